Background: an optimization exercise with open tools, aiming at small area and a short achievable clock period. Do not read the settings as production practice.
Where RTL was checked, it was by simulation tests only, not by an equivalence proof against the original.
Runs are listed by start time; runs that overlapped did not see each other's results, and the first one shown may already differ from the original design.
Some runs may be left out. An edit can pass the tests and still lose a function that they never use.
Function not checked in runs 3, 4, 6, 10 to 15, 20, 21 and 24: the RTL went through the layout flow alone.
Power is estimated from default activity; no workload was simulated.

**flow/design.v**
```verilog
module fetch_queue #(
  parameter int DEPTH = 16,
  parameter int XLEN  = 64
) (
  input  logic                     clk,
  input  logic                     rst,
  input  logic [XLEN-1:0]          in_instr1,
  input  logic [XLEN-1:0]          in_instr2,
  input  logic [XLEN-1:0]          in_instr3,
  input  logic [XLEN-1:0]          in_instr4,
  input  logic [XLEN-1:0]          in_target1,
  input  logic [XLEN-1:0]          in_target2,
  input  logic [XLEN-1:0]          in_target3,
  input  logic [XLEN-1:0]          in_target4,
  input  logic                     in_taken1,
  input  logic                     in_taken2,
  input  logic                     in_taken3,
  input  logic                     in_taken4,
  input  logic                     in_valid1,
  input  logic                     in_valid2,
  input  logic                     in_valid3,
  input  logic                     in_valid4,
  output logic                     in_ready,
  output logic                     fetch_stall,
  input  logic                     flush,
  output logic [XLEN-1:0]          out_instr1,
  output logic [XLEN-1:0]          out_instr2,
  output logic [XLEN-1:0]          out_target1,
  output logic [XLEN-1:0]          out_target2,
  output logic                     out_taken1,
  output logic                     out_taken2,
  output logic                     out_valid1,
  output logic                     out_valid2,
  input  logic                     dec_ready,
  output logic [$clog2(DEPTH):0]   count
);
  localparam int AW = $clog2(DEPTH);
  localparam int CW = AW + 1;
  logic [XLEN-1:0]  r_instr  [DEPTH];
  logic [XLEN-1:0]  r_target [DEPTH];
  logic [DEPTH-1:0] r_taken;
  logic [AW-1:0]    r_head;
  logic [AW-1:0]    r_tail;
  logic [CW-1:0]    r_count;
  logic [XLEN-1:0]  w_slot_instr  [4];
  logic [XLEN-1:0]  w_slot_target [4];
  logic [3:0]       w_slot_taken;
  logic [3:0]       w_slot_vld;
  logic [2:0]       w_off [4];
  logic [2:0]       w_n_enq;
  logic [1:0]       w_n_deq;
  logic             w_enq;
  logic [CW-1:0]    w_count_nxt;
  logic [AW-1:0]    w_rd2;
  assign w_slot_instr[0]  = in_instr1;
  assign w_slot_instr[1]  = in_instr2;
  assign w_slot_instr[2]  = in_instr3;
  assign w_slot_instr[3]  = in_instr4;
  assign w_slot_target[0] = in_target1;
  assign w_slot_target[1] = in_target2;
  assign w_slot_target[2] = in_target3;
  assign w_slot_target[3] = in_target4;
  assign w_slot_taken     = {in_taken4, in_taken3, in_taken2, in_taken1};
  assign w_slot_vld       = {in_valid4, in_valid3, in_valid2, in_valid1};
  assign w_off[0] = 3'd0;
  assign w_off[1] = 3'(w_slot_vld[0]);
  assign w_off[2] = 3'(w_slot_vld[0]) + 3'(w_slot_vld[1]);
  assign w_off[3] = 3'(w_slot_vld[0]) + 3'(w_slot_vld[1]) + 3'(w_slot_vld[2]);
  assign w_n_enq  = w_off[3] + 3'(w_slot_vld[3]);
  assign in_ready    = (r_count <= CW'(DEPTH - 4));
  assign fetch_stall = !in_ready;
  assign w_enq       = in_ready && (w_slot_vld != 4'd0);
  assign w_n_deq     = !dec_ready            ? 2'd0 :
                       (r_count >= CW'(2))   ? 2'd2 : r_count[1:0];
  assign w_count_nxt = r_count + (w_enq ? CW'(w_n_enq) : CW'(0)) - CW'(w_n_deq);
  always_ff @(posedge clk) begin
    if (rst) begin
      r_head  <= '0;
      r_tail  <= '0;
      r_count <= '0;
      r_taken <= '0;
      for (int i = 0; i < DEPTH; i++) begin
        r_instr[i]  <= '0;
        r_target[i] <= '0;
      end
    end else if (flush) begin
      r_head  <= '0;
      r_tail  <= '0;
      r_count <= '0;
    end else begin
      if (w_enq) begin
        for (int k = 0; k < 4; k++) begin
          if (w_slot_vld[k]) begin
            r_instr[r_tail + AW'(w_off[k])]  <= w_slot_instr[k];
            r_target[r_tail + AW'(w_off[k])] <= w_slot_target[k];
            r_taken[r_tail + AW'(w_off[k])]  <= w_slot_taken[k];
          end
        end
        r_tail <= r_tail + AW'(w_n_enq);
      end
      r_head  <= r_head + AW'(w_n_deq);
      r_count <= w_count_nxt;
    end
  end
  assign w_rd2       = r_head + AW'(1);
  assign out_instr1  = r_instr[r_head];
  assign out_instr2  = r_instr[w_rd2];
  assign out_target1 = r_target[r_head];
  assign out_target2 = r_target[w_rd2];
  assign out_taken1  = r_taken[r_head];
  assign out_taken2  = r_taken[w_rd2];
  assign out_valid1  = (r_count != CW'(0));
  assign out_valid2  = (r_count >= CW'(2));
  assign count       = r_count;
endmodule
```
**flow/run.sh**
```bash
#!/bin/bash
# synth_recipe.tcl (not shown) runs the flow's synth.tcl, then flattens the netlist and writes it again
# the make line also repeats each setting of config.mk as NAME=value (left out here)
make -C /OpenROAD-flow-scripts/flow DESIGN_CONFIG=/design/flow/config.mk WORK_HOME=/design/flow/orfs CLKGATE_MAP_FILE= SYNTH_SCRIPT=/design/flow/synth_recipe.tcl finish
```
**flow/config.mk**
```make
export PLATFORM = sky130hd
export DESIGN_NAME = fetch_queue
export DESIGN_NICKNAME = fetch_queue
export VERILOG_FILES = /design/flow/design.v
export SDC_FILE = /design/flow/constraint.sdc
export NUM_CORES = 8
export LEC_CHECK = 0
export CAP_MARGIN = 20
export CORE_MARGIN = 2
export CORE_UTILIZATION = 30
export PLACE_DENSITY = 0.45
export SLEW_MARGIN = 20
```
**flow/constraint.sdc**
```tcl
create_clock -name core_clock -period 6.0 [get_ports {clk}]
set_input_delay 1.2000 -clock core_clock [delete_from_list [all_inputs] [get_ports {clk}]]
set_output_delay 1.2000 -clock core_clock [all_outputs]
set_load 0.01 [all_outputs]
```
==> results of run 1 <==
## cell usage after synthesis (18+ instances only)
cell type,n
sky130_fd_sc_hd__a21boi_0,127
sky130_fd_sc_hd__a21o_1,126
sky130_fd_sc_hd__a21oi_1,1153
sky130_fd_sc_hd__a221o_1,1646
sky130_fd_sc_hd__a221oi_1,255
sky130_fd_sc_hd__a22oi_1,131
sky130_fd_sc_hd__a31oi_1,142
sky130_fd_sc_hd__buf_1,212
sky130_fd_sc_hd__buf_2,197
sky130_fd_sc_hd__buf_4,18
sky130_fd_sc_hd__clkbuf_1,2239
sky130_fd_sc_hd__dfxtp_1,29
sky130_fd_sc_hd__edfxtp_1,2048
sky130_fd_sc_hd__ha_1,40
sky130_fd_sc_hd__inv_1,43
sky130_fd_sc_hd__mux2_2,138
sky130_fd_sc_hd__mux2i_1,400
sky130_fd_sc_hd__mux4_2,903
sky130_fd_sc_hd__nand2_1,2804
sky130_fd_sc_hd__nand3_1,953
sky130_fd_sc_hd__nand4_1,27
sky130_fd_sc_hd__nor2_1,540
sky130_fd_sc_hd__nor3_1,59
sky130_fd_sc_hd__o21ai_0,1547
sky130_fd_sc_hd__o21ai_1,30
sky130_fd_sc_hd__or3_1,27
sky130_fd_sc_hd__xnor2_1,18
## timing repair
| action | CTS | global route |
|---|---|---|
| hold buffers | 0 | 0 |
| resized for setup | 1 | 0 |
| endpoints found under the setup margin | 2 | 0 |
| setup buffers | 6 | 0 |
## worst max-delay path: stages, from the launching register on
cell and delay (ps):
sky130_fd_sc_hd__dfxtp_4 400, sky130_fd_sc_hd__buf_4 750, sky130_fd_sc_hd__buf_4 850, sky130_fd_sc_hd__mux4_2 620
sky130_fd_sc_hd__a22oi_1 200, sky130_fd_sc_hd__nand2_1 170, sky130_fd_sc_hd__clkdlybuf4s50_1 520
## kinds of logic (layout without fill, tap and decap cells)
logic type	count (synthesis)	after routing
AOI/OAI and AO/OA	5261	5261
and+or+nand+nor	4526	4526
buffers and inverters	2711	2058
DFF	2077	2077
muxes	1441	1441
adders and majority gates	48	48
xor gates and xnor gates	26	26
other	0	87
## path summary, 6_finish.rpt
| check | startpoint | end | slack [ps] | cells past startpoint |
|---|---|---|---|---|
| setup / recovery | r_head[1] | out_instr1[63] | 130 | 6 |
| setup reg to reg | r_tail[1] | r_instr[1][10] | 1230 | 10 |
| hold reg to reg | r_taken[2] | r_taken[2] | 620 | 2 |
| hold / removal | r_taken[2] | r_taken[2] | 620 | 2 |
## sequential cells by signal, summed over array words and instances (netlist names)
name / count
r_count: 5
r_head: 4
r_instr: 1024
r_tail: 4
r_taken: 16
r_target: 1024
## layout make-up
type | count | area [µm²] | share of cell area (%)
Multi-Input combinational cell | 11300 | 83500 | 45.8
Clock buffer | 355 | 7500 | 4.12
Timing Repair Buffer | 1512 | 18700 | 10.3
Inverter | 45 | 171 | 0.0941
Tap cell | 6916 | 8650 | 4.75
Sequential cell | 2077 | 62100 | 34.1
Antenna cell | 87 | 218 | 0.119
Clock inverter | 146 | 1430 | 0.787
## power breakdown
| part | internal, mW | switching [mW] |
|---|---|---|
| registers | 17.2 | 0.665 |
| clock network | 9.61 | 7.70 |
| logic | 5.41 | 7.83 |
| total | 32.3 | 16.2 |
## routing by layer
metal  wire [µm]  track usage [%]
met2      417000             52.7
met1      362000             45.5
met5         525                0
met4       61200             19.6
met3      124000             10.3
## per-stage QoR
step / total power [mW] / cell area [µm²] / cells / worst slack, ps
floorplan: 24.9 / 155000 / 16100 / -2670
global placement: 31.1 / 173000 / 21800 / -287
detailed placement: 31.1 / 173000 / 21800 / -285
CTS: 48.2 / 182000 / 22400 / 193
global route: 49.4 / 182000 / 22400 / 117
finish: 48.5 / 182000 / 22400 / 126
==> impl_metrics.ini, run 1 <==
[synth]
mappedNetlistNets = 16700
yosys_most_used_dff = sky130_fd_sc_hd__edfxtp_1
ys_seq_elements = 2077
synth.yosys.warnings = 4
synth_edf_count = 2048
synthesized_area_fraction_occupied_by_and_or_nand_nor_cells_pct = 12.1
synth.top_cells.by_area = sky130_fd_sc_hd__edfxtp_1 (40%), sky130_fd_sc_hd__mux4_2 (13%), sky130_fd_sc_hd__a221o_1 (11%)
ys_async_sr_fraction_pct = 0
yosysTopAreaCellShare_pct = 39.6
syn_avg_cell_area_um2 = 9.65
synth_comb_area_leader = compound AO/OA/AOI/OAI gates
synth_xor_area_share_pct = 0.152
synth-compound-area-share_pct = 23.8
post_syn_area_um2 = 155000
postSynthCellCount = 16100
multiplexer_share_of_the_synthesized_area_pct = 16.7
synth-adder-area-share_pct = 0.426
synth_area_leader_cell = sky130_fd_sc_hd__edfxtp_1
synthDistinctLibCells = 86
synth-seq-area-share_pct = 40.0

[final_layout]
utilization_pct = 35.3
final_cell_mix = sky130_fd_sc_hd__nand2_1 (2799), sky130_fd_sc_hd__edfxtp_1 (2048), sky130_fd_sc_hd__a221o_1 (1646)
leading_cell_type_in_the_layout_fill_and_taps_excluded = sky130_fd_sc_hd__nand2_1
layout-drive-gt1-share_pct = 14.8
nets = 15800
syn2layout_area_growth_pct = 17.4
fillCellCount = 50900

[clock_tree]
tritoncts.num_buffers = 287
tritoncts = done
insertion_delay_ps = 1030
clock_pin_transition_on_the_worst_setup_and_hold_timing_paths_ps = 60
cts_max_path_buffers = 4
clock_sink_count = 2077
cts.htree.levels = 5
cts-root-buf = sky130_fd_sc_hd__clkbuf_16

[routing]
post-route-drc-count = 0
routed-via-count = 156000
drt_first_pass_iters = 9
viasPerCell = 6.94
drt-total-wl_um = 964000
dr.first_iter.drc_count = 25800
drt-wirelength-per-cell_um = 43.0
drtAntennaViolNets = 0

[timing]
period_share_pct = 97.9
maxSlewHeadroom_pct = 10.9
final_max_slew_viol_count = 0
max_slew.worst_pin.slew_ps = 1340
setup_viol = 0
fmax_mhz = 170
finalClockSkew_ps = 61.4
setup_tns_final_ps = 0
grt_setup_unrepaired = no
period_needed_ps = 5870
hold_slack_ps = 619
hold_viol_final = 0

[floorplanning]
floorplan.die_area_um2 = 523000
core_area_um2 = 516000
dieHeight_um = 723
die_x_um = 723
fp-row-count = 264
ios = 791
effective_utilization_at_floorplan_pct = 30.1

[global_route]
track_usage_pct = 35.2
grt_first_pass_wirelength_um = 1290000
grt_max_degree = 131
grt_pass1_vias = 145000
grt_antenna_before_repair = 161
global_route.overflow_total = 0

[outcome]
status = complete, no violations

[pwr]
total_leakage_power_nw = 60.5
worst_ir_drop_vdd_mv = 0.241
p_per_area_nw_per_um2 = 266

[placement]
port_buffers = 790
dp_hpwl_um = 556000
gp_routability_congestion = 0.926

[worst_hold_path]
kind_of_path_behind_the_tightest_hold_check = register to register

[critical_path]
worstPathRequired_ps = 4800
worstSetupStartpointType = register
timing.critical_path.arrival_ps = 4670
worst-path-max-fanout = 46
timing_worst_setup_path_type = register to output pin
crit_path_end_kind = output pin

[job]
cap_violations = 0
==> inputs of run 2 (changes only) <==
==> flow/design.v (replaced) <==
module fetch_queue #(
  parameter int DEPTH = 16,
  parameter int XLEN  = 64
) (
  input  logic                     clk,
  input  logic                     rst,
  input  logic [XLEN-1:0]          in_instr1,
  input  logic [XLEN-1:0]          in_instr2,
  input  logic [XLEN-1:0]          in_instr3,
  input  logic [XLEN-1:0]          in_instr4,
  input  logic [XLEN-1:0]          in_target1,
  input  logic [XLEN-1:0]          in_target2,
  input  logic [XLEN-1:0]          in_target3,
  input  logic [XLEN-1:0]          in_target4,
  input  logic                     in_taken1,
  input  logic                     in_taken2,
  input  logic                     in_taken3,
  input  logic                     in_taken4,
  input  logic                     in_valid1,
  input  logic                     in_valid2,
  input  logic                     in_valid3,
  input  logic                     in_valid4,
  output logic                     in_ready,
  output logic                     fetch_stall,
  input  logic                     flush,
  output logic [XLEN-1:0]          out_instr1,
  output logic [XLEN-1:0]          out_instr2,
  output logic [XLEN-1:0]          out_target1,
  output logic [XLEN-1:0]          out_target2,
  output logic                     out_taken1,
  output logic                     out_taken2,
  output logic                     out_valid1,
  output logic                     out_valid2,
  input  logic                     dec_ready,
  output logic [$clog2(DEPTH):0]   count
);
  localparam int AW = $clog2(DEPTH);
  localparam int CW = AW + 1;
  localparam int EW = 2 * XLEN + 1;    
  localparam int NB = 4;               
  localparam int NR = DEPTH / NB;      
  logic [AW-1:0] r_head, r_tail;
  logic [CW-1:0] r_count;
  logic          r_rdy, r_v1, r_v2;
  logic [NB-1:0] r_tb;                 
  logic [NR-1:0] r_wrow [NB];          
  logic [NR-1:0] r_rrow [NB];          
  logic [NB-1:0] r_o1, r_o2;           
  logic [EW-1:0] w_slot [4];
  logic [3:0]    w_v;
  logic [2:0]    w_off [4];
  logic [2:0]    w_n_enq;
  logic          w_enq;
  logic [1:0]    w_m;                  
  logic [1:0]    w_n_deq;
  assign w_slot[0] = {in_taken1, in_target1, in_instr1};
  assign w_slot[1] = {in_taken2, in_target2, in_instr2};
  assign w_slot[2] = {in_taken3, in_target3, in_instr3};
  assign w_slot[3] = {in_taken4, in_target4, in_instr4};
  assign w_v       = {in_valid4, in_valid3, in_valid2, in_valid1};
  assign w_off[0] = 3'd0;
  assign w_off[1] = 3'(w_v[0]);
  assign w_off[2] = 3'(w_v[0]) + 3'(w_v[1]);
  assign w_off[3] = 3'(w_v[0]) + 3'(w_v[1]) + 3'(w_v[2]);
  assign w_n_enq  = w_off[3] + 3'(w_v[3]);
  assign w_enq    = r_rdy && (w_v != 4'd0);
  assign w_m     = (r_count >= CW'(2)) ? 2'd2 : r_count[1:0];
  assign w_n_deq = dec_ready ? w_m : 2'd0;
  logic [3:0]    w_sel [NB];           
  logic [NB-1:0] w_wb;                 
  logic [EW-1:0] w_wdata [NB];
  always_comb begin
    for (int b = 0; b < NB; b++) begin
      w_wb[b] = 1'b0;
      for (int k = 0; k < 4; k++) w_sel[b][k] = 1'b0;
      for (int d = 0; d < NB; d++) begin
        if (r_tb[(b - d + NB) % NB]) begin
          w_wb[b] = (w_n_enq > 3'(d));
          for (int k = 0; k < 4; k++)
            if (w_v[k] && w_off[k] == 3'(d)) w_sel[b][k] = 1'b1;
        end
      end
    end
  end
  for (genvar b = 0; b < NB; b++) begin : g_wd
    assign w_wdata[b] = ({EW{w_sel[b][0]}} & w_slot[0]) | ({EW{w_sel[b][1]}} & w_slot[1]) |
                        ({EW{w_sel[b][2]}} & w_slot[2]) | ({EW{w_sel[b][3]}} & w_slot[3]);
  end
  logic [EW-1:0] w_bank_rd [NB];
  for (genvar b = 0; b < NB; b++) begin : g_bank
    logic [EW-1:0] r_e [NR];
    for (genvar r = 0; r < NR; r++) begin : g_row
      always_ff @(posedge clk)
        if (w_enq && w_wb[b] && r_wrow[b][r]) r_e[r] <= w_wdata[b];
    end
    always_comb begin
      w_bank_rd[b] = '0;
      for (int r = 0; r < NR; r++) w_bank_rd[b] = w_bank_rd[b] | ({EW{r_rrow[b][r]}} & r_e[r]);
    end
  end
  logic [EW-1:0] w_out1, w_out2;
  always_comb begin
    w_out1 = '0;
    w_out2 = '0;
    for (int b = 0; b < NB; b++) begin
      w_out1 = w_out1 | ({EW{r_o1[b]}} & w_bank_rd[b]);
      w_out2 = w_out2 | ({EW{r_o2[b]}} & w_bank_rd[b]);
    end
  end
  assign {out_taken1, out_target1, out_instr1} = w_out1;
  assign {out_taken2, out_target2, out_instr2} = w_out2;
  function automatic logic [NR-1:0] row_of(input logic [AW-1:0] p);
    row_of = NR'(1) << p[AW-1:2];
  endfunction
  logic [AW-1:0] w_tail_nxt, w_head_a, w_head_nxt;
  logic [CW-1:0] w_count_nxt;
  logic [1:0]    w_tdist [NB], w_hdist [NB];    
  logic [NB-1:0] w_o1_nxt;
  for (genvar b = 0; b < NB; b++) begin : g_dist
    assign w_tdist[b] = 2'(b) - w_tail_nxt[1:0];
    assign w_hdist[b] = 2'(b) - w_head_nxt[1:0];
  end
  assign w_o1_nxt = NB'(1) << w_head_nxt[1:0];
  assign w_tail_nxt  = r_tail + (w_enq ? AW'(w_n_enq) : AW'(0));
  assign w_head_a    = r_head + AW'(w_m);
  assign w_head_nxt  = dec_ready ? w_head_a : r_head;
  assign w_count_nxt = r_count + (w_enq ? CW'(w_n_enq) : CW'(0)) - CW'(w_n_deq);
  always_ff @(posedge clk) begin
    if (rst || flush) begin
      r_head  <= '0;
      r_tail  <= '0;
      r_count <= '0;
      r_rdy   <= 1'b1;
      r_v1    <= 1'b0;
      r_v2    <= 1'b0;
      r_tb    <= NB'(1);
      r_o1    <= NB'(1);
      r_o2    <= NB'(2);
      for (int b = 0; b < NB; b++) begin
        r_wrow[b] <= NR'(1);
        r_rrow[b] <= NR'(1);
      end
    end else begin
      r_head  <= w_head_nxt;
      r_tail  <= w_tail_nxt;
      r_count <= w_count_nxt;
      r_rdy   <= (w_count_nxt <= CW'(DEPTH - 4));
      r_v1    <= (w_count_nxt != CW'(0));
      r_v2    <= (w_count_nxt >= CW'(2));
      r_tb    <= NB'(1) << w_tail_nxt[1:0];
      r_o1    <= w_o1_nxt;
      r_o2    <= {w_o1_nxt[NB-2:0], w_o1_nxt[NB-1]};
      for (int b = 0; b < NB; b++) begin
        r_wrow[b] <= row_of(w_tail_nxt + AW'(w_tdist[b]));
        r_rrow[b] <= row_of(w_head_nxt + AW'(w_hdist[b]));
      end
    end
  end
  assign in_ready    = r_rdy;
  assign fetch_stall = !r_rdy;
  assign out_valid1  = r_v1;
  assign out_valid2  = r_v2;
  assign count       = r_count;
endmodule
==> run 2 against run 1 <==
Still clean; sequential power is 9% higher; sequential cell count is 43 higher; first-iteration DRC count is 53% lower; synthesized cell count is 58% lower; global-route usage is 12 points lower; sequential share of layout area is 22 points higher; worst setup slack better by 1000 ps; maximum frequency is 21% higher; clock power is about 20% lower; wire length is 61% lower; utilization is 1.9 points higher; largest power group unchanged.
==> impl_metrics.ini, run 2 <==
[outcome]
status = complete, no violations

[critical_path]
timing.critical_path.arrival_ps = 5400
slowest_cell_delay_on_critical_path_ps = 990
timing_worst_setup_path_type = primary input to register
reg2reg_slack_ps = 2230
worst_setup_path_endpoint = g_bank[2].r_e[2][75]
critical-path-top-cell-by-count = sky130_fd_sc_hd__fa_1
worstSetupStartpointType = primary input
crit_buf_inv = 3
crit_slowest_cell = sky130_fd_sc_hd__nor2_4
setup.worst_path.start = in_valid1
worst-path-stages = 10
rr_startpoint = r_count[3]
path_cells = clkdlybuf4s50_1 > fa_1 > ha_1 > fa_1 > buf_4 > o21ai_0 > a21oi_1 > o21bai_1 > nor2_4 > buf_12
crit_path_end_kind = register
worst-path-max-fanout = 34
worstPathRequired_ps = 6540
crit_family = adder cells
endpoint_of_the_worst_slack_reg_to_reg_timing_path = r_rrow[2][0]
rr_worst_depth = 14

[final_layout]
largest_registers = g_bank.r_e: 2064 flops, r_rrow: 16 flops, r_wrow: 16 flops
biggest_register = g_bank.r_e
nets = 8090
layout.cells.non_filler = 11700
final_cell_mix = sky130_fd_sc_hd__edfxtp_1 (2064), sky130_fd_sc_hd__nand2_1 (1819), sky130_fd_sc_hd__a22oi_1 (1548)
syn2layout_area_growth_pct = 23.4
largest_register_ff_count = 2064
leading_cell_type_in_the_layout_fill_and_taps_excluded = sky130_fd_sc_hd__edfxtp_1
fillCellCount = 28600
utilization_pct = 37.1
design_area_um2 = 112000
layout-drive-gt1-share_pct = 8.28

[timing]
worst_slack_ps = 1140
setup_viol = 0
period_needed_ps = 4860
max_slew.worst_pin.slew_ps = 1160
finalClockSkew_ps = 66.3
hold_viol_final = 0
fmax_mhz = 206
grt_setup_unrepaired = no
final_max_slew_viol_count = 0
maxSlewHeadroom_pct = 22.8
period_share_pct = 81.0

[routing]
drtAntennaViolNets = 0
drt-wirelength-per-cell_um = 32.3
drt_first_pass_iters = 14
dr.first_iter.drc_count = 12200
viasPerCell = 5.89
post-route-drc-count = 0
drt-total-wl_um = 379000
routed-via-count = 69100

[synth]
synth.top_cells.by_area = sky130_fd_sc_hd__edfxtp_1 (68%), sky130_fd_sc_hd__a22oi_1 (13%), sky130_fd_sc_hd__nand2_1 (7.5%)
post_syn_area_um2 = 91100
ys_async_sr_fraction_pct = 0
yosysTopAreaCellShare_pct = 68.1
synth_area_leader_cell = sky130_fd_sc_hd__edfxtp_1
syn_avg_cell_area_um2 = 13.3
yosys_most_used_dff = sky130_fd_sc_hd__edfxtp_1
synth-seq-area-share_pct = 69.3
most_used_standard_cells_in_the_synthesized_netlist = sky130_fd_sc_hd__edfxtp_1 (2064), sky130_fd_sc_hd__nand2_1 (1819), sky130_fd_sc_hd__a22oi_1 (1548)
postSynthCellCount = 6828
synth_edf_count = 2064
synthDistinctLibCells = 52
mappedNetlistNets = 7387
yosys.cell_count.top_type = sky130_fd_sc_hd__edfxtp_1
ys_seq_elements = 2120
synth.yosys.warnings = 14

[placement]
gp_routability_congestion = 0.820
port_buffers = 790
post_dp_cell_area_um2 = 105000
dp_hpwl_um = 245000
pre_cts_ws_ps = 304
placed_cells = 11300

[clock_tree]
cts.htree.levels = 4
postCtsSetupRepairBufs = 0
tritoncts.num_buffers = 228
tritoncts = done
clock_pin_transition_on_the_worst_setup_and_hold_timing_paths_ps = 60
clock_sink_count = 2120
cts-root-buf = sky130_fd_sc_hd__clkbuf_16
number_of_buffers_added_to_fix_hold_violations_after_cts = 0
cts_max_path_buffers = 3
cts_resized = 0
insertion_delay_ps = 900

[global_route]
track_usage_pct = 23.6
global_route.overflow_total = 0
grt_max_degree = 102
grt_first_pass_wirelength_um = 520000
grt_pass1_vias = 66600
grt_antenna_before_repair = 28

[floorplanning]
ios = 791
effective_utilization_at_floorplan_pct = 30.1
fp-row-count = 202
dieHeight_um = 555
floorplan.die_area_um2 = 308000
die_x_um = 555
core_area_um2 = 303000

[pwr]
total_leakage_power_nw = 39.3
worst_ir_drop_vdd_mv = 0.267
p_per_area_nw_per_um2 = 412

[worst_hold_path]
kind_of_path_behind_the_tightest_hold_check = register to register

[job]
cap_violations = 0
==> run 2: cell count changes in the layout (fill, tap and decap cells not counted), moves of 520 or more <==
cell	change
sky130_fd_sc_hd__a221o_1	-1646
sky130_fd_sc_hd__o21ai_0	-1534
sky130_fd_sc_hd__a22oi_1	+1417
sky130_fd_sc_hd__a21oi_1	-1134
sky130_fd_sc_hd__nand2_1	-980
sky130_fd_sc_hd__nand3_1	-945
sky130_fd_sc_hd__mux4_2	-901
sky130_fd_sc_hd__a222oi_1	+520
==> run 2: kinds of logic (layout without fill, tap and decap cells) <==
logic type,Yosys count,count (layout),share of synthesized area [%]
DFF,2120,2120,69.3
muxes,7,7,0.141
AOI/OAI and AO/OA,2112,2112,18.8
buffers and inverters,611,1511,2.94
xor gates and xnor gates,17,17,0.187
adders and majority gates,35,35,0.530
and+or+nand+nor,1926,1926,8.13
other,0,14,0
==> run 2: metrics by stage <==
step | power, mW | hold WS, ps | setup TNS [ps]
after floorplan | 25.8 | 580 | -1396390
after global placement | 32.6 | 661 | 0
after detailed placement | 32.7 | 646 | 0
after CTS | 46.5 | 583 | 0
after global routing | 48.0 | 609 | 0
final | 46.3 | 598 | 0
==> run 2: routing by layer <==
layer	part of all wire, %	global-route usage, %
met4	2.8	7.24
met2	44	35.9
met3	9.4	5.16
met5	0.0058	0
met1	43	33.5
==> run 2: how the worst min path moves through the flow <==
| stage | to | slack [ps] | cells past startpoint | startpoint |
|---|---|---|---|---|
| floorplan | r_tb[2] | 580 | 2 | r_tail[0] |
| global placement | g_bank[1].r_e[2][6] | 660 | 1 | r_wrow[1][2] |
| detailed placement | r_tb[2] | 650 | 2 | r_tail[0] |
| CTS | g_bank[1].r_e[2][0] | 580 | 1 | r_wrow[1][2] |
| global route | g_bank[1].r_e[2][4] | 610 | 1 | r_wrow[1][2] |
| finish | g_bank[1].r_e[2][0] | 600 | 1 | r_wrow[1][2] |
==> run 2: layout make-up <==
class                      count  area (µm²)  area share [%]
antenna                       14        35.0          0.0312
clock buffer                 286        6040            5.37
clock inverter               141        1300            1.15
inverter                      38         143           0.127
multi-input combinational   4097       25500            22.7
sequential                  2120       63200            56.2
tap                         3978        4980            4.43
timing repair buffer        1046       11300            10.0
==> run 2: power breakdown <==
group | internal, mW | switching, mW | leakage, nW | total, mW
clock network | 7.78 | 6.01 | 3.56 | 13.8
registers | 19.0 | 0.542 | 19.9 | 19.6
logic | 4.47 | 8.49 | 15.9 | 13.0
total | 31.3 | 15.0 | 39.3 | 46.3
==> inputs of run 3 (changes only) <==
==> flow/design.v (replaced) <==
module fetch_queue #(
  parameter int DEPTH = 16,
  parameter int XLEN  = 64
) (
  input  logic                     clk,
  input  logic                     rst,
  input  logic [XLEN-1:0]          in_instr1,
  input  logic [XLEN-1:0]          in_instr2,
  input  logic [XLEN-1:0]          in_instr3,
  input  logic [XLEN-1:0]          in_instr4,
  input  logic [XLEN-1:0]          in_target1,
  input  logic [XLEN-1:0]          in_target2,
  input  logic [XLEN-1:0]          in_target3,
  input  logic [XLEN-1:0]          in_target4,
  input  logic                     in_taken1,
  input  logic                     in_taken2,
  input  logic                     in_taken3,
  input  logic                     in_taken4,
  input  logic                     in_valid1,
  input  logic                     in_valid2,
  input  logic                     in_valid3,
  input  logic                     in_valid4,
  output logic                     in_ready,
  output logic                     fetch_stall,
  input  logic                     flush,
  output logic [XLEN-1:0]          out_instr1,
  output logic [XLEN-1:0]          out_instr2,
  output logic [XLEN-1:0]          out_target1,
  output logic [XLEN-1:0]          out_target2,
  output logic                     out_taken1,
  output logic                     out_taken2,
  output logic                     out_valid1,
  output logic                     out_valid2,
  input  logic                     dec_ready,
  output logic [$clog2(DEPTH):0]   count
);
  localparam int AW = $clog2(DEPTH);
  localparam int CW = AW + 1;
  localparam int EW = 2 * XLEN + 1;    
  localparam int NB = 4;               
  localparam int NR = DEPTH / NB;      
  localparam int NH = DEPTH / 2;       
  logic [AW-1:0] r_head, r_tail;
  logic [CW-1:0] r_count;
  logic          r_rdy, r_v1, r_v2;
  logic [NB-1:0] r_tb;                 
  logic [NR-1:0] r_wrow [NB];          
  logic          r_v3, r_v4;           
  logic [NH-1:0] r_es, r_os;           
  logic          r_hodd;               
  logic [EW-1:0] r_o1, r_o2;           
  logic [EW-1:0] w_slot [4];
  logic [3:0]    w_v;
  assign w_slot[0] = {in_taken1, in_target1, in_instr1};
  assign w_slot[1] = {in_taken2, in_target2, in_instr2};
  assign w_slot[2] = {in_taken3, in_target3, in_instr3};
  assign w_slot[3] = {in_taken4, in_target4, in_instr4};
  assign w_v       = {in_valid4, in_valid3, in_valid2, in_valid1};
  logic [4:0] w_ex [5];
  always_comb begin
    w_ex[0] = 5'b00001;
    for (int k = 0; k < 4; k++)
      w_ex[k+1] = w_v[k] ? {w_ex[k][3:0], 1'b0} : w_ex[k];
  end
  logic [3:0]    w_sel [NB];           
  logic [NB-1:0] w_wb;                 
  logic [EW-1:0] w_wdata [NB];
  always_comb begin
    for (int b = 0; b < NB; b++) begin
      w_wb[b] = 1'b0;
      for (int k = 0; k < 4; k++) w_sel[b][k] = 1'b0;
      for (int d = 0; d < NB; d++) begin
        w_wb[b] = w_wb[b] | (r_tb[(b - d + NB) % NB] & ((w_ex[4] >> (d + 1)) != 5'd0));
        for (int k = 0; k < 4; k++)
          w_sel[b][k] = w_sel[b][k] | (r_tb[(b - d + NB) % NB] & w_v[k] & w_ex[k][d]);
      end
    end
  end
  for (genvar b = 0; b < NB; b++) begin : g_wd
    assign w_wdata[b] = ({EW{w_sel[b][0]}} & w_slot[0]) | ({EW{w_sel[b][1]}} & w_slot[1]) |
                        ({EW{w_sel[b][2]}} & w_slot[2]) | ({EW{w_sel[b][3]}} & w_slot[3]);
  end
  logic [EW-1:0] r_e [DEPTH];
  logic [EW-1:0] w_rd_even, w_rd_odd;  
  for (genvar p = 0; p < DEPTH; p++) begin : g_ent
    always_ff @(posedge clk)
      if (r_rdy && w_wb[p % NB] && r_wrow[p % NB][p / NB]) r_e[p] <= w_wdata[p % NB];
  end
  always_comb begin
    w_rd_even = '0;
    w_rd_odd  = '0;
    for (int i = 0; i < NH; i++) begin
      w_rd_even = w_rd_even | ({EW{r_es[i]}} & r_e[2 * i]);
      w_rd_odd  = w_rd_odd  | ({EW{r_os[i]}} & r_e[2 * i + 1]);
    end
  end
  logic       w_o1_hold, w_o1_s2;
  logic       w_o2_hold, w_o2_s3, w_o2_c0;
  logic [6:0] w_o1_sel, w_o2_sel;      
  logic [3:0] w_c0, w_c1;              
  for (genvar k = 0; k < 4; k++) begin : g_c
    assign w_c0[k] = w_v[k] & w_ex[k][0];
    assign w_c1[k] = w_v[k] & w_ex[k][1];
  end
  assign w_o1_hold = !dec_ready & r_v1;
  assign w_o1_s2   = dec_ready & r_v3;
  assign w_o2_hold = !dec_ready & r_v2;
  assign w_o2_s3   = dec_ready & r_v4;
  assign w_o2_c0   = dec_ready ? (r_v3 & !r_v4) : (r_v1 & !r_v2);
  assign w_o1_sel = {{4{!w_o1_hold & !w_o1_s2}} & w_c0,
                     w_o1_s2 & r_hodd, w_o1_s2 & !r_hodd, w_o1_hold};
  assign w_o2_sel = {({4{w_o2_c0}} & w_c0) | ({4{!w_o2_hold & !w_o2_s3 & !w_o2_c0}} & w_c1),
                     w_o2_s3 & !r_hodd, w_o2_s3 & r_hodd, w_o2_hold};
  always_ff @(posedge clk) begin
    r_o1 <= ({EW{w_o1_sel[0]}} & r_o1)      | ({EW{w_o1_sel[1]}} & w_rd_even) |
            ({EW{w_o1_sel[2]}} & w_rd_odd)  | ({EW{w_o1_sel[3]}} & w_slot[0]) |
            ({EW{w_o1_sel[4]}} & w_slot[1]) | ({EW{w_o1_sel[5]}} & w_slot[2]) |
            ({EW{w_o1_sel[6]}} & w_slot[3]);
    r_o2 <= ({EW{w_o2_sel[0]}} & r_o2)      | ({EW{w_o2_sel[1]}} & w_rd_even) |
            ({EW{w_o2_sel[2]}} & w_rd_odd)  | ({EW{w_o2_sel[3]}} & w_slot[0]) |
            ({EW{w_o2_sel[4]}} & w_slot[1]) | ({EW{w_o2_sel[5]}} & w_slot[2]) |
            ({EW{w_o2_sel[6]}} & w_slot[3]);
  end
  assign {out_taken1, out_target1, out_instr1} = r_o1;
  assign {out_taken2, out_target2, out_instr2} = r_o2;
  logic [4:0] w_esel;                  
  logic [2:0] w_dsel;                  
  logic [6:0] w_delta;                 
  logic       w_clr;
  assign w_clr   = rst | flush;
  assign w_esel  = r_rdy ? w_ex[4] : 5'b00001;
  assign w_dsel  = dec_ready ? {r_v2, r_v1 & ~r_v2, ~r_v1} : 3'b001;
  always_comb begin
    w_delta = '0;
    for (int n = 0; n < 5; n++)
      for (int j = 0; j < 3; j++)
        w_delta[n - j + 2] = w_delta[n - j + 2] | (w_esel[n] & w_dsel[j]);
  end
  function automatic logic [NR-1:0] row_of(input logic [AW-1:0] p);
    row_of = NR'(1) << p[AW-1:2];
  endfunction
  logic [CW-1:0] w_count_nxt;
  logic          w_rdy_nxt, w_v1_nxt, w_v2_nxt, w_v3_nxt, w_v4_nxt;
  logic [AW-1:0] w_head_nxt, w_tail_nxt;
  logic [NB-1:0] w_tb_nxt;
  logic [NR-1:0] w_wrow_nxt [NB];
  logic [NH-1:0] w_es_nxt, w_os_nxt;
  logic          w_hodd_nxt;
  always_comb begin
    logic [CW-1:0] c;
    logic [AW-1:0] p;
    w_count_nxt = '0;
    w_rdy_nxt   = 1'b0;
    w_v1_nxt    = 1'b0;
    w_v2_nxt    = 1'b0;
    w_v3_nxt    = 1'b0;
    w_v4_nxt    = 1'b0;
    for (int e = 0; e < 7; e++) begin
      c = r_count + CW'(e) - CW'(2);
      w_count_nxt = w_count_nxt | ({CW{w_delta[e]}} & c);
      w_rdy_nxt   = w_rdy_nxt | (w_delta[e] & (c <= CW'(DEPTH - 4)));
      w_v1_nxt    = w_v1_nxt  | (w_delta[e] & (c != CW'(0)));
      w_v2_nxt    = w_v2_nxt  | (w_delta[e] & (c >= CW'(2)));
      w_v3_nxt    = w_v3_nxt  | (w_delta[e] & (c >= CW'(3)));
      w_v4_nxt    = w_v4_nxt  | (w_delta[e] & (c >= CW'(4)));
    end
    w_tail_nxt = '0;
    w_tb_nxt   = '0;
    for (int b = 0; b < NB; b++) w_wrow_nxt[b] = '0;
    for (int n = 0; n < 5; n++) begin
      p = r_tail + AW'(n);
      w_tail_nxt = w_tail_nxt | ({AW{w_esel[n]}} & p);
      w_tb_nxt   = w_tb_nxt   | ({NB{w_esel[n]}} & (NB'(1) << p[1:0]));
      for (int b = 0; b < NB; b++)
        w_wrow_nxt[b] = w_wrow_nxt[b] | ({NR{w_esel[n]}} & row_of(p + AW'(2'(2'(b) - p[1:0]))));
    end
    w_head_nxt = '0;
    w_es_nxt   = '0;
    w_os_nxt   = '0;
    w_hodd_nxt = 1'b0;
    for (int j = 0; j < 3; j++) begin
      p = r_head + AW'(j);
      w_head_nxt = w_head_nxt | ({AW{w_dsel[j]}} & p);
      w_es_nxt   = w_es_nxt | ({NH{w_dsel[j]}} & (NH'(1) << (AW-1)'((AW'(p) + AW'(3)) >> 1)));
      w_os_nxt   = w_os_nxt | ({NH{w_dsel[j]}} & (NH'(1) << (AW-1)'((AW'(p) + AW'(2)) >> 1)));
      w_hodd_nxt = w_hodd_nxt | (w_dsel[j] & p[0]);
    end
  end
  always_ff @(posedge clk) begin
    if (w_clr) begin
      r_head  <= '0;
      r_tail  <= '0;
      r_count <= '0;
      r_rdy   <= 1'b1;
      r_v1    <= 1'b0;
      r_v2    <= 1'b0;
      r_v3    <= 1'b0;
      r_v4    <= 1'b0;
      r_tb    <= NB'(1);
      r_es    <= NH'(2);
      r_os    <= NH'(2);
      r_hodd  <= 1'b0;
      for (int b = 0; b < NB; b++) r_wrow[b] <= NR'(1);
    end else begin
      r_head  <= w_head_nxt;
      r_tail  <= w_tail_nxt;
      r_count <= w_count_nxt;
      r_rdy   <= w_rdy_nxt;
      r_v1    <= w_v1_nxt;
      r_v2    <= w_v2_nxt;
      r_v3    <= w_v3_nxt;
      r_v4    <= w_v4_nxt;
      r_tb    <= w_tb_nxt;
      r_es    <= w_es_nxt;
      r_os    <= w_os_nxt;
      r_hodd  <= w_hodd_nxt;
      for (int b = 0; b < NB; b++) r_wrow[b] <= w_wrow_nxt[b];
    end
  end
  assign in_ready    = r_rdy;
  assign fetch_stall = !r_rdy;
  assign out_valid1  = r_v1;
  assign out_valid2  = r_v2;
  assign count       = r_count;
endmodule
--- a/flow/config.mk
+++ b/flow/config.mk
@@ -8,5 +8,6 @@
 export CAP_MARGIN = 20
 export CORE_MARGIN = 2
-export CORE_UTILIZATION = 30
-export PLACE_DENSITY = 0.45
+export CORE_UTILIZATION = 45
+export PLACE_DENSITY = 0.6
+export SETUP_SLACK_MARGIN = 3.4
 export SLEW_MARGIN = 20
==> run 3 against run 2 <==
Sequential cell count rose by 256; area after synthesis grew 13%; still clean on timing, DRC and antenna; register-to-register slack improved by 960 ps; combinational power shrank about 30%; die area shrank 25%; via count grew 37%; total power is 3.5% lower; global-route usage is 18 points higher; clock skew down 19 ps; sequential power increased by 3%; largest power group unchanged; critical endpoint is now r_e[6][94].
==> impl_metrics.ini, run 3 <==
[synth]
syn_avg_cell_area_um2 = 13.2
postSynthCellCount = 7737
yosys.cell_count.top_type = sky130_fd_sc_hd__edfxtp_1
ys_seq_elements = 2376
mappedNetlistNets = 8314
synthDistinctLibCells = 83
yosys_most_used_dff = sky130_fd_sc_hd__edfxtp_1
ys_async_sr_fraction_pct = 0
most_used_standard_cells_in_the_synthesized_netlist = sky130_fd_sc_hd__edfxtp_1 (2064), sky130_fd_sc_hd__nand2_1 (1222), sky130_fd_sc_hd__a22oi_1 (1179)
synth-seq-area-share_pct = 66.6
synth_area_leader_cell = sky130_fd_sc_hd__edfxtp_1
yosysTopAreaCellShare_pct = 60.5
synth.yosys.warnings = 8
post_syn_area_um2 = 102000
synth_edf_count = 2064
synth.top_cells.by_area = sky130_fd_sc_hd__edfxtp_1 (60%), sky130_fd_sc_hd__a22oi_1 (8.6%), sky130_fd_sc_hd__a222oi_1 (6.4%)

[final_layout]
nets = 9692
leading_cell_type_in_the_layout_fill_and_taps_excluded = sky130_fd_sc_hd__edfxtp_1
largest_registers = r_e: 2064 flops, r_o1: 129 flops, r_o2: 129 flops
biggest_register = r_e
final_cell_mix = sky130_fd_sc_hd__edfxtp_1 (2064), sky130_fd_sc_hd__a22oi_1 (1067), sky130_fd_sc_hd__nand2_1 (882)
syn2layout_area_growth_pct = 38.8
layout-drive-gt1-share_pct = 27.5
largest_register_ff_count = 2064

[global_route]
global_route.overflow_total = 0
grt_max_degree = 107
grt_pass1_vias = 85200
track_usage_pct = 41.5
grt_first_pass_wirelength_um = 679000
grt_antenna_before_repair = 32

[clock_tree]
clock_pin_transition_on_the_worst_setup_and_hold_timing_paths_ps = 70
cts.htree.levels = 4
cts_max_path_buffers = 3
tritoncts.num_buffers = 239
cts-root-buf = sky130_fd_sc_hd__clkbuf_16
clock_sink_count = 2376
tritoncts = done
insertion_delay_ps = 940

[critical_path]
timing_worst_setup_path_type = primary input to register
worstPathRequired_ps = 6570
timing.critical_path.arrival_ps = 3670
worst-path-max-fanout = 80
crit_path_end_kind = register
worstSetupStartpointType = primary input

[placement]
port_buffers = 790
pre_cts_ws_ps = 806
gp_routability_congestion = 0.906
dp_hpwl_um = 257000

[floorplanning]
dieHeight_um = 481
ios = 791
fp-row-count = 175
die_x_um = 481
floorplan.die_area_um2 = 232000
core_area_um2 = 227000
effective_utilization_at_floorplan_pct = 45.2

[timing]
setup_viol = 0
final_max_slew_viol_count = 0
period_needed_ps = 3100
max_slew.worst_pin.slew_ps = 1010
hold_viol_final = 0
setup_tns_final_ps = 0
grt_setup_unrepaired = yes
finalClockSkew_ps = 47.2
fmax_mhz = 322
period_share_pct = 51.7
maxSlewHeadroom_pct = 32.4
worst_slack_ps = 2900

[routing]
viasPerCell = 7.63
dr.first_iter.drc_count = 22900
routed-via-count = 94300
drtAntennaViolNets = 0
drt-wirelength-per-cell_um = 43.3
post-route-drc-count = 0
drt_first_pass_iters = 17
drt-total-wl_um = 536000

[job]
cap_violations = 0

[worst_hold_path]
kind_of_path_behind_the_tightest_hold_check = register to register

[pwr]
power_mw = 44.7
worst_ir_drop_vdd_mv = 0.266
total_leakage_power_nw = 48.4
p_per_area_nw_per_um2 = 314

[outcome]
status = complete, no violations
run 3: cell count changes in the layout (fill, tap and decap cells not counted), moves of 258 or more:
cell                              previous run  this run
sky130_fd_sc_hd__clkdlybuf4s50_1           790       518
sky130_fd_sc_hd__nand2_1                  1819       882
sky130_fd_sc_hd__and4_1                      0       258
sky130_fd_sc_hd__buf_6                       0       299
sky130_fd_sc_hd__buf_16                      0       264
sky130_fd_sc_hd__a221oi_1                    0       263
sky130_fd_sc_hd__a22oi_1                  1548      1067
run 3: timing repair:
item / CTS / global route
pin swaps: 372 / 369
hold buffers: 0 / 0
cloned: 233 / 120
setup endpoints to repair: 4699 / 4410
endpoints found under the hold margin: 0 / 0
setup buffers: 300 / 144
resized for setup: 2235 / 795
run 3: per-stage QoR:
stage	area [µm²]	util (%)	cells	hold slack, ps
finish	142000	62.7	12400	480
global route	142000	62.7	12300	502
CTS	135000	59.5	12100	480
detailed placement	115000	50.6	11100	480
global placement	115000	50.6	11100	472
floorplan	103000	-	7737	528
run 3: path summary, 6_finish.rpt:
check	from	endpoint	slack, ps	cells after the start
setup / recovery	in_valid1	r_e[6][94]	2900	10
setup reg to reg	r_tb[1]	r_e[6][94]	3190	6
hold / removal	r_o2[14]	r_o2[14]	480	2
hold reg to reg	r_o2[14]	r_o2[14]	480	2
run 3: kinds of logic (layout without fill, tap and decap cells):
| family | Yosys count | in the layout | share of synthesized area [%] |
|---|---|---|---|
| compound gates | 2571 | 2579 | 20.5 |
| flops | 2376 | 2376 | 66.6 |
| simple gates | 1937 | 1961 | 8.83 |
| buf+inv | 738 | 2295 | 2.86 |
| fa+ha+maj | 53 | 53 | 0.647 |
| xor+xnor | 51 | 51 | 0.458 |
| mux | 11 | 11 | 0.131 |
| other cells | 0 | 38 | 0 |
run 3: layout make-up:
type | count | area (µm²)
Inverter | 29 | 144
Tap cell | 3009 | 3760
Clock buffer | 296 | 6310
Clock inverter | 156 | 1710
Fill cell | 16400 | 84600
Antenna cell | 38 | 95.1
Multi-Input combinational cell | 4655 | 34500
Sequential cell | 2376 | 68700
Timing Repair Buffer | 1814 | 27100
run 3: power breakdown:
part | switching, mW | internal [mW]
combinational | 5.41 | 3.66
clock | 6.82 | 8.73
sequential | 0.576 | 19.5
run 3: per-layer routing:
| metal | vias up | wire (µm) | global-route usage [%] |
|---|---|---|---|
| li1 | 35500 | - | - |
| met3 | 2330 | 91500 | 14.4 |
| met5 | - | 52 | 0 |
| met4 | 6 | 47500 | 25.1 |
| met2 | 10400 | 221000 | 60.5 |
| met1 | 46100 | 176000 | 53.4 |
run 3: worst max-delay path: stages:
cell                         delay, ps
sky130_fd_sc_hd__buf_12             80
sky130_fd_sc_hd__clkinvlp_4        100
sky130_fd_sc_hd__ha_4              290
sky130_fd_sc_hd__buf_6             120
sky130_fd_sc_hd__mux2_2            300
sky130_fd_sc_hd__a221oi_2          380
sky130_fd_sc_hd__a21boi_4          130
sky130_fd_sc_hd__buf_12            200
sky130_fd_sc_hd__nand2_1           270
sky130_fd_sc_hd__nand2_1           240
==> inputs of run 4 (changes only) <==
--- a/flow/design.v
+++ b/flow/design.v
@@ -43,5 +43,5 @@
   logic [AW-1:0] r_head, r_tail;
   logic [CW-1:0] r_count;
-  logic          r_rdy, r_v1, r_v2;
+  logic          r_rdy, r_stall, r_v1, r_v2;
   logic [NB-1:0] r_tb;                 
   logic [NR-1:0] r_wrow [NB];          
@@ -58,4 +58,5 @@
   assign w_v       = {in_valid4, in_valid3, in_valid2, in_valid1};
   logic [4:0] w_ex [5];
+  logic [3:0] w_atl;
   always_comb begin
     w_ex[0] = 5'b00001;
@@ -63,13 +64,20 @@
       w_ex[k+1] = w_v[k] ? {w_ex[k][3:0], 1'b0} : w_ex[k];
   end
+  assign w_atl[0] = |w_v;
+  assign w_atl[1] = (w_v[0] & w_v[1]) | (w_v[0] & w_v[2]) | (w_v[0] & w_v[3]) |
+                    (w_v[1] & w_v[2]) | (w_v[1] & w_v[3]) | (w_v[2] & w_v[3]);
+  assign w_atl[2] = (w_v[0] & w_v[1] & w_v[2]) | (w_v[0] & w_v[1] & w_v[3]) |
+                    (w_v[0] & w_v[2] & w_v[3]) | (w_v[1] & w_v[2] & w_v[3]);
+  assign w_atl[3] = &w_v;
   logic [3:0]    w_sel [NB];           
-  logic [NB-1:0] w_wb;                 
+  logic [NR-1:0] w_we [NB];            
   logic [EW-1:0] w_wdata [NB];
   always_comb begin
     for (int b = 0; b < NB; b++) begin
-      w_wb[b] = 1'b0;
       for (int k = 0; k < 4; k++) w_sel[b][k] = 1'b0;
+      for (int r = 0; r < NR; r++) w_we[b][r] = 1'b0;
       for (int d = 0; d < NB; d++) begin
-        w_wb[b] = w_wb[b] | (r_tb[(b - d + NB) % NB] & ((w_ex[4] >> (d + 1)) != 5'd0));
+        for (int r = 0; r < NR; r++)
+          w_we[b][r] = w_we[b][r] | (r_rdy & r_wrow[b][r] & r_tb[(b - d + NB) % NB] & w_atl[d]);
         for (int k = 0; k < 4; k++)
           w_sel[b][k] = w_sel[b][k] | (r_tb[(b - d + NB) % NB] & w_v[k] & w_ex[k][d]);
@@ -85,5 +93,5 @@
   for (genvar p = 0; p < DEPTH; p++) begin : g_ent
     always_ff @(posedge clk)
-      if (r_rdy && w_wb[p % NB] && r_wrow[p % NB][p / NB]) r_e[p] <= w_wdata[p % NB];
+      if (w_we[p % NB][p / NB]) r_e[p] <= w_wdata[p % NB];
   end
   always_comb begin
@@ -193,4 +201,5 @@
       r_count <= '0;
       r_rdy   <= 1'b1;
+      r_stall <= 1'b0;
       r_v1    <= 1'b0;
       r_v2    <= 1'b0;
@@ -207,4 +216,5 @@
       r_count <= w_count_nxt;
       r_rdy   <= w_rdy_nxt;
+      r_stall <= !w_rdy_nxt;
       r_v1    <= w_v1_nxt;
       r_v2    <= w_v2_nxt;
@@ -219,5 +229,5 @@
   end
   assign in_ready    = r_rdy;
-  assign fetch_stall = !r_rdy;
+  assign fetch_stall = r_stall;
   assign out_valid1  = r_v1;
   assign out_valid2  = r_v2;
==> flow/flow/run.sh (new file) <==
#!/bin/bash
# The standard layout, with plain buffers (instead of the delay-cell buffers buffer_ports
# picks by default) on the input and output ports.
set -euo pipefail
export BUFFER_PORTS_ARGS="-buffer_cell sky130_fd_sc_hd__buf_2"
bash standard.sh > standard.log 2>&1
==> flow/standard.sh (new file) <==
#!/bin/bash
# synth_recipe.tcl (not shown) runs the flow's synth.tcl, then flattens the netlist and writes it again
# the make line also repeats each setting of config.mk as NAME=value (left out here)
make -C /OpenROAD-flow-scripts/flow DESIGN_CONFIG=/design/flow/config.mk WORK_HOME=/design/flow/orfs CLKGATE_MAP_FILE= SYNTH_SCRIPT=/design/flow/synth_recipe.tcl "${@:-finish}"
--- a/flow/config.mk
+++ b/flow/config.mk
@@ -8,6 +8,8 @@
 export CAP_MARGIN = 20
 export CORE_MARGIN = 2
-export CORE_UTILIZATION = 45
-export PLACE_DENSITY = 0.6
-export SETUP_SLACK_MARGIN = 3.4
+export CORE_UTILIZATION = 38
+export CTS_CLUSTER_DIAMETER = 80
+export CTS_CLUSTER_SIZE = 25
+export PLACE_DENSITY = 0.5
+export SETUP_SLACK_MARGIN = 3.3
 export SLEW_MARGIN = 20
removed: flow/run.sh
==> run 4 against run 3 <==
Still clean; critical path depth is the same; worst hold slack gained 48 ps; area after synthesis shrank 0.28%; clock-buffer cell count shrank 132; largest cell class unchanged; highest routed layer unchanged.
==> impl_metrics.ini, run 4 <==
[pwr]
switching_share_pct = 30.1
total_leakage_power_nw = 40.8
worst_ir_drop_vdd_mv = 0.307
p_per_area_nw_per_um2 = 321
p_switching_mw = 11.6
power_frac_comb_pct = 17.6
power_report.internal_total_mw = 26.8
pwr-share-seq_pct = 52.9
clock_power_share_pct = 29.5
power_mw = 38.4

[worst_hold_path]
kind_of_path_behind_the_tightest_hold_check = register to register
timing.hold.worst.start = r_o1[38]
hold-path-cell-count = 2
whs_endpoint = r_o1[38]

[final_layout]
nets = 8966
final_cell_mix = sky130_fd_sc_hd__edfxtp_1 (2064), sky130_fd_sc_hd__nand2_1 (1333), sky130_fd_sc_hd__a22oi_1 (1297)
biggest_register = r_e
layout-drive-gt1-share_pct = 19.6
regArea_um2 = 68400
design_area_um2 = 120000
multiInputGateArea_um2 = 31900
leading_cell_type_in_the_layout_fill_and_taps_excluded = sky130_fd_sc_hd__edfxtp_1
fillCellCount = 24300
largest_registers = r_e: 2064 flops, r_o1: 129 flops, r_o2: 129 flops
syn2layout_area_growth_pct = 17.0
largest_register_ff_count = 2064
layout.cells.non_filler = 12100

[timing]
max_slew.worst_pin.slew_ps = 1200
setup_tns_final_ps = 0
maxSlewHeadroom_pct = 19.8
period_share_pct = 48.8
final_max_slew_viol_count = 0
hold_viol_final = 0
finalClockSkew_ps = 53.9
period_needed_ps = 2930
grt_setup_unrepaired = yes
fmax_mhz = 342
setup_viol = 0

[synth]
synth_area_leader_cell = sky130_fd_sc_hd__edfxtp_1
most_used_standard_cells_in_the_synthesized_netlist = sky130_fd_sc_hd__edfxtp_1 (2064), sky130_fd_sc_hd__nand2_1 (1358), sky130_fd_sc_hd__a22oi_1 (1314)
postSynthCellCount = 7757
mappedNetlistNets = 8334
yosysTopAreaCellShare_pct = 60.7
synth_edf_count = 2064
ys_async_sr_fraction_pct = 0
synthDistinctLibCells = 81
post_syn_area_um2 = 102000
syn_avg_cell_area_um2 = 13.2
synth.top_cells.by_area = sky130_fd_sc_hd__edfxtp_1 (61%), sky130_fd_sc_hd__a22oi_1 (9.7%), sky130_fd_sc_hd__a222oi_1 (7.7%)
ys_seq_elements = 2377
yosys_most_used_dff = sky130_fd_sc_hd__edfxtp_1
synth.yosys.warnings = 9
synth-seq-area-share_pct = 66.8
yosys.cell_count.top_type = sky130_fd_sc_hd__edfxtp_1

[global_route]
track_usage_pct = 33.2
global_route.overflow_total = 0
grt_max_degree = 130
grt_first_pass_wirelength_um = 644000
grt_pass1_vias = 80400
grt_antenna_before_repair = 19

[critical_path]
reg2reg_slack_ps = 3230
crit_path_end_kind = register
setup.worst_path.start = in_valid1
endpoint_of_the_worst_slack_reg_to_reg_timing_path = r_e[15][86]
worstPathRequired_ps = 6550
timing_worst_setup_path_type = primary input to register
rr_startpoint = r_tb[2]
rr_worst_depth = 6
worstSetupStartpointType = primary input
timing.critical_path.arrival_ps = 3470
worst-path-max-fanout = 77

[clock_tree]
tritoncts = done
clock_sink_count = 2377
cts.htree.levels = 4
insertion_delay_ps = 880
cts_max_path_buffers = 3
number_of_buffers_added_to_fix_hold_violations_after_cts = 0
cts-root-buf = sky130_fd_sc_hd__clkbuf_16
clock_pin_transition_on_the_worst_setup_and_hold_timing_paths_ps = 100
tritoncts.num_buffers = 141

[routing]
viasPerCell = 7.06
drtAntennaViolNets = 0
post-route-drc-count = 0
routed-via-count = 85200
drt_first_pass_iters = 14
drt-total-wl_um = 482000
drt-wirelength-per-cell_um = 39.9
dr.first_iter.drc_count = 19000

[placement]
placed_cells = 11600
post_dp_cell_area_um2 = 111000
dp_hpwl_um = 264000
port_buffers = 790
gp_routability_congestion = 0.870

[floorplanning]
ios = 791
core_area_um2 = 268000
floorplan.die_area_um2 = 273000
fp-row-count = 190
die_x_um = 523
effective_utilization_at_floorplan_pct = 38.2
dieHeight_um = 523

[outcome]
status = complete, no violations

[job]
cap_violations = 0
## run 4: cell type report
cell class              count  share of cell area, %
diodes                     14                 0.0293
flip-flops and latches   2377                   57.2
clock buffers             164                   3.08
well taps                3552                   3.72
multi-input cells        4664                   26.7
inverters                  31                  0.111
repair buffers           1174                   8.13
clock inverters            88                   1.00
## run 4: metrics by stage
step / utilization, % / setup WS, ps / hold WS [ps]
3_5_place_dp: 41.4 / 1650 / 508
6_report: 44.7 / 3070 / 528
3_3_place_gp: 41.4 / 1640 / 498
4_1_cts: 44.2 / 3290 / 531
2_1_floorplan: - / 2500 / 559
5_1_grt: 44.7 / 3170 / 566
## run 4: how the worst max path moves through the flow
stage	endpoint	slack [ps]	cells past startpoint
floorplan	r_e[11][0]	2500	8
global placement	r_e[0][83]	1640	9
detailed placement	r_e[0][94]	1650	9
CTS	count[2]	3290	2
global route	r_e[1][56]	3170	8
finish	r_e[15][86]	3070	10
## run 4: critical path: stages
cell                         delay [ps]
sky130_fd_sc_hd__buf_16             100
sky130_fd_sc_hd__clkinvlp_4         110
sky130_fd_sc_hd__ha_4               200
sky130_fd_sc_hd__buf_6              120
sky130_fd_sc_hd__buf_4              130
sky130_fd_sc_hd__a22oi_2            190
sky130_fd_sc_hd__a21boi_4           110
sky130_fd_sc_hd__buf_12             240
sky130_fd_sc_hd__a222oi_1           620
sky130_fd_sc_hd__nand2_1            250
## run 4: per-layer routing
metal	vias up	global-route usage [%]	part of all wire, %
li1	33700	-	-
met4	8	16.0	5.5
met1	43200	44.2	38
met3	1056	7.89	13
met2	7241	50.7	44
met5	-	0	0.011
## run 4: what timing repair did
item | in CTS | in global routing
endpoints found under the setup margin | 4320 | 2127
pin swaps | 48 | 91
gates cloned | 37 | 23
setup buffers | 113 | 43
resized for setup | 174 | 98
## run 4: logic make-up (layout without fill, tap and decap cells)
| kind of cell | after synthesis | count (layout) | share of synthesized area (%) |
|---|---|---|---|
| AO/OA/AOI/OAI | 2460 | 2462 | 20.2 |
| XOR/XNOR | 53 | 53 | 0.484 |
| buffers and inverters | 739 | 1457 | 2.96 |
| AND/OR/NAND/NOR | 2069 | 2090 | 8.84 |
| flip-flops | 2377 | 2377 | 66.8 |
| multiplexers | 6 | 6 | 0.0673 |
| other | 0 | 14 | 0 |
| adder cells (fa/ha/maj) | 53 | 53 | 0.649 |
## run 4: power groups by stage
stage | clock, mW | sequential (mW) | combinational [mW]
5_1_grt | 12.0 | 20.4 | 6.97
4_1_cts | 11.4 | 20.3 | 6.31
3_5_place_dp | 0 | 20.6 | 5.90
6_report | 11.3 | 20.3 | 6.75
3_3_place_gp | 0 | 20.6 | 5.83
2_1_floorplan | 0 | 20.6 | 2.84
==> inputs of run 5 (changes only) <==
--- a/flow/design.v
+++ b/flow/design.v
@@ -43,8 +43,9 @@
   logic [AW-1:0] r_head, r_tail;
   logic [CW-1:0] r_count;
-  logic          r_rdy, r_stall, r_v1, r_v2;
+  logic          r_rdy, r_stall, r_v1, r_v2;    
+  logic [DEPTH:0] r_coh;               
+  logic          w_rdy, w_v1, w_v2, w_v3, w_v4;   
   logic [NB-1:0] r_tb;                 
   logic [NR-1:0] r_wrow [NB];          
-  logic          r_v3, r_v4;           
   logic [NH-1:0] r_es, r_os;           
   logic          r_hodd;               
@@ -57,4 +58,9 @@
   assign w_slot[3] = {in_taken4, in_target4, in_instr4};
   assign w_v       = {in_valid4, in_valid3, in_valid2, in_valid1};
+  assign w_rdy = |r_coh[DEPTH-4:0];
+  assign w_v1  = !r_coh[0];
+  assign w_v2  = !(r_coh[0] | r_coh[1]);
+  assign w_v3  = !(r_coh[0] | r_coh[1] | r_coh[2]);
+  assign w_v4  = !(r_coh[0] | r_coh[1] | r_coh[2] | r_coh[3]);
   logic [4:0] w_ex [5];
   logic [3:0] w_atl;
@@ -79,5 +85,5 @@
       for (int d = 0; d < NB; d++) begin
         for (int r = 0; r < NR; r++)
-          w_we[b][r] = w_we[b][r] | (r_rdy & r_wrow[b][r] & r_tb[(b - d + NB) % NB] & w_atl[d]);
+          w_we[b][r] = w_we[b][r] | (w_rdy & r_wrow[b][r] & r_tb[(b - d + NB) % NB] & w_atl[d]);
         for (int k = 0; k < 4; k++)
           w_sel[b][k] = w_sel[b][k] | (r_tb[(b - d + NB) % NB] & w_v[k] & w_ex[k][d]);
@@ -111,9 +117,9 @@
     assign w_c1[k] = w_v[k] & w_ex[k][1];
   end
-  assign w_o1_hold = !dec_ready & r_v1;
-  assign w_o1_s2   = dec_ready & r_v3;
-  assign w_o2_hold = !dec_ready & r_v2;
-  assign w_o2_s3   = dec_ready & r_v4;
-  assign w_o2_c0   = dec_ready ? (r_v3 & !r_v4) : (r_v1 & !r_v2);
+  assign w_o1_hold = !dec_ready & w_v1;
+  assign w_o1_s2   = dec_ready & w_v3;
+  assign w_o2_hold = !dec_ready & w_v2;
+  assign w_o2_s3   = dec_ready & w_v4;
+  assign w_o2_c0   = dec_ready ? (w_v3 & !w_v4) : (w_v1 & !w_v2);
   assign w_o1_sel = {{4{!w_o1_hold & !w_o1_s2}} & w_c0,
                      w_o1_s2 & r_hodd, w_o1_s2 & !r_hodd, w_o1_hold};
@@ -137,6 +143,6 @@
   logic       w_clr;
   assign w_clr   = rst | flush;
-  assign w_esel  = r_rdy ? w_ex[4] : 5'b00001;
-  assign w_dsel  = dec_ready ? {r_v2, r_v1 & ~r_v2, ~r_v1} : 3'b001;
+  assign w_esel  = w_rdy ? w_ex[4] : 5'b00001;
+  assign w_dsel  = dec_ready ? {w_v2, w_v1 & ~w_v2, ~w_v1} : 3'b001;
   always_comb begin
     w_delta = '0;
@@ -149,5 +155,6 @@
   endfunction
   logic [CW-1:0] w_count_nxt;
-  logic          w_rdy_nxt, w_v1_nxt, w_v2_nxt, w_v3_nxt, w_v4_nxt;
+  logic          w_rdy_nxt, w_v1_nxt, w_v2_nxt;
+  logic [DEPTH:0] w_coh_nxt;
   logic [AW-1:0] w_head_nxt, w_tail_nxt;
   logic [NB-1:0] w_tb_nxt;
@@ -156,20 +163,30 @@
   logic          w_hodd_nxt;
   always_comb begin
-    logic [CW-1:0] c;
     logic [AW-1:0] p;
+    logic [CW-1:0] cc;
+    logic          cr, c1, c2;
     w_count_nxt = '0;
     w_rdy_nxt   = 1'b0;
     w_v1_nxt    = 1'b0;
     w_v2_nxt    = 1'b0;
-    w_v3_nxt    = 1'b0;
-    w_v4_nxt    = 1'b0;
+    w_coh_nxt   = '0;
     for (int e = 0; e < 7; e++) begin
-      c = r_count + CW'(e) - CW'(2);
-      w_count_nxt = w_count_nxt | ({CW{w_delta[e]}} & c);
-      w_rdy_nxt   = w_rdy_nxt | (w_delta[e] & (c <= CW'(DEPTH - 4)));
-      w_v1_nxt    = w_v1_nxt  | (w_delta[e] & (c != CW'(0)));
-      w_v2_nxt    = w_v2_nxt  | (w_delta[e] & (c >= CW'(2)));
-      w_v3_nxt    = w_v3_nxt  | (w_delta[e] & (c >= CW'(3)));
-      w_v4_nxt    = w_v4_nxt  | (w_delta[e] & (c >= CW'(4)));
+      cc = '0;
+      cr = 1'b0;
+      c1 = 1'b0;
+      c2 = 1'b0;
+      for (int k = 0; k <= DEPTH; k++) begin
+        if (k + e - 2 >= 0 && k + e - 2 <= DEPTH) begin
+          cc = cc | ({CW{r_coh[k]}} & CW'(k + e - 2));
+          cr = cr | (r_coh[k] & (k + e - 2 <= DEPTH - 4));
+          c1 = c1 | (r_coh[k] & (k + e - 2 >= 1));
+          c2 = c2 | (r_coh[k] & (k + e - 2 >= 2));
+          w_coh_nxt[k + e - 2] = w_coh_nxt[k + e - 2] | (w_delta[e] & r_coh[k]);
+        end
+      end
+      w_count_nxt = w_count_nxt | ({CW{w_delta[e]}} & cc);
+      w_rdy_nxt   = w_rdy_nxt | (w_delta[e] & cr);
+      w_v1_nxt    = w_v1_nxt  | (w_delta[e] & c1);
+      w_v2_nxt    = w_v2_nxt  | (w_delta[e] & c2);
     end
     w_tail_nxt = '0;
@@ -204,6 +221,5 @@
       r_v1    <= 1'b0;
       r_v2    <= 1'b0;
-      r_v3    <= 1'b0;
-      r_v4    <= 1'b0;
+      r_coh   <= (DEPTH+1)'(1);
       r_tb    <= NB'(1);
       r_es    <= NH'(2);
@@ -219,6 +235,5 @@
       r_v1    <= w_v1_nxt;
       r_v2    <= w_v2_nxt;
-      r_v3    <= w_v3_nxt;
-      r_v4    <= w_v4_nxt;
+      r_coh   <= w_coh_nxt;
       r_tb    <= w_tb_nxt;
       r_es    <= w_es_nxt;
--- a/flow/config.mk
+++ b/flow/config.mk
@@ -12,4 +12,4 @@
 export CTS_CLUSTER_SIZE = 25
 export PLACE_DENSITY = 0.5
-export SETUP_SLACK_MARGIN = 3.3
+export SETUP_SLACK_MARGIN = 3.5
 export SLEW_MARGIN = 20
==> run 5 against run 4 <==
Cell count is 9.2% higher; clock skew is 1.5 ps lower; area after synthesis is 0.91% higher; wire length is 33% higher.
==> impl_metrics.ini, run 5 <==
[final_layout]
largest_register_ff_count = 2064
syn2layout_area_growth_pct = 42.0
leading_cell_type_in_the_layout_fill_and_taps_excluded = sky130_fd_sc_hd__edfxtp_1
nets = 9966
largest_registers = r_e: 2064 flops, r_o1: 129 flops, r_o2: 129 flops
biggest_register = r_e
layout-drive-gt1-share_pct = 36.1
layout.cells.non_filler = 13200
final_cell_mix = sky130_fd_sc_hd__edfxtp_1 (2064), sky130_fd_sc_hd__a22oi_1 (1085), sky130_fd_sc_hd__nand2_1 (750)
design_area_um2 = 146000

[synth]
ys_seq_elements = 2391
most_used_standard_cells_in_the_synthesized_netlist = sky130_fd_sc_hd__edfxtp_1 (2064), sky130_fd_sc_hd__nand2_1 (1258), sky130_fd_sc_hd__a22oi_1 (1099)
synth.top_cells.by_area = sky130_fd_sc_hd__edfxtp_1 (60%), sky130_fd_sc_hd__a22oi_1 (8.0%), sky130_fd_sc_hd__dfxtp_1 (6.3%)
synth_edf_count = 2064
syn_avg_cell_area_um2 = 13.2
ys_async_sr_fraction_pct = 0
synth_area_leader_cell = sky130_fd_sc_hd__edfxtp_1
mappedNetlistNets = 8402
post_syn_area_um2 = 103000
synthDistinctLibCells = 68
yosys_most_used_dff = sky130_fd_sc_hd__edfxtp_1
yosys.cell_count.top_type = sky130_fd_sc_hd__edfxtp_1
synth-seq-area-share_pct = 66.5
synth.yosys.warnings = 9
yosysTopAreaCellShare_pct = 60.1
postSynthCellCount = 7841

[critical_path]
rr_worst_depth = 7
crit_family = buffers and inverters
worst-path-stages = 15
worst-path-max-fanout = 8
reg2reg_slack_ps = 3000
crit_slowest_cell = sky130_fd_sc_hd__a221oi_4
crit_buf_inv = 9
slowest_cell_delay_on_critical_path_ps = 330
path_cells = buf_16 > buf_6 > ha_4 > buf_4 > buf_6 > buf_6 > and2_4 > nand2b_4 > buf_6 > a221oi_4 > nor2_4 > and2_4 > buf_12 > clkbuf_16 > buf_16
crit_path_end_kind = register
worstSetupStartpointType = primary input
timing.critical_path.arrival_ps = 3740
worstPathRequired_ps = 6590
critical-path-top-cell-by-count = sky130_fd_sc_hd__buf_6
timing_worst_setup_path_type = primary input to register

[placement]
port_buffers = 790
placed_cells = 11700
gp_routability_congestion = 0.864
dp_hpwl_um = 274000
post_dp_cell_area_um2 = 112000

[clock_tree]
cts-root-buf = sky130_fd_sc_hd__clkbuf_16
clock_pin_transition_on_the_worst_setup_and_hold_timing_paths_ps = 100
number_of_buffers_added_to_fix_hold_violations_after_cts = 0
tritoncts = done
insertion_delay_ps = 860
clock_sink_count = 2391
cts.htree.levels = 4
tritoncts.num_buffers = 137
cts_max_path_buffers = 3

[timing]
max_slew.worst_pin.slew_ps = 1190
hold_viol_final = 0
setup_tns_final_ps = 0
grt_setup_unrepaired = yes
final_max_slew_viol_count = 0
fmax_mhz = 317
period_share_pct = 52.5
maxSlewHeadroom_pct = 20.3
period_needed_ps = 3150
setup_viol = 0
finalClockSkew_ps = 52.4

[routing]
drt_first_pass_iters = 17
viasPerCell = 7.64
drtAntennaViolNets = 0
routed-via-count = 101000
dr.first_iter.drc_count = 25500
drt-total-wl_um = 641000
post-route-drc-count = 0
drt-wirelength-per-cell_um = 48.7

[worst_hold_path]
kind_of_path_behind_the_tightest_hold_check = register to register
hold-path-cell-count = 2

[floorplanning]
floorplan.die_area_um2 = 276000
ios = 791
dieHeight_um = 525
core_area_um2 = 270000
fp-row-count = 191
die_x_um = 525
effective_utilization_at_floorplan_pct = 38.2

[global_route]
track_usage_pct = 42.1
grt_antenna_before_repair = 97
grt_first_pass_wirelength_um = 798000
grt_max_degree = 107
global_route.overflow_total = 0
grt_pass1_vias = 88500

[pwr]
p_per_area_nw_per_um2 = 276
worst_ir_drop_vdd_mv = 0.291
total_leakage_power_nw = 52.7

[job]
cap_violations = 0

[outcome]
status = complete, no violations
## run 5: cell count changes after synthesis, moves of 26 or more
cell | before | now
sky130_fd_sc_hd__a22oi_1 | 1314 | 1099
sky130_fd_sc_hd__o21ai_0 | 22 | 108
sky130_fd_sc_hd__a221o_1 | 131 | 347
sky130_fd_sc_hd__nand4_1 | 264 | 137
sky130_fd_sc_hd__a31oi_1 | 30 | 200
sky130_fd_sc_hd__a222oi_1 | 782 | 544
sky130_fd_sc_hd__clkbuf_1 | 539 | 672
sky130_fd_sc_hd__a22o_1 | 2 | 139
sky130_fd_sc_hd__buf_2 | 120 | 4
sky130_fd_sc_hd__buf_1 | 28 | 54
sky130_fd_sc_hd__nand2_1 | 1358 | 1258
sky130_fd_sc_hd__a221oi_1 | 14 | 229
sky130_fd_sc_hd__nand3_1 | 282 | 211
## run 5: per-stage QoR
| stage | worst slack (ps) | hold WS (ps) | power [mW] | utilization (%) |
|---|---|---|---|---|
| 2_1_floorplan | 2360 | 541 | 22.4 | - |
| 3_3_place_gp | 1400 | 483 | 25.0 | 41.4 |
| 3_5_place_dp | 1280 | 485 | 25.1 | 41.4 |
| 4_1_cts | 3060 | 511 | 39.1 | 51.6 |
| 5_1_grt | 2830 | 532 | 40.9 | 54.1 |
| 6_report | 2850 | 508 | 40.5 | 54.2 |
## run 5: what timing repair did
| action | 4_1_cts | 5_1_grt |
|---|---|---|
| gates resized for setup | 2362 | 558 |
| endpoints found under the hold margin | 0 | 0 |
| setup endpoints to repair | 4710 | 4659 |
| gates cloned | 370 | 115 |
| setup buffers | 450 | 214 |
| pin swaps | 652 | 355 |
## run 5: final cells by class
class | count | area, µm²
inverters | 20 | 95.1
flip-flops and latches | 2391 | 69200
clock inverters | 81 | 1010
fillers | 21800 | 124000
multi-input cells | 4751 | 37300
well taps | 3570 | 4470
repair buffers | 2104 | 30500
diodes | 86 | 215
clock buffers | 165 | 3700
## run 5: final timing paths
path,start,endpoint
max,in_valid1,r_e[2][77]
min,r_o1[110],r_o1[110]
max reg2reg,r_coh[8],r_rdy
min reg2reg,r_o1[110],r_o1[110]
## run 5: cells by family (layout without fill, tap and decap cells)
kind of cell	after synthesis	in the layout	synth area share (%)
other	0	86	0
buffers and inverters	752	2370	2.75
AND/OR/NAND/NOR	1801	1843	7.41
XOR/XNOR	41	41	0.348
AO/OA/AOI/OAI	2806	2817	22.5
flip-flops	2391	2391	66.5
adder cells (fa/ha/maj)	37	37	0.449
multiplexers	13	13	0.129
## run 5: worst register-to-register path: cells and delay by family (launching register included)
| kind | cells | cell delay (ps) |
|---|---|---|
| AND/OR/NAND/NOR | 4 | 1830 |
| flip-flops | 1 | 390 |
| AO/OA/AOI/OAI | 1 | 340 |
| buffers and inverters | 2 | 300 |
## run 5: power by group
group	total, mW	switching [mW]	internal (mW)	leakage [nW]
clock	11.3	6.35	4.94	2.27
sequential	20.1	0.599	19.5	22.1
combinational	9.05	5.38	3.68	28.3
total	40.5	12.3	28.2	52.7
## run 5: per-layer routing
| metal | share of wire, % | vias to the layer above | wire, µm | global-route usage (%) |
|---|---|---|---|---|
| met2 | 40 | 11400 | 255000 | 58.6 |
| met1 | 33 | 49800 | 214000 | 53.2 |
| li1 | - | 36500 | - | - |
| met5 | 0.097 | - | 621 | 0.277 |
| met3 | 18 | 2752 | 114000 | 17.6 |
| met4 | 9.0 | 64 | 57500 | 28.2 |
==> inputs of run 6 (changes only) <==
==> flow/design.v (replaced) <==
module fetch_queue #(
  parameter int DEPTH = 16,
  parameter int XLEN  = 64
) (
  input  logic                     clk,
  input  logic                     rst,
  input  logic [XLEN-1:0]          in_instr1,
  input  logic [XLEN-1:0]          in_instr2,
  input  logic [XLEN-1:0]          in_instr3,
  input  logic [XLEN-1:0]          in_instr4,
  input  logic [XLEN-1:0]          in_target1,
  input  logic [XLEN-1:0]          in_target2,
  input  logic [XLEN-1:0]          in_target3,
  input  logic [XLEN-1:0]          in_target4,
  input  logic                     in_taken1,
  input  logic                     in_taken2,
  input  logic                     in_taken3,
  input  logic                     in_taken4,
  input  logic                     in_valid1,
  input  logic                     in_valid2,
  input  logic                     in_valid3,
  input  logic                     in_valid4,
  output logic                     in_ready,
  output logic                     fetch_stall,
  input  logic                     flush,
  output logic [XLEN-1:0]          out_instr1,
  output logic [XLEN-1:0]          out_instr2,
  output logic [XLEN-1:0]          out_target1,
  output logic [XLEN-1:0]          out_target2,
  output logic                     out_taken1,
  output logic                     out_taken2,
  output logic                     out_valid1,
  output logic                     out_valid2,
  input  logic                     dec_ready,
  output logic [$clog2(DEPTH):0]   count
);
  localparam int AW = $clog2(DEPTH);
  localparam int CW = AW + 1;
  localparam int EW = 2 * XLEN + 1;    
  localparam int NB = 4;               
  localparam int NR = DEPTH / NB;      
  localparam int NH = DEPTH / 2;       
  logic [CW-1:0]  r_count;
  logic           r_rdy, r_stall, r_v1, r_v2;    
  logic [DEPTH:0] r_coh;               
  logic [AW-1:0]  r_head, r_tail;
  logic [NB-1:0]  r_tb;                
  logic [NR-1:0]  r_wrow [NB];         
  logic [NH-1:0]  r_es, r_os;          
  logic           r_hodd;              
  logic [EW-1:0]  r_o1, r_o2;          
  logic [EW-1:0]  r_e [DEPTH];         
  logic [EW-1:0] w_slot [4];
  logic [3:0]    w_v;
  logic          w_rdy, w_v1, w_v2, w_v3, w_v4;   
  logic [3:0]    w_env;                
  assign w_slot[0] = {in_taken1, in_target1, in_instr1};
  assign w_slot[1] = {in_taken2, in_target2, in_instr2};
  assign w_slot[2] = {in_taken3, in_target3, in_instr3};
  assign w_slot[3] = {in_taken4, in_target4, in_instr4};
  assign w_v       = {in_valid4, in_valid3, in_valid2, in_valid1};
  assign w_rdy = |r_coh[DEPTH-4:0];
  assign w_v1  = !r_coh[0];
  assign w_v2  = !(r_coh[0] | r_coh[1]);
  assign w_v3  = !(r_coh[0] | r_coh[1] | r_coh[2]);
  assign w_v4  = !(r_coh[0] | r_coh[1] | r_coh[2] | r_coh[3]);
  assign w_env = {4{w_rdy}} & w_v;
  logic [3:0]    w_sel [NB];           
  logic [NB-1:0] w_wb;                 
  logic [EW-1:0] w_wdata [NB];
  always_comb begin
    logic [NB-1:0] x;
    for (int b = 0; b < NB; b++) begin
      for (int k = 0; k < 4; k++) begin
        for (int d = 0; d < NB; d++) x[d] = r_tb[(b - d + NB) % NB];    
        for (int j = 0; j < k; j++) x = w_v[j] ? (x >> 1) : x;
        w_sel[b][k] = w_v[k] & x[0];
      end
      w_wb[b] = w_rdy & (|w_sel[b]);
    end
  end
  for (genvar b = 0; b < NB; b++) begin : g_wd
    assign w_wdata[b] = ({EW{w_sel[b][0]}} & w_slot[0]) | ({EW{w_sel[b][1]}} & w_slot[1]) |
                        ({EW{w_sel[b][2]}} & w_slot[2]) | ({EW{w_sel[b][3]}} & w_slot[3]);
  end
  logic [EW-1:0] w_rd_even, w_rd_odd;  
  for (genvar p = 0; p < DEPTH; p++) begin : g_ent
    always_ff @(posedge clk)
      if (w_wb[p % NB] && r_wrow[p % NB][p / NB]) r_e[p] <= w_wdata[p % NB];
  end
  always_comb begin
    w_rd_even = '0;
    w_rd_odd  = '0;
    for (int i = 0; i < NH; i++) begin
      w_rd_even = w_rd_even | ({EW{r_es[i]}} & r_e[2 * i]);
      w_rd_odd  = w_rd_odd  | ({EW{r_os[i]}} & r_e[2 * i + 1]);
    end
  end
  logic       w_o1_hold, w_o1_s2, w_o1_c0;
  logic       w_o2_hold, w_o2_s3, w_o2_c0, w_o2_c1;
  logic [6:0] w_o1_sel, w_o2_sel;      
  assign w_o1_hold = !dec_ready & w_v1;
  assign w_o1_s2   = dec_ready & w_v3;
  assign w_o1_c0   = !w_o1_hold & !w_o1_s2;
  assign w_o2_hold = !dec_ready & w_v2;
  assign w_o2_s3   = dec_ready & w_v4;
  assign w_o2_c0   = dec_ready ? (w_v3 & !w_v4) : (w_v1 & !w_v2);
  assign w_o2_c1   = !w_o2_hold & !w_o2_s3 & !w_o2_c0;
  always_comb begin
    logic [1:0] x;
    for (int k = 0; k < 4; k++) begin
      x = {w_o2_c1, w_o2_c0};          
      for (int j = 0; j < k; j++) x = w_v[j] ? {1'b0, x[1]} : x;
      w_o2_sel[3 + k] = w_v[k] & x[0];
      w_o1_sel[3 + k] = w_v[k] & w_o1_c0 & ((w_v & ((4'd1 << k) - 4'd1)) == 4'd0);
    end
  end
  assign w_o1_sel[2:0] = {w_o1_s2 & r_hodd, w_o1_s2 & !r_hodd, w_o1_hold};
  assign w_o2_sel[2:0] = {w_o2_s3 & !r_hodd, w_o2_s3 & r_hodd, w_o2_hold};
  always_ff @(posedge clk) begin
    r_o1 <= ({EW{w_o1_sel[0]}} & r_o1)      | ({EW{w_o1_sel[1]}} & w_rd_even) |
            ({EW{w_o1_sel[2]}} & w_rd_odd)  | ({EW{w_o1_sel[3]}} & w_slot[0]) |
            ({EW{w_o1_sel[4]}} & w_slot[1]) | ({EW{w_o1_sel[5]}} & w_slot[2]) |
            ({EW{w_o1_sel[6]}} & w_slot[3]);
    r_o2 <= ({EW{w_o2_sel[0]}} & r_o2)      | ({EW{w_o2_sel[1]}} & w_rd_even) |
            ({EW{w_o2_sel[2]}} & w_rd_odd)  | ({EW{w_o2_sel[3]}} & w_slot[0]) |
            ({EW{w_o2_sel[4]}} & w_slot[1]) | ({EW{w_o2_sel[5]}} & w_slot[2]) |
            ({EW{w_o2_sel[6]}} & w_slot[3]);
  end
  assign {out_taken1, out_target1, out_instr1} = r_o1;
  assign {out_taken2, out_target2, out_instr2} = r_o2;
  function automatic logic [NR-1:0] row_of(input logic [AW-1:0] p);
    row_of = NR'(1) << p[AW-1:2];
  endfunction
  localparam int TW = AW + NB + NB * NR;
  logic [TW-1:0] w_tc [5];
  logic [TW-1:0] w_t_nxt;
  always_comb begin
    logic [AW-1:0] p;
    logic [NB*NR-1:0] wr;
    for (int n = 0; n < 5; n++) begin
      p = r_tail + AW'(n);
      for (int b = 0; b < NB; b++) wr[b*NR +: NR] = row_of(p + AW'(2'(2'(b) - p[1:0])));
      w_tc[n] = {p, NB'(1) << p[1:0], wr};
    end
    for (int j = 0; j < 4; j++)
      for (int n = 0; n < 4; n++)
        w_tc[n] = w_env[j] ? w_tc[n+1] : w_tc[n];
    w_t_nxt = w_tc[0];
  end
  localparam int KW = CW + 3 + DEPTH + 1;
  logic [KW-1:0] w_kc [7];
  logic [KW-1:0] w_kd [5];
  logic [KW-1:0] w_k_nxt;
  logic [2:0]    w_dsel;               
  assign w_dsel = dec_ready ? {w_v2, w_v1 & ~w_v2, ~w_v1} : 3'b001;
  always_comb begin
    logic [CW-1:0]  cc;
    logic           cr, c1, c2;
    logic [DEPTH:0] co;
    for (int e = 0; e < 7; e++) begin
      cc = '0;
      cr = 1'b0;
      c1 = 1'b0;
      c2 = 1'b0;
      co = '0;
      for (int k = 0; k <= DEPTH; k++) begin
        if (k + e - 2 >= 0 && k + e - 2 <= DEPTH) begin
          cc = cc | ({CW{r_coh[k]}} & CW'(k + e - 2));
          cr = cr | (r_coh[k] & (k + e - 2 <= DEPTH - 4));
          c1 = c1 | (r_coh[k] & (k + e - 2 >= 1));
          c2 = c2 | (r_coh[k] & (k + e - 2 >= 2));
          co[k + e - 2] = r_coh[k];
        end
      end
      w_kc[e] = {cc, cr, c1, c2, co};
    end
    for (int n = 0; n < 5; n++)
      w_kd[n] = ({KW{w_dsel[0]}} & w_kc[n + 2]) | ({KW{w_dsel[1]}} & w_kc[n + 1]) |
                ({KW{w_dsel[2]}} & w_kc[n]);
    for (int j = 0; j < 4; j++)
      for (int n = 0; n < 4; n++)
        w_kd[n] = w_env[j] ? w_kd[n+1] : w_kd[n];
    w_k_nxt = w_kd[0];
  end
  localparam int HW = AW + 2 * NH + 1;
  logic [HW-1:0] w_h_nxt;
  always_comb begin
    logic [AW-1:0] p;
    w_h_nxt = '0;
    for (int j = 0; j < 3; j++) begin
      p = r_head + AW'(j);
      w_h_nxt = w_h_nxt | ({HW{w_dsel[j]}} & {p, NH'(1) << (AW-1)'((p + AW'(3)) >> 1),
                                                 NH'(1) << (AW-1)'((p + AW'(2)) >> 1), p[0]});
    end
  end
  always_ff @(posedge clk) begin
    if (rst || flush) begin
      r_count <= '0;
      r_rdy   <= 1'b1;
      r_stall <= 1'b0;
      r_v1    <= 1'b0;
      r_v2    <= 1'b0;
      r_coh   <= (DEPTH+1)'(1);
      r_tail  <= '0;
      r_tb    <= NB'(1);
      for (int b = 0; b < NB; b++) r_wrow[b] <= NR'(1);
      r_head  <= '0;
      r_es    <= NH'(2);
      r_os    <= NH'(2);
      r_hodd  <= 1'b0;
    end else begin
      {r_count, r_rdy, r_v1, r_v2, r_coh} <= w_k_nxt;
      r_stall <= !w_k_nxt[DEPTH + 3];
      {r_tail, r_tb} <= w_t_nxt[TW-1 -: AW + NB];
      for (int b = 0; b < NB; b++) r_wrow[b] <= w_t_nxt[b*NR +: NR];
      {r_head, r_es, r_os, r_hodd} <= w_h_nxt;
    end
  end
  assign in_ready    = r_rdy;
  assign fetch_stall = r_stall;
  assign out_valid1  = r_v1;
  assign out_valid2  = r_v2;
  assign count       = r_count;
endmodule
==> run 6 against run 5 <==
Non-clock buffer count decreased by 402; sequential share of layout area increased by 4.1 points; first-iteration DRC count decreased by 23%; combinational power shrank 1%; synthesized cell count increased by 3.8%; clock power hardly changed; still clean; total power up 1.1%; utilization is 5.1 points lower; sequential cell count stayed put; cell count down 1.6%; area after synthesis is 1.3% higher; critical endpoint is now r_e[14][12].
==> impl_metrics.ini, run 6 <==
[critical_path]
critical-path-top-cell-by-count = sky130_fd_sc_hd__buf_16
setup.worst_path.start = in_valid1
crit_buf_inv = 3
crit_slowest_cell = sky130_fd_sc_hd__buf_8
worst-path-max-fanout = 86
reg2reg_slack_ps = 3220
slowest_cell_delay_on_critical_path_ps = 460
worst-path-stages = 6
path_cells = buf_16 > and2_4 > buf_16 > buf_8 > a222oi_1 > nand2_1
rr_startpoint = r_os[1]
rr_worst_depth = 7
worstSetupStartpointType = primary input
timing.critical_path.arrival_ps = 3300
endpoint_of_the_worst_slack_reg_to_reg_timing_path = r_o2[75]
crit_family = buffers and inverters
worst_setup_path_endpoint = r_e[14][12]
crit_path_end_kind = register
worstPathRequired_ps = 6520
timing_worst_setup_path_type = primary input to register

[floorplanning]
floorplan.die_area_um2 = 279000
effective_utilization_at_floorplan_pct = 38.2
fp-row-count = 192
die_x_um = 528
dieHeight_um = 528
core_area_um2 = 274000
ios = 791

[routing]
routed-via-count = 92100
drt-wirelength-per-cell_um = 41.3
drt-total-wl_um = 535000
post-route-drc-count = 0
drtAntennaViolNets = 0
dr.first_iter.drc_count = 19600
drt_first_pass_iters = 15
viasPerCell = 7.11

[worst_hold_path]
kind_of_path_behind_the_tightest_hold_check = register to register

[final_layout]
fillCellCount = 23500
final_cell_mix = sky130_fd_sc_hd__edfxtp_1 (2064), sky130_fd_sc_hd__nand2_1 (1359), sky130_fd_sc_hd__a22oi_1 (1281)
design_area_um2 = 134000
leading_cell_type_in_the_layout_fill_and_taps_excluded = sky130_fd_sc_hd__edfxtp_1
nets = 9817
syn2layout_area_growth_pct = 28.5
layout-drive-gt1-share_pct = 27.7
layout.cells.non_filler = 13000
largest_registers = r_e: 2064 flops, r_o1: 129 flops, r_o2: 129 flops
biggest_register = r_e
utilization_pct = 49.1
largest_register_ff_count = 2064

[placement]
post_dp_cell_area_um2 = 113000
gp_routability_congestion = 0.881
dp_hpwl_um = 275000
pre_cts_ws_ps = 1350
placed_cells = 12000
port_buffers = 790

[synth]
synth_edf_count = 2064
synth_area_leader_cell = sky130_fd_sc_hd__edfxtp_1
mappedNetlistNets = 8702
syn_avg_cell_area_um2 = 12.8
synth-adder-area-share_pct = 0.441
multiplexer_share_of_the_synthesized_area_pct = 0.633
synth_xor_area_share_pct = 0.401
synth-seq-area-share_pct = 65.6
ys_async_sr_fraction_pct = 0
most_used_standard_cells_in_the_synthesized_netlist = sky130_fd_sc_hd__edfxtp_1 (2064), sky130_fd_sc_hd__nand2_1 (1390), sky130_fd_sc_hd__a22oi_1 (1308)
synth.yosys.warnings = 11
post_syn_area_um2 = 105000
postSynthCellCount = 8142
ys_seq_elements = 2391
synth_comb_area_leader = compound AO/OA/AOI/OAI gates
synth-compound-area-share_pct = 21.2
yosys_most_used_dff = sky130_fd_sc_hd__edfxtp_1
synthDistinctLibCells = 77
synthesized_area_fraction_occupied_by_and_or_nand_nor_cells_pct = 8.86
yosys.cell_count.top_type = sky130_fd_sc_hd__edfxtp_1
synth.top_cells.by_area = sky130_fd_sc_hd__edfxtp_1 (59%), sky130_fd_sc_hd__a22oi_1 (9.4%), sky130_fd_sc_hd__dfxtp_1 (6.3%)
yosysTopAreaCellShare_pct = 59.3

[clock_tree]
cts.htree.levels = 4
tritoncts.num_buffers = 150
tritoncts = done
cts_max_path_buffers = 4
clock_sink_count = 2391
insertion_delay_ps = 900
cts-root-buf = sky130_fd_sc_hd__clkbuf_16
clock_pin_transition_on_the_worst_setup_and_hold_timing_paths_ps = 90

[timing]
max_slew.worst_pin.slew_ps = 1130
setup_tns_final_ps = 0
period_share_pct = 46.5
worst_slack_ps = 3210
hold_slack_ps = 517
final_max_slew_viol_count = 0
period_needed_ps = 2790
maxSlewHeadroom_pct = 24.9
setup_viol = 0
grt_setup_unrepaired = yes
fmax_mhz = 359
finalClockSkew_ps = 88.4
hold_viol_final = 0

[global_route]
grt_max_degree = 130
grt_first_pass_wirelength_um = 675000
grt_antenna_before_repair = 20
grt_pass1_vias = 84400
track_usage_pct = 33.9
global_route.overflow_total = 0

[pwr]
total_leakage_power_nw = 47.0
power_mw = 40.9
p_per_area_nw_per_um2 = 305
worst_ir_drop_vdd_mv = 0.195

[job]
cap_violations = 0

[outcome]
status = complete, no violations
run 6: changes by cell type in the layout (fill, tap and decap cells not counted), moves of 133 or more:
| cell | change |
|---|---|
| sky130_fd_sc_hd__nand4_1 | +133 |
| sky130_fd_sc_hd__a31oi_1 | -169 |
| sky130_fd_sc_hd__nand2_1 | +609 |
| sky130_fd_sc_hd__buf_16 | -263 |
| sky130_fd_sc_hd__nand2_4 | -371 |
| sky130_fd_sc_hd__a22oi_1 | +196 |
| sky130_fd_sc_hd__a221o_1 | -215 |
run 6: cell type report:
type	instances	area (µm²)	share of cell area (%)
Clock buffer	163	3890	2.89
Sequential cell	2391	69000	51.4
Tap cell	3589	4490	3.34
Timing Repair Buffer	1702	20900	15.5
Clock inverter	85	1010	0.751
Multi-Input combinational cell	4986	34800	25.9
Inverter	24	134	0.0997
Timing Repair inverter	2	32.5	0.0242
Antenna cell	9	22.5	0.0168
run 6: cell families after synthesis:
kind of cell / count (synthesis)
fa+ha+maj: 37
compound gates: 2688
mux: 63
xor+xnor: 47
simple gates: 2133
buf+inv: 783
flops: 2391
run 6: worst min path at each step:
stage              from        to  depth (start not counted)
2_1_floorplan   r_o1[0]   r_o1[0]                          2
3_3_place_gp   r_o1[34]  r_o1[34]                          2
3_5_place_dp   r_o1[38]  r_o1[38]                          2
4_1_cts        r_o1[38]  r_o1[38]                          2
5_1_grt        r_o1[73]  r_o1[73]                          2
6_report       r_o1[73]  r_o1[73]                          2
run 6: timing repair:
item                                    4_1_cts  5_1_grt
setup buffers                               310      133
endpoints found under the setup margin     4690     2753
gates cloned                                116      135
hold endpoints to repair                      0        0
pin swaps                                   108      167
gates resized for setup                    1049      425
hold buffers                                  0        0
run 6: tightest hold or removal path: stages (launching register included):
cell,delay (ps)
sky130_fd_sc_hd__dfxtp_2,340
sky130_fd_sc_hd__a222oi_1,80
sky130_fd_sc_hd__nand3_1,70
run 6: where the power goes:
part / switching, mW / leakage, nW / internal, mW
clock: 6.31 / 2.37 / 5.19
combinational: 5.59 / 22.7 / 3.37
sequential: 0.563 / 22.0 / 19.9
run 6: metal layers:
metal / wire, µm / vias to the layer above / part of all wire, % / GRT usage [%]
met3: 73500 / 1405 / 14 / 8.42
li1: - / 36200 / - / -
met4: 29800 / 12 / 5.6 / 14.6
met5: 211 / - / 0.039 / 0
met2: 234000 / 8168 / 44 / 51.5
met1: 198000 / 46300 / 37 / 46.0
==> inputs of run 7 (changes only) <==
--- a/flow/design.v
+++ b/flow/design.v
@@ -44,5 +44,5 @@
   logic           r_rdy, r_stall, r_v1, r_v2;    
   logic [DEPTH:0] r_coh;               
-  logic [AW-1:0]  r_head, r_tail;
+  logic [DEPTH-1:0] r_hoh, r_toh;      
   logic [NB-1:0]  r_tb;                
   logic [NR-1:0]  r_wrow [NB];         
@@ -60,5 +60,5 @@
   assign w_slot[3] = {in_taken4, in_target4, in_instr4};
   assign w_v       = {in_valid4, in_valid3, in_valid2, in_valid1};
-  assign w_rdy = |r_coh[DEPTH-4:0];
+  assign w_rdy = !(|r_coh[DEPTH:DEPTH-3]);
   assign w_v1  = !r_coh[0];
   assign w_v2  = !(r_coh[0] | r_coh[1]);
@@ -130,17 +130,26 @@
   assign {out_taken1, out_target1, out_instr1} = r_o1;
   assign {out_taken2, out_target2, out_instr2} = r_o2;
-  function automatic logic [NR-1:0] row_of(input logic [AW-1:0] p);
-    row_of = NR'(1) << p[AW-1:2];
+  function automatic logic [DEPTH-1:0] rotl(input logic [DEPTH-1:0] x, input int n);
+    rotl = (x << n) | (x >> (DEPTH - n));
   endfunction
-  localparam int TW = AW + NB + NB * NR;
+  localparam int TW = DEPTH + NB + NB * NR;
   logic [TW-1:0] w_tc [5];
   logic [TW-1:0] w_t_nxt;
   always_comb begin
-    logic [AW-1:0] p;
+    logic [DEPTH-1:0] t;
+    logic [NB-1:0]    tb;
     logic [NB*NR-1:0] wr;
     for (int n = 0; n < 5; n++) begin
-      p = r_tail + AW'(n);
-      for (int b = 0; b < NB; b++) wr[b*NR +: NR] = row_of(p + AW'(2'(2'(b) - p[1:0])));
-      w_tc[n] = {p, NB'(1) << p[1:0], wr};
+      t = rotl(r_toh, n);
+      for (int j = 0; j < NB; j++) begin
+        tb[j] = 1'b0;
+        for (int r = 0; r < NR; r++) tb[j] = tb[j] | t[NB * r + j];
+      end
+      for (int b = 0; b < NB; b++)
+        for (int r = 0; r < NR; r++) begin
+          wr[b*NR + r] = 1'b0;
+          for (int d = 0; d < NB; d++) wr[b*NR + r] = wr[b*NR + r] | t[(NB * r + b - d + DEPTH) % DEPTH];
+        end
+      w_tc[n] = {t, tb, wr};
     end
     for (int j = 0; j < 4; j++)
@@ -184,13 +193,20 @@
     w_k_nxt = w_kd[0];
   end
-  localparam int HW = AW + 2 * NH + 1;
+  localparam int HW = DEPTH + 2 * NH + 1;
   logic [HW-1:0] w_h_nxt;
   always_comb begin
-    logic [AW-1:0] p;
+    logic [DEPTH-1:0] h;
+    logic [NH-1:0]    es, os;
+    logic             ho;
     w_h_nxt = '0;
     for (int j = 0; j < 3; j++) begin
-      p = r_head + AW'(j);
-      w_h_nxt = w_h_nxt | ({HW{w_dsel[j]}} & {p, NH'(1) << (AW-1)'((p + AW'(3)) >> 1),
-                                                 NH'(1) << (AW-1)'((p + AW'(2)) >> 1), p[0]});
+      h  = rotl(r_hoh, j);
+      ho = 1'b0;
+      for (int i = 0; i < NH; i++) begin
+        es[i] = h[(2 * i - 2 + DEPTH) % DEPTH] | h[(2 * i - 3 + DEPTH) % DEPTH];
+        os[i] = h[(2 * i - 1 + DEPTH) % DEPTH] | h[(2 * i - 2 + DEPTH) % DEPTH];
+        ho    = ho | h[2 * i + 1];
+      end
+      w_h_nxt = w_h_nxt | ({HW{w_dsel[j]}} & {h, es, os, ho});
     end
   end
@@ -203,8 +219,8 @@
       r_v2    <= 1'b0;
       r_coh   <= (DEPTH+1)'(1);
-      r_tail  <= '0;
+      r_toh   <= DEPTH'(1);
       r_tb    <= NB'(1);
       for (int b = 0; b < NB; b++) r_wrow[b] <= NR'(1);
-      r_head  <= '0;
+      r_hoh   <= DEPTH'(1);
       r_es    <= NH'(2);
       r_os    <= NH'(2);
@@ -213,7 +229,7 @@
       {r_count, r_rdy, r_v1, r_v2, r_coh} <= w_k_nxt;
       r_stall <= !w_k_nxt[DEPTH + 3];
-      {r_tail, r_tb} <= w_t_nxt[TW-1 -: AW + NB];
+      {r_toh, r_tb} <= w_t_nxt[TW-1 -: DEPTH + NB];
       for (int b = 0; b < NB; b++) r_wrow[b] <= w_t_nxt[b*NR +: NR];
-      {r_head, r_es, r_os, r_hodd} <= w_h_nxt;
+      {r_hoh, r_es, r_os, r_hodd} <= w_h_nxt;
     end
   end
==> run 7 against run 6 <==
Utilization increased by 2.9 points; register-to-register slack got worse by 50 ps; sequential power increased by 4%; area after synthesis decreased by 0.86%; global-route usage increased by 2.9 points; via count increased by 3.5%; die area decreased by 0.86%; sequential cell count increased by 25; non-clock buffer count increased by 327; first-iteration DRC count increased by 15%; largest cell class unchanged.
==> impl_metrics.ini, run 7 <==
[critical_path]
endpoint_of_the_worst_slack_reg_to_reg_timing_path = r_e[6][92]
rr_startpoint = r_tb[1]
rr_worst_depth = 9
reg2reg_slack_ps = 3170
timing_worst_setup_path_type = primary input to register
crit_path_end_kind = register
worstSetupStartpointType = primary input
worstPathRequired_ps = 6540
timing.critical_path.arrival_ps = 3450
worst-path-max-fanout = 14

[timing]
period_needed_ps = 2910
worst_slack_ps = 3090
setup_tns_final_ps = 0
hold_viol_final = 0
hold_slack_ps = 551
grt_setup_unrepaired = yes
max_slew.worst_pin.slew_ps = 1120
setup_viol = 0
maxSlewHeadroom_pct = 25.0
fmax_mhz = 344
finalClockSkew_ps = 69.7
period_share_pct = 48.4
final_max_slew_viol_count = 0

[synth]
synth-seq-area-share_pct = 66.6
synth.top_cells.by_area = sky130_fd_sc_hd__edfxtp_1 (60%), sky130_fd_sc_hd__a22oi_1 (8.5%), sky130_fd_sc_hd__dfxtp_1 (6.8%)
ys_async_sr_fraction_pct = 0
yosysTopAreaCellShare_pct = 59.8
synth_edf_count = 2064
mappedNetlistNets = 8234
ys_seq_elements = 2416
postSynthCellCount = 7710
synthDistinctLibCells = 69
synth_area_leader_cell = sky130_fd_sc_hd__edfxtp_1
synth.yosys.warnings = 11
syn_avg_cell_area_um2 = 13.4
post_syn_area_um2 = 104000
yosys_most_used_dff = sky130_fd_sc_hd__edfxtp_1
yosys.cell_count.top_type = sky130_fd_sc_hd__edfxtp_1
most_used_standard_cells_in_the_synthesized_netlist = sky130_fd_sc_hd__edfxtp_1 (2064), sky130_fd_sc_hd__a22oi_1 (1177), sky130_fd_sc_hd__clkbuf_1 (696)

[final_layout]
final_cell_mix = sky130_fd_sc_hd__edfxtp_1 (2064), sky130_fd_sc_hd__a22oi_1 (1137), sky130_fd_sc_hd__a222oi_1 (648)
design_area_um2 = 141000
regArea_um2 = 69500
largest_registers = r_e: 2064 flops, r_o1: 129 flops, r_o2: 129 flops
utilization_pct = 52.0
fillCellCount = 22400
leading_cell_type_in_the_layout_fill_and_taps_excluded = sky130_fd_sc_hd__edfxtp_1
nets = 9642
layout-drive-gt1-share_pct = 33.1
largest_register_ff_count = 2064
multiInputGateArea_um2 = 34200
biggest_register = r_e
layout.cells.non_filler = 12800
syn2layout_area_growth_pct = 36.0

[global_route]
track_usage_pct = 36.8
grt.met1_usage_pct = 47.6
grt_max_degree = 85
gr-usage-met3_pct = 11.6
grt_pass1_vias = 85200
most_used_routing_layer_in_global_routing = met2
grt_antenna_before_repair = 39
grt_first_pass_wirelength_um = 716000
global_route.overflow_total = 0
grt_util_met2_pct = 54.3

[floorplanning]
core_area_um2 = 271000
ios = 791
fp-row-count = 191
die_x_um = 526
floorplan.die_area_um2 = 277000
effective_utilization_at_floorplan_pct = 38.2
dieHeight_um = 526

[routing]
post-route-drc-count = 0
drt-total-wl_um = 585000
drtAntennaViolNets = 0
viasPerCell = 7.44
routed-via-count = 95300
dr.first_iter.drc_count = 22600
drt-wirelength-per-cell_um = 45.6
drt_first_pass_iters = 15

[pwr]
worst_ir_drop_vdd_mv = 0.309
power_mw = 45.7
p_per_area_nw_per_um2 = 324
total_leakage_power_nw = 48.8

[placement]
gp_routability_congestion = 0.855
post_dp_cell_area_um2 = 112000
pre_cts_ws_ps = 1170
placed_cells = 11500
port_buffers = 790
dp_hpwl_um = 268000

[clock_tree]
cts_max_path_buffers = 3
cts.htree.levels = 4
clock_pin_transition_on_the_worst_setup_and_hold_timing_paths_ps = 90
clock_sink_count = 2416
cts-root-buf = sky130_fd_sc_hd__clkbuf_16
number_of_buffers_added_to_fix_hold_violations_after_cts = 0
tritoncts.num_buffers = 138
insertion_delay_ps = 880
tritoncts = done

[worst_hold_path]
kind_of_path_behind_the_tightest_hold_check = register to register
hold-path-cell-count = 2
timing.hold.worst.start = r_hoh[13]
whs_endpoint = r_es[0]

[job]
cap_violations = 0

[outcome]
status = complete, no violations
## run 7: cell count changes after synthesis, sizes merged, moves of 28 or more
| cell | before | now |
|---|---|---|
| nand3 | 153 | 33 |
| a22oi | 1308 | 1177 |
| nand2 | 1390 | 480 |
| a221o | 132 | 260 |
| inv | 19 | 154 |
| xnor2 | 32 | 4 |
| o21ai | 64 | 580 |
| ha | 36 | 0 |
## run 7: worst max path at each step
stage | cells past startpoint | slack [ps] | start | to
after floorplan | 10 | -270 | in_valid1 | r_e[14][0]
after global placement | 10 | 1180 | in_valid1 | r_e[13][60]
after detailed placement | 9 | 1170 | in_valid1 | r_e[7][64]
after CTS | 10 | 3320 | in_valid1 | r_e[8][88]
after global routing | 15 | 3130 | in_valid2 | r_e[3][57]
final | 10 | 3090 | in_valid1 | r_e[6][92]
## run 7: kinds of logic after synthesis
family	share of synthesized area (%)
and+or+nand+nor	5.00
AOI/OAI and AO/OA	23.9
muxes	0.946
xor gates and xnor gates	0.0495
DFF	66.6
buffers and inverters	3.46
## run 7: what timing repair did
item / in CTS / in global routing
endpoints found under the setup margin: 4710 / 4519
gates cloned: 243 / 186
gates resized for setup: 1527 / 878
pin swaps: 135 / 316
setup buffers: 415 / 231
## run 7: worst max-delay path: stages
cell                       delay [ps]
sky130_fd_sc_hd__buf_16           130
sky130_fd_sc_hd__and2_4           150
sky130_fd_sc_hd__a21oi_4          170
sky130_fd_sc_hd__nor2_4            60
sky130_fd_sc_hd__o21a_4           240
sky130_fd_sc_hd__buf_12           130
sky130_fd_sc_hd__buf_16           130
sky130_fd_sc_hd__buf_12           150
sky130_fd_sc_hd__a222oi_1         720
sky130_fd_sc_hd__o21ai_1          280
## run 7: report_power, final
group | total (mW) | switching [mW] | internal [mW]
registers | 21.4 | 0.773 | 20.7
logic | 13.2 | 7.88 | 5.36
clock network | 11.0 | 6.22 | 4.78
## run 7: final cells by class
type | instances | area share [%]
diodes | 28 | 0.0497
clock buffers | 167 | 2.61
clock inverters | 71 | 0.615
inverters | 154 | 0.427
multi-input cells | 4378 | 24.3
flip-flops and latches | 2416 | 49.3
well taps | 3570 | 3.17
repair buffers | 2029 | 19.5
repair inverters | 1 | 0.00622
## run 7: layer usage
layer	up-vias	routed length, µm
met5	-	436
met3	1869	92700
met2	9703	243000
met4	30	47700
met1	47700	201000
li1	36000	-
==> inputs of run 8 (changes only) <==
--- a/flow/config.mk
+++ b/flow/config.mk
@@ -14,2 +14,3 @@
 export SETUP_SLACK_MARGIN = 3.5
 export SLEW_MARGIN = 20
+export TNS_END_PERCENT = 0
==> run 8 against run 7 <==
Still clean on timing, DRC and antenna; die area did not move; clock-buffer cell count rose by 3; worst setup slack got worse by 49 ps; critical path depth rose by 1; register-to-register slack got worse by 70 ps; clock skew fell by 14 ps; synthesized cell count did not move; maximum frequency fell by 1.6%; clock power barely moved; utilization fell by 7.2 points; critical path type unchanged; largest cell class unchanged; highest routed layer unchanged.
==> impl_metrics.ini, run 8 <==
[synth]
yosys_most_used_dff = sky130_fd_sc_hd__edfxtp_1
synth.yosys.warnings = 11
synth_edf_count = 2064
synth-seq-area-share_pct = 66.6
ys_seq_elements = 2416
most_used_standard_cells_in_the_synthesized_netlist = sky130_fd_sc_hd__edfxtp_1 (2064), sky130_fd_sc_hd__a22oi_1 (1177), sky130_fd_sc_hd__clkbuf_1 (696)
yosysTopAreaCellShare_pct = 59.8
postSynthCellCount = 7710
synth.top_cells.by_area = sky130_fd_sc_hd__edfxtp_1 (60%), sky130_fd_sc_hd__a22oi_1 (8.5%), sky130_fd_sc_hd__dfxtp_1 (6.8%)
synthDistinctLibCells = 69
yosys.cell_count.top_type = sky130_fd_sc_hd__edfxtp_1
syn_avg_cell_area_um2 = 13.4
synth_area_leader_cell = sky130_fd_sc_hd__edfxtp_1
mappedNetlistNets = 8234
ys_async_sr_fraction_pct = 0
post_syn_area_um2 = 104000

[placement]
gp_routability_congestion = 0.856
port_buffers = 790
placed_cells = 11500
dp_hpwl_um = 263000

[routing]
drt-total-wl_um = 494000
viasPerCell = 7.25
dr.first_iter.drc_count = 18300
drt_first_pass_iters = 14
drtAntennaViolNets = 0
routed-via-count = 86700
drt-wirelength-per-cell_um = 41.3
post-route-drc-count = 0

[pwr]
clock_power_share_pct = 27.3
total_leakage_power_nw = 40.6
power_frac_comb_pct = 21.5
p_switching_mw = 13.1
switching_share_pct = 31.4
power_report.internal_total_mw = 28.5
power_mw = 41.6
pwr-share-seq_pct = 51.3
p_per_area_nw_per_um2 = 343
worst_ir_drop_vdd_mv = 0.284

[global_route]
track_usage_pct = 34.1
grt_first_pass_wirelength_um = 671000
global_route.overflow_total = 0
grt_max_degree = 130
grt_antenna_before_repair = 29
grt_pass1_vias = 82400

[timing]
period_share_pct = 49.2
max_slew.worst_pin.slew_ps = 1130
grt_setup_unrepaired = yes
fmax_mhz = 338
period_needed_ps = 2950
hold_viol_final = 0
final_max_slew_viol_count = 0
maxSlewHeadroom_pct = 24.7
setup_viol = 0
finalClockSkew_ps = 55.2

[floorplanning]
floorplan.die_area_um2 = 277000
ios = 791
effective_utilization_at_floorplan_pct = 38.2
fp-row-count = 191
die_x_um = 526
dieHeight_um = 526
core_area_um2 = 271000

[final_layout]
leading_cell_type_in_the_layout_fill_and_taps_excluded = sky130_fd_sc_hd__edfxtp_1
final_cell_mix = sky130_fd_sc_hd__edfxtp_1 (2064), sky130_fd_sc_hd__a22oi_1 (1175), sky130_fd_sc_hd__buf_2 (784)
syn2layout_area_growth_pct = 17.2
layout.cells.non_filler = 12000
fillCellCount = 24400
nets = 8794
biggest_register = r_e
utilization_pct = 44.8
largest_registers = r_e: 2064 flops, r_o1: 129 flops, r_o2: 129 flops
layout-drive-gt1-share_pct = 19.0
largest_register_ff_count = 2064

[clock_tree]
cts_max_path_buffers = 3
cts.htree.levels = 4
clock_sink_count = 2416
clock_pin_transition_on_the_worst_setup_and_hold_timing_paths_ps = 90
tritoncts = done
tritoncts.num_buffers = 140
cts-root-buf = sky130_fd_sc_hd__clkbuf_16
insertion_delay_ps = 860

[worst_hold_path]
kind_of_path_behind_the_tightest_hold_check = register to register

[critical_path]
worstSetupStartpointType = primary input
crit_slowest_cell = sky130_fd_sc_hd__o21ai_0
reg2reg_slack_ps = 3100
crit_path_end_kind = register
worstPathRequired_ps = 6520
timing.critical_path.arrival_ps = 3480
timing_worst_setup_path_type = primary input to register
worst-path-max-fanout = 32
path_cells = buf_16 > and2_4 > a21oi_4 > nor2_4 > o21bai_4 > and2_4 > o21ai_4 > buf_12 > buf_4 > buf_12 > o21ai_0
slowest_cell_delay_on_critical_path_ps = 800

[job]
cap_violations = 0

[outcome]
status = complete, no violations
[run 8: cell types whose count changed in the layout (fill, tap and decap cells not counted), moves of 63 or more]
cell / before / now
sky130_fd_sc_hd__clkbuf_16: 287 / 152
sky130_fd_sc_hd__o21ai_1: 277 / 132
sky130_fd_sc_hd__o21ai_4: 70 / 7
sky130_fd_sc_hd__dfxtp_1: 58 / 315
sky130_fd_sc_hd__o21ai_2: 180 / 8
sky130_fd_sc_hd__buf_4: 377 / 162
sky130_fd_sc_hd__buf_2: 523 / 784
sky130_fd_sc_hd__buf_12: 244 / 91
sky130_fd_sc_hd__dfxtp_2: 253 / 12
sky130_fd_sc_hd__buf_6: 376 / 38
sky130_fd_sc_hd__o21ai_0: 53 / 433
sky130_fd_sc_hd__buf_16: 287 / 71
[run 8: per-layer routing]
| layer | vias up | GRT usage [%] | wire, µm |
|---|---|---|---|
| met1 | 44200 | 45.7 | 187000 |
| met5 | - | 0.0173 | 128 |
| li1 | 34000 | - | - |
| met3 | 1033 | 8.95 | 64800 |
| met2 | 7407 | 52.1 | 219000 |
| met4 | 20 | 15.1 | 23700 |
[run 8: per-stage QoR]
step	setup TNS [ps]	setup slack (ps)	hold WS [ps]	instance area, µm²
floorplan	-493710	-269	478	104000
CTS	0	3300	534	121000
global route	0	3110	571	121000
finish	0	3050	542	121000
detailed placement	0	735	549	112000
global placement	0	681	546	112000
[run 8: cell families (layout without fill, tap and decap cells)]
family	after synthesis	count (layout)	share of synthesized area [%]
AO/OA/AOI/OAI	3170	3171	23.9
flip-flops	2416	2416	66.6
AND/OR/NAND/NOR	1090	1101	5.00
buffers and inverters	934	1586	3.46
multiplexers	95	95	0.946
XOR/XNOR	5	5	0.0495
other	0	14	0
[run 8: cell type report]
type	instances	area (µm²)	share of cell area (%)
Sequential cell	2416	69100	57.0
Multi-Input combinational cell	4372	31900	26.3
Timing Repair Buffer	1185	10400	8.59
Tap cell	3570	4470	3.68
Clock buffer	170	3840	3.16
Clock inverter	76	993	0.818
Inverter	154	602	0.496
Antenna cell	14	35.0	0.0289
Timing Repair inverter	1	8.76	0.00721
[run 8: path summary, 6_finish.rpt]
kind	from	endpoint	cells after the start
setup / recovery	in_valid1	r_e[6][55]	11
hold / removal	r_hoh[13]	r_es[0]	2
setup reg to reg	r_tb[3]	r_e[6][55]	10
hold reg to reg	r_hoh[13]	r_es[0]	2
[run 8: timing repair]
item                                    4_1_cts  5_1_grt
setup buffers                               148       10
hold buffers                                  0        0
resized for setup                           339       10
gates cloned                                 75        2
endpoints found under the setup margin     4726     4700
pin swaps                                    60        5
[run 8: power by group through the flow]
stage          combinational [mW]  sequential, mW  clock (mW)
2_1_floorplan                3.79            21.7           0
3_3_place_gp                 7.31            21.6           0
3_5_place_dp                 7.41            21.7           0
4_1_cts                      8.63            21.3        11.4
5_1_grt                      9.20            21.4        12.0
6_report                     8.94            21.3        11.3
[run 8: worst max-delay path: cells and delay by family]
kind                   cells  cell delay [ps]
buffers and inverters      4              580
AO/OA/AOI/OAI              4             1080
AND/OR/NAND/NOR            3              490
==> inputs of run 9 (changes only) <==
==> flow/flow/run.sh (replaced) <==
#!/bin/bash
# The standard layout, with two changes:
#  - plain buffers (instead of the delay-cell buffers buffer_ports picks by default) on the
#    input and output ports;
#  - sky130_fd_sc_hd__a222oi_1 (three series p-transistors, no stronger size to upsize to)
#    added to the platform's don't-use list, so synthesis maps the wide and-or muxes to
#    faster cells.
set -euo pipefail
export BUFFER_PORTS_ARGS="-buffer_cell sky130_fd_sc_hd__buf_2"
platform_dont_use=$(sed -n '/^export DONT_USE_CELLS/,/^#/p' "$FLOW_HOME/platforms/sky130hd/config.mk" \
  | grep -o 'sky130_fd_sc_hd__[a-z0-9_]*' | tr '\n' ' ')
bash standard.sh "DONT_USE_CELLS=sky130_fd_sc_hd__a222oi_1 $platform_dont_use" finish > standard.log 2>&1
--- a/flow/config.mk
+++ b/flow/config.mk
@@ -12,5 +12,5 @@
 export CTS_CLUSTER_SIZE = 25
 export PLACE_DENSITY = 0.5
-export SETUP_SLACK_MARGIN = 3.5
+export SETUP_SLACK_MARGIN = 3.8
 export SLEW_MARGIN = 20
 export TNS_END_PERCENT = 0
==> run 9 against run 8 <==
Worst hold slack gained 29 ps; highest routed layer unchanged; cell count grew 1.7%; utilization grew 0.095 points; via count is 0.46% higher; clock-buffer cell count is 1 higher; clock skew rose by 26 ps; die area is 1.8% higher.
==> impl_metrics.ini, run 9 <==
[timing]
hold_viol_final = 0
grt_setup_unrepaired = yes
finalClockSkew_ps = 80.8
period_share_pct = 47.8
period_needed_ps = 2870
setup_viol = 0
maxSlewHeadroom_pct = 29.9
max_slew.worst_pin.slew_ps = 1050
fmax_mhz = 349
final_max_slew_viol_count = 0
worst_slack_ps = 3130

[critical_path]
worstPathRequired_ps = 6770
timing_worst_setup_path_type = register to register
crit_slowest_cell = sky130_fd_sc_hd__dfxtp_4
crit_path_end_kind = register
path_cells = buf_6 > a22oi_1 > nand4_1 > a22oi_1 > nand2_1 > a221o_1 > a221o_1
timing.critical_path.arrival_ps = 3640
worst-path-max-fanout = 45
worstSetupStartpointType = register
slowest_cell_delay_on_critical_path_ps = 540

[synth]
synth_area_leader_cell = sky130_fd_sc_hd__edfxtp_1
synth-seq-area-share_pct = 65.4
mappedNetlistNets = 8214
most_used_standard_cells_in_the_synthesized_netlist = sky130_fd_sc_hd__edfxtp_1 (2064), sky130_fd_sc_hd__a22oi_1 (1308), sky130_fd_sc_hd__a221o_1 (775)
synthDistinctLibCells = 72
synth_edf_count = 2064
post_syn_area_um2 = 105000
ys_seq_elements = 2416
yosys_most_used_dff = sky130_fd_sc_hd__edfxtp_1
yosysTopAreaCellShare_pct = 58.8
synth.yosys.warnings = 11
synth.top_cells.by_area = sky130_fd_sc_hd__edfxtp_1 (59%), sky130_fd_sc_hd__a22oi_1 (9.3%), sky130_fd_sc_hd__a221o_1 (7.4%)
postSynthCellCount = 7690
yosys.cell_count.top_type = sky130_fd_sc_hd__edfxtp_1
ys_async_sr_fraction_pct = 0
syn_avg_cell_area_um2 = 13.7

[floorplanning]
fp-row-count = 193
ios = 791
floorplan.die_area_um2 = 282000
die_x_um = 531
effective_utilization_at_floorplan_pct = 38.2
dieHeight_um = 531
core_area_um2 = 276000

[pwr]
total_leakage_power_nw = 42.3
pwr-share-seq_pct = 49.8
power_mw = 43.6
power_report.internal_total_mw = 29.6
p_per_area_nw_per_um2 = 351
worst_ir_drop_vdd_mv = 0.202
p_switching_mw = 14.0
power_frac_comb_pct = 23.0
clock_power_share_pct = 27.2
switching_share_pct = 32.1

[final_layout]
largest_registers = r_e: 2064 flops, r_o1: 129 flops, r_o2: 129 flops
design_area_um2 = 124000
final_cell_mix = sky130_fd_sc_hd__edfxtp_1 (2064), sky130_fd_sc_hd__a22oi_1 (1306), sky130_fd_sc_hd__buf_2 (784)
leading_cell_type_in_the_layout_fill_and_taps_excluded = sky130_fd_sc_hd__edfxtp_1
biggest_register = r_e
nets = 8868
largest_register_ff_count = 2064
syn2layout_area_growth_pct = 17.6
layout-drive-gt1-share_pct = 20.2

[global_route]
grt_max_degree = 97
grt_pass1_vias = 81500
grt_first_pass_wirelength_um = 656000
track_usage_pct = 32.8
grt_antenna_before_repair = 21
global_route.overflow_total = 0

[job]
cap_violations = 0

[placement]
pre_cts_ws_ps = 973
dp_hpwl_um = 271000
post_dp_cell_area_um2 = 113000
gp_routability_congestion = 0.840
port_buffers = 790

[clock_tree]
clock_sink_count = 2416
insertion_delay_ps = 910
tritoncts = done
cts_max_path_buffers = 4
cts-root-buf = sky130_fd_sc_hd__clkbuf_16
clock_pin_transition_on_the_worst_setup_and_hold_timing_paths_ps = 90
cts.htree.levels = 4
tritoncts.num_buffers = 155
number_of_buffers_added_to_fix_hold_violations_after_cts = 0

[routing]
drt-wirelength-per-cell_um = 41.1
viasPerCell = 7.16
drtAntennaViolNets = 0
drt_first_pass_iters = 6
dr.first_iter.drc_count = 14400
post-route-drc-count = 0
drt-total-wl_um = 500000
routed-via-count = 87100

[worst_hold_path]
kind_of_path_behind_the_tightest_hold_check = register to register

[outcome]
status = complete, no violations
## run 9: through the flow
stage / TNS, ps / utilization (%) / hold WS (ps) / std cells
floorplan: -1860 / - / 478 / 7690
global placement: 0 / 41.0 / 540 / 11600
detailed placement: 0 / 41.0 / 547 / 11600
CTS: 0 / 44.0 / 545 / 12000
global route: 0 / 44.9 / 589 / 12200
finish: 0 / 44.9 / 571 / 12200
## run 9: critical path, delay by kind of cell (launching register included)
kind / cells / cell delay (ps)
AND/OR/NAND/NOR: 2 / 530
buffers and inverters: 1 / 430
AO/OA/AOI/OAI: 4 / 1100
flip-flops: 1 / 540
## run 9: final cells by class
cell class                 instances  area, µm²
timing repair buffer            1260      10900
clock inverter                    88       1110
inverter                          11       61.3
fill                           24800     152000
antenna                           11       27.5
clock buffer                     171       4010
multi-input combinational       4500      34200
sequential                      2416      69100
tap                             3705       4640
## run 9: path summary, 6_finish.rpt
check                           cells past startpoint  slack, ps       from  endpoint
worst max-delay path                                7       3130    r_es[7]  r_o2[97]
worst min-delay path                                2        570  r_hoh[13]   r_es[0]
worst max register to register                      7       3130    r_es[7]  r_o2[97]
worst min register to register                      2        570  r_hoh[13]   r_es[0]
## run 9: kinds of logic (layout without fill, tap and decap cells)
kind of cell              count (synthesis)  count (layout)  share of synthesized area, %
xor gates and xnor gates                  6               6                        0.0569
AOI/OAI and AO/OA                      3176            3186                          25.1
muxes                                    96              96                         0.941
DFF                                    2416            2416                          65.4
buffers and inverters                   793            1530                          3.01
and+or+nand+nor                        1203            1212                          5.49
other                                     0              11                             0
## run 9: timing repair
item | in CTS | in global routing
endpoints found under the setup margin | 4728 | 4716
resized for setup | 251 | 126
setup buffers | 116 | 93
endpoints found under the hold margin | 0 | 0
pin swaps | 36 | 63
cloned | 53 | 47
## run 9: power groups by stage
stage	Combinational [mW]	Sequential [mW]	Clock, mW
after detailed placement	8.33	22.0	0
after CTS	9.22	21.7	11.9
after global placement	8.23	22.0	0
after global routing	10.3	21.8	12.4
after floorplan	4.39	22.0	0
final	10.0	21.7	11.8
## run 9: per-layer routing
| metal | part of all wire (%) | up-vias | track usage [%] | wire length (µm) |
|---|---|---|---|---|
| met5 | 0.062 | - | 0.120 | 309 |
| met4 | 3.8 | 10 | 11.1 | 19100 |
| met3 | 13 | 942 | 7.97 | 64300 |
| met2 | 44 | 6900 | 50.1 | 220000 |
| met1 | 39 | 45100 | 45.6 | 196000 |
| li1 | - | 34200 | - | - |
==> inputs of run 10 (changes only) <==
--- a/flow/design.v
+++ b/flow/design.v
@@ -81,6 +81,11 @@
   end
   for (genvar b = 0; b < NB; b++) begin : g_wd
-    assign w_wdata[b] = ({EW{w_sel[b][0]}} & w_slot[0]) | ({EW{w_sel[b][1]}} & w_slot[1]) |
-                        ({EW{w_sel[b][2]}} & w_slot[2]) | ({EW{w_sel[b][3]}} & w_slot[3]);
+    for (genvar i = 0; i < EW; i++) begin : g_bit
+      fetch_queue_andor #(.N(4)) u_mux (
+        .sel(w_sel[b]),
+        .d  ({w_slot[3][i], w_slot[2][i], w_slot[1][i], w_slot[0][i]}),
+        .y  (w_wdata[b][i])
+      );
+    end
   end
   logic [EW-1:0] w_rd_even, w_rd_odd;  
@@ -89,11 +94,12 @@
       if (w_wb[p % NB] && r_wrow[p % NB][p / NB]) r_e[p] <= w_wdata[p % NB];
   end
-  always_comb begin
-    w_rd_even = '0;
-    w_rd_odd  = '0;
-    for (int i = 0; i < NH; i++) begin
-      w_rd_even = w_rd_even | ({EW{r_es[i]}} & r_e[2 * i]);
-      w_rd_odd  = w_rd_odd  | ({EW{r_os[i]}} & r_e[2 * i + 1]);
-    end
+  for (genvar i = 0; i < EW; i++) begin : g_rd
+    logic [NH-1:0] de, dod;
+    for (genvar k = 0; k < NH; k++) begin : g_k
+      assign de[k]  = r_e[2 * k][i];
+      assign dod[k] = r_e[2 * k + 1][i];
+    end
+    fetch_queue_andor #(.N(NH)) u_even (.sel(r_es), .d(de),  .y(w_rd_even[i]));
+    fetch_queue_andor #(.N(NH)) u_odd  (.sel(r_os), .d(dod), .y(w_rd_odd[i]));
   end
   logic       w_o1_hold, w_o1_s2, w_o1_c0;
@@ -118,13 +124,20 @@
   assign w_o1_sel[2:0] = {w_o1_s2 & r_hodd, w_o1_s2 & !r_hodd, w_o1_hold};
   assign w_o2_sel[2:0] = {w_o2_s3 & !r_hodd, w_o2_s3 & r_hodd, w_o2_hold};
+  logic [EW-1:0] w_o1_nxt, w_o2_nxt;
+  for (genvar i = 0; i < EW; i++) begin : g_o
+    fetch_queue_andor #(.N(7)) u_o1 (
+      .sel(w_o1_sel),
+      .d  ({w_slot[3][i], w_slot[2][i], w_slot[1][i], w_slot[0][i], w_rd_odd[i], w_rd_even[i], r_o1[i]}),
+      .y  (w_o1_nxt[i])
+    );
+    fetch_queue_andor #(.N(7)) u_o2 (
+      .sel(w_o2_sel),
+      .d  ({w_slot[3][i], w_slot[2][i], w_slot[1][i], w_slot[0][i], w_rd_odd[i], w_rd_even[i], r_o2[i]}),
+      .y  (w_o2_nxt[i])
+    );
+  end
   always_ff @(posedge clk) begin
-    r_o1 <= ({EW{w_o1_sel[0]}} & r_o1)      | ({EW{w_o1_sel[1]}} & w_rd_even) |
-            ({EW{w_o1_sel[2]}} & w_rd_odd)  | ({EW{w_o1_sel[3]}} & w_slot[0]) |
-            ({EW{w_o1_sel[4]}} & w_slot[1]) | ({EW{w_o1_sel[5]}} & w_slot[2]) |
-            ({EW{w_o1_sel[6]}} & w_slot[3]);
-    r_o2 <= ({EW{w_o2_sel[0]}} & r_o2)      | ({EW{w_o2_sel[1]}} & w_rd_even) |
-            ({EW{w_o2_sel[2]}} & w_rd_odd)  | ({EW{w_o2_sel[3]}} & w_slot[0]) |
-            ({EW{w_o2_sel[4]}} & w_slot[1]) | ({EW{w_o2_sel[5]}} & w_slot[2]) |
-            ({EW{w_o2_sel[6]}} & w_slot[3]);
+    r_o1 <= w_o1_nxt;
+    r_o2 <= w_o2_nxt;
   end
   assign {out_taken1, out_target1, out_instr1} = r_o1;
@@ -240,2 +253,11 @@
   assign count       = r_count;
 endmodule
+module fetch_queue_andor #(
+  parameter int N = 4
+) (
+  input  logic [N-1:0] sel,
+  input  logic [N-1:0] d,
+  output logic         y
+);
+  assign y = |(sel & d);
+endmodule
--- a/flow/config.mk
+++ b/flow/config.mk
@@ -14,3 +14,4 @@
 export SETUP_SLACK_MARGIN = 3.8
 export SLEW_MARGIN = 20
+export SYNTH_HIERARCHICAL = 1
 export TNS_END_PERCENT = 0
==> run 10 against run 9 <==
Sequential power about the same; design area down 3.1%; via count down 0.99%; synthesized cell count down 1.5%; wire length down 7.3%; total power down 4.9%; worst setup slack worse by 94 ps; combinational power down 16%; first-iteration DRC count down 11%; critical path depth up 1; area after synthesis down 2.8%; critical endpoint is now r_e[13][110]; largest cell class unchanged; largest power group unchanged.
==> impl_metrics.ini, run 10 <==
[outcome]
status = complete, no violations

[floorplanning]
fp-row-count = 190
core_area_um2 = 268000
ios = 791
floorplan.die_area_um2 = 274000
dieHeight_um = 523
die_x_um = 523
effective_utilization_at_floorplan_pct = 38.2

[final_layout]
layout-drive-gt1-share_pct = 17.2
largest_register_ff_count = 2064
biggest_register = r_e
fillCellCount = 24500
leading_cell_type_in_the_layout_fill_and_taps_excluded = sky130_fd_sc_hd__a22oi_1
final_cell_mix = sky130_fd_sc_hd__a22oi_1 (2850), sky130_fd_sc_hd__edfxtp_1 (2064), sky130_fd_sc_hd__nand2_1 (844)
layout.cells.non_filler = 12400
largest_registers = r_e: 2064 flops, r_o1: 129 flops, r_o2: 129 flops
nets = 9239
syn2layout_area_growth_pct = 17.2
utilization_pct = 44.8

[synth]
yosys_most_used_dff = sky130_fd_sc_hd__edfxtp_1
ys_seq_elements = 2416
synth-seq-area-share_pct = 67.4
yosysTopAreaCellShare_pct = 60.5
mappedNetlistNets = 8099
synthDistinctLibCells = 72
postSynthCellCount = 7575
post_syn_area_um2 = 102000
synth_edf_count = 2064
synth.yosys.warnings = 26
synth.top_cells.by_area = sky130_fd_sc_hd__edfxtp_1 (60%), sky130_fd_sc_hd__a22oi_1 (21%), sky130_fd_sc_hd__dfxtp_1 (6.9%)
ys_async_sr_fraction_pct = 0
syn_avg_cell_area_um2 = 13.5
most_used_standard_cells_in_the_synthesized_netlist = sky130_fd_sc_hd__a22oi_1 (2850), sky130_fd_sc_hd__edfxtp_1 (2064), sky130_fd_sc_hd__nand2_1 (852)
synth_area_leader_cell = sky130_fd_sc_hd__edfxtp_1
yosys.cell_count.top_type = sky130_fd_sc_hd__a22oi_1

[pwr]
worst_ir_drop_vdd_mv = 0.300
p_per_area_nw_per_um2 = 345
total_leakage_power_nw = 40.5

[clock_tree]
tritoncts = done
clock_sink_count = 2416
clock_pin_transition_on_the_worst_setup_and_hold_timing_paths_ps = 100
tritoncts.num_buffers = 146
cts-root-buf = sky130_fd_sc_hd__clkbuf_16
cts_max_path_buffers = 3
cts.htree.levels = 4
insertion_delay_ps = 870

[routing]
viasPerCell = 6.95
routed-via-count = 86200
drt-total-wl_um = 464000
dr.first_iter.drc_count = 12800
post-route-drc-count = 0
drt_first_pass_iters = 9
drt-wirelength-per-cell_um = 37.4
drtAntennaViolNets = 0

[critical_path]
worst-path-max-fanout = 129
worstSetupStartpointType = primary input
rr_worst_depth = 8
crit_buf_inv = 2
timing_worst_setup_path_type = primary input to register
worstPathRequired_ps = 6640
crit_path_end_kind = register
path_cells = buf_6 > mux2i_4 > nand2b_4 > o21ai_1 > and2_4 > buf_12 > a22oi_1 > nand2_1
timing.critical_path.arrival_ps = 3600
crit_slowest_cell = sky130_fd_sc_hd__buf_12
crit_family = buffers and inverters
slowest_cell_delay_on_critical_path_ps = 780
worst-path-stages = 8

[timing]
period_share_pct = 49.4
maxSlewHeadroom_pct = 17.1
grt_setup_unrepaired = yes
max_slew.worst_pin.slew_ps = 1240
final_max_slew_viol_count = 0
fmax_mhz = 338
period_needed_ps = 2960
finalClockSkew_ps = 57.1
hold_viol_final = 0
setup_viol = 0

[global_route]
track_usage_pct = 32.6
grt_pass1_vias = 82700
grt_max_degree = 130
global_route.overflow_total = 0
grt_first_pass_wirelength_um = 639000
grt_antenna_before_repair = 54

[job]
cap_violations = 0

[placement]
dp_hpwl_um = 265000
placed_cells = 12000
port_buffers = 790
gp_routability_congestion = 0.879

[worst_hold_path]
kind_of_path_behind_the_tightest_hold_check = register to register
hold-path-cell-count = 2
## run 10: cell count changes after synthesis, sizes merged, moves of 260 or more
cell | previous run | this run
a22o | 645 | 0
nand2 | 480 | 852
nand4 | 261 | 521
a221o | 775 | 2
clkbuf | 659 | 102
a22oi | 1308 | 2850
## run 10: layer usage
metal	part of all wire, %	global-route usage, %	vias to the layer above
li1	-	-	35000
met1	39	43.8	44100
met2	45	50.4	6128
met3	11	7.27	1014
met4	4.8	14.4	16
met5	0.022	0	-
## run 10: worst paths after layout
| path | startpoint | endpoint | slack (ps) |
|---|---|---|---|
| max | in_valid1 | r_e[13][110] | 3040 |
| min | r_o2[41] | r_o2[41] | 510 |
| max reg2reg | r_coh[0] | r_rdy | 3110 |
| min reg2reg | r_o2[41] | r_o2[41] | 510 |
## run 10: cell type report
| type | instances | area, µm² | area share, % |
|---|---|---|---|
| Clock buffer | 169 | 3810 | 3.17 |
| Inverter | 19 | 93.8 | 0.0781 |
| Timing Repair Buffer | 1100 | 7820 | 6.51 |
| Tap cell | 3552 | 4440 | 3.70 |
| Antenna cell | 31 | 77.6 | 0.0646 |
| Sequential cell | 2416 | 69100 | 57.5 |
| Clock inverter | 90 | 1230 | 1.02 |
| Multi-Input combinational cell | 5032 | 33600 | 27.9 |
## run 10: report_power, final
| group | total [mW] | switching, mW | internal (mW) |
|---|---|---|---|
| logic | 8.42 | 6.09 | 2.33 |
| registers | 21.5 | 0.713 | 20.8 |
| clock network | 11.5 | 6.37 | 5.10 |
| total | 41.4 | 13.2 | 28.2 |
## run 10: worst min-delay path, cell delays in order (launching register included)
cell,delay (ps)
sky130_fd_sc_hd__dfxtp_1,330
sky130_fd_sc_hd__a22oi_1,70
sky130_fd_sc_hd__nand4_1,80
## run 10: cells by family (layout without fill, tap and decap cells)
| group | count (synthesis) | after routing | synth area share, % |
|---|---|---|---|
| AOI/OAI and AO/OA | 3220 | 3223 | 23.2 |
| DFF | 2416 | 2416 | 67.4 |
| and+or+nand+nor | 1705 | 1719 | 7.99 |
| buffers and inverters | 144 | 1378 | 0.552 |
| muxes | 88 | 88 | 0.881 |
| xor gates and xnor gates | 2 | 2 | 0.0171 |
| other | 0 | 31 | 0 |
## run 10: what timing repair did
action / CTS / global route
setup buffers: 77 / 10
pin swaps: 28 / 6
cloned: 20 / 2
hold buffers: 0 / 0
endpoints found under the hold margin: 0 / 0
resized for setup: 114 / 27
setup endpoints to repair: 4742 / 4737
## run 10: through the flow
stage / setup TNS, ps / hold WS (ps) / instance area [µm²] / power (mW) / setup slack, ps
2_1_floorplan: -1847390 / 495 / 103000 / 25.6 / -1130
3_3_place_gp: 0 / 486 / 113000 / 29.5 / 1580
3_5_place_dp: 0 / 493 / 113000 / 29.7 / 1510
4_1_cts: 0 / 514 / 120000 / 41.4 / 3170
5_1_grt: 0 / 532 / 120000 / 42.7 / 3050
6_report: 0 / 507 / 120000 / 41.4 / 3040
==> inputs of run 11 (changes only) <==
--- a/flow/config.mk
+++ b/flow/config.mk
@@ -8,8 +8,8 @@
 export CAP_MARGIN = 20
 export CORE_MARGIN = 2
-export CORE_UTILIZATION = 38
+export CORE_UTILIZATION = 50
 export CTS_CLUSTER_DIAMETER = 80
 export CTS_CLUSTER_SIZE = 25
-export PLACE_DENSITY = 0.5
+export PLACE_DENSITY = 0.62
 export SETUP_SLACK_MARGIN = 3.8
 export SLEW_MARGIN = 20
==> run 11 against run 10 <==
Non-clock buffer count shrank 33; cell count shrank 7.3%; highest routed layer unchanged; via count grew 4.2%; sequential power is essentially flat; worst setup slack lost 50 ps; design area shrank 1.1%; clock-buffer cell count shrank 9; still clean on timing, DRC and antenna; clock power shrank 9%; largest power group unchanged; worst hold slack gained 8.7 ps; first-iteration DRC count grew 24%; critical endpoint is now r_e[13][59].
==> impl_metrics.ini, run 11 <==
[outcome]
status = complete, no violations

[pwr]
clock_power_share_pct = 25.8
worst_ir_drop_vdd_mv = 0.311
power_frac_comb_pct = 21.2
power_mw = 40.6
pwr-share-seq_pct = 53.0
switching_share_pct = 31.5
total_leakage_power_nw = 40.2
p_per_area_nw_per_um2 = 342
power_report.internal_total_mw = 27.9
p_switching_mw = 12.8

[timing]
maxSlewHeadroom_pct = 19.5
setup_viol = 0
final_max_slew_viol_count = 0
worst_slack_ps = 2990
hold_slack_ps = 515
max_slew.worst_pin.slew_ps = 1210
period_needed_ps = 3010
hold_viol_final = 0
period_share_pct = 50.2
grt_setup_unrepaired = yes
finalClockSkew_ps = 36.6
setup_tns_final_ps = 0
fmax_mhz = 332

[critical_path]
worstPathRequired_ps = 6570
setup.worst_path.start = in_valid1
rr_startpoint = r_tb[3]
slowest_cell_delay_on_critical_path_ps = 390
timing_worst_setup_path_type = primary input to register
rr_worst_depth = 5
crit_path_end_kind = register
path_cells = buf_16 > mux2i_2 > nand2b_4 > o21ai_4 > mux2i_2 > nor2_4 > buf_16 > buf_12 > a22oi_1 > nand2_1
worst-path-max-fanout = 48
timing.critical_path.arrival_ps = 3590
worst-path-stages = 10
crit_buf_inv = 3
crit_slowest_cell = sky130_fd_sc_hd__buf_12
worstSetupStartpointType = primary input
crit_family = buffers and inverters

[clock_tree]
insertion_delay_ps = 860
cts-root-buf = sky130_fd_sc_hd__clkbuf_16
tritoncts = done
cts.htree.levels = 4
clock_pin_transition_on_the_worst_setup_and_hold_timing_paths_ps = 90
clock_sink_count = 2416
cts_max_path_buffers = 3
tritoncts.num_buffers = 132
number_of_buffers_added_to_fix_hold_violations_after_cts = 0

[final_layout]
design_area_um2 = 119000
largest_register_ff_count = 2064
nets = 9193
layout.cells.non_filler = 11500
regArea_um2 = 69100
fillCellCount = 16200
multiInputGateArea_um2 = 33600
final_cell_mix = sky130_fd_sc_hd__a22oi_1 (2840), sky130_fd_sc_hd__edfxtp_1 (2064), sky130_fd_sc_hd__nand2_1 (847)
utilization_pct = 58.2
biggest_register = r_e
largest_registers = r_e: 2064 flops, r_o1: 129 flops, r_o2: 129 flops
syn2layout_area_growth_pct = 15.9
layout-drive-gt1-share_pct = 16.7
leading_cell_type_in_the_layout_fill_and_taps_excluded = sky130_fd_sc_hd__a22oi_1

[floorplanning]
die_x_um = 457
floorplan.die_area_um2 = 209000
fp-row-count = 166
effective_utilization_at_floorplan_pct = 50.2
ios = 791
dieHeight_um = 457
core_area_um2 = 204000

[synth]
synth-seq-area-share_pct = 67.4
syn_avg_cell_area_um2 = 13.5
yosys_most_used_dff = sky130_fd_sc_hd__edfxtp_1
most_used_standard_cells_in_the_synthesized_netlist = sky130_fd_sc_hd__a22oi_1 (2850), sky130_fd_sc_hd__edfxtp_1 (2064), sky130_fd_sc_hd__nand2_1 (852)
post_syn_area_um2 = 102000
postSynthCellCount = 7575
synth_area_leader_cell = sky130_fd_sc_hd__edfxtp_1
synth.top_cells.by_area = sky130_fd_sc_hd__edfxtp_1 (60%), sky130_fd_sc_hd__a22oi_1 (21%), sky130_fd_sc_hd__dfxtp_1 (6.9%)
ys_async_sr_fraction_pct = 0
ys_seq_elements = 2416
synthDistinctLibCells = 72
yosysTopAreaCellShare_pct = 60.5
yosys.cell_count.top_type = sky130_fd_sc_hd__a22oi_1
mappedNetlistNets = 8099
synth.yosys.warnings = 26
synth_edf_count = 2064

[routing]
dr.first_iter.drc_count = 15900
routed-via-count = 89800
viasPerCell = 7.81
drt-total-wl_um = 458000
post-route-drc-count = 0
drt_first_pass_iters = 9
drt-wirelength-per-cell_um = 39.8
drtAntennaViolNets = 0

[placement]
gp_routability_congestion = 0.923
port_buffers = 790
dp_hpwl_um = 235000
pre_cts_ws_ps = 1070
placed_cells = 11100
post_dp_cell_area_um2 = 112000

[global_route]
global_route.overflow_total = 0
grt_first_pass_wirelength_um = 625000
grt_antenna_before_repair = 72
most_used_routing_layer_in_global_routing = met2
grt.met1_usage_pct = 52.6
grt_pass1_vias = 85700
gr-usage-met3_pct = 12.6
grt_util_met2_pct = 62.8
track_usage_pct = 41.5
grt_max_degree = 130

[worst_hold_path]
kind_of_path_behind_the_tightest_hold_check = register to register
hold-path-cell-count = 2
timing.hold.worst.start = r_o1[34]

[job]
cap_violations = 0
## run 11: cell count changes in the layout (fill, tap and decap cells not counted), sizes merged
cell and change:
clkinv -4, and3 +1, clkinvlp +2, bufbuf +10
or3b +1, o41a -1, buf -49, inv -21
clkbuf -3, diode +25
## run 11: layout make-up
| cell class | count | area share [%] |
|---|---|---|
| multi-input cells | 5033 | 28.3 |
| diodes | 56 | 0.118 |
| well taps | 2688 | 2.83 |
| clock inverters | 67 | 0.668 |
| flip-flops and latches | 2416 | 58.2 |
| clock buffers | 160 | 3.00 |
| inverters | 19 | 0.0927 |
| repair buffers | 1067 | 6.79 |
## run 11: tightest hold or removal path, cell delays in order, from the launching register on
cell                      delay, ps
sky130_fd_sc_hd__dfxtp_1        330
sky130_fd_sc_hd__a22oi_1         80
sky130_fd_sc_hd__nand4_1         80
## run 11: worst paths after layout
path,end,slack [ps]
setup / recovery,r_e[13][59],2990
hold / removal,r_o1[34],520
setup reg to reg,r_e[7][89],3050
hold reg to reg,r_o1[34],520
## run 11: per-layer routing
metal / wire (µm) / vias to the layer above
li1: - / 34900
met1: 157000 / 44600
met2: 201000 / 8459
met3: 66600 / 1845
met4: 33400 / 52
met5: 338 / -
## run 11: power by group through the flow
stage               combinational (mW)  sequential, mW  clock (mW)
floorplan                         3.69            21.9           0
global placement                  7.30            21.8           0
detailed placement                7.44            21.9           0
CTS                               8.02            21.5        10.5
global route                      8.80            21.7        11.1
finish                            8.60            21.5        10.5
## run 11: cells by family after synthesis
kind of cell / Yosys count / share of synthesized area [%]
AOI/OAI and AO/OA: 3220 / 23.2
xor gates and xnor gates: 2 / 0.0171
buffers and inverters: 144 / 0.552
DFF: 2416 / 67.4
muxes: 88 / 0.881
and+or+nand+nor: 1705 / 7.99
## run 11: timing repair
action,CTS,global route
gates cloned,36,11
setup endpoints to repair,4735,4718
gates resized for setup,148,48
pin swaps,34,16
endpoints found under the hold margin,0,0
setup buffers,78,25
==> inputs of run 12 (changes only) <==
--- a/flow/design.v
+++ b/flow/design.v
@@ -66,22 +66,38 @@
   assign w_v4  = !(r_coh[0] | r_coh[1] | r_coh[2] | r_coh[3]);
   assign w_env = {4{w_rdy}} & w_v;
-  logic [3:0]    w_sel [NB];           
-  logic [NB-1:0] w_wb;                 
+  localparam int NG = 4;
+  logic [NB*4-1:0]  w_sel [NG];        
+  logic [NB*NR-1:0] w_we  [NG];        
+  logic [6:0]       w_o1_sel [NG], w_o2_sel [NG];    
+  logic [NB*NR-1:0] w_wrow;
+  for (genvar b = 0; b < NB; b++) begin : g_wrow
+    assign w_wrow[b*NR +: NR] = r_wrow[b];
+  end
+  for (genvar g = 0; g < NG; g++) begin : g_sel
+    fetch_queue_sel u_sel (
+      .v        (w_v),
+      .dec_ready(dec_ready),
+      .tb       (r_tb),
+      .wrow     (w_wrow),
+      .rdy      (w_rdy),
+      .v1       (w_v1),
+      .v2       (w_v2),
+      .v3       (w_v3),
+      .v4       (w_v4),
+      .hodd     (r_hodd),
+      .sel      (w_sel[g]),
+      .we       (w_we[g]),
+      .o1_sel   (w_o1_sel[g]),
+      .o2_sel   (w_o2_sel[g])
+    );
+  end
+  function automatic int grp(input int i);
+    grp = i * NG / EW;
+  endfunction
   logic [EW-1:0] w_wdata [NB];
-  always_comb begin
-    logic [NB-1:0] x;
-    for (int b = 0; b < NB; b++) begin
-      for (int k = 0; k < 4; k++) begin
-        for (int d = 0; d < NB; d++) x[d] = r_tb[(b - d + NB) % NB];    
-        for (int j = 0; j < k; j++) x = w_v[j] ? (x >> 1) : x;
-        w_sel[b][k] = w_v[k] & x[0];
-      end
-      w_wb[b] = w_rdy & (|w_sel[b]);
-    end
-  end
   for (genvar b = 0; b < NB; b++) begin : g_wd
     for (genvar i = 0; i < EW; i++) begin : g_bit
       fetch_queue_andor #(.N(4)) u_mux (
-        .sel(w_sel[b]),
+        .sel(w_sel[grp(i)][b*4 +: 4]),
         .d  ({w_slot[3][i], w_slot[2][i], w_slot[1][i], w_slot[0][i]}),
         .y  (w_wdata[b][i])
@@ -91,6 +107,8 @@
   logic [EW-1:0] w_rd_even, w_rd_odd;  
   for (genvar p = 0; p < DEPTH; p++) begin : g_ent
-    always_ff @(posedge clk)
-      if (w_wb[p % NB] && r_wrow[p % NB][p / NB]) r_e[p] <= w_wdata[p % NB];
+    for (genvar i = 0; i < EW; i++) begin : g_bit
+      always_ff @(posedge clk)
+        if (w_we[grp(i)][(p % NB) * NR + p / NB]) r_e[p][i] <= w_wdata[p % NB][i];
+    end
   end
   for (genvar i = 0; i < EW; i++) begin : g_rd
@@ -103,34 +121,13 @@
     fetch_queue_andor #(.N(NH)) u_odd  (.sel(r_os), .d(dod), .y(w_rd_odd[i]));
   end
-  logic       w_o1_hold, w_o1_s2, w_o1_c0;
-  logic       w_o2_hold, w_o2_s3, w_o2_c0, w_o2_c1;
-  logic [6:0] w_o1_sel, w_o2_sel;      
-  assign w_o1_hold = !dec_ready & w_v1;
-  assign w_o1_s2   = dec_ready & w_v3;
-  assign w_o1_c0   = !w_o1_hold & !w_o1_s2;
-  assign w_o2_hold = !dec_ready & w_v2;
-  assign w_o2_s3   = dec_ready & w_v4;
-  assign w_o2_c0   = dec_ready ? (w_v3 & !w_v4) : (w_v1 & !w_v2);
-  assign w_o2_c1   = !w_o2_hold & !w_o2_s3 & !w_o2_c0;
-  always_comb begin
-    logic [1:0] x;
-    for (int k = 0; k < 4; k++) begin
-      x = {w_o2_c1, w_o2_c0};          
-      for (int j = 0; j < k; j++) x = w_v[j] ? {1'b0, x[1]} : x;
-      w_o2_sel[3 + k] = w_v[k] & x[0];
-      w_o1_sel[3 + k] = w_v[k] & w_o1_c0 & ((w_v & ((4'd1 << k) - 4'd1)) == 4'd0);
-    end
-  end
-  assign w_o1_sel[2:0] = {w_o1_s2 & r_hodd, w_o1_s2 & !r_hodd, w_o1_hold};
-  assign w_o2_sel[2:0] = {w_o2_s3 & !r_hodd, w_o2_s3 & r_hodd, w_o2_hold};
   logic [EW-1:0] w_o1_nxt, w_o2_nxt;
   for (genvar i = 0; i < EW; i++) begin : g_o
     fetch_queue_andor #(.N(7)) u_o1 (
-      .sel(w_o1_sel),
+      .sel(w_o1_sel[grp(i)]),
       .d  ({w_slot[3][i], w_slot[2][i], w_slot[1][i], w_slot[0][i], w_rd_odd[i], w_rd_even[i], r_o1[i]}),
       .y  (w_o1_nxt[i])
     );
     fetch_queue_andor #(.N(7)) u_o2 (
-      .sel(w_o2_sel),
+      .sel(w_o2_sel[grp(i)]),
       .d  ({w_slot[3][i], w_slot[2][i], w_slot[1][i], w_slot[0][i], w_rd_odd[i], w_rd_even[i], r_o2[i]}),
       .y  (w_o2_nxt[i])
@@ -262,2 +259,49 @@
   assign y = |(sel & d);
 endmodule
+module fetch_queue_sel (
+  input  logic [3:0]  v,               
+  input  logic        dec_ready,
+  input  logic [3:0]  tb,              
+  input  logic [15:0] wrow,            
+  input  logic        rdy,             
+  input  logic        v1, v2, v3, v4,  
+  input  logic        hodd,            
+  output logic [15:0] sel,             
+  output logic [15:0] we,              
+  output logic [6:0]  o1_sel,          
+  output logic [6:0]  o2_sel
+);
+  always_comb begin
+    logic [3:0] x;
+    logic       wb;
+    for (int b = 0; b < 4; b++) begin
+      for (int k = 0; k < 4; k++) begin
+        for (int d = 0; d < 4; d++) x[d] = tb[(b - d + 4) % 4];    
+        for (int j = 0; j < k; j++) x = v[j] ? (x >> 1) : x;
+        sel[b*4 + k] = v[k] & x[0];
+      end
+      wb = rdy & (|sel[b*4 +: 4]);
+      for (int r = 0; r < 4; r++) we[b*4 + r] = wb & wrow[b*4 + r];
+    end
+  end
+  logic o1_hold, o1_s2, o1_c0;
+  logic o2_hold, o2_s3, o2_c0, o2_c1;
+  assign o1_hold = !dec_ready & v1;
+  assign o1_s2   = dec_ready & v3;
+  assign o1_c0   = !o1_hold & !o1_s2;
+  assign o2_hold = !dec_ready & v2;
+  assign o2_s3   = dec_ready & v4;
+  assign o2_c0   = dec_ready ? (v3 & !v4) : (v1 & !v2);
+  assign o2_c1   = !o2_hold & !o2_s3 & !o2_c0;
+  always_comb begin
+    logic [1:0] x;
+    for (int k = 0; k < 4; k++) begin
+      x = {o2_c1, o2_c0};              
+      for (int j = 0; j < k; j++) x = v[j] ? {1'b0, x[1]} : x;
+      o2_sel[3 + k] = v[k] & x[0];
+      o1_sel[3 + k] = v[k] & o1_c0 & ((v & ((4'd1 << k) - 4'd1)) == 4'd0);
+    end
+  end
+  assign o1_sel[2:0] = {o1_s2 & hodd, o1_s2 & !hodd, o1_hold};
+  assign o2_sel[2:0] = {o2_s3 & !hodd, o2_s3 & hodd, o2_hold};
+endmodule
--- a/flow/config.mk
+++ b/flow/config.mk
@@ -8,8 +8,8 @@
 export CAP_MARGIN = 20
 export CORE_MARGIN = 2
-export CORE_UTILIZATION = 50
+export CORE_UTILIZATION = 38
 export CTS_CLUSTER_DIAMETER = 80
 export CTS_CLUSTER_SIZE = 25
-export PLACE_DENSITY = 0.62
+export PLACE_DENSITY = 0.5
 export SETUP_SLACK_MARGIN = 3.8
 export SLEW_MARGIN = 20
==> run 12 against run 11 <==
Combinational power rose by 9.0%; largest power group unchanged; sequential power barely moved; design area rose by 6.5%; total power rose by 5.2%; clock-buffer cell count rose by 12; critical endpoint is now r_e[12][118]; global-route usage fell by 8.8 points; maximum frequency rose by 7.7%; cell count rose by 14%; sequential share of layout area fell by 3.5 points.
==> impl_metrics.ini, run 12 <==
[outcome]
status = complete, no violations

[synth]
synthDistinctLibCells = 86
synth-seq-area-share_pct = 65.2
synth.yosys.warnings = 27
syn_avg_cell_area_um2 = 13.1
ys_seq_elements = 2416
synth_area_leader_cell = sky130_fd_sc_hd__edfxtp_1
ys_async_sr_fraction_pct = 0
most_used_standard_cells_in_the_synthesized_netlist = sky130_fd_sc_hd__a22oi_1 (2843), sky130_fd_sc_hd__edfxtp_1 (2064), sky130_fd_sc_hd__nand2_1 (922)
yosys_most_used_dff = sky130_fd_sc_hd__edfxtp_1
post_syn_area_um2 = 106000
yosysTopAreaCellShare_pct = 58.5
synth_edf_count = 2064
mappedNetlistNets = 8590
yosys.cell_count.top_type = sky130_fd_sc_hd__a22oi_1
postSynthCellCount = 8066
synth.top_cells.by_area = sky130_fd_sc_hd__edfxtp_1 (59%), sky130_fd_sc_hd__a22oi_1 (20%), sky130_fd_sc_hd__dfxtp_1 (6.7%)

[clock_tree]
cts-root-buf = sky130_fd_sc_hd__clkbuf_16
cts.htree.levels = 4
clock_sink_count = 2416
cts_max_path_buffers = 4
tritoncts.num_buffers = 151
number_of_buffers_added_to_fix_hold_violations_after_cts = 0
clock_pin_transition_on_the_worst_setup_and_hold_timing_paths_ps = 90
tritoncts = done
insertion_delay_ps = 880

[timing]
period_needed_ps = 2800
setup_viol = 0
final_max_slew_viol_count = 0
grt_setup_unrepaired = yes
fmax_mhz = 357
finalClockSkew_ps = 60.1
max_slew.worst_pin.slew_ps = 1260
setup_tns_final_ps = 0
hold_viol_final = 0
period_share_pct = 46.6
maxSlewHeadroom_pct = 15.8

[pwr]
power_report.internal_total_mw = 29.0
worst_ir_drop_vdd_mv = 0.174
pwr-share-seq_pct = 51.0
p_per_area_nw_per_um2 = 338
switching_share_pct = 32.2
clock_power_share_pct = 27.1
power_mw = 42.8
p_switching_mw = 13.8
total_leakage_power_nw = 42.8
power_frac_comb_pct = 21.9

[global_route]
grt_antenna_before_repair = 25
grt_first_pass_wirelength_um = 672000
grt_pass1_vias = 87400
grt_max_degree = 85
global_route.overflow_total = 0
track_usage_pct = 32.8

[critical_path]
rr_startpoint = r_tb[1]
reg2reg_slack_ps = 3260
endpoint_of_the_worst_slack_reg_to_reg_timing_path = r_e[10][64]
rr_worst_depth = 7
timing.critical_path.arrival_ps = 3510
worstSetupStartpointType = primary input
timing_worst_setup_path_type = primary input to register
crit_path_end_kind = register
worst-path-max-fanout = 46
worstPathRequired_ps = 6710

[floorplanning]
core_area_um2 = 277000
effective_utilization_at_floorplan_pct = 38.3
floorplan.die_area_um2 = 283000
die_x_um = 532
ios = 791
dieHeight_um = 532
fp-row-count = 193

[placement]
dp_hpwl_um = 282000
port_buffers = 790
gp_routability_congestion = 0.881

[routing]
dr.first_iter.drc_count = 13100
routed-via-count = 91200
drt_first_pass_iters = 12
drt-total-wl_um = 489000
drt-wirelength-per-cell_um = 37.2
viasPerCell = 6.94
post-route-drc-count = 0
drtAntennaViolNets = 0

[final_layout]
largest_registers = r_e: 2064 flops, r_o1: 129 flops, r_o2: 129 flops
syn2layout_area_growth_pct = 19.4
final_cell_mix = sky130_fd_sc_hd__a22oi_1 (2815), sky130_fd_sc_hd__edfxtp_1 (2064), sky130_fd_sc_hd__nand2_1 (917)
nets = 9848
largest_register_ff_count = 2064
leading_cell_type_in_the_layout_fill_and_taps_excluded = sky130_fd_sc_hd__a22oi_1
biggest_register = r_e
fillCellCount = 25100
layout-drive-gt1-share_pct = 20.3

[worst_hold_path]
hold-path-cell-count = 2
timing.hold.worst.start = r_o2[66]
kind_of_path_behind_the_tightest_hold_check = register to register
whs_endpoint = r_o2[66]

[job]
cap_violations = 0
run 12: cell families after synthesis:
family | synth area share (%)
compound gates | 23.6
flops | 65.2
simple gates | 8.83
buf+inv | 1.13
mux | 1.11
xor+xnor | 0.195
run 12: routing by layer:
layer	GRT usage [%]	wire length, µm	vias up
met1	43.9	193000	46700
met5	0	85	-
met3	8.59	56000	1147
met4	13.0	21700	12
li1	-	-	36900
met2	50.5	218000	6500
run 12: stage by stage:
stage	utilization, %	worst slack (ps)	instances	cell area [µm²]	hold WS [ps]
detailed placement	42.1	1450	12600	117000	496
CTS	45.2	3280	13100	125000	518
finish	45.7	3200	13100	126000	514
global placement	42.1	1450	12600	117000	486
floorplan	-	2670	8066	107000	495
global route	45.7	3240	13100	126000	534
run 12: cell type report:
| type | instances | area (µm²) | share of cell area (%) |
|---|---|---|---|
| flip-flops and latches | 2416 | 69200 | 54.7 |
| multi-input cells | 5426 | 37900 | 30.0 |
| repair buffers | 1264 | 9420 | 7.45 |
| well taps | 3705 | 4640 | 3.66 |
| clock buffers | 172 | 3920 | 3.10 |
| clock inverters | 85 | 1090 | 0.865 |
| inverters | 63 | 268 | 0.212 |
| diodes | 14 | 35.0 | 0.0277 |
| repair inverters | 2 | 20.0 | 0.0158 |
run 12: how the worst max path moves through the flow:
| stage | to | start |
|---|---|---|
| 2_1_floorplan | r_e[13][0] | in_valid2 |
| 3_3_place_gp | r_e[14][118] | in_valid1 |
| 3_5_place_dp | r_e[11][82] | in_valid2 |
| 4_1_cts | r_e[3][24] | r_coh[16] |
| 5_1_grt | r_o2[49] | dec_ready |
| 6_report | r_e[12][118] | in_valid1 |
run 12: power groups by stage:
stage / sequential [mW] / combinational, mW / clock, mW
2_1_floorplan: 22.0 / 4.11 / 0
3_3_place_gp: 22.1 / 8.03 / 0
3_5_place_dp: 22.2 / 8.12 / 0
4_1_cts: 21.8 / 8.87 / 11.7
5_1_grt: 22.0 / 9.75 / 12.3
6_report: 21.8 / 9.37 / 11.6
run 12: per-module statistics from Yosys (local to each module, per instance), excerpt:
module           area [µm²]  times used  flip-flops and latches  cells
fetch_queue_sel         972           4                       0    144
fetch_queue           74600           1                    2416   3362
run 12: timing repair:
action                                   CTS  global route
endpoints found under the setup margin  4724          4714
setup buffers                            159            52
pin swaps                                 73            46
cloned                                    26            10
gates resized for setup                  297           134
run 12: critical path, cell delays in order:
cell and delay [ps]:
sky130_fd_sc_hd__buf_16 240, sky130_fd_sc_hd__buf_16 240, sky130_fd_sc_hd__and2_1 170, sky130_fd_sc_hd__buf_6 390, sky130_fd_sc_hd__o21a_4 520, sky130_fd_sc_hd__buf_4 350, sky130_fd_sc_hd__a22oi_1 110, sky130_fd_sc_hd__nand2_1 160
==> inputs of run 13 (changes only) <==
--- a/flow/design.v
+++ b/flow/design.v
@@ -272,7 +272,11 @@
   output logic [6:0]  o2_sel
 );
+  logic [3:0] atl;                     
+  assign atl[0] = |v;
+  assign atl[1] = (v[0] & v[1]) | (v[2] & v[3]) | ((v[0] | v[1]) & (v[2] | v[3]));
+  assign atl[2] = (v[0] & v[1] & (v[2] | v[3])) | (v[2] & v[3] & (v[0] | v[1]));
+  assign atl[3] = &v;
   always_comb begin
     logic [3:0] x;
-    logic       wb;
     for (int b = 0; b < 4; b++) begin
       for (int k = 0; k < 4; k++) begin
@@ -281,6 +285,9 @@
         sel[b*4 + k] = v[k] & x[0];
       end
-      wb = rdy & (|sel[b*4 +: 4]);
-      for (int r = 0; r < 4; r++) we[b*4 + r] = wb & wrow[b*4 + r];
+      for (int r = 0; r < 4; r++) begin
+        we[b*4 + r] = 1'b0;
+        for (int d = 0; d < 4; d++)
+          we[b*4 + r] = we[b*4 + r] | (rdy & wrow[b*4 + r] & tb[(b - d + 4) % 4] & atl[d]);
+      end
     end
   end
==> run 13 against run 12 <==
Clock-buffer cell count increased by 11; via count about the same; design area increased by 0.13%; non-clock buffer count increased by 7; sequential share of layout area about the same; critical endpoint is now r_e[15][54].
==> impl_metrics.ini, run 13 <==
[outcome]
status = complete, no violations

[global_route]
track_usage_pct = 32.8
grt.met1_usage_pct = 45.0
global_route.overflow_total = 0
most_used_routing_layer_in_global_routing = met2
gr-usage-met3_pct = 8.78
grt_first_pass_wirelength_um = 671000
grt_util_met2_pct = 49.7
grt_pass1_vias = 86200
grt_antenna_before_repair = 52
grt_max_degree = 130

[synth]
synth_xor_area_share_pct = 0.0911
multiplexer_share_of_the_synthesized_area_pct = 1.24
yosys.cell_count.top_type = sky130_fd_sc_hd__a22oi_1
yosys_most_used_dff = sky130_fd_sc_hd__edfxtp_1
synthDistinctLibCells = 83
synth-seq-area-share_pct = 65.3
synth-adder-area-share_pct = 0.0852
mappedNetlistNets = 8590
post_syn_area_um2 = 106000
syn_avg_cell_area_um2 = 13.1
synth_edf_count = 2064
postSynthCellCount = 8066
synth.top_cells.by_area = sky130_fd_sc_hd__edfxtp_1 (59%), sky130_fd_sc_hd__a22oi_1 (20%), sky130_fd_sc_hd__dfxtp_1 (6.7%)
ys_async_sr_fraction_pct = 0
synthesized_area_fraction_occupied_by_and_or_nand_nor_cells_pct = 8.87
ys_seq_elements = 2416
synth_area_leader_cell = sky130_fd_sc_hd__edfxtp_1
synth.yosys.warnings = 27
yosysTopAreaCellShare_pct = 58.6
most_used_standard_cells_in_the_synthesized_netlist = sky130_fd_sc_hd__a22oi_1 (2847), sky130_fd_sc_hd__edfxtp_1 (2064), sky130_fd_sc_hd__nand2_1 (914)
synth-compound-area-share_pct = 23.3
synth_comb_area_leader = compound AO/OA/AOI/OAI gates

[clock_tree]
cts_max_path_buffers = 4
tritoncts = done
clock_sink_count = 2416
tritoncts.num_buffers = 159
insertion_delay_ps = 880
cts-root-buf = sky130_fd_sc_hd__clkbuf_16
clock_pin_transition_on_the_worst_setup_and_hold_timing_paths_ps = 90
cts.htree.levels = 4

[pwr]
power_mw = 43.5
worst_ir_drop_vdd_mv = 0.188
p_per_area_nw_per_um2 = 343
total_leakage_power_nw = 43.1

[timing]
fmax_mhz = 358
grt_setup_unrepaired = yes
period_share_pct = 46.6
period_needed_ps = 2800
final_max_slew_viol_count = 0
max_slew.worst_pin.slew_ps = 1300
setup_viol = 0
setup_tns_final_ps = 0
hold_viol_final = 0
finalClockSkew_ps = 55.2
maxSlewHeadroom_pct = 13.5

[final_layout]
leading_cell_type_in_the_layout_fill_and_taps_excluded = sky130_fd_sc_hd__a22oi_1
nets = 9864
layout-drive-gt1-share_pct = 20.9
final_cell_mix = sky130_fd_sc_hd__a22oi_1 (2827), sky130_fd_sc_hd__edfxtp_1 (2064), sky130_fd_sc_hd__nand2_1 (903)
biggest_register = r_e
largest_register_ff_count = 2064
syn2layout_area_growth_pct = 19.8
largest_registers = r_e: 2064 flops, r_o1: 129 flops, r_o2: 129 flops
fillCellCount = 24900

[placement]
port_buffers = 790
dp_hpwl_um = 277000
gp_routability_congestion = 0.885

[worst_hold_path]
timing.hold.worst.start = r_o2[34]
whs_endpoint = r_o2[34]
hold-path-cell-count = 2
kind_of_path_behind_the_tightest_hold_check = register to register

[floorplanning]
effective_utilization_at_floorplan_pct = 38.2
core_area_um2 = 277000
dieHeight_um = 532
fp-row-count = 193
die_x_um = 532
floorplan.die_area_um2 = 283000
ios = 791

[routing]
drt_first_pass_iters = 7
dr.first_iter.drc_count = 14100
drt-wirelength-per-cell_um = 37.1
post-route-drc-count = 0
viasPerCell = 6.92
drtAntennaViolNets = 0
routed-via-count = 91300
drt-total-wl_um = 489000

[critical_path]
timing_worst_setup_path_type = register to register
crit_path_end_kind = register
path_cells = buf_6 > mux2i_1 > mux2i_1 > and2_2 > o21a_4 > buf_4 > a22oi_1 > nand2_1
slowest_cell_delay_on_critical_path_ps = 550
rr_worst_depth = 8
reg2reg_slack_ps = 3200
endpoint_of_the_worst_slack_reg_to_reg_timing_path = r_e[15][54]
worst-path-max-fanout = 26
worstPathRequired_ps = 6660
worstSetupStartpointType = register
critical-path-top-cell-by-count = sky130_fd_sc_hd__mux2i_1
timing.critical_path.arrival_ps = 3460
crit_slowest_cell = sky130_fd_sc_hd__dfxtp_2
rr_startpoint = r_tb[0]

[job]
cap_violations = 0
## run 13: how the worst max path moves through the flow
stage / from / end / slack [ps] / cells after the start
final: r_tb[0] / r_e[15][54] / 3200 / 8
after detailed placement: in_valid1 / r_e[8][24] / 1190 / 5
after global placement: in_valid1 / r_e[8][24] / 1260 / 5
after CTS: r_o2[88] / out_target2[24] / 3320 / 1
after global routing: r_tb[0] / r_e[11][54] / 3240 / 8
after floorplan: in_valid3 / r_e[0][0] / 2930 / 7
## run 13: repair_timing
item,CTS,global route
pin swaps,90,18
setup buffers,181,45
resized for setup,362,73
cloned,42,8
hold buffers,0,0
setup endpoints to repair,4745,4724
## run 13: layout make-up
| type | count | area [µm²] | area share (%) |
|---|---|---|---|
| flip-flops and latches | 2416 | 69200 | 54.6 |
| multi-input cells | 5449 | 37700 | 29.7 |
| repair buffers | 1271 | 9360 | 7.39 |
| well taps | 3705 | 4640 | 3.66 |
| clock buffers | 183 | 4160 | 3.29 |
| clock inverters | 94 | 1360 | 1.07 |
| inverters | 43 | 206 | 0.163 |
| diodes | 28 | 70.1 | 0.0553 |
## run 13: through the flow
stage                     hold WS (ps)  area (µm²)  worst slack, ps  cells  utilization, %
after detailed placement           493      116000             1190  12600            42.1
after global routing               535      127000             3240  13200            45.8
after floorplan                    495      106000             2930   8066               -
after global placement             488      116000             1260  12600            42.0
after CTS                          513      126000             3320  13100            45.4
final                              512      127000             3200  13200            45.8
## run 13: cells by family (layout without fill, tap and decap cells)
kind of cell,Yosys count,after routing
and+or+nand+nor,1948,1980
adders and majority gates,8,8
buffers and inverters,239,1591
DFF,2416,2416
other,0,28
xor gates and xnor gates,11,11
muxes,126,126
AOI/OAI and AO/OA,3318,3324
## run 13: Yosys stat by module, one instance, submodules excluded, excerpt
module / cells inside / copies in the design / cell area [µm²]
fetch_queue: 3362 / 1 / 74600
fetch_queue_sel: 144 / 4 / 922
## run 13: per-layer routing
| layer | vias to the layer above | wire length [µm] |
|---|---|---|
| li1 | 37000 | - |
| met1 | 46200 | 195000 |
| met2 | 6865 | 215000 |
| met3 | 1163 | 58000 |
| met4 | 26 | 20800 |
| met5 | - | 287 |
## run 13: critical path, delay by kind of cell (launching register included)
family	cells	cell delay, ps
AO/OA/AOI/OAI	2	440
flip-flops	1	550
multiplexers	2	400
AND/OR/NAND/NOR	2	610
buffers and inverters	2	570
## run 13: where the power goes
| group | leakage, nW | internal [mW] | switching [mW] |
|---|---|---|---|
| clock | 2.65 | 5.76 | 6.50 |
| combinational | 18.2 | 2.78 | 6.57 |
| sequential | 22.3 | 21.0 | 0.856 |
==> inputs of run 14 (changes only) <==
--- a/flow/flow/run.sh
+++ b/flow/flow/run.sh
@@ -7,5 +7,5 @@
 #    faster cells.
 set -euo pipefail
-export BUFFER_PORTS_ARGS="-buffer_cell sky130_fd_sc_hd__buf_2"
+export BUFFER_PORTS_ARGS="-buffer_cell sky130_fd_sc_hd__buf_1"
 platform_dont_use=$(sed -n '/^export DONT_USE_CELLS/,/^#/p' "$FLOW_HOME/platforms/sky130hd/config.mk" \
   | grep -o 'sky130_fd_sc_hd__[a-z0-9_]*' | tr '\n' ' ')
==> run 14 against run 13 <==
Still clean; maximum frequency up 0.85%; non-clock buffer count up 30; wire length up 1.1%; worst setup slack better by 24 ps; design area down 0.50%; register-to-register slack better by 40 ps; worst hold slack better by 5.8 ps; clock-buffer cell count down 4; total power down 1.9%; critical path type is now primary input to register.
==> impl_metrics.ini, run 14 <==
[routing]
drt_first_pass_iters = 8
drt-wirelength-per-cell_um = 37.4
post-route-drc-count = 0
drt-total-wl_um = 494000
dr.first_iter.drc_count = 13700
drtAntennaViolNets = 0
viasPerCell = 6.93
routed-via-count = 91700

[timing]
period_share_pct = 46.2
finalClockSkew_ps = 48.8
grt_setup_unrepaired = yes
hold_viol_final = 0
setup_tns_final_ps = 0
setup_viol = 0
max_slew.worst_pin.slew_ps = 1250
period_needed_ps = 2770
maxSlewHeadroom_pct = 17.0
worst_slack_ps = 3230
fmax_mhz = 361
final_max_slew_viol_count = 0

[floorplanning]
floorplan.die_area_um2 = 283000
effective_utilization_at_floorplan_pct = 38.2
dieHeight_um = 532
ios = 791
fp-row-count = 193
die_x_um = 532
core_area_um2 = 277000

[critical_path]
timing.critical_path.arrival_ps = 3320
crit_path_end_kind = register
timing_worst_setup_path_type = primary input to register
crit_slowest_cell = sky130_fd_sc_hd__clkbuf_16
worstPathRequired_ps = 6550
worst-path-max-fanout = 62
worstSetupStartpointType = primary input
setup.worst_path.start = in_valid4
slowest_cell_delay_on_critical_path_ps = 330
rr_startpoint = r_tb[2]
path_cells = clkbuf_16 > buf_16 > inv_1 > o21ai_1 > a221oi_4 > buf_4 > nor2_4 > buf_4
critical-path-top-cell-by-count = sky130_fd_sc_hd__buf_4

[global_route]
track_usage_pct = 33.4
grt_first_pass_wirelength_um = 679000
grt_max_degree = 80
grt_antenna_before_repair = 58
grt_pass1_vias = 87000
global_route.overflow_total = 0

[pwr]
clock_power_share_pct = 26.8
p_per_area_nw_per_um2 = 338
power_report.internal_total_mw = 28.9
pwr-share-seq_pct = 51.3
total_leakage_power_nw = 41.0
p_switching_mw = 13.8
switching_share_pct = 32.3
power_frac_comb_pct = 21.9
worst_ir_drop_vdd_mv = 0.181

[outcome]
status = complete, no violations

[synth]
synth_area_leader_cell = sky130_fd_sc_hd__edfxtp_1
synth_edf_count = 2064
postSynthCellCount = 8066
post_syn_area_um2 = 106000
ys_async_sr_fraction_pct = 0
synth-seq-area-share_pct = 65.3
yosysTopAreaCellShare_pct = 58.6
yosys_most_used_dff = sky130_fd_sc_hd__edfxtp_1
synth.yosys.warnings = 27
ys_seq_elements = 2416
yosys.cell_count.top_type = sky130_fd_sc_hd__a22oi_1
synthDistinctLibCells = 83
syn_avg_cell_area_um2 = 13.1
most_used_standard_cells_in_the_synthesized_netlist = sky130_fd_sc_hd__a22oi_1 (2847), sky130_fd_sc_hd__edfxtp_1 (2064), sky130_fd_sc_hd__nand2_1 (914)
mappedNetlistNets = 8590
synth.top_cells.by_area = sky130_fd_sc_hd__edfxtp_1 (59%), sky130_fd_sc_hd__a22oi_1 (20%), sky130_fd_sc_hd__dfxtp_1 (6.7%)

[final_layout]
largest_register_ff_count = 2064
leading_cell_type_in_the_layout_fill_and_taps_excluded = sky130_fd_sc_hd__a22oi_1
biggest_register = r_e
final_cell_mix = sky130_fd_sc_hd__a22oi_1 (2808), sky130_fd_sc_hd__edfxtp_1 (2064), sky130_fd_sc_hd__nand2_1 (905)
nets = 9897
syn2layout_area_growth_pct = 19.2
multiInputGateArea_um2 = 38000
fillCellCount = 25200
largest_registers = r_e: 2064 flops, r_o1: 129 flops, r_o2: 129 flops
regArea_um2 = 69200
design_area_um2 = 126000
layout-drive-gt1-share_pct = 14.0

[clock_tree]
tritoncts = done
clock_pin_transition_on_the_worst_setup_and_hold_timing_paths_ps = 90
cts-root-buf = sky130_fd_sc_hd__clkbuf_16
clock_sink_count = 2416
cts_max_path_buffers = 4
cts.htree.levels = 4
tritoncts.num_buffers = 150
insertion_delay_ps = 870

[placement]
pre_cts_ws_ps = 1320
dp_hpwl_um = 278000
port_buffers = 790
gp_routability_congestion = 0.898
post_dp_cell_area_um2 = 115000

[job]
cap_violations = 0

[worst_hold_path]
kind_of_path_behind_the_tightest_hold_check = register to register
timing.hold.worst.start = r_o1[14]
==> run 14: cell types whose count changed in the layout (fill, tap and decap cells not counted), sizes merged, moves of 2 or more <==
cell	previous run	this run
nand2	921	918
diode	28	41
and3	84	88
bufinv	10	3
buf	1257	1289
clkbuf	192	187
nor2b	23	21
o21a	20	26
clkinvlp	13	16
inv	73	65
nor2	211	217
==> run 14: layout make-up <==
| cell class | instances | area share, % |
|---|---|---|
| antenna | 41 | 0.0814 |
| clock buffer | 179 | 3.11 |
| clock inverter | 81 | 0.809 |
| inverter | 43 | 0.171 |
| multi-input combinational | 5460 | 30.1 |
| sequential | 2416 | 54.9 |
| tap | 3705 | 3.68 |
| timing repair buffer | 1301 | 7.06 |
| timing repair inverter | 1 | 0.0129 |
==> run 14: power groups by stage <==
stage          Combinational, mW  Clock [mW]  Sequential, mW
6_report                    9.33        11.4            21.9
5_1_grt                     9.70        12.2            22.1
4_1_cts                     8.94        11.6            21.9
3_5_place_dp                7.80           0            22.2
3_3_place_gp                7.65           0            22.2
2_1_floorplan               4.07           0            22.0
==> run 14: worst max-delay path: cells and delay by family <==
kind	cells	cell delay [ps]
buffers and inverters	5	1480
AOI/OAI and AO/OA	2	370
and+or+nand+nor	1	220
==> run 14: path summary, 6_finish.rpt <==
check / endpoint / slack (ps) / depth (start not counted)
max reg2reg: r_e[11][105] / 3240 / 8
min: r_o1[14] / 520 / 2
min reg2reg: r_o1[14] / 520 / 2
max: r_e[13][95] / 3230 / 8
==> run 14: cell families (layout without fill, tap and decap cells) <==
kind of cell    after synthesis  count (layout)  synth area share, %
buf+inv                     239            1605                 1.15
fa+ha+maj                     8               8               0.0852
compound gates             3318            3331                 23.3
mux                         126             126                 1.24
simple gates               1948            1984                 8.87
xor+xnor                     11              11               0.0911
other cells                   0              41                    0
flops                      2416            2416                 65.3
==> run 14: per-module statistics from Yosys (local to each module, per instance), excerpt <==
module,flip-flops and latches,cells,area [µm²],times used
fetch_queue,2416,3362,74600,1
fetch_queue_sel,0,144,922,4
==> run 14: timing repair <==
action | 4_1_cts | 5_1_grt
endpoints found under the setup margin | 4732 | 4714
cloned | 60 | 3
pin swaps | 130 | 21
setup buffers | 223 | 27
hold buffers | 0 | 0
gates resized for setup | 484 | 58
==> run 14: routing by layer <==
| layer | track usage, % | vias to the layer above | wire length, µm |
|---|---|---|---|
| met5 | 0 | - | 294 |
| met2 | 49.8 | 6923 | 215000 |
| met1 | 45.2 | 46400 | 194000 |
| met4 | 14.7 | 42 | 24200 |
| li1 | - | 37100 | - |
| met3 | 9.25 | 1291 | 60900 |
==> run 14: stage by stage <==
step           hold slack (ps)  power [mW]  utilization [%]  cells
6_report                   518        42.6             45.5  13200
5_1_grt                    539        43.9             45.5  13200
2_1_floorplan              495        26.1                -   8066
4_1_cts                    520        42.4             45.3  13200
3_5_place_dp               498        30.0             41.7  12600
3_3_place_gp               493        29.8             41.7  12600
==> inputs of run 15 (changes only) <==
--- a/flow/flow/run.sh
+++ b/flow/flow/run.sh
@@ -7,5 +7,5 @@
 #    faster cells.
 set -euo pipefail
-export BUFFER_PORTS_ARGS="-buffer_cell sky130_fd_sc_hd__buf_1"
+export BUFFER_PORTS_ARGS="-buffer_cell sky130_fd_sc_hd__buf_2"
 platform_dont_use=$(sed -n '/^export DONT_USE_CELLS/,/^#/p' "$FLOW_HOME/platforms/sky130hd/config.mk" \
   | grep -o 'sky130_fd_sc_hd__[a-z0-9_]*' | tr '\n' ' ')
--- a/flow/config.mk
+++ b/flow/config.mk
@@ -12,5 +12,5 @@
 export CTS_CLUSTER_SIZE = 25
 export PLACE_DENSITY = 0.5
-export SETUP_SLACK_MARGIN = 3.8
+export SETUP_SLACK_MARGIN = 3.4
 export SLEW_MARGIN = 20
 export SYNTH_HIERARCHICAL = 1
==> run 15 against run 14 <==
Via count down 1.1%; sequential power about the same; area after synthesis is the same; sequential share of layout area is 0.073 points higher; synthesized cell count is the same; sequential cell count stayed put; non-clock buffer count fell by 59.
==> impl_metrics.ini, run 15 <==
[timing]
hold_viol_final = 0
period_needed_ps = 2840
setup_viol = 0
fmax_mhz = 353
max_slew.worst_pin.slew_ps = 1300
maxSlewHeadroom_pct = 13.2
grt_setup_unrepaired = yes
period_share_pct = 47.3
setup_tns_final_ps = 0
final_max_slew_viol_count = 0
finalClockSkew_ps = 56.6
hold_slack_ps = 513

[routing]
drtAntennaViolNets = 0
viasPerCell = 6.89
route.layer.met1.wl_um = 192000
routed-wl-met2_um = 213000
drt_first_pass_iters = 10
routed.top_layer = met5
met3_wirelength_um = 57100
dr.first_iter.drc_count = 13600
routed-via-count = 90700
drt-wirelength-per-cell_um = 36.6
post-route-drc-count = 0
drt-total-wl_um = 482000

[critical_path]
endpoint_of_the_worst_slack_reg_to_reg_timing_path = r_o2[91]
crit_path_end_kind = register
rr_startpoint = r_coh[0]
timing.critical_path.arrival_ps = 3390
rr_worst_depth = 6
timing_worst_setup_path_type = primary input to register
worstSetupStartpointType = primary input
reg2reg_slack_ps = 3170
worst-path-max-fanout = 79
worstPathRequired_ps = 6550

[synth]
postSynthCellCount = 8066
post_syn_area_um2 = 106000
synth.top_cells.by_area = sky130_fd_sc_hd__edfxtp_1 (59%), sky130_fd_sc_hd__a22oi_1 (20%), sky130_fd_sc_hd__dfxtp_1 (6.7%)
yosysTopAreaCellShare_pct = 58.6
yosys.cell_count.top_type = sky130_fd_sc_hd__a22oi_1
synthDistinctLibCells = 83
synth-seq-area-share_pct = 65.3
most_used_standard_cells_in_the_synthesized_netlist = sky130_fd_sc_hd__a22oi_1 (2847), sky130_fd_sc_hd__edfxtp_1 (2064), sky130_fd_sc_hd__nand2_1 (914)
yosys_most_used_dff = sky130_fd_sc_hd__edfxtp_1
synth_area_leader_cell = sky130_fd_sc_hd__edfxtp_1
ys_seq_elements = 2416
ys_async_sr_fraction_pct = 0
syn_avg_cell_area_um2 = 13.1
synth.yosys.warnings = 27
synth_edf_count = 2064
mappedNetlistNets = 8590

[clock_tree]
number_of_buffers_added_to_fix_hold_violations_after_cts = 0
tritoncts = done
cts.htree.levels = 4
clock_pin_transition_on_the_worst_setup_and_hold_timing_paths_ps = 90
cts_max_path_buffers = 4
clock_sink_count = 2416
cts-root-buf = sky130_fd_sc_hd__clkbuf_16
insertion_delay_ps = 880
tritoncts.num_buffers = 159

[final_layout]
largest_registers = r_e: 2064 flops, r_o1: 129 flops, r_o2: 129 flops
largest_register_ff_count = 2064
layout.cells.non_filler = 13200
nets = 9832
utilization_pct = 45.4
multiInputGateArea_um2 = 37500
final_cell_mix = sky130_fd_sc_hd__a22oi_1 (2845), sky130_fd_sc_hd__edfxtp_1 (2064), sky130_fd_sc_hd__nand2_1 (906)
biggest_register = r_e
layout-drive-gt1-share_pct = 20.2
syn2layout_area_growth_pct = 18.9
regArea_um2 = 69100
leading_cell_type_in_the_layout_fill_and_taps_excluded = sky130_fd_sc_hd__a22oi_1
fillCellCount = 25000

[pwr]
power_mw = 43.2
worst_ir_drop_vdd_mv = 0.185
p_per_area_nw_per_um2 = 344
total_leakage_power_nw = 42.8

[floorplanning]
dieHeight_um = 532
effective_utilization_at_floorplan_pct = 38.2
core_area_um2 = 277000
die_x_um = 532
ios = 791
floorplan.die_area_um2 = 283000
fp-row-count = 193

[global_route]
global_route.overflow_total = 0
grt_first_pass_wirelength_um = 658000
track_usage_pct = 32.1
grt_pass1_vias = 85500
grt_antenna_before_repair = 46
grt_max_degree = 130

[worst_hold_path]
hold-path-cell-count = 2
whs_endpoint = r_o2[34]
timing.hold.worst.start = r_o2[34]
kind_of_path_behind_the_tightest_hold_check = register to register

[placement]
port_buffers = 790
dp_hpwl_um = 277000
gp_routability_congestion = 0.885
placed_cells = 12600

[job]
cap_violations = 0

[outcome]
status = complete, no violations
## run 15: per-module statistics from Yosys (local to each module, per instance), excerpt
module	flip-flops and latches	area, µm²
fetch_queue	2416	74600
fetch_queue_sel	0	922
## run 15: per-stage QoR
stage / worst slack [ps] / instance area (µm²)
2_1_floorplan: 2930 / 106000
3_3_place_gp: 1260 / 116000
3_5_place_dp: 1190 / 116000
4_1_cts: 3140 / 124000
5_1_grt: 3190 / 126000
6_report: 3160 / 126000
## run 15: what timing repair did
| item | CTS | global route |
|---|---|---|
| resized for setup | 197 | 124 |
| setup buffers | 89 | 114 |
| pin swaps | 47 | 35 |
| setup endpoints to repair | 4656 | 4100 |
| hold endpoints to repair | 0 | 0 |
| cloned | 30 | 10 |
## run 15: area by class of cell
cell class | instances | share of cell area [%]
diodes | 26 | 0.0518
well taps | 3705 | 3.69
flip-flops and latches | 2416 | 55.0
repair buffers | 1242 | 6.85
multi-input cells | 5446 | 29.9
clock buffers | 183 | 3.31
clock inverters | 94 | 1.08
inverters | 43 | 0.155
## run 15: report_power, final
group | internal [mW] | switching (mW)
combinational | 2.65 | 6.46
sequential | 21.0 | 0.849
clock | 5.76 | 6.50
## run 15: critical path, cell delays in order
cell and delay (ps):
sky130_fd_sc_hd__buf_16 320, sky130_fd_sc_hd__buf_4 350, sky130_fd_sc_hd__a22oi_1 170, sky130_fd_sc_hd__o221ai_4 430, sky130_fd_sc_hd__and3_4 530, sky130_fd_sc_hd__buf_4 290
## run 15: how the worst max path moves through the flow
stage / cells past startpoint / slack (ps) / endpoint / from
final: 6 / 3160 / r_e[15][20] / in_valid3
after CTS: 8 / 3140 / r_e[15][123] / r_tb[3]
after detailed placement: 5 / 1190 / r_e[8][24] / in_valid1
after global routing: 11 / 3190 / r_o2[108] / r_coh[0]
after floorplan: 7 / 2930 / r_e[0][0] / in_valid3
after global placement: 5 / 1260 / r_e[8][24] / in_valid1
## run 15: layer usage
layer,vias up,track usage (%)
met5,-,0.118
met4,18,11.9
met3,1101,8.38
met2,6765,48.6
met1,45900,44.1
li1,36900,-
## run 15: cells by family after synthesis
kind of cell	Yosys count	share of synthesized area (%)
AO/OA/AOI/OAI	3318	23.3
multiplexers	126	1.24
XOR/XNOR	11	0.0911
adder cells (fa/ha/maj)	8	0.0852
AND/OR/NAND/NOR	1948	8.87
flip-flops	2416	65.3
buffers and inverters	239	1.15
==> inputs of run 16 (changes only) <==
--- a/flow/design.v
+++ b/flow/design.v
@@ -47,5 +47,4 @@
   logic [NB-1:0]  r_tb;                
   logic [NR-1:0]  r_wrow [NB];         
-  logic [NH-1:0]  r_es, r_os;          
   logic           r_hodd;              
   logic [EW-1:0]  r_o1, r_o2;          
@@ -70,4 +69,5 @@
   logic [NB*NR-1:0] w_we  [NG];        
   logic [6:0]       w_o1_sel [NG], w_o2_sel [NG];    
+  logic [NH-1:0]    w_es [NG], w_os [NG];            
   logic [NB*NR-1:0] w_wrow;
   for (genvar b = 0; b < NB; b++) begin : g_wrow
@@ -86,4 +86,7 @@
       .v4       (w_v4),
       .hodd     (r_hodd),
+      .hoh      (r_hoh),
+      .es       (w_es[g]),
+      .os       (w_os[g]),
       .sel      (w_sel[g]),
       .we       (w_we[g]),
@@ -118,6 +121,6 @@
       assign dod[k] = r_e[2 * k + 1][i];
     end
-    fetch_queue_andor #(.N(NH)) u_even (.sel(r_es), .d(de),  .y(w_rd_even[i]));
-    fetch_queue_andor #(.N(NH)) u_odd  (.sel(r_os), .d(dod), .y(w_rd_odd[i]));
+    fetch_queue_andor #(.N(NH)) u_even (.sel(w_es[grp(i)]), .d(de),  .y(w_rd_even[i]));
+    fetch_queue_andor #(.N(NH)) u_odd  (.sel(w_os[grp(i)]), .d(dod), .y(w_rd_odd[i]));
   end
   logic [EW-1:0] w_o1_nxt, w_o2_nxt;
@@ -203,9 +206,8 @@
     w_k_nxt = w_kd[0];
   end
-  localparam int HW = DEPTH + 2 * NH + 1;
+  localparam int HW = DEPTH + 1;
   logic [HW-1:0] w_h_nxt;
   always_comb begin
     logic [DEPTH-1:0] h;
-    logic [NH-1:0]    es, os;
     logic             ho;
     w_h_nxt = '0;
@@ -213,10 +215,6 @@
       h  = rotl(r_hoh, j);
       ho = 1'b0;
-      for (int i = 0; i < NH; i++) begin
-        es[i] = h[(2 * i - 2 + DEPTH) % DEPTH] | h[(2 * i - 3 + DEPTH) % DEPTH];
-        os[i] = h[(2 * i - 1 + DEPTH) % DEPTH] | h[(2 * i - 2 + DEPTH) % DEPTH];
-        ho    = ho | h[2 * i + 1];
-      end
-      w_h_nxt = w_h_nxt | ({HW{w_dsel[j]}} & {h, es, os, ho});
+      for (int i = 0; i < NH; i++) ho = ho | h[2 * i + 1];
+      w_h_nxt = w_h_nxt | ({HW{w_dsel[j]}} & {h, ho});
     end
   end
@@ -233,6 +231,4 @@
       for (int b = 0; b < NB; b++) r_wrow[b] <= NR'(1);
       r_hoh   <= DEPTH'(1);
-      r_es    <= NH'(2);
-      r_os    <= NH'(2);
       r_hodd  <= 1'b0;
     end else begin
@@ -241,5 +237,5 @@
       {r_toh, r_tb} <= w_t_nxt[TW-1 -: DEPTH + NB];
       for (int b = 0; b < NB; b++) r_wrow[b] <= w_t_nxt[b*NR +: NR];
-      {r_hoh, r_es, r_os, r_hodd} <= w_h_nxt;
+      {r_hoh, r_hodd} <= w_h_nxt;
     end
   end
@@ -267,4 +263,7 @@
   input  logic        v1, v2, v3, v4,  
   input  logic        hodd,            
+  input  logic [15:0] hoh,             
+  output logic [7:0]  es,              
+  output logic [7:0]  os,              
   output logic [15:0] sel,             
   output logic [15:0] we,              
@@ -272,4 +271,8 @@
   output logic [6:0]  o2_sel
 );
+  for (genvar i = 0; i < 8; i++) begin : g_rd
+    assign es[i] = hoh[(2 * i + 14) % 16] | hoh[(2 * i + 13) % 16];
+    assign os[i] = hoh[(2 * i + 15) % 16] | hoh[(2 * i + 14) % 16];
+  end
   logic [3:0] atl;                     
   assign atl[0] = |v;
--- a/flow/config.mk
+++ b/flow/config.mk
@@ -6,5 +6,5 @@
 export NUM_CORES = 8
 export LEC_CHECK = 0
-export CAP_MARGIN = 20
+export CAP_MARGIN = 30
 export CORE_MARGIN = 2
 export CORE_UTILIZATION = 38
@@ -12,5 +12,5 @@
 export CTS_CLUSTER_SIZE = 25
 export PLACE_DENSITY = 0.5
-export SETUP_SLACK_MARGIN = 3.4
+export SETUP_SLACK_MARGIN = 3.8
 export SLEW_MARGIN = 20
 export SYNTH_HIERARCHICAL = 1
==> run 16 against run 15 <==
Largest power group unchanged; cell count increased by 0.18%; register-to-register slack improved by 20 ps; sequential cell count decreased by 16; highest routed layer unchanged; sequential power about the same; global-route usage increased by 1.2 points; critical endpoint is now r_o2[69]; combinational power increased by 14%; sequential share of layout area decreased by 0.41 points.
==> impl_metrics.ini, run 16 <==
[clock_tree]
cts.htree.levels = 4
clock_pin_transition_on_the_worst_setup_and_hold_timing_paths_ps = 90
insertion_delay_ps = 860
tritoncts = done
cts-root-buf = sky130_fd_sc_hd__clkbuf_16
tritoncts.num_buffers = 140
clock_sink_count = 2400
cts_max_path_buffers = 3

[pwr]
p_per_area_nw_per_um2 = 345
pwr-share-seq_pct = 50.7
switching_share_pct = 33.3
p_switching_mw = 14.4
power_report.internal_total_mw = 29.0
worst_ir_drop_vdd_mv = 0.294
clock_power_share_pct = 25.4
power_frac_comb_pct = 23.9
total_leakage_power_nw = 43.1

[floorplanning]
floorplan.die_area_um2 = 282000
ios = 791
effective_utilization_at_floorplan_pct = 38.2
die_x_um = 531
dieHeight_um = 531
core_area_um2 = 276000
fp-row-count = 193

[timing]
final_max_slew_viol_count = 0
max_slew.worst_pin.slew_ps = 1060
fmax_mhz = 356
finalClockSkew_ps = 49.7
setup_viol = 0
grt_setup_unrepaired = yes
setup_tns_final_ps = 0
period_share_pct = 46.8
maxSlewHeadroom_pct = 29.1
period_needed_ps = 2810
hold_viol_final = 0

[final_layout]
nets = 9870
final_cell_mix = sky130_fd_sc_hd__a22oi_1 (2849), sky130_fd_sc_hd__edfxtp_1 (2064), sky130_fd_sc_hd__nand2_1 (906)
design_area_um2 = 126000
biggest_register = r_e
layout-drive-gt1-share_pct = 21.0
regArea_um2 = 68800
largest_registers = r_e: 2064 flops, r_o1: 129 flops, r_o2: 129 flops
fillCellCount = 24900
syn2layout_area_growth_pct = 19.3
largest_register_ff_count = 2064
leading_cell_type_in_the_layout_fill_and_taps_excluded = sky130_fd_sc_hd__a22oi_1
multiInputGateArea_um2 = 37700

[synth]
synth_area_leader_cell = sky130_fd_sc_hd__edfxtp_1
ys_seq_elements = 2400
yosysTopAreaCellShare_pct = 58.7
synth-seq-area-share_pct = 65.1
synth.yosys.warnings = 29
synthDistinctLibCells = 89
postSynthCellCount = 8048
yosys.cell_count.top_type = sky130_fd_sc_hd__a22oi_1
synth.top_cells.by_area = sky130_fd_sc_hd__edfxtp_1 (59%), sky130_fd_sc_hd__a22oi_1 (20%), sky130_fd_sc_hd__dfxtp_1 (6.4%)
ys_async_sr_fraction_pct = 0
yosys_most_used_dff = sky130_fd_sc_hd__edfxtp_1
synth_edf_count = 2064
most_used_standard_cells_in_the_synthesized_netlist = sky130_fd_sc_hd__a22oi_1 (2850), sky130_fd_sc_hd__edfxtp_1 (2064), sky130_fd_sc_hd__nand2_1 (913)
syn_avg_cell_area_um2 = 13.1
post_syn_area_um2 = 106000
mappedNetlistNets = 8572

[routing]
drt-total-wl_um = 488000
viasPerCell = 6.96
routed-via-count = 91700
drt_first_pass_iters = 12
dr.first_iter.drc_count = 13500
post-route-drc-count = 0
drtAntennaViolNets = 0
drt-wirelength-per-cell_um = 37.0

[worst_hold_path]
kind_of_path_behind_the_tightest_hold_check = register to register

[critical_path]
worstSetupStartpointType = register
worst-path-max-fanout = 18
worstPathRequired_ps = 6770
timing_worst_setup_path_type = register to register
timing.critical_path.arrival_ps = 3580
crit_path_end_kind = register

[outcome]
status = complete, no violations

[global_route]
grt_first_pass_wirelength_um = 672000
global_route.overflow_total = 0
grt_max_degree = 73
grt_antenna_before_repair = 44
track_usage_pct = 33.2
grt_pass1_vias = 87000

[placement]
port_buffers = 790
post_dp_cell_area_um2 = 117000
gp_routability_congestion = 0.899
dp_hpwl_um = 293000

[job]
cap_violations = 0
==> run 16: Yosys stat by module (local to each module, per instance), excerpt <==
module	cells inside	cell area, µm²
fetch_queue	3280	74100
fetch_queue_sel	160	1020
==> run 16: cell families (layout without fill, tap and decap cells) <==
kind of cell | after synthesis | after routing | synth area share, %
AOI/OAI and AO/OA | 3319 | 3324 | 23.4
DFF | 2400 | 2400 | 65.1
and+or+nand+nor | 1970 | 1994 | 9.10
buffers and inverters | 221 | 1601 | 1.12
muxes | 121 | 121 | 1.19
adders and majority gates | 9 | 9 | 0.0948
xor gates and xnor gates | 8 | 8 | 0.0663
other | 0 | 17 | 0
==> run 16: path summary, 6_finish.rpt <==
kind              startpoint   endpoint  slack, ps  depth (start not counted)
setup / recovery    r_coh[3]   r_o2[69]       3190                         10
hold / removal     r_o2[108]  r_o2[108]        510                          2
setup reg to reg    r_coh[3]   r_o2[69]       3190                         10
hold reg to reg    r_o2[108]  r_o2[108]        510                          2
==> run 16: cell type report <==
class                      instances  area share (%)
multi-input combinational       5456            30.0
timing repair inverter             4          0.0427
sequential                      2400            54.6
timing repair buffer            1306            7.80
tap                             3705            3.68
antenna                           17          0.0338
clock inverter                    82           0.831
inverter                          38           0.143
clock buffer                     171            2.92
==> run 16: power groups by stage <==
stage / clock [mW] / combinational, mW / sequential [mW]
2_1_floorplan: 0 / 4.64 / 22.1
3_3_place_gp: 0 / 8.82 / 22.3
3_5_place_dp: 0 / 9.07 / 22.4
4_1_cts: 11.2 / 9.89 / 22.0
5_1_grt: 11.7 / 10.8 / 22.2
6_report: 11.0 / 10.4 / 22.0
==> run 16: metal layers <==
layer	up-vias	global-route usage, %	share of wire (%)
li1	37000	-	-
met3	1410	8.60	11
met4	44	16.1	5.4
met5	-	0	0.054
met1	46400	43.2	38
met2	6859	51.5	45
==> run 16: critical path, cell delays in order (launching register included) <==
cell and delay (ps):
sky130_fd_sc_hd__dfxtp_1 830, sky130_fd_sc_hd__nor4_4 70, sky130_fd_sc_hd__buf_4 200, sky130_fd_sc_hd__inv_1 120
sky130_fd_sc_hd__a32oi_2 180, sky130_fd_sc_hd__mux2_4 390, sky130_fd_sc_hd__o21ai_4 270, sky130_fd_sc_hd__buf_12 220
sky130_fd_sc_hd__buf_6 200, sky130_fd_sc_hd__a22oi_1 90, sky130_fd_sc_hd__nand4_1 120
==> run 16: through the flow <==
step                worst slack, ps  cells  power (mW)  hold slack [ps]  utilization (%)
finish                         3190  13200        43.4              514             45.6
global route                   3210  13200        44.7              537             45.6
CTS                            3300  13100        43.1              514             45.2
detailed placement             1430  12700        31.4              493             42.4
global placement               1460  12600        31.1              486             42.0
floorplan                      2930   8048        26.8              547                -
==> run 16: repair_timing <==
| item | CTS | global route |
|---|---|---|
| hold buffers | 0 | 0 |
| resized for setup | 257 | 63 |
| gates cloned | 34 | 3 |
| setup endpoints to repair | 4731 | 4714 |
| pin swaps | 73 | 16 |
| hold endpoints to repair | 0 | 0 |
| setup buffers | 172 | 45 |
==> inputs of run 17 (changes only) <==
--- a/flow/design.v
+++ b/flow/design.v
@@ -65,5 +65,5 @@
   assign w_v4  = !(r_coh[0] | r_coh[1] | r_coh[2] | r_coh[3]);
   assign w_env = {4{w_rdy}} & w_v;
-  localparam int NG = 4;
+  localparam int NG = 2;
   logic [NB*4-1:0]  w_sel [NG];        
   logic [NB*NR-1:0] w_we  [NG];        
==> run 17 against run 16 <==
Still clean; cell count fell by 3.0%; worst setup slack improved by 27 ps; wire length rose by 6.1%; sequential cell count did not move; critical path depth fell by 4; sequential power barely moved; clock-buffer cell count fell by 3; area after synthesis fell by 1.9%; utilization rose by 0.46 points; critical path type unchanged; critical endpoint is now r_e[15][68]; largest cell class unchanged; largest power group unchanged.
==> impl_metrics.ini, run 17 <==
[synth]
postSynthCellCount = 7728
synth.yosys.warnings = 29
ys_seq_elements = 2400
synth_area_leader_cell = sky130_fd_sc_hd__edfxtp_1
yosys.cell_count.top_type = sky130_fd_sc_hd__a22oi_1
synth-seq-area-share_pct = 66.3
yosys_most_used_dff = sky130_fd_sc_hd__edfxtp_1
most_used_standard_cells_in_the_synthesized_netlist = sky130_fd_sc_hd__a22oi_1 (2848), sky130_fd_sc_hd__edfxtp_1 (2064), sky130_fd_sc_hd__nand2_1 (887)
post_syn_area_um2 = 104000
synthDistinctLibCells = 89
synth_edf_count = 2064
ys_async_sr_fraction_pct = 0
syn_avg_cell_area_um2 = 13.4
synth.top_cells.by_area = sky130_fd_sc_hd__edfxtp_1 (60%), sky130_fd_sc_hd__a22oi_1 (21%), sky130_fd_sc_hd__dfxtp_1 (6.5%)
yosysTopAreaCellShare_pct = 59.8
mappedNetlistNets = 8252

[routing]
drt_first_pass_iters = 10
routed.top_layer = met5
route.layer.met1.wl_um = 197000
dr.first_iter.drc_count = 15200
routed-wl-met2_um = 222000
met3_wirelength_um = 69200
drt-total-wl_um = 517000
viasPerCell = 7.16
drt-wirelength-per-cell_um = 40.5
post-route-drc-count = 0
routed-via-count = 91500
drtAntennaViolNets = 0

[global_route]
track_usage_pct = 35.8
grt_max_degree = 66
grt_antenna_before_repair = 97
grt_pass1_vias = 85400
grt_first_pass_wirelength_um = 700000
global_route.overflow_total = 0

[clock_tree]
clock_sink_count = 2400
number_of_buffers_added_to_fix_hold_violations_after_cts = 0
tritoncts = done
cts_max_path_buffers = 3
cts-root-buf = sky130_fd_sc_hd__clkbuf_16
tritoncts.num_buffers = 141
clock_pin_transition_on_the_worst_setup_and_hold_timing_paths_ps = 100
cts.htree.levels = 4
insertion_delay_ps = 850

[pwr]
p_per_area_nw_per_um2 = 351
total_leakage_power_nw = 42.3
pwr-share-seq_pct = 50.3
switching_share_pct = 33.4
worst_ir_drop_vdd_mv = 0.295
clock_power_share_pct = 25.6
power_report.internal_total_mw = 29.2
power_frac_comb_pct = 24.1
p_switching_mw = 14.6

[critical_path]
worst-path-max-fanout = 44
worstSetupStartpointType = register
timing_worst_setup_path_type = register to register
timing.critical_path.arrival_ps = 3440
crit_path_end_kind = register
path_cells = buf_6 > and2_4 > buf_4 > buf_4 > a22oi_1 > nand2_1
crit_buf_inv = 3
worstPathRequired_ps = 6660
crit_slowest_cell = sky130_fd_sc_hd__buf_4
slowest_cell_delay_on_critical_path_ps = 640
crit_family = buffers and inverters
critical-path-top-cell-by-count = sky130_fd_sc_hd__buf_4

[floorplanning]
core_area_um2 = 271000
ios = 791
dieHeight_um = 526
effective_utilization_at_floorplan_pct = 38.2
die_x_um = 526
fp-row-count = 191
floorplan.die_area_um2 = 277000

[timing]
grt_setup_unrepaired = yes
worst_slack_ps = 3220
maxSlewHeadroom_pct = 25.7
max_slew.worst_pin.slew_ps = 1110
fmax_mhz = 360
finalClockSkew_ps = 47.7
setup_tns_final_ps = 0
period_share_pct = 46.3
setup_viol = 0
final_max_slew_viol_count = 0
hold_viol_final = 0
period_needed_ps = 2780

[job]
cap_violations = 0

[final_layout]
layout-drive-gt1-share_pct = 21.2
biggest_register = r_e
leading_cell_type_in_the_layout_fill_and_taps_excluded = sky130_fd_sc_hd__a22oi_1
largest_register_ff_count = 2064
nets = 9562
final_cell_mix = sky130_fd_sc_hd__a22oi_1 (2809), sky130_fd_sc_hd__edfxtp_1 (2064), sky130_fd_sc_hd__nand2_1 (857)
largest_registers = r_e: 2064 flops, r_o1: 129 flops, r_o2: 129 flops
syn2layout_area_growth_pct = 20.5

[placement]
port_buffers = 790
dp_hpwl_um = 279000
pre_cts_ws_ps = 1430
gp_routability_congestion = 0.878

[worst_hold_path]
kind_of_path_behind_the_tightest_hold_check = register to register

[outcome]
status = complete, no violations
## run 17: cell types whose count changed after synthesis, sizes merged, moves of 8 or more
cell   previous run  this run
nand2           916       890
a21oi            97        81
mux2i            87        77
and2             39        21
buf              93        63
and3             67        35
inv              33        21
nor2b            19        11
or2              75        41
nor2            174       136
## run 17: final timing paths
| kind | startpoint | end | slack, ps | cells after the start |
|---|---|---|---|---|
| worst max register to register | r_tb[3] | r_e[15][68] | 3220 | 6 |
| worst min register to register | r_o2[38] | r_o2[38] | 520 | 2 |
| worst min-delay path | r_o2[38] | r_o2[38] | 520 | 2 |
| worst max-delay path | r_tb[3] | r_e[15][68] | 3220 | 6 |
## run 17: logic make-up (layout without fill, tap and decap cells)
group	after synthesis	count (layout)	share of synthesized area [%]
DFF	2400	2400	66.3
adders and majority gates	5	5	0.0532
and+or+nand+nor	1796	1851	8.37
AOI/OAI and AO/OA	3245	3248	23.3
other	0	58	0
xor gates and xnor gates	6	6	0.0507
muxes	105	105	1.05
buffers and inverters	171	1539	0.838
## run 17: metal layers
| metal | global-route usage [%] | vias up |
|---|---|---|
| met5 | 0.0346 | - |
| met4 | 17.5 | 84 |
| met3 | 11.7 | 1461 |
| met2 | 52.4 | 7459 |
| met1 | 47.6 | 46600 |
| li1 | - | 36000 |
## run 17: Yosys stat by module (local to each module, per instance), a selection
module           cells inside  times used  flops+latches
fetch_queue              3280           1           2400
fetch_queue_sel           160           2              0
## run 17: tightest hold or removal path, stage by stage, from the launching register on
cell and delay [ps]:
sky130_fd_sc_hd__dfxtp_1 330, sky130_fd_sc_hd__a22oi_1 80, sky130_fd_sc_hd__nand4_1 80
## run 17: per-stage QoR
step | total power, mW | hold WS [ps] | area [µm²] | cells | util, %
after floorplan | 26.6 | 518 | 104000 | 7728 | -
after global routing | 44.9 | 535 | 125000 | 12800 | 46.0
after global placement | 31.0 | 489 | 114000 | 12200 | 42.1
final | 43.8 | 517 | 125000 | 12800 | 46.0
after detailed placement | 31.2 | 493 | 114000 | 12200 | 42.2
after CTS | 43.3 | 516 | 124000 | 12700 | 45.6
## run 17: what timing repair did
action / CTS / global route
gates resized for setup: 425 / 111
cloned: 83 / 6
setup buffers: 184 / 26
endpoints found under the hold margin: 0 / 0
pin swaps: 87 / 36
endpoints found under the setup margin: 4730 / 4714
## run 17: layout make-up
class                      count  area [µm²]
fill                       24400      146000
tap                         3570        4470
clock inverter                91        1150
timing repair buffer        1251       10300
clock buffer                 168        3670
inverter                      24         144
sequential                  2400       68900
timing repair inverter         5        58.8
multi-input combinational   5215       35900
antenna                       58         145
## run 17: power groups by stage
| stage | clock network [mW] | logic, mW | registers, mW |
|---|---|---|---|
| after global routing | 11.9 | 10.8 | 22.2 |
| after global placement | 0 | 8.77 | 22.2 |
| final | 11.2 | 10.5 | 22.0 |
| after floorplan | 0 | 4.39 | 22.2 |
| after detailed placement | 0 | 8.89 | 22.3 |
| after CTS | 11.3 | 10.0 | 22.0 |
==> inputs of run 18 (changes only) <==
--- a/flow/design.v
+++ b/flow/design.v
@@ -65,5 +65,5 @@
   assign w_v4  = !(r_coh[0] | r_coh[1] | r_coh[2] | r_coh[3]);
   assign w_env = {4{w_rdy}} & w_v;
-  localparam int NG = 2;
+  localparam int NG = 4;
   logic [NB*4-1:0]  w_sel [NG];        
   logic [NB*NR-1:0] w_we  [NG];        
==> flow/flow/run.sh (replaced) <==
#!/bin/bash
# The standard layout, with two changes:
#  - plain buffers (instead of the delay-cell buffers buffer_ports picks by default) on the
#    input and output ports;
#  - sky130_fd_sc_hd__a222oi_1 (three series p-transistors, no stronger size to upsize to)
#    added to the platform's don't-use list, so synthesis maps the wide and-or muxes to
#    faster cells;
#  - MATCH_CELL_FOOTPRINT=0, so timing repair may size a cell up to a wider footprint.
set -euo pipefail
export BUFFER_PORTS_ARGS="-buffer_cell sky130_fd_sc_hd__buf_2"
platform_dont_use=$(sed -n '/^export DONT_USE_CELLS/,/^#/p' "$FLOW_HOME/platforms/sky130hd/config.mk" \
  | grep -o 'sky130_fd_sc_hd__[a-z0-9_]*' | tr '\n' ' ')
bash standard.sh "DONT_USE_CELLS=sky130_fd_sc_hd__a222oi_1 $platform_dont_use" MATCH_CELL_FOOTPRINT=0 finish > standard.log 2>&1
==> run 18 against run 17 <==
Clock power is essentially flat; maximum frequency grew 2.1%; global-route usage shrank 2.5 points; synthesized cell count grew 4.1%; wire length shrank 5.1%; via count grew 0.53%; combinational power is essentially flat; cell count grew 3.5%; utilization shrank 0.34 points; non-clock buffer count grew 92; clock-buffer cell count grew 2; critical endpoint is now r_e[4][15]; highest routed layer unchanged.
==> impl_metrics.ini, run 18 <==
[timing]
maxSlewHeadroom_pct = 27.0
finalClockSkew_ps = 48.9
final_max_slew_viol_count = 0
period_needed_ps = 2720
period_share_pct = 45.4
grt_setup_unrepaired = yes
worst_slack_ps = 3280
max_slew.worst_pin.slew_ps = 1100
setup_tns_final_ps = 0
hold_slack_ps = 509
hold_viol_final = 0
setup_viol = 0
fmax_mhz = 367

[synth]
syn_avg_cell_area_um2 = 13.1
most_used_standard_cells_in_the_synthesized_netlist = sky130_fd_sc_hd__a22oi_1 (2850), sky130_fd_sc_hd__edfxtp_1 (2064), sky130_fd_sc_hd__nand2_1 (913)
ys_async_sr_fraction_pct = 0
yosys_most_used_dff = sky130_fd_sc_hd__edfxtp_1
ys_seq_elements = 2400
synthDistinctLibCells = 89
synth_area_leader_cell = sky130_fd_sc_hd__edfxtp_1
yosysTopAreaCellShare_pct = 58.7
synth.yosys.warnings = 29
synth_edf_count = 2064
yosys.cell_count.top_type = sky130_fd_sc_hd__a22oi_1
post_syn_area_um2 = 106000
postSynthCellCount = 8048
synth-seq-area-share_pct = 65.1
mappedNetlistNets = 8572
synth.top_cells.by_area = sky130_fd_sc_hd__edfxtp_1 (59%), sky130_fd_sc_hd__a22oi_1 (20%), sky130_fd_sc_hd__dfxtp_1 (6.4%)

[critical_path]
worst-path-max-fanout = 50
worstPathRequired_ps = 6490
worstSetupStartpointType = primary input
timing_worst_setup_path_type = primary input to register
crit_path_end_kind = register
timing.critical_path.arrival_ps = 3210

[outcome]
status = complete, no violations

[final_layout]
layout-drive-gt1-share_pct = 21.7
largest_registers = r_e: 2064 flops, r_o1: 129 flops, r_o2: 129 flops
largest_register_ff_count = 2064
biggest_register = r_e
syn2layout_area_growth_pct = 19.6
nets = 9901
final_cell_mix = sky130_fd_sc_hd__a22oi_1 (2848), sky130_fd_sc_hd__edfxtp_1 (2064), sky130_fd_sc_hd__nand2_1 (908)
leading_cell_type_in_the_layout_fill_and_taps_excluded = sky130_fd_sc_hd__a22oi_1

[pwr]
clock_power_share_pct = 26.2
worst_ir_drop_vdd_mv = 0.279
power_report.internal_total_mw = 29.3
pwr-share-seq_pct = 50.3
p_per_area_nw_per_um2 = 347
switching_share_pct = 33.0
power_frac_comb_pct = 23.4
total_leakage_power_nw = 43.2
p_switching_mw = 14.5

[global_route]
global_route.overflow_total = 0
track_usage_pct = 33.3
grt_first_pass_wirelength_um = 671000
grt_max_degree = 76
grt_pass1_vias = 86600
grt_antenna_before_repair = 48

[worst_hold_path]
kind_of_path_behind_the_tightest_hold_check = register to register

[clock_tree]
clock_pin_transition_on_the_worst_setup_and_hold_timing_paths_ps = 90
tritoncts = done
clock_sink_count = 2400
cts-root-buf = sky130_fd_sc_hd__clkbuf_16
cts.htree.levels = 4
insertion_delay_ps = 880
cts_max_path_buffers = 3
tritoncts.num_buffers = 143

[routing]
post-route-drc-count = 0
drt-total-wl_um = 491000
routed-via-count = 92000
dr.first_iter.drc_count = 13900
drtAntennaViolNets = 0
drt-wirelength-per-cell_um = 37.1
drt_first_pass_iters = 7
viasPerCell = 6.96

[job]
cap_violations = 0

[floorplanning]
core_area_um2 = 276000
fp-row-count = 193
floorplan.die_area_um2 = 282000
die_x_um = 531
dieHeight_um = 531
effective_utilization_at_floorplan_pct = 38.2
ios = 791

[placement]
dp_hpwl_um = 296000
pre_cts_ws_ps = 1350
gp_routability_congestion = 0.871
port_buffers = 790
## run 18: cell count changes in the layout (fill, tap and decap cells not counted), moves of 30 or more
cell	change
sky130_fd_sc_hd__a22oi_1	+39
sky130_fd_sc_hd__a22oi_2	-37
sky130_fd_sc_hd__buf_12	-38
sky130_fd_sc_hd__buf_4	+157
sky130_fd_sc_hd__diode_2	-30
sky130_fd_sc_hd__nand2_1	+51
## run 18: worst paths after layout
path / cells past startpoint / slack [ps] / end / start
max reg2reg: 7 / 3280 / r_e[7][28] / r_tb[3]
min: 2 / 510 / r_o2[26] / r_o2[26]
max: 8 / 3280 / r_e[4][15] / in_valid3
min reg2reg: 2 / 510 / r_o2[26] / r_o2[26]
## run 18: layout make-up
cell class | count | area (µm²)
tap | 3705 | 4640
sequential | 2400 | 68900
antenna | 28 | 70.1
fill | 24900 | 150000
timing repair inverter | 1 | 11.3
clock buffer | 170 | 3750
inverter | 38 | 210
timing repair buffer | 1343 | 9780
multi-input combinational | 5450 | 37700
clock inverter | 92 | 1340
## run 18: power by group through the flow
stage | registers (mW) | clock network (mW) | logic, mW
CTS | 22.0 | 11.7 | 9.79
detailed placement | 22.4 | 0 | 9.03
floorplan | 22.1 | 0 | 4.63
finish | 22.0 | 11.5 | 10.3
global placement | 22.3 | 0 | 8.86
global route | 22.2 | 12.2 | 10.7
## run 18: kinds of logic (layout without fill, tap and decap cells)
kind of cell	after synthesis	after routing	share of synthesized area, %
other	0	28	0
buffers and inverters	221	1644	1.12
multiplexers	121	121	1.19
AO/OA/AOI/OAI	3319	3328	23.4
XOR/XNOR	8	8	0.0663
AND/OR/NAND/NOR	1970	1984	9.10
adder cells (fa/ha/maj)	9	9	0.0948
flip-flops	2400	2400	65.1
## run 18: per-module statistics from Yosys, one instance, submodules excluded, excerpt
module,times used,flip-flops and latches,cell area (µm²),cells inside
fetch_queue,1,2400,74100,3280
fetch_queue_sel,4,0,1020,160
## run 18: critical path, stage by stage
cell and delay, ps:
sky130_fd_sc_hd__buf_8 250, sky130_fd_sc_hd__buf_12 310, sky130_fd_sc_hd__nand4_1 100, sky130_fd_sc_hd__and3_1 210, sky130_fd_sc_hd__o211ai_1 170, sky130_fd_sc_hd__buf_4 230
sky130_fd_sc_hd__buf_4 190, sky130_fd_sc_hd__and3_2 530
## run 18: layer usage
metal	vias to the layer above	share of wire (%)	GRT usage, %
met5	-	0.046	0.188
met3	1211	12	8.71
met4	24	4.5	13.6
met1	46800	39	45.2
met2	6988	44	50.4
li1	37000	-	-
## run 18: what timing repair did
action                      CTS  global route
pin swaps                    85            21
setup buffers               186            58
resized for setup           370            59
setup endpoints to repair  4730          4714
hold buffers                  0             0
cloned                       20             7
## run 18: through the flow
step                      utilization (%)  instance area (µm²)  cells  power, mW
after CTS                            45.4               125000  13100       43.5
final                                45.7               126000  13200       43.8
after floorplan                         -               106000   8048       26.8
after global routing                 45.7               126000  13200       45.1
after detailed placement             42.3               117000  12700       31.4
after global placement               42.1               116000  12600       31.2
==> inputs of run 19 (changes only) <==
--- a/flow/design.v
+++ b/flow/design.v
@@ -65,5 +65,5 @@
   assign w_v4  = !(r_coh[0] | r_coh[1] | r_coh[2] | r_coh[3]);
   assign w_env = {4{w_rdy}} & w_v;
-  localparam int NG = 4;
+  localparam int NG = 2;
   logic [NB*4-1:0]  w_sel [NG];        
   logic [NB*NR-1:0] w_we  [NG];        
--- a/flow/flow/run.sh
+++ b/flow/flow/run.sh
@@ -1,4 +1,4 @@
 #!/bin/bash
-# The standard layout, with two changes:
+# The standard layout, with three changes:
 #  - plain buffers (instead of the delay-cell buffers buffer_ports picks by default) on the
 #    input and output ports;
==> run 19 against run 18 <==
Total power up 0.86%; clock skew up 3.9 ps; register-to-register slack worse by 30 ps; critical endpoint is now r_o1[0]; largest power group unchanged.
==> impl_metrics.ini, run 19 <==
[outcome]
status = complete, no violations

[synth]
most_used_standard_cells_in_the_synthesized_netlist = sky130_fd_sc_hd__a22oi_1 (2848), sky130_fd_sc_hd__edfxtp_1 (2064), sky130_fd_sc_hd__nand2_1 (887)
yosysTopAreaCellShare_pct = 59.8
synth_edf_count = 2064
post_syn_area_um2 = 104000
ys_async_sr_fraction_pct = 0
synthesized_area_fraction_occupied_by_and_or_nand_nor_cells_pct = 8.37
yosys_most_used_dff = sky130_fd_sc_hd__edfxtp_1
multiplexer_share_of_the_synthesized_area_pct = 1.05
ys_seq_elements = 2400
synth-seq-area-share_pct = 66.3
postSynthCellCount = 7728
synth_xor_area_share_pct = 0.0507
synth-compound-area-share_pct = 23.3
synthDistinctLibCells = 89
synth.top_cells.by_area = sky130_fd_sc_hd__edfxtp_1 (60%), sky130_fd_sc_hd__a22oi_1 (21%), sky130_fd_sc_hd__dfxtp_1 (6.5%)
yosys.cell_count.top_type = sky130_fd_sc_hd__a22oi_1
synth_area_leader_cell = sky130_fd_sc_hd__edfxtp_1
syn_avg_cell_area_um2 = 13.4
synth-adder-area-share_pct = 0.0532
synth.yosys.warnings = 29
synth_comb_area_leader = compound AO/OA/AOI/OAI gates
mappedNetlistNets = 8252

[routing]
drt_first_pass_iters = 9
drtAntennaViolNets = 0
drt-wirelength-per-cell_um = 40.9
drt-total-wl_um = 522000
dr.first_iter.drc_count = 15500
post-route-drc-count = 0
routed-via-count = 91400
viasPerCell = 7.17

[clock_tree]
insertion_delay_ps = 850
cts-root-buf = sky130_fd_sc_hd__clkbuf_16
clock_sink_count = 2400
cts_max_path_buffers = 3
tritoncts = done
cts.htree.levels = 4
tritoncts.num_buffers = 147
clock_pin_transition_on_the_worst_setup_and_hold_timing_paths_ps = 100

[timing]
finalClockSkew_ps = 52.8
fmax_mhz = 364
max_slew.worst_pin.slew_ps = 1130
maxSlewHeadroom_pct = 24.3
setup_viol = 0
period_share_pct = 45.8
grt_setup_unrepaired = yes
final_max_slew_viol_count = 0
setup_tns_final_ps = 0
hold_viol_final = 0
period_needed_ps = 2750

[job]
cap_violations = 0

[global_route]
global_route.overflow_total = 0
grt_antenna_before_repair = 118
grt_first_pass_wirelength_um = 698000
grt_max_degree = 66
track_usage_pct = 35.8
grt_pass1_vias = 85200

[floorplanning]
fp-row-count = 191
ios = 791
effective_utilization_at_floorplan_pct = 38.2
core_area_um2 = 271000
floorplan.die_area_um2 = 277000
die_x_um = 526
dieHeight_um = 526

[critical_path]
timing.critical_path.arrival_ps = 3550
worstSetupStartpointType = register
endpoint_of_the_worst_slack_reg_to_reg_timing_path = r_o1[0]
worst_setup_path_endpoint = r_o1[0]
setup.worst_path.start = r_hoh[9]
worst-path-max-fanout = 43
rr_startpoint = r_hoh[9]
reg2reg_slack_ps = 3250
worstPathRequired_ps = 6800
timing_worst_setup_path_type = register to register
rr_worst_depth = 6
crit_path_end_kind = register

[final_layout]
utilization_pct = 45.9
largest_register_ff_count = 2064
biggest_register = r_e
syn2layout_area_growth_pct = 20.1
largest_registers = r_e: 2064 flops, r_o1: 129 flops, r_o2: 129 flops
layout-drive-gt1-share_pct = 20.3
nets = 9516
final_cell_mix = sky130_fd_sc_hd__a22oi_1 (2843), sky130_fd_sc_hd__edfxtp_1 (2064), sky130_fd_sc_hd__nand2_1 (866)
fillCellCount = 24400
leading_cell_type_in_the_layout_fill_and_taps_excluded = sky130_fd_sc_hd__a22oi_1

[placement]
port_buffers = 790
gp_routability_congestion = 0.877
dp_hpwl_um = 278000

[pwr]
worst_ir_drop_vdd_mv = 0.323
p_per_area_nw_per_um2 = 355
total_leakage_power_nw = 42.1

[worst_hold_path]
kind_of_path_behind_the_tightest_hold_check = register to register
-- run 19: area by class of cell --
class | instances | area, µm² | area share (%)
Clock buffer | 176 | 3930 | 3.16
Sequential cell | 2400 | 68800 | 55.3
Multi-Input combinational cell | 5200 | 35700 | 28.7
Clock inverter | 94 | 1290 | 1.03
Timing Repair inverter | 4 | 57.6 | 0.0463
Inverter | 24 | 145 | 0.117
Antenna cell | 74 | 185 | 0.149
Tap cell | 3570 | 4470 | 3.59
Timing Repair Buffer | 1215 | 9810 | 7.88
-- run 19: metrics by stage --
| step | area [µm²] | hold slack, ps | std cells | power [mW] | setup slack, ps |
|---|---|---|---|---|---|
| after floorplan | 104000 | 518 | 7728 | 26.6 | 1880 |
| after global placement | 114000 | 485 | 12100 | 31.0 | 1390 |
| after detailed placement | 114000 | 492 | 12200 | 31.2 | 1430 |
| after CTS | 123000 | 517 | 12600 | 43.7 | 3360 |
| after global routing | 124000 | 533 | 12700 | 45.3 | 3320 |
| final | 124000 | 513 | 12800 | 44.2 | 3250 |
-- run 19: cell families (layout without fill, tap and decap cells) --
| kind of cell | after synthesis | in the layout |
|---|---|---|
| compound gates | 3245 | 3248 |
| mux | 105 | 105 |
| buf+inv | 171 | 1513 |
| simple gates | 1796 | 1836 |
| other cells | 0 | 74 |
| flops | 2400 | 2400 |
| xor+xnor | 6 | 6 |
| fa+ha+maj | 5 | 5 |
-- run 19: what timing repair did --
action	CTS	global route
pin swaps	66	22
gates cloned	69	11
endpoints found under the hold margin	0	0
gates resized for setup	412	137
endpoints found under the setup margin	4731	4714
hold buffers	0	0
setup buffers	144	35
-- run 19: worst max-delay path, cell delays in order, from the launching register on --
cell	delay [ps]
sky130_fd_sc_hd__dfxtp_1	710
sky130_fd_sc_hd__or2_4	610
sky130_fd_sc_hd__clkbuf_8	590
sky130_fd_sc_hd__a22oi_1	150
sky130_fd_sc_hd__nand4_1	330
sky130_fd_sc_hd__a22oi_1	120
sky130_fd_sc_hd__nand4_1	130
-- run 19: Yosys stat by module (local to each module, per instance), excerpt --
| module | copies in the design | cell area [µm²] | cells |
|---|---|---|---|
| fetch_queue | 1 | 74100 | 3280 |
| fetch_queue_sel | 2 | 1020 | 160 |
-- run 19: worst min path at each step --
stage,end,slack (ps),cells after the start,from
2_1_floorplan,r_hoh[0],520,2,r_hoh[0]
3_3_place_gp,r_o2[63],480,2,r_o2[63]
3_5_place_dp,r_o2[115],490,2,r_o2[115]
4_1_cts,r_o2[89],520,2,r_o2[89]
5_1_grt,r_o2[119],530,2,r_o2[119]
6_report,r_o2[55],510,2,r_o2[55]
-- run 19: routing by layer --
layer  routed length [µm]  share of wire, %  vias to the layer above  GRT usage [%]
met5                  717              0.14                        -          0.208
met4                31800               6.1                       82           19.1
met3                73600                14                     1596           12.8
met2               222000                42                     7692           51.8
met1               194000                37                    46100           46.8
li1                     -                 -                    35900              -
-- run 19: where the power goes --
part,total [mW],internal (mW),switching [mW],leakage (nW)
combinational,10.5,2.98,7.52,17.5
sequential,22.0,21.1,0.835,22.1
clock,11.7,5.33,6.39,2.51
total,44.2,29.5,14.7,42.1
==> inputs of run 20 (changes only) <==
--- a/flow/design.v
+++ b/flow/design.v
@@ -65,5 +65,5 @@
   assign w_v4  = !(r_coh[0] | r_coh[1] | r_coh[2] | r_coh[3]);
   assign w_env = {4{w_rdy}} & w_v;
-  localparam int NG = 2;
+  localparam int NG = 3;
   logic [NB*4-1:0]  w_sel [NG];        
   logic [NB*NR-1:0] w_we  [NG];        
==> run 20 against run 19 <==
First-iteration DRC count decreased by 6.3%; clock power decreased by 4%; register-to-register slack improved by 40 ps; total power decreased by 0.99%; cell count increased by 1.1%; sequential share of layout area decreased by 0.25 points; worst setup slack improved by 22 ps; die area increased by 0.98%; utilization decreased by 0.19 points; highest routed layer unchanged; sequential cell count unchanged; global-route usage decreased by 1.8 points; area after synthesis increased by 0.99%.
==> impl_metrics.ini, run 20 <==
[floorplanning]
ios = 791
effective_utilization_at_floorplan_pct = 38.2
die_x_um = 529
floorplan.die_area_um2 = 279000
fp-row-count = 192
core_area_um2 = 274000
dieHeight_um = 529

[timing]
hold_viol_final = 0
max_slew.worst_pin.slew_ps = 1130
finalClockSkew_ps = 110
grt_setup_unrepaired = yes
maxSlewHeadroom_pct = 24.6
setup_viol = 0
worst_slack_ps = 3270
fmax_mhz = 367
setup_tns_final_ps = 0
period_share_pct = 45.4
period_needed_ps = 2730
final_max_slew_viol_count = 0

[synth]
synth.top_cells.by_area = sky130_fd_sc_hd__edfxtp_1 (59%), sky130_fd_sc_hd__a22oi_1 (20%), sky130_fd_sc_hd__dfxtp_1 (6.4%)
synth_area_leader_cell = sky130_fd_sc_hd__edfxtp_1
synth.yosys.warnings = 29
synth_edf_count = 2064
synth-seq-area-share_pct = 65.7
yosysTopAreaCellShare_pct = 59.3
synthDistinctLibCells = 89
syn_avg_cell_area_um2 = 13.3
yosys_most_used_dff = sky130_fd_sc_hd__edfxtp_1
postSynthCellCount = 7888
yosys.cell_count.top_type = sky130_fd_sc_hd__a22oi_1
most_used_standard_cells_in_the_synthesized_netlist = sky130_fd_sc_hd__a22oi_1 (2849), sky130_fd_sc_hd__edfxtp_1 (2064), sky130_fd_sc_hd__nand2_1 (900)
ys_seq_elements = 2400
post_syn_area_um2 = 105000
mappedNetlistNets = 8412
ys_async_sr_fraction_pct = 0

[critical_path]
rr_startpoint = r_coh[0]
reg2reg_slack_ps = 3290
worst-path-max-fanout = 35
worstSetupStartpointType = primary input
rr_worst_depth = 10
timing.critical_path.arrival_ps = 3260
worstPathRequired_ps = 6530
timing_worst_setup_path_type = primary input to register
endpoint_of_the_worst_slack_reg_to_reg_timing_path = r_o1[50]
crit_path_end_kind = register

[final_layout]
layout-drive-gt1-share_pct = 21.3
multiInputGateArea_um2 = 37000
largest_register_ff_count = 2064
fillCellCount = 24600
syn2layout_area_growth_pct = 19.6
final_cell_mix = sky130_fd_sc_hd__a22oi_1 (2816), sky130_fd_sc_hd__edfxtp_1 (2064), sky130_fd_sc_hd__nand2_1 (891)
biggest_register = r_e
largest_registers = r_e: 2064 flops, r_o1: 129 flops, r_o2: 129 flops
leading_cell_type_in_the_layout_fill_and_taps_excluded = sky130_fd_sc_hd__a22oi_1
layout.cells.non_filler = 12900
nets = 9688
regArea_um2 = 68900

[job]
cap_violations = 0

[clock_tree]
clock_sink_count = 2400
cts.htree.levels = 4
tritoncts = done
tritoncts.num_buffers = 149
cts_max_path_buffers = 4
number_of_buffers_added_to_fix_hold_violations_after_cts = 0
cts-root-buf = sky130_fd_sc_hd__clkbuf_16
insertion_delay_ps = 910
clock_pin_transition_on_the_worst_setup_and_hold_timing_paths_ps = 90

[pwr]
total_leakage_power_nw = 42.4
worst_ir_drop_vdd_mv = 0.234
p_per_area_nw_per_um2 = 350

[global_route]
grt_first_pass_wirelength_um = 677000
grt_pass1_vias = 86500
track_usage_pct = 34.0
grt_antenna_before_repair = 93
global_route.overflow_total = 0
grt_max_degree = 72

[placement]
pre_cts_ws_ps = 1510
gp_routability_congestion = 0.878
port_buffers = 790
dp_hpwl_um = 277000
placed_cells = 12400

[routing]
drtAntennaViolNets = 0
viasPerCell = 7.09
post-route-drc-count = 0
drt-total-wl_um = 503000
dr.first_iter.drc_count = 14500
routed-via-count = 91400
drt_first_pass_iters = 10
drt-wirelength-per-cell_um = 39.0

[worst_hold_path]
kind_of_path_behind_the_tightest_hold_check = register to register
whs_endpoint = r_o2[124]
hold-path-cell-count = 2
timing.hold.worst.start = r_o2[124]

[outcome]
status = complete, no violations
## run 20: cell types whose count changed after synthesis, moves of 5 or more
| cell | previous run | this run |
|---|---|---|
| sky130_fd_sc_hd__a21oi_1 | 79 | 87 |
| sky130_fd_sc_hd__and2_1 | 21 | 30 |
| sky130_fd_sc_hd__and3_1 | 35 | 51 |
| sky130_fd_sc_hd__buf_2 | 27 | 33 |
| sky130_fd_sc_hd__inv_1 | 20 | 26 |
| sky130_fd_sc_hd__mux2i_1 | 77 | 82 |
| sky130_fd_sc_hd__nand2_1 | 887 | 900 |
| sky130_fd_sc_hd__nor2_1 | 128 | 146 |
| sky130_fd_sc_hd__or2_2 | 37 | 53 |
## run 20: routing by layer
| layer | part of all wire, % | GRT usage [%] | vias to the layer above | wire length, µm |
|---|---|---|---|---|
| met1 | 38 | 44.4 | 46200 | 190000 |
| met2 | 44 | 51.6 | 7237 | 220000 |
| met4 | 5.2 | 14.5 | 94 | 26300 |
| met5 | 0.19 | 0.571 | - | 959 |
| li1 | - | - | 36400 | - |
| met3 | 13 | 11.0 | 1514 | 66300 |
## run 20: kinds of logic after synthesis
family / share of synthesized area (%)
and+or+nand+nor: 8.74
muxes: 1.12
AOI/OAI and AO/OA: 23.3
adders and majority gates: 0.0742
DFF: 65.7
xor gates and xnor gates: 0.0586
buffers and inverters: 0.981
## run 20: worst max-delay path: stages
cell,delay (ps)
sky130_fd_sc_hd__buf_12,270
sky130_fd_sc_hd__buf_8,300
sky130_fd_sc_hd__and2_1,250
sky130_fd_sc_hd__o221ai_1,130
sky130_fd_sc_hd__nand4_1,250
sky130_fd_sc_hd__and3_4,380
sky130_fd_sc_hd__buf_4,360
## run 20: repair_timing
item                        CTS  global route
resized for setup           453           138
setup endpoints to repair  4730          4691
setup buffers               141            48
cloned                       43            18
pin swaps                    52            34
## run 20: through the flow
step	hold slack (ps)	total power [mW]	util, %	cell area, µm²
3_5_place_dp	496	31.3	42.1	115000
5_1_grt	540	45.0	45.7	125000
6_report	516	43.8	45.7	125000
4_1_cts	516	43.2	45.1	124000
3_3_place_gp	490	31.1	42.0	115000
2_1_floorplan	533	26.7	-	105000
## run 20: where the power goes
group	total [mW]	internal [mW]	leakage, nW	switching [mW]
Sequential	22.1	21.1	22.1	0.947
Clock	11.2	5.06	2.31	6.19
Combinational	10.4	3.04	18.0	7.38
Total	43.8	29.2	42.4	14.5
## run 20: final cells by class
type,instances,share of cell area (%)
Sequential cell,2400,55.1
Multi-Input combinational cell,5328,29.6
Timing Repair Buffer,1250,7.67
Tap cell,3589,3.59
Clock buffer,178,3.11
Clock inverter,81,0.726
Inverter,31,0.144
Antenna cell,38,0.0760
Timing Repair inverter,4,0.0350
## run 20: worst max path at each step
stage / from / endpoint / depth (start not counted)
5_1_grt: r_coh[0] / r_o1[75] / 10
3_3_place_gp: in_valid1 / r_e[0][0] / 7
6_report: in_valid4 / r_e[10][40] / 7
2_1_floorplan: in_valid3 / r_e[0][0] / 7
3_5_place_dp: in_valid1 / r_e[4][64] / 5
4_1_cts: r_o2[32] / out_instr2[32] / 1
## run 20: Yosys stat by module, one instance, submodules excluded, a selection
| module | cells | copies in the design | flops+latches | area [µm²] |
|---|---|---|---|---|
| fetch_queue_sel | 160 | 3 | 0 | 1020 |
| fetch_queue | 3280 | 1 | 2400 | 74100 |
==> inputs of run 21 (changes only) <==
--- a/flow/design.v
+++ b/flow/design.v
@@ -45,7 +45,4 @@
   logic [DEPTH:0] r_coh;               
   logic [DEPTH-1:0] r_hoh, r_toh;      
-  logic [NB-1:0]  r_tb;                
-  logic [NR-1:0]  r_wrow [NB];         
-  logic           r_hodd;              
   logic [EW-1:0]  r_o1, r_o2;          
   logic [EW-1:0]  r_e [DEPTH];         
@@ -65,34 +62,9 @@
   assign w_v4  = !(r_coh[0] | r_coh[1] | r_coh[2] | r_coh[3]);
   assign w_env = {4{w_rdy}} & w_v;
-  localparam int NG = 3;
+  localparam int NG = 2;
   logic [NB*4-1:0]  w_sel [NG];        
   logic [NB*NR-1:0] w_we  [NG];        
   logic [6:0]       w_o1_sel [NG], w_o2_sel [NG];    
   logic [NH-1:0]    w_es [NG], w_os [NG];            
-  logic [NB*NR-1:0] w_wrow;
-  for (genvar b = 0; b < NB; b++) begin : g_wrow
-    assign w_wrow[b*NR +: NR] = r_wrow[b];
-  end
-  for (genvar g = 0; g < NG; g++) begin : g_sel
-    fetch_queue_sel u_sel (
-      .v        (w_v),
-      .dec_ready(dec_ready),
-      .tb       (r_tb),
-      .wrow     (w_wrow),
-      .rdy      (w_rdy),
-      .v1       (w_v1),
-      .v2       (w_v2),
-      .v3       (w_v3),
-      .v4       (w_v4),
-      .hodd     (r_hodd),
-      .hoh      (r_hoh),
-      .es       (w_es[g]),
-      .os       (w_os[g]),
-      .sel      (w_sel[g]),
-      .we       (w_we[g]),
-      .o1_sel   (w_o1_sel[g]),
-      .o2_sel   (w_o2_sel[g])
-    );
-  end
   function automatic int grp(input int i);
     grp = i * NG / EW;
@@ -228,16 +200,31 @@
       r_coh   <= (DEPTH+1)'(1);
       r_toh   <= DEPTH'(1);
-      r_tb    <= NB'(1);
-      for (int b = 0; b < NB; b++) r_wrow[b] <= NR'(1);
       r_hoh   <= DEPTH'(1);
-      r_hodd  <= 1'b0;
     end else begin
       {r_count, r_rdy, r_v1, r_v2, r_coh} <= w_k_nxt;
       r_stall <= !w_k_nxt[DEPTH + 3];
-      {r_toh, r_tb} <= w_t_nxt[TW-1 -: DEPTH + NB];
-      for (int b = 0; b < NB; b++) r_wrow[b] <= w_t_nxt[b*NR +: NR];
-      {r_hoh, r_hodd} <= w_h_nxt;
+      r_toh   <= w_t_nxt[TW-1 -: DEPTH];
+      r_hoh   <= w_h_nxt[HW-1:1];
     end
   end
+  for (genvar g = 0; g < NG; g++) begin : g_sel
+    fetch_queue_sel u_sel (
+      .clk      (clk),
+      .clr      (rst | flush),
+      .tb_nxt   (w_t_nxt[NB*NR +: NB]),
+      .wrow_nxt (w_t_nxt[NB*NR-1:0]),
+      .hoh_nxt  (w_h_nxt[HW-1:1]),
+      .hodd_nxt (w_h_nxt[0]),
+      .coh_nxt  (w_k_nxt[DEPTH:0]),
+      .v        (w_v),
+      .dec_ready(dec_ready),
+      .es       (w_es[g]),
+      .os       (w_os[g]),
+      .sel      (w_sel[g]),
+      .we       (w_we[g]),
+      .o1_sel   (w_o1_sel[g]),
+      .o2_sel   (w_o2_sel[g])
+    );
+  end
   assign in_ready    = r_rdy;
   assign fetch_stall = r_stall;
@@ -256,12 +243,13 @@
 endmodule
 module fetch_queue_sel (
+  input  logic        clk,
+  input  logic        clr,             
+  input  logic [3:0]  tb_nxt,          
+  input  logic [15:0] wrow_nxt,        
+  input  logic [15:0] hoh_nxt,         
+  input  logic        hodd_nxt,        
+  input  logic [16:0] coh_nxt,         
   input  logic [3:0]  v,               
   input  logic        dec_ready,
-  input  logic [3:0]  tb,              
-  input  logic [15:0] wrow,            
-  input  logic        rdy,             
-  input  logic        v1, v2, v3, v4,  
-  input  logic        hodd,            
-  input  logic [15:0] hoh,             
   output logic [7:0]  es,              
   output logic [7:0]  os,              
@@ -271,7 +259,38 @@
   output logic [6:0]  o2_sel
 );
+  logic [3:0]  tb;                     
+  logic [15:0] wrow;                   
+  logic        hodd;                   
+  logic        rdy;                    
+  logic        v1, v2, v3, v4;         
+  logic [7:0]  es_nxt, os_nxt;
   for (genvar i = 0; i < 8; i++) begin : g_rd
-    assign es[i] = hoh[(2 * i + 14) % 16] | hoh[(2 * i + 13) % 16];
-    assign os[i] = hoh[(2 * i + 15) % 16] | hoh[(2 * i + 14) % 16];
+    assign es_nxt[i] = hoh_nxt[(2 * i + 14) % 16] | hoh_nxt[(2 * i + 13) % 16];
+    assign os_nxt[i] = hoh_nxt[(2 * i + 15) % 16] | hoh_nxt[(2 * i + 14) % 16];
+  end
+  always_ff @(posedge clk) begin
+    if (clr) begin
+      tb   <= 4'b0001;
+      wrow <= 16'h1111;
+      es   <= 8'b00000010;
+      os   <= 8'b00000010;
+      hodd <= 1'b0;
+      rdy  <= 1'b1;
+      v1   <= 1'b0;
+      v2   <= 1'b0;
+      v3   <= 1'b0;
+      v4   <= 1'b0;
+    end else begin
+      tb   <= tb_nxt;
+      wrow <= wrow_nxt;
+      es   <= es_nxt;
+      os   <= os_nxt;
+      hodd <= hodd_nxt;
+      rdy  <= !(|coh_nxt[16:13]);
+      v1   <= !coh_nxt[0];
+      v2   <= !(|coh_nxt[1:0]);
+      v3   <= !(|coh_nxt[2:0]);
+      v4   <= !(|coh_nxt[3:0]);
+    end
   end
   logic [3:0] atl;                     
==> run 21 against run 20 <==
Still clean on timing, DRC and antenna; area after synthesis grew 0.44%; wire length grew 2.4%; non-clock buffer count shrank 35; die area grew 0.43%; utilization shrank 0.39 points; maximum frequency shrank 1.9%; global-route usage grew 1.5 points; worst hold slack lost 1.7 ps; clock skew shrank 52 ps; total power shrank 5.2%; sequential cell count grew 63; sequential share of layout area grew 1.1 points; largest power group unchanged.
==> impl_metrics.ini, run 21 <==
[outcome]
status = complete, no violations

[routing]
drtAntennaViolNets = 0
viasPerCell = 7.03
drt-total-wl_um = 515000
dr.first_iter.drc_count = 15100
drt_first_pass_iters = 7
post-route-drc-count = 0
routed-via-count = 91300
drt-wirelength-per-cell_um = 39.7

[final_layout]
layout.cells.non_filler = 13000
syn2layout_area_growth_pct = 19.0
leading_cell_type_in_the_layout_fill_and_taps_excluded = sky130_fd_sc_hd__a22oi_1
largest_register_ff_count = 2064
fillCellCount = 25100
design_area_um2 = 125000
nets = 9608
largest_registers = r_e: 2064 flops, r_o1: 129 flops, r_o2: 129 flops
final_cell_mix = sky130_fd_sc_hd__a22oi_1 (2851), sky130_fd_sc_hd__edfxtp_1 (2064), sky130_fd_sc_hd__nand2_1 (878)
layout-drive-gt1-share_pct = 20.1
biggest_register = r_e

[placement]
placed_cells = 12400
dp_hpwl_um = 284000
post_dp_cell_area_um2 = 116000
port_buffers = 790
gp_routability_congestion = 0.880
pre_cts_ws_ps = 1320

[floorplanning]
core_area_um2 = 276000
die_x_um = 530
ios = 791
effective_utilization_at_floorplan_pct = 38.1
fp-row-count = 193
floorplan.die_area_um2 = 281000
dieHeight_um = 530

[clock_tree]
tritoncts = done
clock_sink_count = 2463
number_of_buffers_added_to_fix_hold_violations_after_cts = 0
cts-root-buf = sky130_fd_sc_hd__clkbuf_16
cts.htree.levels = 4
tritoncts.num_buffers = 142
cts_max_path_buffers = 3
clock_pin_transition_on_the_worst_setup_and_hold_timing_paths_ps = 90
insertion_delay_ps = 860

[timing]
setup_tns_final_ps = 0
worst_slack_ps = 3220
period_share_pct = 46.3
final_max_slew_viol_count = 0
fmax_mhz = 360
max_slew.worst_pin.slew_ps = 1140
setup_viol = 0
hold_viol_final = 0
maxSlewHeadroom_pct = 23.7
grt_setup_unrepaired = yes
finalClockSkew_ps = 58.8
period_needed_ps = 2780

[critical_path]
timing.critical_path.arrival_ps = 3570
worstSetupStartpointType = primary input
endpoint_of_the_worst_slack_reg_to_reg_timing_path = r_e[10][85]
crit_path_end_kind = register
worst-path-max-fanout = 64
rr_startpoint = g_sel[1].u_sel.tb[2]
rr_worst_depth = 5
worstPathRequired_ps = 6790
timing_worst_setup_path_type = primary input to register
reg2reg_slack_ps = 3280

[global_route]
grt_antenna_before_repair = 122
grt_pass1_vias = 86800
track_usage_pct = 35.5
grt_first_pass_wirelength_um = 700000
grt_max_degree = 87
global_route.overflow_total = 0

[synth]
postSynthCellCount = 7824
post_syn_area_um2 = 105000
syn_avg_cell_area_um2 = 13.4
synth.yosys.warnings = 27
mappedNetlistNets = 8348

[worst_hold_path]
whs_endpoint = r_o2[20]
hold-path-cell-count = 2
timing.hold.worst.start = r_o2[20]
kind_of_path_behind_the_tightest_hold_check = register to register

[job]
cap_violations = 0

[pwr]
total_leakage_power_nw = 42.4
p_per_area_nw_per_um2 = 332
worst_ir_drop_vdd_mv = 0.320
-- run 21: how the worst max path moves through the flow --
stage | to | startpoint | cells past startpoint | slack, ps
after global routing | r_coh[7] | r_coh[16] | 10 | 3210
after CTS | count[4] | r_coh[16] | 1 | 3360
after floorplan | r_e[0][0] | in_valid3 | 7 | 1880
after global placement | r_e[4][23] | in_valid1 | 7 | 1370
final | r_o2[105] | in_valid3 | 9 | 3220
after detailed placement | r_e[4][23] | in_valid1 | 7 | 1320
-- run 21: layer usage --
metal / global-route usage (%) / vias up / routed length [µm]
met2: 51.4 / 7389 / 220000
met3: 10.7 / 1461 / 67600
met1: 48.1 / 46300 / 199000
met4: 17.7 / 44 / 28600
met5: 0 / - / 292
li1: - / 36100 / -
-- run 21: area by class of cell --
class,instances,area (µm²),area share [%]
diodes,79,198,0.158
inverters,24,113,0.0901
clock inverters,79,1070,0.856
clock buffers,178,3780,3.03
multi-input cells,5238,35800,28.6
repair buffers,1215,9170,7.34
well taps,3705,4640,3.71
flip-flops and latches,2463,70200,56.2
-- run 21: power breakdown --
part           total, mW  leakage [nW]  internal (mW)  switching [mW]
registers           21.9          22.7           21.1           0.826
logic               8.15          17.3           2.37            5.78
clock network       11.4          2.35           5.04            6.35
total               41.5          42.4           28.5            13.0
-- run 21: timing repair --
action                     4_1_cts  5_1_grt
cloned                          49        1
setup endpoints to repair     4794     4778
setup buffers                  169       12
pin swaps                       68       11
resized for setup              314       50
-- run 21: critical path: stages --
cell and delay [ps]:
sky130_fd_sc_hd__buf_2 190, sky130_fd_sc_hd__buf_12 220, sky130_fd_sc_hd__inv_1 310, sky130_fd_sc_hd__nand2_1 110
sky130_fd_sc_hd__a2111o_1 460, sky130_fd_sc_hd__o21ai_4 90, sky130_fd_sc_hd__buf_16 310, sky130_fd_sc_hd__a22oi_1 160
sky130_fd_sc_hd__nand4_1 130
-- run 21: metrics by stage --
step | hold slack, ps | power [mW] | util [%]
after floorplan | 551 | 25.5 | -
after global placement | 487 | 29.2 | 42.0
after detailed placement | 493 | 29.4 | 42.1
after CTS | 515 | 41.2 | 45.1
after global routing | 534 | 42.6 | 45.3
final | 515 | 41.5 | 45.3
==> inputs of run 22 (changes only) <==
==> flow/design.v: back to that of run 17 <==
--- a/flow/config.mk
+++ b/flow/config.mk
@@ -11,4 +11,5 @@
 export CTS_CLUSTER_DIAMETER = 80
 export CTS_CLUSTER_SIZE = 25
+export GPL_ROUTABILITY_DRIVEN = 0
 export PLACE_DENSITY = 0.5
 export SETUP_SLACK_MARGIN = 3.8
==> run 22 against run 21 <==
Die area shrank 1.4%; critical path depth is 3 lower; sequential share of layout area is 0.86 points lower; synthesized cell count decreased by 1.2%; largest power group unchanged; sequential power about the same; first-iteration DRC count up 2.3%; still clean on timing, DRC and antenna; combinational power increased by 29%; critical path type is now register to register; total power up 6.6%; area after synthesis down 1.4%.
==> impl_metrics.ini, run 22 <==
[outcome]
status = complete, no violations

[final_layout]
largest_registers = r_e: 2064 flops, r_o1: 129 flops, r_o2: 129 flops
syn2layout_area_growth_pct = 20.1
regArea_um2 = 68800
largest_register_ff_count = 2064
multiInputGateArea_um2 = 35700
leading_cell_type_in_the_layout_fill_and_taps_excluded = sky130_fd_sc_hd__a22oi_1
nets = 9516
fillCellCount = 24400
biggest_register = r_e
layout-drive-gt1-share_pct = 20.3
final_cell_mix = sky130_fd_sc_hd__a22oi_1 (2843), sky130_fd_sc_hd__edfxtp_1 (2064), sky130_fd_sc_hd__nand2_1 (866)

[synth]
synth_xor_area_share_pct = 0.0507
most_used_standard_cells_in_the_synthesized_netlist = sky130_fd_sc_hd__a22oi_1 (2848), sky130_fd_sc_hd__edfxtp_1 (2064), sky130_fd_sc_hd__nand2_1 (887)
synth-seq-area-share_pct = 66.3
synth-adder-area-share_pct = 0.0532
yosysTopAreaCellShare_pct = 59.8
post_syn_area_um2 = 104000
postSynthCellCount = 7728
multiplexer_share_of_the_synthesized_area_pct = 1.05
syn_avg_cell_area_um2 = 13.4
ys_seq_elements = 2400
ys_async_sr_fraction_pct = 0
mappedNetlistNets = 8252
yosys_most_used_dff = sky130_fd_sc_hd__edfxtp_1
yosys.cell_count.top_type = sky130_fd_sc_hd__a22oi_1
synthDistinctLibCells = 89
synthesized_area_fraction_occupied_by_and_or_nand_nor_cells_pct = 8.37
synth_comb_area_leader = compound AO/OA/AOI/OAI gates
synth.yosys.warnings = 29
synth.top_cells.by_area = sky130_fd_sc_hd__edfxtp_1 (60%), sky130_fd_sc_hd__a22oi_1 (21%), sky130_fd_sc_hd__dfxtp_1 (6.5%)
synth-compound-area-share_pct = 23.3
synth_edf_count = 2064
synth_area_leader_cell = sky130_fd_sc_hd__edfxtp_1

[floorplanning]
dieHeight_um = 526
die_x_um = 526
effective_utilization_at_floorplan_pct = 38.2
ios = 791
core_area_um2 = 271000
floorplan.die_area_um2 = 277000
fp-row-count = 191

[pwr]
p_per_area_nw_per_um2 = 355
pwr-share-seq_pct = 49.7
power_report.internal_total_mw = 29.5
total_leakage_power_nw = 42.1
switching_share_pct = 33.4
p_switching_mw = 14.7
worst_ir_drop_vdd_mv = 0.323
power_frac_comb_pct = 23.8
clock_power_share_pct = 26.5
power_mw = 44.2

[critical_path]
worst-path-max-fanout = 43
worstPathRequired_ps = 6800
crit_path_end_kind = register
timing.critical_path.arrival_ps = 3550
timing_worst_setup_path_type = register to register
worstSetupStartpointType = register

[routing]
routed-via-count = 91400
drt-total-wl_um = 522000
drt-wirelength-per-cell_um = 40.9
drtAntennaViolNets = 0
dr.first_iter.drc_count = 15500
viasPerCell = 7.17
post-route-drc-count = 0
drt_first_pass_iters = 9

[timing]
setup_viol = 0
final_max_slew_viol_count = 0
period_share_pct = 45.8
finalClockSkew_ps = 52.8
worst_slack_ps = 3250
fmax_mhz = 364
hold_viol_final = 0
maxSlewHeadroom_pct = 24.3
grt_setup_unrepaired = yes
setup_tns_final_ps = 0
period_needed_ps = 2750
max_slew.worst_pin.slew_ps = 1130

[clock_tree]
cts-root-buf = sky130_fd_sc_hd__clkbuf_16
number_of_buffers_added_to_fix_hold_violations_after_cts = 0
tritoncts = done
cts.htree.levels = 4
clock_sink_count = 2400
tritoncts.num_buffers = 147
insertion_delay_ps = 850
clock_pin_transition_on_the_worst_setup_and_hold_timing_paths_ps = 100
cts_max_path_buffers = 3

[worst_hold_path]
kind_of_path_behind_the_tightest_hold_check = register to register

[global_route]
global_route.overflow_total = 0
grt_pass1_vias = 85200
track_usage_pct = 35.8
grt_first_pass_wirelength_um = 698000
grt_antenna_before_repair = 118
grt_max_degree = 66

[job]
cap_violations = 0

[placement]
dp_hpwl_um = 278000
port_buffers = 790
pre_cts_ws_ps = 1430
==> run 22: power groups by stage <==
stage          combinational (mW)  sequential, mW  clock [mW]
2_1_floorplan                4.39            22.2           0
3_3_place_gp                 8.77            22.2           0
3_5_place_dp                 8.90            22.3           0
4_1_cts                      9.90            21.9        11.8
5_1_grt                      10.8            22.1        12.4
6_report                     10.5            22.0        11.7
==> run 22: worst max-delay path, stage by stage, from the launching register on <==
cell                       delay (ps)
sky130_fd_sc_hd__dfxtp_1          710
sky130_fd_sc_hd__or2_4            610
sky130_fd_sc_hd__clkbuf_8         590
sky130_fd_sc_hd__a22oi_1          150
sky130_fd_sc_hd__nand4_1          330
sky130_fd_sc_hd__a22oi_1          120
sky130_fd_sc_hd__nand4_1          130
==> run 22: final cells by class <==
cell class | instances | area share (%)
Sequential cell | 2400 | 55.3
Multi-Input combinational cell | 5200 | 28.7
Timing Repair Buffer | 1215 | 7.88
Tap cell | 3570 | 3.59
Clock buffer | 176 | 3.16
Clock inverter | 94 | 1.03
Antenna cell | 74 | 0.149
Inverter | 24 | 0.117
Timing Repair inverter | 4 | 0.0463
==> run 22: cell families after synthesis <==
logic type	Yosys count
AO/OA/AOI/OAI	3245
flip-flops	2400
AND/OR/NAND/NOR	1796
buffers and inverters	171
multiplexers	105
XOR/XNOR	6
adder cells (fa/ha/maj)	5
==> run 22: final timing paths <==
| check | slack [ps] | depth (start not counted) | startpoint | end |
|---|---|---|---|---|
| worst max-delay path | 3250 | 6 | r_hoh[9] | r_o1[0] |
| worst min-delay path | 510 | 2 | r_o2[55] | r_o2[55] |
| worst max register to register | 3250 | 6 | r_hoh[9] | r_o1[0] |
| worst min register to register | 510 | 2 | r_o2[55] | r_o2[55] |
==> run 22: what timing repair did <==
action,in CTS,in global routing
endpoints found under the setup margin,4731,4714
gates resized for setup,412,137
cloned,69,11
pin swaps,66,22
setup buffers,144,35
==> run 22: per-stage QoR <==
step	hold slack (ps)	utilization [%]	std cells	instance area, µm²
CTS	517	45.4	12600	123000
global placement	485	42.1	12100	114000
global route	533	45.9	12700	124000
detailed placement	492	42.2	12200	114000
finish	513	45.9	12800	124000
floorplan	518	-	7728	104000
==> run 22: layer usage <==
metal	wire length, µm	GRT usage, %
met2	222000	51.8
met3	73600	12.8
met1	194000	46.8
met5	717	0.208
met4	31800	19.1
==> run 22: modules after synthesis, one instance, submodules excluded, excerpt <==
module	cell area, µm²	cells	flip-flops and latches
fetch_queue_sel	1020	160	0
fetch_queue	74100	3280	2400
==> inputs of run 23 (changes only) <==
--- a/flow/config.mk
+++ b/flow/config.mk
@@ -11,6 +11,5 @@
 export CTS_CLUSTER_DIAMETER = 80
 export CTS_CLUSTER_SIZE = 25
-export GPL_ROUTABILITY_DRIVEN = 0
-export PLACE_DENSITY = 0.5
+export PLACE_DENSITY = 0.62
 export SETUP_SLACK_MARGIN = 3.8
 export SLEW_MARGIN = 20
==> run 23 against run 22 <==
Clock skew up 19 ps; sequential power hardly changed; highest routed layer unchanged; sequential cell count unchanged; area after synthesis unchanged.
==> impl_metrics.ini, run 23 <==
[clock_tree]
cts_max_path_buffers = 3
insertion_delay_ps = 860
clock_sink_count = 2400
clock_pin_transition_on_the_worst_setup_and_hold_timing_paths_ps = 90
cts-root-buf = sky130_fd_sc_hd__clkbuf_16
tritoncts.num_buffers = 132
cts.htree.levels = 4
tritoncts = done

[critical_path]
rr_worst_depth = 6
endpoint_of_the_worst_slack_reg_to_reg_timing_path = r_o2[34]
reg2reg_slack_ps = 3270
crit_path_end_kind = register
timing.critical_path.arrival_ps = 3320
worst_setup_path_endpoint = r_e[0][95]
rr_startpoint = r_hoh[5]
crit_slowest_cell = sky130_fd_sc_hd__and3_4
slowest_cell_delay_on_critical_path_ps = 430
critical-path-top-cell-by-count = sky130_fd_sc_hd__buf_4
path_cells = buf_8 > nand4_1 > and3_1 > o211ai_1 > buf_4 > and3_4 > buf_4
worst-path-max-fanout = 52
setup.worst_path.start = in_valid4
worstSetupStartpointType = primary input
worstPathRequired_ps = 6530
timing_worst_setup_path_type = primary input to register

[timing]
grt_setup_unrepaired = yes
hold_viol_final = 0
max_slew.worst_pin.slew_ps = 1100
final_max_slew_viol_count = 0
period_needed_ps = 2790
setup_tns_final_ps = 0
maxSlewHeadroom_pct = 26.6
period_share_pct = 46.5
worst_slack_ps = 3210
setup_viol = 0
fmax_mhz = 358
finalClockSkew_ps = 71.6

[worst_hold_path]
kind_of_path_behind_the_tightest_hold_check = register to register
hold-path-cell-count = 2

[pwr]
total_leakage_power_nw = 42.2
worst_ir_drop_vdd_mv = 0.294
p_per_area_nw_per_um2 = 349

[routing]
dr.first_iter.drc_count = 17700
post-route-drc-count = 0
viasPerCell = 7.32
drt-total-wl_um = 501000
drt_first_pass_iters = 12
drt-wirelength-per-cell_um = 39.1
routed-via-count = 93900
drtAntennaViolNets = 0

[floorplanning]
effective_utilization_at_floorplan_pct = 38.2
die_x_um = 526
core_area_um2 = 271000
dieHeight_um = 526
ios = 791
fp-row-count = 191
floorplan.die_area_um2 = 277000

[synth]
postSynthCellCount = 7728
synth_edf_count = 2064
ys_async_sr_fraction_pct = 0
synth-seq-area-share_pct = 66.3
yosys_most_used_dff = sky130_fd_sc_hd__edfxtp_1
ys_seq_elements = 2400
synthDistinctLibCells = 89
synth_area_leader_cell = sky130_fd_sc_hd__edfxtp_1
yosysTopAreaCellShare_pct = 59.8
syn_avg_cell_area_um2 = 13.4
yosys.cell_count.top_type = sky130_fd_sc_hd__a22oi_1
synth.yosys.warnings = 29
post_syn_area_um2 = 104000
synth.top_cells.by_area = sky130_fd_sc_hd__edfxtp_1 (60%), sky130_fd_sc_hd__a22oi_1 (21%), sky130_fd_sc_hd__dfxtp_1 (6.5%)
mappedNetlistNets = 8252
most_used_standard_cells_in_the_synthesized_netlist = sky130_fd_sc_hd__a22oi_1 (2848), sky130_fd_sc_hd__edfxtp_1 (2064), sky130_fd_sc_hd__nand2_1 (887)

[placement]
gp_routability_congestion = 0.935
port_buffers = 790
placed_cells = 12200
dp_hpwl_um = 270000
pre_cts_ws_ps = 1330

[global_route]
grt_max_degree = 66
global_route.overflow_total = 0
track_usage_pct = 34.1
grt_pass1_vias = 88200
grt_antenna_before_repair = 116
grt_first_pass_wirelength_um = 677000

[final_layout]
syn2layout_area_growth_pct = 20.3
biggest_register = r_e
layout.cells.non_filler = 12800
largest_register_ff_count = 2064
layout-drive-gt1-share_pct = 21.1
utilization_pct = 46.0
largest_registers = r_e: 2064 flops, r_o1: 129 flops, r_o2: 129 flops
final_cell_mix = sky130_fd_sc_hd__a22oi_1 (2815), sky130_fd_sc_hd__edfxtp_1 (2064), sky130_fd_sc_hd__nand2_1 (882)
fillCellCount = 24100
leading_cell_type_in_the_layout_fill_and_taps_excluded = sky130_fd_sc_hd__a22oi_1
nets = 9570

[outcome]
status = complete, no violations

[job]
cap_violations = 0
==> run 23: cell counts after synthesis <==
No cell type changed its count.
==> run 23: cells by family (layout without fill, tap and decap cells) <==
logic type,after synthesis,after routing,synth area share (%)
flip-flops,2400,2400,66.3
buffers and inverters,171,1565,0.838
XOR/XNOR,6,6,0.0507
adder cells (fa/ha/maj),5,5,0.0532
multiplexers,105,105,1.05
other,0,93,0
AO/OA/AOI/OAI,3245,3250,23.3
AND/OR/NAND/NOR,1796,1824,8.37
==> run 23: critical path: cells and delay by family <==
family | cells | cell delay [ps]
buffers and inverters | 3 | 920
AND/OR/NAND/NOR | 3 | 780
AO/OA/AOI/OAI | 1 | 300
==> run 23: worst min-delay path by stage <==
stage | from | endpoint
after floorplan | r_hoh[0] | r_hoh[0]
after global placement | r_o2[47] | r_o2[47]
after detailed placement | r_o1[68] | r_o1[68]
after CTS | r_o1[68] | r_o1[68]
after global routing | r_o2[69] | r_o2[69]
final | r_o2[47] | r_o2[47]
==> run 23: final cells by class <==
cell class                      count  area [µm²]  area share, %
Antenna cell                       93         233          0.187
Clock buffer                      171        3510           2.82
Clock inverter                     72        1110          0.889
Inverter                           24         146          0.118
Multi-Input combinational cell   5190       35800           28.8
Sequential cell                  2400       68900           55.3
Tap cell                         3570        4470           3.59
Timing Repair Buffer             1293       10300           8.28
Timing Repair inverter              5        87.6         0.0703
==> run 23: per-layer routing <==
layer  up-vias  GRT usage [%]  part of all wire [%]
met1     45800           42.3                    34
li1      36000              -                     -
met5         -         0.0866                 0.081
met2      9636           49.6                    42
met4        60           21.4                   8.1
met3      2392           13.2                    16
==> run 23: stage by stage <==
stage	hold slack, ps	cell area, µm²	total power [mW]
finish	519	125000	43.4
global route	540	124000	44.3
CTS	519	122000	42.4
detailed placement	497	114000	31.0
global placement	486	114000	30.7
floorplan	518	104000	26.6
==> run 23: power breakdown <==
part	switching [mW]	leakage, nW	total (mW)	internal (mW)
logic	7.46	17.9	10.6	3.10
registers	0.914	22.1	22.1	21.1
clock network	5.99	2.21	10.8	4.82
total	14.4	42.2	43.4	29.1
==> run 23: modules after synthesis, one instance, submodules excluded, a selection <==
module | cell area [µm²] | cells inside
fetch_queue | 74100 | 3280
fetch_queue_sel | 1020 | 160
==> run 23: what timing repair did <==
| action | 4_1_cts | 5_1_grt |
|---|---|---|
| gates resized for setup | 346 | 261 |
| setup buffers | 151 | 76 |
| hold buffers | 0 | 0 |
| setup endpoints to repair | 4730 | 4714 |
| pin swaps | 58 | 51 |
| cloned | 57 | 16 |
| hold endpoints to repair | 0 | 0 |
==> inputs of run 24 (changes only) <==
--- a/flow/design.v
+++ b/flow/design.v
@@ -275,9 +275,4 @@
     assign os[i] = hoh[(2 * i + 15) % 16] | hoh[(2 * i + 14) % 16];
   end
-  logic [3:0] atl;                     
-  assign atl[0] = |v;
-  assign atl[1] = (v[0] & v[1]) | (v[2] & v[3]) | ((v[0] | v[1]) & (v[2] | v[3]));
-  assign atl[2] = (v[0] & v[1] & (v[2] | v[3])) | (v[2] & v[3] & (v[0] | v[1]));
-  assign atl[3] = &v;
   always_comb begin
     logic [3:0] x;
@@ -288,9 +283,5 @@
         sel[b*4 + k] = v[k] & x[0];
       end
-      for (int r = 0; r < 4; r++) begin
-        we[b*4 + r] = 1'b0;
-        for (int d = 0; d < 4; d++)
-          we[b*4 + r] = we[b*4 + r] | (rdy & wrow[b*4 + r] & tb[(b - d + 4) % 4] & atl[d]);
-      end
+      for (int r = 0; r < 4; r++) we[b*4 + r] = rdy & wrow[b*4 + r];
     end
   end
--- a/flow/config.mk
+++ b/flow/config.mk
@@ -11,5 +11,5 @@
 export CTS_CLUSTER_DIAMETER = 80
 export CTS_CLUSTER_SIZE = 25
-export PLACE_DENSITY = 0.62
+export PLACE_DENSITY = 0.5
 export SETUP_SLACK_MARGIN = 3.8
 export SLEW_MARGIN = 20
==> run 24 against run 23 <==
Total power is 4.4% higher; worst hold slack worse by 7.6 ps; critical path type unchanged; critical path depth is 2 lower; wire length is 6.6% higher; non-clock buffer count shrank 55; clock-buffer cell count stayed put.
==> impl_metrics.ini, run 24 <==
[outcome]
status = complete, no violations

[clock_tree]
clock_sink_count = 2400
tritoncts = done
cts_max_path_buffers = 3
cts.htree.levels = 4
tritoncts.num_buffers = 138
cts-root-buf = sky130_fd_sc_hd__clkbuf_16
insertion_delay_ps = 870
clock_pin_transition_on_the_worst_setup_and_hold_timing_paths_ps = 100

[critical_path]
worstSetupStartpointType = primary input
setup.worst_path.start = in_valid1
rr_startpoint = r_hoh[6]
timing.critical_path.arrival_ps = 3470
crit_path_end_kind = register
worstPathRequired_ps = 6700
timing_worst_setup_path_type = primary input to register
worst-path-max-fanout = 46

[pwr]
worst_ir_drop_vdd_mv = 0.329
total_leakage_power_nw = 42.5
p_per_area_nw_per_um2 = 365
power_mw = 45.3

[routing]
drt-total-wl_um = 534000
drt_first_pass_iters = 10
dr.first_iter.drc_count = 16500
viasPerCell = 7.23
routed-via-count = 91800
post-route-drc-count = 0
drtAntennaViolNets = 0
drt-wirelength-per-cell_um = 42.1

[placement]
port_buffers = 790
pre_cts_ws_ps = 1430
dp_hpwl_um = 276000
gp_routability_congestion = 0.875

[synth]
syn_avg_cell_area_um2 = 13.5
mappedNetlistNets = 8148
yosysTopAreaCellShare_pct = 60.2
post_syn_area_um2 = 103000
synth_area_leader_cell = sky130_fd_sc_hd__edfxtp_1
synthDistinctLibCells = 87
synth.top_cells.by_area = sky130_fd_sc_hd__edfxtp_1 (60%), sky130_fd_sc_hd__a22oi_1 (21%), sky130_fd_sc_hd__dfxtp_1 (6.5%)
ys_async_sr_fraction_pct = 0
synth-seq-area-share_pct = 66.8
yosys.cell_count.top_type = sky130_fd_sc_hd__a22oi_1
ys_seq_elements = 2400
yosys_most_used_dff = sky130_fd_sc_hd__edfxtp_1
synth.yosys.warnings = 29
postSynthCellCount = 7624
synth_edf_count = 2064
most_used_standard_cells_in_the_synthesized_netlist = sky130_fd_sc_hd__a22oi_1 (2846), sky130_fd_sc_hd__edfxtp_1 (2064), sky130_fd_sc_hd__nand2_1 (869)

[global_route]
global_route.overflow_total = 0
grt_max_degree = 66
grt_pass1_vias = 85900
track_usage_pct = 36.8
grt_antenna_before_repair = 141
grt_first_pass_wirelength_um = 713000

[final_layout]
utilization_pct = 46.0
syn2layout_area_growth_pct = 20.7
layout-drive-gt1-share_pct = 21.2
leading_cell_type_in_the_layout_fill_and_taps_excluded = sky130_fd_sc_hd__a22oi_1
biggest_register = r_e
final_cell_mix = sky130_fd_sc_hd__a22oi_1 (2842), sky130_fd_sc_hd__edfxtp_1 (2064), sky130_fd_sc_hd__nand2_1 (855)
largest_register_ff_count = 2064
largest_registers = r_e: 2064 flops, r_o1: 129 flops, r_o2: 129 flops
nets = 9456

[floorplanning]
fp-row-count = 191
die_x_um = 524
dieHeight_um = 524
core_area_um2 = 270000
floorplan.die_area_um2 = 275000
effective_utilization_at_floorplan_pct = 38.1
ios = 791

[timing]
setup_tns_final_ps = 0
fmax_mhz = 362
period_share_pct = 46.1
period_needed_ps = 2760
grt_setup_unrepaired = yes
hold_viol_final = 0
setup_viol = 0
maxSlewHeadroom_pct = 18.3
final_max_slew_viol_count = 0
finalClockSkew_ps = 44.5
max_slew.worst_pin.slew_ps = 1220
worst_slack_ps = 3240

[worst_hold_path]
timing.hold.worst.start = r_o1[111]
kind_of_path_behind_the_tightest_hold_check = register to register

[job]
cap_violations = 0
==> run 24: cell count changes after synthesis, moves of 8 or more <==
cell	delta
sky130_fd_sc_hd__o22ai_1	+8
sky130_fd_sc_hd__and3_1	-28
sky130_fd_sc_hd__a21oi_1	-8
sky130_fd_sc_hd__inv_1	-10
sky130_fd_sc_hd__nand2_1	-18
sky130_fd_sc_hd__and2_1	+22
sky130_fd_sc_hd__nor2_1	-8
==> run 24: report_power, final <==
part | internal (mW) | leakage [nW] | switching (mW)
sequential | 21.8 | 22.7 | 1.12
combinational | 3.26 | 17.5 | 7.98
clock | 4.93 | 2.29 | 6.25
==> run 24: through the flow <==
stage	area [µm²]	instances	hold slack (ps)
floorplan	103000	7624	518
global placement	114000	12100	489
detailed placement	114000	12100	491
CTS	123000	12600	512
global route	124000	12700	537
finish	124000	12700	511
==> run 24: logic make-up after synthesis <==
kind of cell | Yosys count | synth area share (%)
AO/OA/AOI/OAI | 3203 | 23.1
flip-flops | 2400 | 66.8
AND/OR/NAND/NOR | 1768 | 8.35
buffers and inverters | 143 | 0.654
multiplexers | 103 | 1.04
XOR/XNOR | 6 | 0.0511
adder cells (fa/ha/maj) | 1 | 0.00973
==> run 24: Yosys stat by module, one instance, submodules excluded, excerpt <==
module | flops+latches | cells inside
fetch_queue_sel | 0 | 108
fetch_queue | 2400 | 3280
==> run 24: what timing repair did <==
| action | in CTS | in global routing |
|---|---|---|
| setup buffers | 152 | 31 |
| cloned | 79 | 15 |
| pin swaps | 63 | 32 |
| gates resized for setup | 466 | 143 |
| hold buffers | 0 | 0 |
| endpoints found under the setup margin | 4729 | 4626 |
==> run 24: worst paths after layout <==
check	end	slack, ps	depth (start not counted)
max	r_e[1][91]	3240	5
min	r_o1[111]	510	2
max reg2reg	r_o1[123]	3270	6
min reg2reg	r_o1[111]	510	2
==> run 24: final cells by class <==
cell class | instances | area [µm²]
Multi-Input combinational cell | 5135 | 35300
Sequential cell | 2400 | 69000
Clock buffer | 171 | 3670
Timing Repair Buffer | 1238 | 10400
Timing Repair inverter | 1 | 8.76
Clock inverter | 85 | 1100
Antenna cell | 89 | 223
Inverter | 18 | 110
Fill cell | 24300 | 146000
Tap cell | 3570 | 4470
==> run 24: per-layer routing <==
metal / vias to the layer above / routed length (µm) / track usage (%)
met2: 8224 / 224000 / 52.5
met4: 56 / 32100 / 19.5
li1: 35600 / - / -
met1: 46300 / 200000 / 49.2
met5: - / 360 / 0.398
met3: 1591 / 77800 / 12.8
==> run 24: worst max-delay path: stages <==
cell	delay, ps
sky130_fd_sc_hd__buf_8	250
sky130_fd_sc_hd__and2_2	750
sky130_fd_sc_hd__buf_6	710
sky130_fd_sc_hd__a22oi_1	240
sky130_fd_sc_hd__nand2_1	200

afterwards: timing with drivers on the ports:
In the flow no input, the clock included, has a driving cell. The finished layouts below were timed again as built, in two steps.
Step 1, drivers: a clkbuf_16 drives clk and a buf_2 each remaining input, both assumed.
Step 2 times the ports against the registers' clock, not the clock port: input delays grow and output delays shrink by t, the midpoint of the rising clock arrivals with the driver on.
Slacks: no drivers / after step 1 / after step 2; pairs: no drivers / after step 1.
| run | shift t [ns] | setup slack, ns | pins driven straight from the clock port |
|---|---|---|---|
| run 1 | 1.127 | 0.126 / -0.013 / -0.539 | 1 |
| run 2 | 0.962 | 1.141 / 1.110 / 0.252 | 1 |
| run 3 | 1.011 | 2.899 / 2.910 / 1.899 | 1 |
| run 4 | 0.953 | 3.073 / 3.081 / 2.129 | 1 |
| run 5 | 0.941 | 2.849 / 2.872 / 1.931 | 1 |
| run 6 | 0.974 | 3.212 / 3.180 / 2.206 | 1 |
| run 7 | 0.954 | 3.094 / 3.069 / 2.115 | 1 |
| run 8 | 0.943 | 3.045 / 2.969 / 2.026 | 1 |
| run 9 | 0.978 | 3.131 / 3.131 / 2.226 | 1 |
| run 10 | 0.952 | 3.038 / 3.061 / 2.163 | 1 |
| run 11 | 0.936 | 2.988 / 2.931 / 1.995 | 1 |
| run 12 | 0.943 | 3.202 / 3.025 / 2.082 | 1 |
| run 13 | 0.961 | 3.203 / 3.093 / 2.132 | 1 |
| run 14 | 0.953 | 3.226 / 3.090 / 2.137 | 1 |
| run 15 | 0.955 | 3.164 / 3.044 / 2.089 | 1 |
| run 16 | 0.916 | 3.193 / 2.996 / 2.080 | 1 |
| run 17 | 0.930 | 3.220 / 3.220 / 2.355 | 1 |
| run 18 | 0.953 | 3.278 / 3.134 / 2.181 | 1 |
| run 19 | 0.939 | 3.252 / 3.252 / 2.356 | 1 |
| run 20 | 0.955 | 3.274 / 3.188 / 2.233 | 1 |
| run 21 | 0.934 | 3.220 / 3.177 / 2.243 | 1 |
| run 22 | 0.939 | 3.252 / 3.252 / 2.356 | 1 |
| run 23 | 0.933 | 3.210 / 3.183 / 2.249 | 1 |
| run 24 | 0.950 | 3.236 / 3.248 / 2.299 | 1 |
With both steps, setup timing fails in run 1, where it was met with ideal ports. The setup slack of run 12, which loses most, moves by -0.177 ns with the drivers and by -1.120 ns with both steps.
